From an optimization exercise on the open Yosys and OpenROAD flow, aimed at small area, a short achievable clock period and few clock cycles per item; shortcuts taken in it are not production practice.
Where RTL was checked, it was by simulation tests only, not by an equivalence proof against the original.
The runs stand in the order in which they began. Some may have run side by side, so a run need not build on the results above it, and the first need not be the original design.
Some runs may be left out. An edit can pass the tests and still lose a function that they never use.
For runs 3, 4, 8 and 9, only the layout was checked, not whether the RTL still works.
Power figures rest on the tool's default switching activity, not on a simulated workload.

$ cat run.sh
#!/bin/bash
# synth_recipe.tcl (not shown) runs the flow's synth.tcl, then flattens the netlist and writes it again
# the make line also repeats each setting of config.mk as NAME=value (left out here)
make -C /OpenROAD-flow-scripts/flow DESIGN_CONFIG=/design/flow/config.mk WORK_HOME=/design/flow/orfs CLKGATE_MAP_FILE= SYNTH_SCRIPT=/design/flow/synth_recipe.tcl finish
$ cat config.mk
export PLATFORM = sky130hd
export DESIGN_NAME = priority_button_rule_resolver
export DESIGN_NICKNAME = priority_button_rule_resolver
export VERILOG_FILES = /design/flow/design.v
export SDC_FILE = /design/flow/constraint.sdc
export NUM_CORES = 4
export LEC_CHECK = 0
export CAP_MARGIN = 20
export CORE_MARGIN = 2
export CORE_UTILIZATION = 40
export SETUP_SLACK_MARGIN = 0.15
export SLEW_MARGIN = 20
$ cat constraint.sdc
create_clock -name core_clock -period 4.5 [get_ports {clk}]
set_input_delay 0.9000 -clock core_clock [delete_from_list [all_inputs] [get_ports {clk}]]
set_output_delay 0.9000 -clock core_clock [all_outputs]
set_load 0.01 [all_outputs]
$ cat design.v
package pbr_pkg;
  localparam int NUM_RULES_DEF = 8;
  localparam int IDX_W         = 3;
  localparam int MASK_W        = 16;
  localparam int PRIO_W        = 8;
  localparam int COORD_W       = 8;
  localparam int FORM_W        = 2;
  localparam int KEY_W         = 8;
  localparam int CFG_IDX_W     = 3;
  localparam int CFG_DATA_W    = 16;
  localparam int IN_DATA_W     = 96;
  localparam int OUT_DATA_W    = 56;
  typedef enum logic [2:0] {
    ST_RESOLVED,
    ST_NO_MATCH,
    ST_AMBIGUOUS,
    ST_BAD_OUTPUTS,
    ST_BAD_POLICY,
    ST_BAD_KEY,
    ST_BAD_FORM
  } status_t;
  localparam logic [FORM_W-1:0] FORM_FIXED = 2'd0;
  localparam logic [FORM_W-1:0] FORM_DIR   = 2'd1;
  localparam logic [CFG_IDX_W-1:0] REG_CUSTOM_EN   = 3'd0;
  localparam logic [CFG_IDX_W-1:0] REG_CUSTOM_L    = 3'd1;
  localparam logic [CFG_IDX_W-1:0] REG_CUSTOM_N    = 3'd2;
  localparam logic [CFG_IDX_W-1:0] REG_CUSTOM_R    = 3'd3;
  localparam logic [CFG_IDX_W-1:0] REG_DEFAULT_L   = 3'd4;
  localparam logic [CFG_IDX_W-1:0] REG_DEFAULT_N   = 3'd5;
  localparam logic [CFG_IDX_W-1:0] REG_DEFAULT_R   = 3'd6;
  localparam logic [CFG_IDX_W-1:0] REG_KNOWN_MASK  = 3'd7;
  typedef struct packed {
    logic [MASK_W-1:0]  outs;
    logic [FORM_W-1:0]  form;
    logic [MASK_W-1:0]  fixed_xy;
    logic               needs_dir;
    logic [COORD_W-1:0] forced_y;
  } action_t;
  typedef struct packed {
    logic               valid;
    logic               wr;
    logic [IDX_W-1:0]   index;
    logic               en;
    logic [MASK_W-1:0]  trig;
    logic [PRIO_W-1:0]  prio;
    action_t            wr_act;
    logic [MASK_W-1:0]  buttons;
    logic [KEY_W-1:0]   key;
    logic               found;
    logic               amb;
    logic [PRIO_W-1:0]  best;
    logic [IDX_W-1:0]   sel;
    action_t            win_act;
  } token_t;
  typedef struct packed {
    logic               custom_en;
    logic [COORD_W-1:0] custom_l;
    logic [COORD_W-1:0] custom_n;
    logic [COORD_W-1:0] custom_r;
    logic [COORD_W-1:0] default_l;
    logic [COORD_W-1:0] default_n;
    logic [COORD_W-1:0] default_r;
    logic [MASK_W-1:0]  known_mask;
  } cfg_t;
  typedef struct packed {
    logic [MASK_W-1:0]  detail;
    logic [COORD_W-1:0] y;
    logic [COORD_W-1:0] x;
    logic [MASK_W-1:0]  bits;
    logic [IDX_W-1:0]   sel;
    logic               matched;
    status_t            status;
  } result_t;
endpackage
module pbr_cell
#(
  parameter int CellIdx = 0
) (
  input  logic   clk,
  input  logic   rst_n,
  input  logic   advance,
  input  pbr_pkg::token_t tok_in,
  output pbr_pkg::token_t tok_out
);
  logic              en_r;
  logic [pbr_pkg::MASK_W-1:0] trig_r;
  logic [pbr_pkg::PRIO_W-1:0] prio_r;
  pbr_pkg::action_t           act_r;
  logic              valid_r;
  pbr_pkg::token_t            data_r;
  pbr_pkg::token_t            tok_nxt;
  logic              hit;
  logic              fire;
  assign hit = tok_in.valid && tok_in.wr && (int'(tok_in.index) == CellIdx);
  always_comb begin
    tok_nxt = tok_in;
    fire    = tok_in.valid && !tok_in.wr && en_r && (trig_r != '0) &&
              ((tok_in.buttons & trig_r) == trig_r);
    if (fire) begin
      if (!tok_in.found || (prio_r > tok_in.best)) begin
        tok_nxt.found   = 1'b1;
        tok_nxt.amb     = 1'b0;
        tok_nxt.best    = prio_r;
        tok_nxt.sel     = pbr_pkg::IDX_W'(CellIdx);
        tok_nxt.win_act = act_r;
      end else if (prio_r == tok_in.best) begin
        tok_nxt.amb = 1'b1;
      end
    end
  end
  always_ff @(posedge clk) begin
    if (!rst_n) begin
      valid_r <= 1'b0;
      en_r    <= 1'b0;
    end else if (advance) begin
      valid_r <= tok_in.valid;
      if (hit) begin
        en_r <= tok_in.en;
      end
    end
  end
  always_ff @(posedge clk) begin
    if (advance) begin
      data_r <= tok_nxt;
      if (hit) begin
        trig_r <= tok_in.trig;
        prio_r <= tok_in.prio;
        act_r  <= tok_in.wr_act;
      end
    end
  end
  always_comb begin
    tok_out       = data_r;
    tok_out.valid = valid_r;
  end
endmodule
module pbr_out
(
  input  logic                  clk,
  input  logic                  rst_n,
  input  pbr_pkg::token_t                tok,
  input  pbr_pkg::cfg_t                  cfg,
  input  logic                  out_tready,
  output logic                  out_tvalid,
  output logic [pbr_pkg::OUT_DATA_W-1:0] out_tdata,
  output logic                  advance
);
  logic              out_valid_r;
  pbr_pkg::result_t           res_r;
  pbr_pkg::result_t           res_nxt;
  logic [pbr_pkg::MASK_W-1:0] stray;
  logic [pbr_pkg::COORD_W-1:0] dir_x;
  assign advance = !out_valid_r || out_tready;
  assign stray   = tok.win_act.outs & ~cfg.known_mask;
  always_comb begin
    case (tok.key)
      8'd1, 8'd4, 8'd7: dir_x = cfg.custom_en ? cfg.custom_l : cfg.default_l;
      8'd3, 8'd6, 8'd9: dir_x = cfg.custom_en ? cfg.custom_r : cfg.default_r;
      default:          dir_x = cfg.custom_en ? cfg.custom_n : cfg.default_n;
    endcase
  end
  always_comb begin
    res_nxt         = '0;
    res_nxt.status  = pbr_pkg::ST_NO_MATCH;
    if (tok.found) begin
      res_nxt.matched = 1'b1;
      res_nxt.sel     = tok.sel;
      if (tok.amb) begin
        res_nxt.status = pbr_pkg::ST_AMBIGUOUS;
        res_nxt.detail = pbr_pkg::MASK_W'(tok.best);
      end else begin
        res_nxt.bits = tok.win_act.outs & cfg.known_mask;
        if (stray != '0) begin
          res_nxt.status = pbr_pkg::ST_BAD_OUTPUTS;
          res_nxt.detail = stray;
        end else begin
          case (tok.win_act.form)
            pbr_pkg::FORM_FIXED: begin
              res_nxt.status = pbr_pkg::ST_RESOLVED;
              res_nxt.x      = tok.win_act.fixed_xy[pbr_pkg::COORD_W-1:0];
              res_nxt.y      = tok.win_act.fixed_xy[pbr_pkg::MASK_W-1:pbr_pkg::COORD_W];
            end
            pbr_pkg::FORM_DIR: begin
              if (!tok.win_act.needs_dir) begin
                res_nxt.status = pbr_pkg::ST_BAD_POLICY;
              end else if ((tok.key == '0) || (tok.key > 8'd9)) begin
                res_nxt.status = pbr_pkg::ST_BAD_KEY;
                res_nxt.detail = pbr_pkg::MASK_W'(tok.key);
              end else begin
                res_nxt.status = pbr_pkg::ST_RESOLVED;
                res_nxt.x      = dir_x;
                res_nxt.y      = tok.win_act.forced_y;
              end
            end
            default: begin
              res_nxt.status = pbr_pkg::ST_BAD_FORM;
              res_nxt.detail = pbr_pkg::MASK_W'(tok.win_act.form);
            end
          endcase
        end
      end
    end
  end
  always_ff @(posedge clk) begin
    if (!rst_n) begin
      out_valid_r <= 1'b0;
    end else if (advance) begin
      out_valid_r <= tok.valid && !tok.wr;
    end
  end
  always_ff @(posedge clk) begin
    if (advance) begin
      res_r <= res_nxt;
    end
  end
  assign out_tvalid = out_valid_r;
  assign out_tdata  = {1'b0, res_r};
endmodule
module priority_button_rule_resolver
#(
  parameter int NUM_RULES = pbr_pkg::NUM_RULES_DEF
) (
  input  logic                  clk,
  input  logic                  rst_n,
  input  logic                  in_tvalid,
  output logic                  in_tready,
  input  logic [pbr_pkg::IN_DATA_W-1:0]  in_tdata,
  input  logic [0:0]            in_tuser,
  output logic                  out_tvalid,
  input  logic                  out_tready,
  output logic [pbr_pkg::OUT_DATA_W-1:0] out_tdata,
  input  logic                  cfg_we,
  input  logic [pbr_pkg::CFG_IDX_W-1:0]  cfg_index,
  input  logic [pbr_pkg::CFG_DATA_W-1:0] cfg_wdata
);
  pbr_pkg::cfg_t   cfg_r;
  localparam int TOK_W = 153;   
  pbr_pkg::token_t                 tok0;
  logic [(NUM_RULES+1)*TOK_W-1:0] chain;
  logic   advance;
  always_ff @(posedge clk) begin
    if (!rst_n) begin
      cfg_r.custom_en  <= 1'b0;
      cfg_r.custom_l   <= 8'd0;
      cfg_r.custom_n   <= 8'd128;
      cfg_r.custom_r   <= 8'd255;
      cfg_r.default_l  <= 8'd0;
      cfg_r.default_n  <= 8'd128;
      cfg_r.default_r  <= 8'd255;
      cfg_r.known_mask <= 16'hFFFF;
    end else if (cfg_we) begin
      case (cfg_index)
        pbr_pkg::REG_CUSTOM_EN:  cfg_r.custom_en  <= cfg_wdata[0];
        pbr_pkg::REG_CUSTOM_L:   cfg_r.custom_l   <= cfg_wdata[pbr_pkg::COORD_W-1:0];
        pbr_pkg::REG_CUSTOM_N:   cfg_r.custom_n   <= cfg_wdata[pbr_pkg::COORD_W-1:0];
        pbr_pkg::REG_CUSTOM_R:   cfg_r.custom_r   <= cfg_wdata[pbr_pkg::COORD_W-1:0];
        pbr_pkg::REG_DEFAULT_L:  cfg_r.default_l  <= cfg_wdata[pbr_pkg::COORD_W-1:0];
        pbr_pkg::REG_DEFAULT_N:  cfg_r.default_n  <= cfg_wdata[pbr_pkg::COORD_W-1:0];
        pbr_pkg::REG_DEFAULT_R:  cfg_r.default_r  <= cfg_wdata[pbr_pkg::COORD_W-1:0];
        pbr_pkg::REG_KNOWN_MASK: cfg_r.known_mask <= cfg_wdata[pbr_pkg::MASK_W-1:0];
        default: ;
      endcase
    end
  end
  assign in_tready = advance;
  always_comb begin
    tok0                  = '0;
    tok0.valid            = in_tvalid;
    tok0.wr               = in_tuser[0];
    tok0.index            = in_tdata[2:0];
    tok0.en               = in_tdata[3];
    tok0.trig             = in_tdata[19:4];
    tok0.prio             = in_tdata[27:20];
    tok0.wr_act.form      = in_tdata[29:28];
    tok0.wr_act.fixed_xy  = in_tdata[45:30];
    tok0.wr_act.needs_dir = in_tdata[46];
    tok0.wr_act.forced_y  = in_tdata[54:47];
    tok0.wr_act.outs      = in_tdata[70:55];
    tok0.buttons          = in_tdata[86:71];
    tok0.key              = in_tdata[94:87];
  end
  assign chain[TOK_W-1:0] = tok0;
  for (genvar g = 0; g < NUM_RULES; g++) begin : g_cell
    pbr_cell #(
      .CellIdx(g)
    ) u_cell (
      .clk     (clk),
      .rst_n   (rst_n),
      .advance (advance),
      .tok_in  (chain[g*TOK_W +: TOK_W]),
      .tok_out (chain[(g+1)*TOK_W +: TOK_W])
    );
  end
  pbr_out u_out (
    .clk        (clk),
    .rst_n      (rst_n),
    .tok        (chain[NUM_RULES*TOK_W +: TOK_W]),
    .cfg        (cfg_r),
    .out_tready (out_tready),
    .out_tvalid (out_tvalid),
    .out_tdata  (out_tdata),
    .advance    (advance)
  );
endmodule
==> results.cfg, run 1 <==
[critical_path]
critical_path_class = flop to flop
arrival_ns = 3.96
start_kind = flop
critPathLaunch = g_cell[1].u_cell.data_r[47]
crit_required_ns = 5.02
reg2reg_from = g_cell[1].u_cell.data_r[47]
worst_setup_path_end_kind = flop
worstPathMaxFanout = 33
critPathSlowestCell = a221o_2
crit_path_end = g_cell[2].u_cell.data_r[33]
path_cells = inv_1 > ha_1 > nor2b_1 > o21bai_1 > a21oi_1 > nor3b_1 > a221o_2 > buf_4 > mux2_2
max_stage_delay_ns = 0.91
r2r_slack_ns = 1.07
worstReg2RegEnd = g_cell[2].u_cell.data_r[33]
r2r_cells = 9

[route]
num_vias = 27942
finalWirelength_microns = 114000
via_per_inst = 4.84
drtIter0Drc = 2205
firstDrtPassIters = 6
postRouteAntennaNets = 0
remaining_drc_errors = 0
post_drt_wl_per_cell_microns = 19.8

[sta]
worstMarginPinSlew_ns = 1.08
finalHoldViolCount = 0
rsz0062_at_grt = false
clock.fmax_ghz = 0.291
relSlewSlack_pct = 28.0
fin_crit_ns = 3.43
setup_violations = 0
hold_ws_ns = 0.402
period_share_pct = 76.3
slew_viol_final = 0
skew_ns = 0.0579

[power_and_ir_drop]
power-per-cell-area_nw_per_um2 = 449
finalPower_uw = 33100
leakagePower_uw = 0.0271
ir_worst_vdd_mv = 0.371

[synthesis]
synthTopCellsByArea = edfxtp_1 (81%), mux2_2 (5.9%), dfxtp_1 (2.6%), ha_1 (1.1%), nand2_1 (0.99%)
synth_area_leader_cell = edfxtp_1
netlist.area_leader.share_pct = 80.9
yosysWarningCount = 10
ys_seq_area_share_pct = 83.5
synth.distinct_cells = 61
ys_ff_latch = 1794
netlist_top_cells_count = edfxtp_1 (1712), mux2_2 (331), nand2_1 (167), inv_1 (139), dfxtp_1 (82)
async_flop_share_pct = 0
synthesis.area_sq_um = 63600
yosysMostFrequentCell = edfxtp_1
synthCells = 3236
synth_edf_count = 1712
syn_nets = 3413
syn_area_per_cell_sq_um = 19.6
synth_flop_cell = edfxtp_1

[global_route]
grt_use_total_pct = 14.0
grt_pass1_vias = 28565
grt-ovfl-total = 0
grt_max_degree = 158
grt_antenna_before_repair = 12
grt_pass1_wl_microns = 172000

[place]
hpwlAfterDp_microns = 69500
gp_congestion = 0.821
place_inst = 5454
io_buffers = 176

[floorplan]
coreArea_sq_um = 158000
die_area_sq_um = 162000
start_util_pct = 40.2
fp.dieH_microns = 403
dieWidth_microns = 403
io-pin-count = 179
rows = 146

[clock_tree]
cts_resized = 0
root_buffer = clkbuf_16
hold_buffers = 0
clock_sinks = 1794
clock_path_buffers = 3
htree_num_levels = 4
post-cts-setup-buffers = 0
clk_pin_slew_ns = 0.06
cts_tree = done
clock_latency_ns = 0.80
cts_made_buffers = 176

[finish]
drive_gt1_share_pct = 18.6
utilization_pct = 46.7
fillers = 13052
syn_to_final_growth_pct = 16.1
fin_cells = 5772
nets = 3737

[run_status]
status = finished clean

[job]
cap_violations = 0

[hold_path]
min_path_type = flop to flop
-- layout by cell type, fill, tap and decap left out, drive strengths merged, types with 34 or more instances in the layout --
cell type and n:
edfxtp 1712, mux2 358, clkbuf 208, clkdlybuf4s50 175
nand2 168, inv 146, clkinv 83, dfxtp 82
nand2b 75, nand3 60, and2 59, ha 56
buf 48, nor4 45, nor2b 42, nor2 40
o22ai 35, a21boi 34
-- where the power goes --
part / leakage (uW) / internal (uW) / switching [uW]
Sequential: 0.0188 / 18600 / 187
Clock: 0.00274 / 8060 / 6020
Combinational: 0.00552 / 155 / 143
Total: 0.0271 / 26800 / 6350
-- cells by family after synthesis --
family                   share of synthesized area, %
AND/OR/NAND/NOR                                  4.92
multiplexers                                     7.02
AO/OA/AOI/OAI                                    2.05
other                                         0.00590
adder cells (fa/ha/maj)                          1.10
buffers and inverters                            1.43
XOR/XNOR                                       0.0138
flip-flops                                       83.5
-- layer usage --
metal | share of wire (%) | GRT usage (%)
met1 | 44 | 19.0
met2 | 49 | 23.0
met3 | 4.5 | 2.54
met4 | 2.7 | 4.78
met5 | 0 | 0
-- registers in the layout (all words and copies together) (netlist names) --
signal,cells
g_cell.u_cell.data_r,1121
g_cell.u_cell.act_r,344
g_cell.u_cell.trig_r,128
cfg_r,65
g_cell.u_cell.prio_r,64
u_out.res_r,55
g_cell.u_cell.en_r,8
g_cell.u_cell.valid_r,8
u_out.out_valid_r,1
-- stage by stage --
step,worst slack [ns],area [sq um],setup TNS (ns)
finish,1.07,73800,0
global route,0.815,73800,0
CTS,1.03,73800,0
detailed placement,1.03,68200,0
global placement,1.10,68200,0
floorplan,-1.93,63600,-575.29
-- final cells by class --
cell class / instances / area [sq um] / area share (%)
Antenna cell: 2 / 5.00 / 0.00678
Tap cell: 2072 / 2590 / 3.51
Inverter: 139 / 529 / 0.717
Clock inverter: 108 / 1010 / 1.37
Sequential cell: 1794 / 53100 / 71.9
Timing Repair Buffer: 223 / 2320 / 3.15
Multi-Input combinational cell: 1226 / 9720 / 13.2
Clock buffer: 208 / 4600 / 6.22
-- how the worst min path moves through the flow --
stage                                  from                          end  slack (ns)  depth (start not counted)
5_1_grt         g_cell[0].u_cell.data_r[73]  g_cell[1].u_cell.data_r[73]        0.41                          0
6_report        g_cell[1].u_cell.data_r[58]  g_cell[2].u_cell.data_r[58]        0.40                          0
2_1_floorplan   g_cell[0].u_cell.data_r[56]  g_cell[1].u_cell.data_r[56]        0.40                          0
3_5_place_dp    g_cell[6].u_cell.data_r[92]   g_cell[7].u_cell.act_r[12]        0.40                          0
3_3_place_gp   g_cell[6].u_cell.data_r[124]   g_cell[7].u_cell.prio_r[1]        0.40                          0
4_1_cts        g_cell[6].u_cell.data_r[124]   g_cell[7].u_cell.prio_r[1]        0.40                          0
-- worst max-delay path: cells and delay by family (launching register included) --
kind | cells | cell delay, ns
AO/OA/AOI/OAI | 3 | 1.13
buffers and inverters | 2 | 0.57
adder cells (fa/ha/maj) | 1 | 0.23
multiplexers | 1 | 0.39
AND/OR/NAND/NOR | 2 | 0.42
flip-flops | 1 | 0.39
Testbench counts, summed over its fixed seeds: cycles 12,072, items 12,000.
==> run 2: changes to the inputs <==
==> design.v (replaced) <==
package pbr_pkg;
  localparam int NUM_RULES_DEF = 8;
  localparam int IDX_W         = 3;
  localparam int MASK_W        = 16;
  localparam int PRIO_W        = 8;
  localparam int COORD_W       = 8;
  localparam int FORM_W        = 2;
  localparam int KEY_W         = 8;
  localparam int CFG_IDX_W     = 3;
  localparam int CFG_DATA_W    = 16;
  localparam int IN_DATA_W     = 96;
  localparam int OUT_DATA_W    = 56;
  localparam logic [2:0] ST_RESOLVED    = 3'd0;
  localparam logic [2:0] ST_NO_MATCH    = 3'd1;
  localparam logic [2:0] ST_AMBIGUOUS   = 3'd2;
  localparam logic [2:0] ST_BAD_OUTPUTS = 3'd3;
  localparam logic [2:0] ST_BAD_POLICY  = 3'd4;
  localparam logic [2:0] ST_BAD_KEY     = 3'd5;
  localparam logic [2:0] ST_BAD_FORM    = 3'd6;
endpackage
module pbr_cell (
  input  logic        clk,
  input  logic        rst_n,
  input  logic        we,
  input  logic [95:0] wdata,
  input  logic [15:0] buttons,
  output logic        fire,
  output logic [7:0]  prio,
  output logic [15:0] outs,
  output logic [1:0]  form,
  output logic        needs,
  output logic [15:0] pos
);
  logic        live_r;
  logic [15:0] trig_r;
  always_ff @(posedge clk) begin
    if (!rst_n)  live_r <= 1'b0;
    else if (we) live_r <= wdata[3] && (wdata[19:4] != 16'd0);
  end
  always_ff @(posedge clk) begin
    if (we) begin
      trig_r <= wdata[19:4];
      prio   <= wdata[27:20];
      form   <= wdata[29:28];
      needs  <= wdata[46];
      outs   <= wdata[70:55];
      pos    <= {(wdata[29:28] == 2'd0) ? wdata[45:38] : wdata[54:47], wdata[37:30]};
    end
  end
  assign fire = live_r && ((buttons & trig_r) == trig_r);
endmodule
module pbr_out (
  input  logic [7:0]        fire,
  input  logic [63:0]       ge,        
  input  logic [63:0]       eq,
  input  logic [7:0]        kx,        
  input  logic              badkey,
  input  logic [63:0]       prio,
  input  logic [127:0]      outs,
  input  logic [15:0]       form,
  input  logic [7:0]        needs,
  input  logic [127:0]      pos,
  input  logic [7:0]        stray,
  input  logic [15:0]       known,
  output logic [54:0]       res
);
  logic [7:0]  win;
  logic [7:0]  ambi;
  logic        found, amb;
  logic [2:0]  sel;
  logic [7:0]  w_prio;
  logic [15:0] w_outs;
  logic [1:0]  w_form;
  logic        w_needs;
  logic [15:0] w_pos;
  logic        w_stray;
  always_comb begin
    for (int i = 0; i < 8; i++) begin
      logic blk;
      logic tie;
      blk = 1'b0;
      tie = 1'b0;
      for (int j = 0; j < 8; j++) begin
        if (j < i) blk = blk | (fire[j] & ge[j*8+i]);
        if (j > i) begin
          blk = blk | (fire[j] & ~ge[i*8+j]);
          tie = tie | (fire[j] & eq[i*8+j]);
        end
      end
      win[i]  = fire[i] & ~blk;
      ambi[i] = tie;
    end
  end
  assign found = |fire;
  assign amb   = |(win & ambi);
  assign sel   = {|(win & 8'hF0), |(win & 8'hCC), |(win & 8'hAA)};
  always_comb begin
    w_prio  = '0;
    w_outs  = '0;
    w_form  = '0;
    w_needs = 1'b0;
    w_pos   = '0;
    w_stray = 1'b0;
    for (int i = 0; i < 8; i++) begin
      w_prio  = w_prio  | ({8{win[i]}}  & prio[i*8 +: 8]);
      w_outs  = w_outs  | ({16{win[i]}} & outs[i*16 +: 16]);
      w_form  = w_form  | ({2{win[i]}}  & form[i*2 +: 2]);
      w_needs = w_needs | (win[i] & needs[i]);
      w_pos   = w_pos   | ({16{win[i]}} & pos[i*16 +: 16]);
      w_stray = w_stray | (win[i] & stray[i]);
    end
  end
  logic [2:0]  status;
  logic [15:0] bits, detail;
  logic [7:0]  x, y;
  always_comb begin
    status = pbr_pkg::ST_NO_MATCH;
    bits   = '0;
    detail = '0;
    x      = '0;
    y      = '0;
    if (found) begin
      if (amb) begin
        status = pbr_pkg::ST_AMBIGUOUS;
        detail = {8'd0, w_prio};
      end else begin
        bits = w_outs & known;
        if (w_stray) begin
          status = pbr_pkg::ST_BAD_OUTPUTS;
          detail = w_outs & ~known;
        end else if (w_form == 2'd0) begin
          status = pbr_pkg::ST_RESOLVED;
          x      = w_pos[7:0];
          y      = w_pos[15:8];
        end else if (w_form == 2'd1) begin
          if (!w_needs) begin
            status = pbr_pkg::ST_BAD_POLICY;
          end else if (badkey) begin
            status = pbr_pkg::ST_BAD_KEY;
            detail = {8'd0, kx};
          end else begin
            status = pbr_pkg::ST_RESOLVED;
            x      = kx;
            y      = w_pos[15:8];
          end
        end else begin
          status = pbr_pkg::ST_BAD_FORM;
          detail = {14'd0, w_form};
        end
      end
    end
  end
  assign res = {detail, y, x, bits, sel, found, status};
endmodule
module priority_button_rule_resolver
#(
  parameter int NUM_RULES = pbr_pkg::NUM_RULES_DEF
) (
  input  logic                  clk,
  input  logic                  rst_n,
  input  logic                  in_tvalid,
  output logic                  in_tready,
  input  logic [pbr_pkg::IN_DATA_W-1:0]  in_tdata,
  input  logic [0:0]            in_tuser,
  output logic                  out_tvalid,
  input  logic                  out_tready,
  output logic [pbr_pkg::OUT_DATA_W-1:0] out_tdata,
  input  logic                  cfg_we,
  input  logic [pbr_pkg::CFG_IDX_W-1:0]  cfg_index,
  input  logic [pbr_pkg::CFG_DATA_W-1:0] cfg_wdata
);
  logic        custom_en;
  logic [7:0]  custom_l, custom_n, custom_r;
  logic [7:0]  default_l, default_n, default_r;
  logic [15:0] known;
  always_ff @(posedge clk) begin
    if (!rst_n) begin
      custom_en <= 1'b0;
      custom_l  <= 8'd0;
      custom_n  <= 8'd128;
      custom_r  <= 8'd255;
      default_l <= 8'd0;
      default_n <= 8'd128;
      default_r <= 8'd255;
      known     <= 16'hFFFF;
    end else if (cfg_we) begin
      case (cfg_index)
        3'd0: custom_en <= cfg_wdata[0];
        3'd1: custom_l  <= cfg_wdata[7:0];
        3'd2: custom_n  <= cfg_wdata[7:0];
        3'd3: custom_r  <= cfg_wdata[7:0];
        3'd4: default_l <= cfg_wdata[7:0];
        3'd5: default_n <= cfg_wdata[7:0];
        3'd6: default_r <= cfg_wdata[7:0];
        default: known  <= cfg_wdata;
      endcase
    end
  end
  logic s0_v, out_v;
  logic out_adv, s0_adv, acc, acc_wr, acc_lk;
  assign out_adv   = !out_v || out_tready;
  assign s0_adv    = !s0_v || out_adv;
  assign in_tready = s0_adv;
  assign acc       = in_tvalid && s0_adv;
  assign acc_wr    = acc && in_tuser[0];
  assign acc_lk    = acc && !in_tuser[0];
  logic [7:0]        fire;
  logic [63:0]       prio;
  logic [127:0]      outs;
  logic [15:0]       form;
  logic [7:0]        needs;
  logic [127:0]      pos;
  for (genvar g = 0; g < 8; g++) begin : g_cell
    pbr_cell u_cell (
      .clk     (clk),
      .rst_n   (rst_n),
      .we      (acc_wr && (in_tdata[2:0] == 3'(g))),
      .wdata   (in_tdata),
      .buttons (in_tdata[86:71]),
      .fire    (fire[g]),
      .prio    (prio[g*8 +: 8]),
      .outs    (outs[g*16 +: 16]),
      .form    (form[g*2 +: 2]),
      .needs   (needs[g]),
      .pos     (pos[g*16 +: 16])
    );
  end
  logic       upd_v;
  logic [2:0] upd_k;
  logic [7:0] upd_p;
  always_ff @(posedge clk) begin
    if (!rst_n) upd_v <= 1'b0;
    else        upd_v <= acc_wr;
    upd_k <= in_tdata[2:0];
    upd_p <= in_tdata[27:20];
  end
  logic [7:0] p_gt, p_eq;
  for (genvar g = 0; g < 8; g++) begin : g_cmp
    assign p_gt[g] = upd_p > prio[g*8 +: 8];
    assign p_eq[g] = upd_p == prio[g*8 +: 8];
  end
  logic [63:0] ge_r, eq_r;
  always_ff @(posedge clk) begin
    for (int i = 0; i < 8; i++) begin
      for (int j = 0; j < 8; j++) if (j > i) begin
        if (upd_v && upd_k == 3'(i)) begin
          ge_r[i*8+j] <= p_gt[j] || p_eq[j];
          eq_r[i*8+j] <= p_eq[j];
        end else if (upd_v && upd_k == 3'(j)) begin
          ge_r[i*8+j] <= !p_gt[i];
          eq_r[i*8+j] <= p_eq[i];
        end
      end
    end
  end
  logic [7:0] stray_r;
  always_ff @(posedge clk) begin
    for (int i = 0; i < 8; i++) stray_r[i] <= |(outs[i*16 +: 16] & ~known);
  end
  logic [7:0] key;
  logic [7:0] dir_x;
  logic       key_bad;
  assign key = in_tdata[94:87];
  always_comb begin
    key_bad = 1'b0;
    case (key)
      8'd1, 8'd4, 8'd7: dir_x = custom_en ? custom_l : default_l;
      8'd3, 8'd6, 8'd9: dir_x = custom_en ? custom_r : default_r;
      8'd2, 8'd5, 8'd8: dir_x = custom_en ? custom_n : default_n;
      default: begin
        dir_x   = key;
        key_bad = 1'b1;
      end
    endcase
  end
  logic [7:0] s0_fire;
  logic [7:0] s0_kx;
  logic       s0_badkey;
  always_ff @(posedge clk) begin
    if (!rst_n)      s0_v <= 1'b0;
    else if (s0_adv) s0_v <= acc_lk;
  end
  always_ff @(posedge clk) begin
    if (s0_adv) begin
      s0_fire   <= fire;
      s0_kx     <= dir_x;
      s0_badkey <= key_bad;
    end
  end
  logic [54:0] res_nxt, res_r;
  pbr_out u_out (
    .fire   (s0_fire),
    .ge     (ge_r),
    .eq     (eq_r),
    .kx     (s0_kx),
    .badkey (s0_badkey),
    .prio   (prio),
    .outs   (outs),
    .form   (form),
    .needs  (needs),
    .pos    (pos),
    .stray  (stray_r),
    .known  (known),
    .res    (res_nxt)
  );
  always_ff @(posedge clk) begin
    if (!rst_n)       out_v <= 1'b0;
    else if (out_adv) out_v <= s0_v;
  end
  always_ff @(posedge clk) begin
    if (out_adv) res_r <= res_nxt;
  end
  assign out_tvalid = out_v;
  assign out_tdata  = {1'b0, res_r};
endmodule
==> run 2 against run 1 <==
First-iteration DRC count increased by 18%; via count decreased by 31%; synthesized area decreased by 55%; clock skew decreased by 0.038 ns; clock power decreased by 59%; power decreased by 58%; sequential cell count decreased by 1099; clock-buffer cell count decreased by 112; largest cell class unchanged; largest power group unchanged; highest routed layer is now met5.
==> results.cfg, run 2 <==
[run_status]
status = finished clean

[sta]
fin_crit_ns = 3.86
clock.fmax_ghz = 0.259
slew_viol_final = 0
rsz0062_at_grt = false
worstMarginPinSlew_ns = 1.02
period_share_pct = 85.8
skew_ns = 0.0197
worst_slack_ns = 0.638
relSlewSlack_pct = 30.2
finalHoldViolCount = 0
setup_violations = 0

[synthesis]
synthesis.area_sq_um = 28400
synthTopCellsByArea = edfxtp_1 (63%), dfxtp_1 (6.7%), nand2_1 (3.0%), ha_1 (2.8%), a22o_1 (2.3%)
syn_nets = 2205
ys_ff_latch = 695
yosysMostFrequentCell = edfxtp_1
yosysWarningCount = 3
netlist.area_leader.share_pct = 63.3
synthCells = 2020
synth_edf_count = 600
synth_area_leader_cell = edfxtp_1
ys_seq_area_share_pct = 70.0
synth_flop_cell = edfxtp_1
netlist_top_cells_count = edfxtp_1 (600), nand2_1 (225), dfxtp_1 (95), inv_1 (93), a22oi_1 (81)
syn_area_per_cell_sq_um = 14.1
synth.distinct_cells = 74
async_flop_share_pct = 0

[critical_path]
crit_required_ns = 4.86
cp.buffers_inverters = 0
worstPathMaxFanout = 19
start_kind = flop
worst_setup_path_end_kind = flop
max_stage_delay_ns = 0.92
critPathSlowestCell = a2111oi_0
path_cells = or2b_1 > o2111ai_1 > a2111oi_0 > a221oi_1 > and4_1 > and2_1 > and3_4 > a221o_1
critPathTopFamily = compound AO/OA/AOI/OAI gates
arrival_ns = 4.23
critical_path_class = flop to flop

[global_route]
grt_use_total_pct = 23.4
grt-ovfl-total = 0
grt_max_degree = 61
grt_pass1_vias = 18931
grt_antenna_before_repair = 3
grt_pass1_wl_microns = 128000

[route]
finalWirelength_microns = 87000
remaining_drc_errors = 0
drtIter0Drc = 2605
num_vias = 19238
post_drt_wl_per_cell_microns = 26.9
firstDrtPassIters = 6
via_per_inst = 5.94
postRouteAntennaNets = 0

[clock_tree]
clock_sinks = 695
post-cts-setup-buffers = 0
cts_made_buffers = 74
htree_num_levels = 3
cts_resized = 0
root_buffer = clkbuf_16
clock_latency_ns = 0.62
hold_buffers = 0
clk_pin_slew_ns = 0.06
cts_tree = done
clock_path_buffers = 3

[floorplan]
die_area_sq_um = 73300
rows = 97
coreArea_sq_um = 70300
start_util_pct = 40.5
dieWidth_microns = 271
fp.dieH_microns = 271
io-pin-count = 179

[power_and_ir_drop]
finalPower_uw = 13800
power-per-cell-area_nw_per_um2 = 406
leakagePower_uw = 0.0114
ir_worst_vdd_mv = 0.321

[hold_path]
min_path_type = flop to flop

[finish]
multi_input_comb_area_sq_um = 7800
layout_commonest_cell = edfxtp_1
syn_to_final_growth_pct = 19.2
final_cell_mix = edfxtp_1 (600), nand2_1 (225), clkdlybuf4s50_1 (175)
regArea_sq_um = 19900
fillers = 6064
drive_gt1_share_pct = 9.09
top_regs = g_cell.u_cell.outs (128), g_cell.u_cell.pos (128), g_cell.u_cell.trig_r (128)
nets = 2423

[place]
io_buffers = 176
gp_congestion = 0.914
hpwlAfterDp_microns = 57900
dpl_worst_slack_ns = 0.758

[job]
cap_violations = 0
run 2: logic make-up (layout without fill, tap and decap cells):
| logic type | Yosys count | in the layout | share of synthesized area [%] |
|---|---|---|---|
| DFF | 695 | 695 | 70.0 |
| AOI/OAI and AO/OA | 529 | 529 | 14.5 |
| and+or+nand+nor | 513 | 513 | 8.97 |
| buffers and inverters | 195 | 474 | 2.86 |
| adders and majority gates | 64 | 64 | 2.81 |
| muxes | 21 | 21 | 0.796 |
| xor gates and xnor gates | 2 | 2 | 0.0616 |
| other | 1 | 3 | 0.0132 |
run 2: stage by stage:
stage	utilization, %	TNS (ns)	instances	instance area, sq um	hold slack (ns)
2_1_floorplan	-	-146.96	2020	28500	0.435
3_3_place_gp	44.9	0	3102	31600	0.449
3_5_place_dp	44.9	0	3102	31600	0.451
4_1_cts	48.3	0	3239	33900	0.465
5_1_grt	48.3	0	3239	33900	0.487
6_report	48.3	0	3241	33900	0.465
run 2: final cells by class:
cell class,count,area share (%)
diodes,2,0.0148
repair buffers,224,6.65
clock inverters,41,1.01
well taps,940,3.47
flip-flops and latches,695,58.7
inverters,113,1.26
multi-input cells,1130,23.0
clock buffers,96,5.88
run 2: worst register-to-register path, cell delays in order, from the launching register on:
cell and delay (ns):
edfxtp_1 0.65, or2b_1 0.26, o2111ai_1 0.19, a2111oi_0 0.92, a221oi_1 0.09, and4_1 0.38
and2_1 0.46, and3_4 0.30, a221o_1 0.37
run 2: power breakdown:
| part | internal (uW) | switching, uW | leakage (uW) |
|---|---|---|---|
| Sequential | 7150 | 86.9 | 0.00636 |
| Combinational | 267 | 424 | 0.00393 |
| Clock | 3290 | 2550 | 0.00115 |
run 2: path summary, 6_finish.rpt:
| check | slack (ns) | start | cells after the start | end |
|---|---|---|---|---|
| worst min-delay path | 0.47 | s0_v | 1 | out_v |
| worst max register to register | 0.64 | s0_fire[5] | 8 | res_r[42] |
| worst min register to register | 0.47 | s0_v | 1 | out_v |
| worst max-delay path | 0.64 | s0_fire[5] | 8 | res_r[42] |
run 2: per-layer routing:
metal / track usage (%) / routed length, microns
met5: 0 / 41
met2: 38.4 / 41800
met4: 7.95 / 2870
met3: 3.94 / 6770
met1: 31.6 / 35600
Testbench counts for the RTL of run 2, summed over its fixed seeds: cycles 12,016, items 12,000.
==> run 3: changes to the inputs <==
--- a/design.v
+++ b/design.v
@@ -49,31 +49,14 @@
   end
   assign fire = live_r && ((buttons & trig_r) == trig_r);
 endmodule
-module pbr_out (
+module pbr_pick (
   input  logic [7:0]        fire,
-  input  logic [63:0]       ge,        
+  input  logic [63:0]       ge,
   input  logic [63:0]       eq,
-  input  logic [7:0]        kx,        
-  input  logic              badkey,
-  input  logic [63:0]       prio,
-  input  logic [127:0]      outs,
-  input  logic [15:0]       form,
-  input  logic [7:0]        needs,
-  input  logic [127:0]      pos,
-  input  logic [7:0]        stray,
-  input  logic [15:0]       known,
-  output logic [54:0]       res
+  output logic [7:0]        win,
+  output logic              amb
 );
-  logic [7:0]  win;
-  logic [7:0]  ambi;
-  logic        found, amb;
-  logic [2:0]  sel;
-  logic [7:0]  w_prio;
-  logic [15:0] w_outs;
-  logic [1:0]  w_form;
-  logic        w_needs;
-  logic [15:0] w_pos;
-  logic        w_stray;
+  logic [7:0] ambi;
   always_comb begin
     for (int i = 0; i < 8; i++) begin
       logic blk;
@@ -91,8 +74,31 @@
       ambi[i] = tie;
     end
   end
-  assign found = |fire;
-  assign amb   = |(win & ambi);
+  assign amb = |(win & ambi);
+endmodule
+module pbr_out (
+  input  logic [7:0]        win,
+  input  logic              amb,
+  input  logic [7:0]        kx,        
+  input  logic              badkey,
+  input  logic [63:0]       prio,
+  input  logic [127:0]      outs,
+  input  logic [15:0]       form,
+  input  logic [7:0]        needs,
+  input  logic [127:0]      pos,
+  input  logic [7:0]        stray,
+  input  logic [15:0]       known,
+  output logic [54:0]       res
+);
+  logic        found;
+  logic [2:0]  sel;
+  logic [7:0]  w_prio;
+  logic [15:0] w_outs;
+  logic [1:0]  w_form;
+  logic        w_needs;
+  logic [15:0] w_pos;
+  logic        w_stray;
+  assign found = |win;
   assign sel   = {|(win & 8'hF0), |(win & 8'hCC), |(win & 8'hAA)};
   always_comb begin
     w_prio  = '0;
@@ -225,28 +231,23 @@
       .pos     (pos[g*16 +: 16])
     );
   end
-  logic       upd_v;
-  logic [2:0] upd_k;
-  logic [7:0] upd_p;
-  always_ff @(posedge clk) begin
-    if (!rst_n) upd_v <= 1'b0;
-    else        upd_v <= acc_wr;
-    upd_k <= in_tdata[2:0];
-    upd_p <= in_tdata[27:20];
-  end
+  logic [2:0] wr_k;
+  logic [7:0] wr_p;
+  assign wr_k = in_tdata[2:0];
+  assign wr_p = in_tdata[27:20];
   logic [7:0] p_gt, p_eq;
   for (genvar g = 0; g < 8; g++) begin : g_cmp
-    assign p_gt[g] = upd_p > prio[g*8 +: 8];
-    assign p_eq[g] = upd_p == prio[g*8 +: 8];
+    assign p_gt[g] = wr_p > prio[g*8 +: 8];
+    assign p_eq[g] = wr_p == prio[g*8 +: 8];
   end
   logic [63:0] ge_r, eq_r;
   always_ff @(posedge clk) begin
     for (int i = 0; i < 8; i++) begin
       for (int j = 0; j < 8; j++) if (j > i) begin
-        if (upd_v && upd_k == 3'(i)) begin
+        if (acc_wr && wr_k == 3'(i)) begin
           ge_r[i*8+j] <= p_gt[j] || p_eq[j];
           eq_r[i*8+j] <= p_eq[j];
-        end else if (upd_v && upd_k == 3'(j)) begin
+        end else if (acc_wr && wr_k == 3'(j)) begin
           ge_r[i*8+j] <= !p_gt[i];
           eq_r[i*8+j] <= p_eq[i];
         end
@@ -273,7 +274,17 @@
       end
     endcase
   end
-  logic [7:0] s0_fire;
+  logic [7:0] win;
+  logic       amb;
+  pbr_pick u_pick (
+    .fire (fire),
+    .ge   (ge_r),
+    .eq   (eq_r),
+    .win  (win),
+    .amb  (amb)
+  );
+  logic [7:0] s0_win;
+  logic       s0_amb;
   logic [7:0] s0_kx;
   logic       s0_badkey;
   always_ff @(posedge clk) begin
@@ -282,16 +293,16 @@
   end
   always_ff @(posedge clk) begin
     if (s0_adv) begin
-      s0_fire   <= fire;
+      s0_win    <= win;
+      s0_amb    <= amb;
       s0_kx     <= dir_x;
       s0_badkey <= key_bad;
     end
   end
   logic [54:0] res_nxt, res_r;
   pbr_out u_out (
-    .fire   (s0_fire),
-    .ge     (ge_r),
-    .eq     (eq_r),
+    .win    (s0_win),
+    .amb    (s0_amb),
     .kx     (s0_kx),
     .badkey (s0_badkey),
     .prio   (prio),
--- a/config.mk
+++ b/config.mk
@@ -8,5 +8,5 @@
 export CAP_MARGIN = 20
 export CORE_MARGIN = 2
 export CORE_UTILIZATION = 40
-export SETUP_SLACK_MARGIN = 0.15
+export SETUP_SLACK_MARGIN = 2.3
 export SLEW_MARGIN = 20
==> run 3 against run 2 <==
Still clean on timing, DRC and antenna; critical path type is now primary input to flop; clock skew is 0.0061 ns higher; synthesized area increased by 0.11%; power up 1.8%; highest routed layer unchanged.
==> results.cfg, run 3 <==
[run_status]
status = finished clean

[critical_path]
r2r_cells = 9
worstPathMaxFanout = 7
cp.buffers_inverters = 2
max_stage_delay_ns = 0.59
cpMostUsedCell = buf_6
worst_setup_path_end_kind = flop
arrival_ns = 3.31
start_kind = primary input
crit_required_ns = 4.85
path_cells = buf_6 > buf_6 > nor2b_1 > a2111o_1 > or4_4 > nor2_8 > a221oi_2 > and3_4 > a22o_1 > or4_1
critPathSlowestCell = or4_4
worstSetupPathDepth = 10
critical_path_class = primary input to flop
critPathTopFamily = simple AND/OR/NAND/NOR gates

[sta]
relSlewSlack_pct = 27.1
slew_viol_final = 0
worst_slack_ns = 1.54
period_share_pct = 65.8
fin_tns_setup_ns = 0
fin_crit_ns = 2.96
worstMarginPinSlew_ns = 1.09
clock.fmax_ghz = 0.338
finalHoldViolCount = 0
setup_violations = 0
rsz0062_at_grt = true
skew_ns = 0.0258

[finish]
final_cell_mix = edfxtp_1 (601), nand2_1 (160), buf_4 (146)
syn_to_final_growth_pct = 29.6
utilization_pct = 52.5
n_antenna_cell = 0
drive_gt1_share_pct = 25.0
top_regs = g_cell.u_cell.outs (128), g_cell.u_cell.pos (128), g_cell.u_cell.trig_r (128)
layout_commonest_cell = edfxtp_1
nets = 2614

[synthesis]
ys_ff_latch = 684
yosysMostFrequentCell = edfxtp_1
synthCells = 2034
netlist.area_leader.share_pct = 63.4
synth.distinct_cells = 78
synthTopCellsByArea = edfxtp_1 (63%), dfxtp_1 (5.8%), a22oi_1 (4.0%), ha_1 (2.8%), nand2_1 (2.3%)
syn_area_per_cell_sq_um = 14.0
synth_edf_count = 601
netlist_top_cells_count = edfxtp_1 (601), nand2_1 (176), a22oi_1 (151), inv_1 (97), dfxtp_1 (83)
syn_nets = 2219
synth_flop_cell = edfxtp_1
synthesis.area_sq_um = 28500
yosysWarningCount = 4
async_flop_share_pct = 0
ys_seq_area_share_pct = 69.2
synth_area_leader_cell = edfxtp_1

[place]
dpl_worst_slack_ns = 0.208
gp_congestion = 0.937
hpwlAfterDp_microns = 59000
io_buffers = 176

[global_route]
grt_pass1_wl_microns = 132000
grt-ovfl-total = 0
grt_use_total_pct = 24.3
grt_max_degree = 57
grt_antenna_before_repair = 7
grt_pass1_vias = 20095

[clock_tree]
clock_path_buffers = 3
cts_made_buffers = 74
htree_num_levels = 3
clock_sinks = 684
cts_tree = done
clock_latency_ns = 0.63
clk_pin_slew_ns = 0.06
root_buffer = clkbuf_16
hold_buffers = 0

[floorplan]
dieWidth_microns = 271
io-pin-count = 179
start_util_pct = 40.5
fp.dieH_microns = 271
coreArea_sq_um = 70300
rows = 97
die_area_sq_um = 73300

[route]
drtIter0Drc = 2333
post_drt_wl_per_cell_microns = 26.8
finalWirelength_microns = 91900
firstDrtPassIters = 6
via_per_inst = 5.90
num_vias = 20221
postRouteAntennaNets = 0
remaining_drc_errors = 0

[hold_path]
holdPathStages = 2
min_path_type = flop to flop

[job]
cap_violations = 0

[power_and_ir_drop]
leakagePower_uw = 0.0130
power-per-cell-area_nw_per_um2 = 380
finalPower_uw = 14000
ir_worst_vdd_mv = 0.328
## run 3: cell types whose count changed after synthesis, sizes merged, moves of 10 or more
cell    previous run  this run
a2111o             1        12
nand3             43        23
dfxtp             95        83
a22oi             81       151
nor2b             21        71
a222oi            61        18
a221oi            72        58
buf               28        15
nand2b            22        33
nand2            226       176
o21ai             82        72
## run 3: layout make-up
type | instances | area (sq um)
Fill cell | 5773 | 33400
Sequential cell | 684 | 19700
Multi-Input combinational cell | 1160 | 9270
Timing Repair Buffer | 394 | 3860
Clock buffer | 92 | 1960
Tap cell | 940 | 1180
Inverter | 114 | 480
Clock inverter | 44 | 440
Timing Repair inverter | 1 | 7.51
## run 3: kinds of logic after synthesis
group | after synthesis | share of synthesized area, %
flip-flops | 684 | 69.2
AO/OA/AOI/OAI | 542 | 14.5
AND/OR/NAND/NOR | 523 | 9.88
buffers and inverters | 191 | 2.56
adder cells (fa/ha/maj) | 64 | 2.81
multiplexers | 27 | 1.01
XOR/XNOR | 2 | 0.0615
other | 1 | 0.0132
## run 3: path summary, 6_finish.rpt
kind,startpoint,slack (ns),end
hold reg to reg,s0_v,0.45,out_v
hold / removal,s0_v,0.45,out_v
setup / recovery,in_tdata[84],1.54,s0_amb
setup reg to reg,g_cell[4].u_cell.trig_r[11],1.57,s0_amb
## run 3: per-stage QoR
step	cell area (sq um)	hold WS, ns	instances
after CTS	36200	0.452	3401
after global routing	36900	0.480	3429
after global placement	32100	0.449	3139
after floorplan	28900	0.435	2034
final	36900	0.452	3429
after detailed placement	32100	0.452	3139
## run 3: where the power goes
group | switching [uW] | internal, uW
sequential | 73.5 | 7050
clock | 2540 | 3520
combinational | 494 | 340
total | 3110 | 10900
## run 3: metal layers
metal  GRT usage, %  part of all wire [%]  wire, microns
met5              0                 0.069             63
met4           10.2                   4.1           3720
met1           32.4                    40          36800
met3           4.51                   8.5           7800
met2           39.0                    47          43500
## run 3: repair_timing
item	CTS	global route
setup endpoints to repair	647	215
setup buffers	120	24
pin swaps	72	64
gates cloned	6	3
gates resized for setup	495	129
## run 3: tightest hold or removal path: cells and delay by family (launching register included)
family / cells / cell delay (ns)
compound gates: 1 / 0.06
buf+inv: 1 / 0.04
flops: 1 / 0.31
==> run 4: changes to the inputs <==
--- a/design.v
+++ b/design.v
@@ -83,10 +83,10 @@
   input  logic              badkey,
   input  logic [63:0]       prio,
   input  logic [127:0]      outs,
-  input  logic [15:0]       form,
-  input  logic [7:0]        needs,
   input  logic [127:0]      pos,
-  input  logic [7:0]        stray,
+  input  logic              w_stray,   
+  input  logic [1:0]        w_form,    
+  input  logic              w_needs,   
   input  logic [15:0]       known,
   output logic [54:0]       res
 );
@@ -94,26 +94,17 @@
   logic [2:0]  sel;
   logic [7:0]  w_prio;
   logic [15:0] w_outs;
-  logic [1:0]  w_form;
-  logic        w_needs;
   logic [15:0] w_pos;
-  logic        w_stray;
   assign found = |win;
   assign sel   = {|(win & 8'hF0), |(win & 8'hCC), |(win & 8'hAA)};
   always_comb begin
     w_prio  = '0;
     w_outs  = '0;
-    w_form  = '0;
-    w_needs = 1'b0;
     w_pos   = '0;
-    w_stray = 1'b0;
     for (int i = 0; i < 8; i++) begin
       w_prio  = w_prio  | ({8{win[i]}}  & prio[i*8 +: 8]);
       w_outs  = w_outs  | ({16{win[i]}} & outs[i*16 +: 16]);
-      w_form  = w_form  | ({2{win[i]}}  & form[i*2 +: 2]);
-      w_needs = w_needs | (win[i] & needs[i]);
       w_pos   = w_pos   | ({16{win[i]}} & pos[i*16 +: 16]);
-      w_stray = w_stray | (win[i] & stray[i]);
     end
   end
   logic [2:0]  status;
@@ -254,9 +245,9 @@
       end
     end
   end
-  logic [7:0] stray_r;
-  always_ff @(posedge clk) begin
-    for (int i = 0; i < 8; i++) stray_r[i] <= |(outs[i*16 +: 16] & ~known);
+  logic [7:0] stray;
+  for (genvar g = 0; g < 8; g++) begin : g_stray
+    assign stray[g] = |(outs[g*16 +: 16] & ~known);
   end
   logic [7:0] key;
   logic [7:0] dir_x;
@@ -283,8 +274,24 @@
     .win  (win),
     .amb  (amb)
   );
+  logic       w_stray;
+  logic [1:0] w_form;
+  logic       w_needs;
+  always_comb begin
+    w_stray = 1'b0;
+    w_form  = '0;
+    w_needs = 1'b0;
+    for (int i = 0; i < 8; i++) begin
+      w_stray = w_stray | (win[i] & stray[i]);
+      w_form  = w_form  | ({2{win[i]}} & form[i*2 +: 2]);
+      w_needs = w_needs | (win[i] & needs[i]);
+    end
+  end
   logic [7:0] s0_win;
   logic       s0_amb;
+  logic       s0_stray;
+  logic [1:0] s0_form;
+  logic       s0_needs;
   logic [7:0] s0_kx;
   logic       s0_badkey;
   always_ff @(posedge clk) begin
@@ -295,6 +302,9 @@
     if (s0_adv) begin
       s0_win    <= win;
       s0_amb    <= amb;
+      s0_stray  <= w_stray;
+      s0_form   <= w_form;
+      s0_needs  <= w_needs;
       s0_kx     <= dir_x;
       s0_badkey <= key_bad;
     end
@@ -307,10 +317,10 @@
     .badkey (s0_badkey),
     .prio   (prio),
     .outs   (outs),
-    .form   (form),
-    .needs  (needs),
     .pos    (pos),
-    .stray  (stray_r),
+    .w_stray (s0_stray),
+    .w_form  (s0_form),
+    .w_needs (s0_needs),
     .known  (known),
     .res    (res_nxt)
   );
==> run 4 against run 3 <==
Global-route usage fell by 0.72 points; clock power shrank 4.0%; core utilization shrank 1.8 points; die area decreased by 0.23%; register-to-register slack worse by 0.03 ns; hold slack better by 0.012 ns; combinational power is 4.8% lower.
==> results.cfg, run 4 <==
[run_status]
status = finished clean

[route]
post_drt_wl_per_cell_microns = 26.5
finalWirelength_microns = 88600
remaining_drc_errors = 0
drtIter0Drc = 2329
num_vias = 19700
postRouteAntennaNets = 0
via_per_inst = 5.89
firstDrtPassIters = 6

[synthesis]
synth_area_leader_cell = edfxtp_1
netlist_top_cells_count = edfxtp_1 (605), nand2_1 (181), a22oi_1 (151), inv_1 (94), nor2b_1 (82)
synthesis.area_sq_um = 28400
synthTopCellsByArea = edfxtp_1 (64%), dfxtp_1 (5.3%), a22oi_1 (4.0%), ha_1 (2.8%), nand2_1 (2.4%)
syn_area_per_cell_sq_um = 14.0
synthCells = 2028
ys_seq_area_share_pct = 69.2
syn_nets = 2213
synth_flop_cell = edfxtp_1
synth.distinct_cells = 70
ys_ff_latch = 680
netlist.area_leader.share_pct = 63.9
yosysMostFrequentCell = edfxtp_1
yosysWarningCount = 4
synth_edf_count = 605
async_flop_share_pct = 0

[clock_tree]
root_buffer = clkbuf_16
clk_pin_slew_ns = 0.06
clock_latency_ns = 0.62
clock_sinks = 680
cts_made_buffers = 71
clock_path_buffers = 3
htree_num_levels = 3
cts_tree = done

[finish]
utilization_pct = 50.7
top_regs = g_cell.u_cell.outs (128), g_cell.u_cell.pos (128), g_cell.u_cell.trig_r (128)
nets = 2532
multi_input_comb_area_sq_um = 8780
fillers = 5961
syn_to_final_growth_pct = 25.3
drive_gt1_share_pct = 19.8
final_cell_mix = edfxtp_1 (605), nand2_1 (173), a22oi_1 (142)
regArea_sq_um = 19700
layout_commonest_cell = edfxtp_1

[sta]
skew_ns = 0.0220
finalHoldViolCount = 0
rsz0062_at_grt = true
fin_tns_setup_ns = 0
period_share_pct = 65.9
relSlewSlack_pct = 46.3
worstMarginPinSlew_ns = 0.802
fin_crit_ns = 2.97
slew_viol_final = 0
clock.fmax_ghz = 0.337
setup_violations = 0

[global_route]
grt_pass1_vias = 19525
grt_max_degree = 62
grt_antenna_before_repair = 4
grt_pass1_wl_microns = 129000
grt_use_total_pct = 23.6
grt_use_met2_pct = 38.7
grt-ovfl-total = 0
grtUsageMet3_pct = 4.31
grt.busiest_layer = met2
use_met1_pct = 31.6

[power_and_ir_drop]
ir_worst_vdd_mv = 0.362
finalPower_uw = 13700
combPwrFrac_pct = 5.8
switching_share_pct = 22.2
power.switching_uw = 3030
p_int_uw = 10700
leakagePower_uw = 0.0124
p_seq_share_pct = 51.7
power-per-cell-area_nw_per_um2 = 385
clockPowerShare_pct = 42.6

[floorplan]
start_util_pct = 40.5
rows = 97
die_area_sq_um = 73200
coreArea_sq_um = 70100
fp.dieH_microns = 271
io-pin-count = 179
dieWidth_microns = 271

[critical_path]
crit_required_ns = 4.85
critical_path_class = primary input to flop
worstPathMaxFanout = 6
worst_setup_path_end_kind = flop
start_kind = primary input
arrival_ns = 3.32

[place]
gp_congestion = 0.940
io_buffers = 176
hpwlAfterDp_microns = 57100

[hold_path]
min_path_type = flop to flop

[job]
cap_violations = 0
run 4: final cells by class:
type	count	area share (%)
sequential	680	55.3
multi-input combinational	1158	24.7
tap	940	3.30
clock buffer	95	5.42
antenna	1	0.00703
clock inverter	35	1.02
inverter	110	1.28
timing repair buffer	326	9.06
run 4: kinds of logic (layout without fill, tap and decap cells):
| logic type | after synthesis | in the layout | synth area share (%) |
|---|---|---|---|
| DFF | 680 | 680 | 69.2 |
| and+or+nand+nor | 538 | 538 | 9.87 |
| AOI/OAI and AO/OA | 515 | 515 | 14.1 |
| buffers and inverters | 190 | 566 | 2.52 |
| adders and majority gates | 64 | 64 | 2.82 |
| muxes | 39 | 39 | 1.45 |
| other | 1 | 2 | 0.0132 |
| xor gates and xnor gates | 1 | 1 | 0.0308 |
run 4: power by group through the flow:
stage,sequential (uW),combinational [uW],clock [uW]
after floorplan,7180,300,0
after CTS,7070,743,5900
after detailed placement,7200,706,0
after global routing,7080,849,6140
after global placement,7200,692,0
final,7070,794,5830
run 4: through the flow:
| step | cells | setup slack (ns) | instance area, sq um | hold WS [ns] |
|---|---|---|---|---|
| 2_1_floorplan | 2028 | 1.00 | 28600 | 0.435 |
| 3_3_place_gp | 3131 | 0.0899 | 31700 | 0.446 |
| 3_5_place_dp | 3131 | 0.0535 | 31700 | 0.457 |
| 4_1_cts | 3314 | 1.58 | 34900 | 0.466 |
| 5_1_grt | 3344 | 1.47 | 35600 | 0.478 |
| 6_report | 3345 | 1.53 | 35600 | 0.463 |
run 4: path summary, 6_finish.rpt:
kind / slack [ns] / end / cells after the start / start
max reg2reg: 1.54 / s0_amb / 9 / g_cell[4].u_cell.trig_r[9]
min: 0.46 / default_n[1] / 2 / default_n[1]
max: 1.53 / s0_amb / 12 / in_tdata[81]
min reg2reg: 0.46 / default_n[1] / 2 / default_n[1]
run 4: worst max-delay path, stage by stage:
cell and delay (ns):
buf_6 0.07, buf_6 0.10, buf_4 0.11, nor2b_1 0.04, a2111o_1 0.37, or4_4 0.59
buf_4 0.17, nor3_1 0.34, nor4_4 0.10, buf_6 0.16, a221oi_2 0.26, o211ai_2 0.11
run 4: per-layer routing:
metal  part of all wire [%]  up-vias
li1                       -     8656
met1                     40     9851
met2                     47     1009
met3                    9.0      178
met4                    3.2        6
met5                  0.041        -
run 4: repair_timing:
| action | 4_1_cts | 5_1_grt |
|---|---|---|
| hold buffers | 0 | 0 |
| resized for setup | 381 | 133 |
| setup buffers | 50 | 27 |
| setup endpoints to repair | 759 | 303 |
| pin swaps | 55 | 44 |
| cloned | 3 | 3 |
==> run 5: changes to the inputs <==
--- a/design.v
+++ b/design.v
@@ -21,33 +21,47 @@
 module pbr_cell (
   input  logic        clk,
   input  logic        rst_n,
-  input  logic        we,
-  input  logic [95:0] wdata,
+  input  logic        we0,
+  input  logic        w_en,
+  input  logic [15:0] w_trig,
   input  logic [15:0] buttons,
   output logic        fire,
+  input  logic        we1,
+  input  logic [7:0]  w_prio,
+  input  logic [15:0] w_outs,
+  input  logic [1:0]  w_form,
+  input  logic        w_needs,
+  input  logic [15:0] w_pos,
+  input  logic [15:0] known,
   output logic [7:0]  prio,
   output logic [15:0] outs,
   output logic [1:0]  form,
   output logic        needs,
-  output logic [15:0] pos
+  output logic [15:0] pos,
+  output logic        stray
 );
   logic        live_r;
   logic [15:0] trig_r;
   always_ff @(posedge clk) begin
-    if (!rst_n)  live_r <= 1'b0;
-    else if (we) live_r <= wdata[3] && (wdata[19:4] != 16'd0);
+    if (!rst_n)   live_r <= 1'b0;
+    else if (we0) live_r <= w_en && (w_trig != 16'd0);
   end
   always_ff @(posedge clk) begin
-    if (we) begin
-      trig_r <= wdata[19:4];
-      prio   <= wdata[27:20];
-      form   <= wdata[29:28];
-      needs  <= wdata[46];
-      outs   <= wdata[70:55];
-      pos    <= {(wdata[29:28] == 2'd0) ? wdata[45:38] : wdata[54:47], wdata[37:30]};
-    end
+    if (we0) trig_r <= w_trig;
   end
   assign fire = live_r && ((buttons & trig_r) == trig_r);
+  always_ff @(posedge clk) begin
+    if (we1) begin
+      prio  <= w_prio;
+      outs  <= w_outs;
+      form  <= w_form;
+      needs <= w_needs;
+      pos   <= w_pos;
+    end
+  end
+  always_ff @(posedge clk) begin
+    stray <= |(outs & ~known);
+  end
 endmodule
 module pbr_pick (
   input  logic [7:0]        fire,
@@ -84,9 +98,9 @@
   input  logic [63:0]       prio,
   input  logic [127:0]      outs,
   input  logic [127:0]      pos,
-  input  logic              w_stray,   
-  input  logic [1:0]        w_form,    
-  input  logic              w_needs,   
+  input  logic [15:0]       form,
+  input  logic [7:0]        needs,
+  input  logic [7:0]        stray,
   input  logic [15:0]       known,
   output logic [54:0]       res
 );
@@ -95,16 +109,25 @@
   logic [7:0]  w_prio;
   logic [15:0] w_outs;
   logic [15:0] w_pos;
+  logic [1:0]  w_form;
+  logic        w_needs;
+  logic        w_stray;
   assign found = |win;
   assign sel   = {|(win & 8'hF0), |(win & 8'hCC), |(win & 8'hAA)};
   always_comb begin
     w_prio  = '0;
     w_outs  = '0;
     w_pos   = '0;
+    w_form  = '0;
+    w_needs = 1'b0;
+    w_stray = 1'b0;
     for (int i = 0; i < 8; i++) begin
       w_prio  = w_prio  | ({8{win[i]}}  & prio[i*8 +: 8]);
       w_outs  = w_outs  | ({16{win[i]}} & outs[i*16 +: 16]);
       w_pos   = w_pos   | ({16{win[i]}} & pos[i*16 +: 16]);
+      w_form  = w_form  | ({2{win[i]}}  & form[i*2 +: 2]);
+      w_needs = w_needs | (win[i] & needs[i]);
+      w_stray = w_stray | (win[i] & stray[i]);
     end
   end
   logic [2:0]  status;
@@ -193,62 +216,54 @@
       endcase
     end
   end
-  logic s0_v, out_v;
-  logic out_adv, s0_adv, acc, acc_wr, acc_lk;
-  assign out_adv   = !out_v || out_tready;
-  assign s0_adv    = !s0_v || out_adv;
-  assign in_tready = s0_adv;
-  assign acc       = in_tvalid && s0_adv;
+  logic out_v;
+  logic adv, acc, acc_wr, acc_lk;
+  assign adv       = !out_v || out_tready;
+  assign in_tready = adv;
+  assign acc       = in_tvalid && adv;
   assign acc_wr    = acc && in_tuser[0];
   assign acc_lk    = acc && !in_tuser[0];
+  logic        r1_v, r1_w;
+  logic [7:0]  r1_fire;
+  logic [7:0]  r1_kx;
+  logic        r1_badkey;
+  logic [2:0]  r1_k;
+  logic [7:0]  r1_prio;
+  logic [15:0] r1_outs;
+  logic [1:0]  r1_form;
+  logic        r1_needs;
+  logic [15:0] r1_pos;
   logic [7:0]        fire;
   logic [63:0]       prio;
   logic [127:0]      outs;
   logic [15:0]       form;
   logic [7:0]        needs;
   logic [127:0]      pos;
+  logic [7:0]        stray;
   for (genvar g = 0; g < 8; g++) begin : g_cell
     pbr_cell u_cell (
       .clk     (clk),
       .rst_n   (rst_n),
-      .we      (acc_wr && (in_tdata[2:0] == 3'(g))),
-      .wdata   (in_tdata),
+      .we0     (acc_wr && (in_tdata[2:0] == 3'(g))),
+      .w_en    (in_tdata[3]),
+      .w_trig  (in_tdata[19:4]),
       .buttons (in_tdata[86:71]),
       .fire    (fire[g]),
+      .we1     (adv && r1_w && (r1_k == 3'(g))),
+      .w_prio  (r1_prio),
+      .w_outs  (r1_outs),
+      .w_form  (r1_form),
+      .w_needs (r1_needs),
+      .w_pos   (r1_pos),
+      .known   (known),
       .prio    (prio[g*8 +: 8]),
       .outs    (outs[g*16 +: 16]),
       .form    (form[g*2 +: 2]),
       .needs   (needs[g]),
-      .pos     (pos[g*16 +: 16])
+      .pos     (pos[g*16 +: 16]),
+      .stray   (stray[g])
     );
   end
-  logic [2:0] wr_k;
-  logic [7:0] wr_p;
-  assign wr_k = in_tdata[2:0];
-  assign wr_p = in_tdata[27:20];
-  logic [7:0] p_gt, p_eq;
-  for (genvar g = 0; g < 8; g++) begin : g_cmp
-    assign p_gt[g] = wr_p > prio[g*8 +: 8];
-    assign p_eq[g] = wr_p == prio[g*8 +: 8];
-  end
-  logic [63:0] ge_r, eq_r;
-  always_ff @(posedge clk) begin
-    for (int i = 0; i < 8; i++) begin
-      for (int j = 0; j < 8; j++) if (j > i) begin
-        if (acc_wr && wr_k == 3'(i)) begin
-          ge_r[i*8+j] <= p_gt[j] || p_eq[j];
-          eq_r[i*8+j] <= p_eq[j];
-        end else if (acc_wr && wr_k == 3'(j)) begin
-          ge_r[i*8+j] <= !p_gt[i];
-          eq_r[i*8+j] <= p_eq[i];
-        end
-      end
-    end
-  end
-  logic [7:0] stray;
-  for (genvar g = 0; g < 8; g++) begin : g_stray
-    assign stray[g] = |(outs[g*16 +: 16] & ~known);
-  end
   logic [7:0] key;
   logic [7:0] dir_x;
   logic       key_bad;
@@ -265,71 +280,95 @@
       end
     endcase
   end
+  always_ff @(posedge clk) begin
+    if (!rst_n) begin
+      r1_v <= 1'b0;
+      r1_w <= 1'b0;
+    end else if (adv) begin
+      r1_v <= acc_lk;
+      r1_w <= acc_wr;
+    end
+  end
+  always_ff @(posedge clk) begin
+    if (adv) begin
+      r1_fire   <= fire;
+      r1_kx     <= dir_x;
+      r1_badkey <= key_bad;
+      r1_k      <= in_tdata[2:0];
+      r1_prio   <= in_tdata[27:20];
+      r1_form   <= in_tdata[29:28];
+      r1_needs  <= in_tdata[46];
+      r1_outs   <= in_tdata[70:55];
+      r1_pos    <= {(in_tdata[29:28] == 2'd0) ? in_tdata[45:38] : in_tdata[54:47],
+                    in_tdata[37:30]};
+    end
+  end
+  logic [7:0] p_gt, p_eq;
+  for (genvar g = 0; g < 8; g++) begin : g_cmp
+    assign p_gt[g] = r1_prio > prio[g*8 +: 8];
+    assign p_eq[g] = r1_prio == prio[g*8 +: 8];
+  end
+  logic [63:0] ge_r, eq_r;
+  always_ff @(posedge clk) begin
+    for (int i = 0; i < 8; i++) begin
+      for (int j = 0; j < 8; j++) if (j > i) begin
+        if (r1_w && r1_k == 3'(i)) begin
+          ge_r[i*8+j] <= p_gt[j] || p_eq[j];
+          eq_r[i*8+j] <= p_eq[j];
+        end else if (r1_w && r1_k == 3'(j)) begin
+          ge_r[i*8+j] <= !p_gt[i];
+          eq_r[i*8+j] <= p_eq[i];
+        end
+      end
+    end
+  end
   logic [7:0] win;
   logic       amb;
   pbr_pick u_pick (
-    .fire (fire),
+    .fire (r1_fire),
     .ge   (ge_r),
     .eq   (eq_r),
     .win  (win),
     .amb  (amb)
   );
-  logic       w_stray;
-  logic [1:0] w_form;
-  logic       w_needs;
-  always_comb begin
-    w_stray = 1'b0;
-    w_form  = '0;
-    w_needs = 1'b0;
-    for (int i = 0; i < 8; i++) begin
-      w_stray = w_stray | (win[i] & stray[i]);
-      w_form  = w_form  | ({2{win[i]}} & form[i*2 +: 2]);
-      w_needs = w_needs | (win[i] & needs[i]);
-    end
+  logic       r2_v;
+  logic [7:0] r2_win;
+  logic       r2_amb;
+  logic [7:0] r2_kx;
+  logic       r2_badkey;
+  always_ff @(posedge clk) begin
+    if (!rst_n)   r2_v <= 1'b0;
+    else if (adv) r2_v <= r1_v;
   end
-  logic [7:0] s0_win;
-  logic       s0_amb;
-  logic       s0_stray;
-  logic [1:0] s0_form;
-  logic       s0_needs;
-  logic [7:0] s0_kx;
-  logic       s0_badkey;
-  always_ff @(posedge clk) begin
-    if (!rst_n)      s0_v <= 1'b0;
-    else if (s0_adv) s0_v <= acc_lk;
-  end
-  always_ff @(posedge clk) begin
-    if (s0_adv) begin
-      s0_win    <= win;
-      s0_amb    <= amb;
-      s0_stray  <= w_stray;
-      s0_form   <= w_form;
-      s0_needs  <= w_needs;
-      s0_kx     <= dir_x;
-      s0_badkey <= key_bad;
+  always_ff @(posedge clk) begin
+    if (adv) begin
+      r2_win    <= win;
+      r2_amb    <= amb;
+      r2_kx     <= r1_kx;
+      r2_badkey <= r1_badkey;
     end
   end
   logic [54:0] res_nxt, res_r;
   pbr_out u_out (
-    .win    (s0_win),
-    .amb    (s0_amb),
-    .kx     (s0_kx),
-    .badkey (s0_badkey),
+    .win    (r2_win),
+    .amb    (r2_amb),
+    .kx     (r2_kx),
+    .badkey (r2_badkey),
     .prio   (prio),
     .outs   (outs),
     .pos    (pos),
-    .w_stray (s0_stray),
-    .w_form  (s0_form),
-    .w_needs (s0_needs),
+    .form   (form),
+    .needs  (needs),
+    .stray  (stray),
     .known  (known),
     .res    (res_nxt)
   );
   always_ff @(posedge clk) begin
-    if (!rst_n)       out_v <= 1'b0;
-    else if (out_adv) out_v <= s0_v;
+    if (!rst_n)   out_v <= 1'b0;
+    else if (adv) out_v <= r2_v;
   end
   always_ff @(posedge clk) begin
-    if (out_adv) res_r <= res_nxt;
+    if (adv) res_r <= res_nxt;
   end
   assign out_tvalid = out_v;
   assign out_tdata  = {1'b0, res_r};
--- a/config.mk
+++ b/config.mk
@@ -7,6 +7,8 @@
 export LEC_CHECK = 0
 export CAP_MARGIN = 20
 export CORE_MARGIN = 2
-export CORE_UTILIZATION = 40
-export SETUP_SLACK_MARGIN = 2.3
+export CORE_UTILIZATION = 55
+export CTS_CLUSTER_DIAMETER = 100
+export CTS_CLUSTER_SIZE = 30
+export SETUP_SLACK_MARGIN = 2.4
 export SLEW_MARGIN = 20
==> run 5 against run 4 <==
Die area is 22% lower; hold slack worse by 0.031 ns; sequential cell count is 69 higher; clock skew is 0.0031 ns higher.
==> results.cfg, run 5 <==
[run_status]
status = finished clean

[synthesis]
syn_area_per_cell_sq_um = 14.7
netlist.area_leader.share_pct = 65.9
ys_ff_latch = 749
synth_flop_cell = edfxtp_1
synth_edf_count = 664
synth.distinct_cells = 75
yosysWarningCount = 4
synthTopCellsByArea = edfxtp_1 (66%), dfxtp_1 (5.6%), a22oi_1 (4.7%), ha_1 (2.6%), a22o_1 (1.8%)
netlist_top_cells_count = edfxtp_1 (664), a22oi_1 (188), nand2_1 (140), inv_1 (107), dfxtp_1 (85)
async_flop_share_pct = 0
synthCells = 2058
synthesis.area_sq_um = 30300
ys_seq_area_share_pct = 71.5
syn_nets = 2243
synth_area_leader_cell = edfxtp_1
yosysMostFrequentCell = edfxtp_1

[power_and_ir_drop]
power-per-cell-area_nw_per_um2 = 335
ir_worst_vdd_mv = 0.314
leakagePower_uw = 0.0130

[sta]
fin_tns_setup_ns = 0
clock.fmax_ghz = 0.428
period_share_pct = 51.9
slew_viol_final = 0
worst_slack_ns = 2.17
fin_crit_ns = 2.33
rsz0062_at_grt = true
skew_ns = 0.0250
setup_violations = 0
finalHoldViolCount = 0
worstMarginPinSlew_ns = 0.796
relSlewSlack_pct = 46.9

[finish]
drive_gt1_share_pct = 22.6
top_regs = g_cell.u_cell.outs (128), g_cell.u_cell.pos (128), g_cell.u_cell.trig_r (128)
layout_commonest_cell = edfxtp_1
syn_to_final_growth_pct = 22.8
fillers = 3695
final_cell_mix = edfxtp_1 (664), a22oi_1 (169), buf_4 (154)
nets = 2609

[route]
firstDrtPassIters = 8
postRouteAntennaNets = 0
post_drt_wl_per_cell_microns = 29.0
finalWirelength_microns = 91100
drtIter0Drc = 2987
via_per_inst = 6.53
num_vias = 20527
remaining_drc_errors = 0

[floorplan]
io-pin-count = 179
fp.dieH_microns = 239
dieWidth_microns = 239
start_util_pct = 55.9
coreArea_sq_um = 54100
rows = 85
die_area_sq_um = 56900

[critical_path]
reg2reg_from = r1_prio[1]
crit_required_ns = 3.60
r2r_cells = 8
critical_path_class = primary input to output pin
start_kind = primary input
critPathTopFamily = buffers and inverters
arrival_ns = 1.43
path_cells = buf_2 > nor2b_4 > clkinvlp_4 > buf_12
worst_setup_path_end_kind = output pin
worstPathMaxFanout = 2
worstReg2RegEnd = ge_r[11]
critPathSlowestCell = buf_12
cp.buffers_inverters = 3
r2r_slack_ns = 2.18
max_stage_delay_ns = 0.15

[place]
dpl_worst_slack_ns = 1.11
io_buffers = 176
hpwlAfterDp_microns = 55400
gp_congestion = 0.941

[clock_tree]
clock_path_buffers = 3
clk_pin_slew_ns = 0.11
clock_sinks = 749
cts_made_buffers = 30
cts_tree = done
hold_buffers = 0
htree_num_levels = 1
root_buffer = clkbuf_16
clock_latency_ns = 0.65

[global_route]
grt_max_degree = 64
grt_pass1_vias = 19448
grt_antenna_before_repair = 2
grt_use_total_pct = 30.8
grt_pass1_wl_microns = 128000
grt-ovfl-total = 0

[hold_path]
whs_endpoint = r2_kx[5]
min_path_type = flop to flop
holdPathStages = 0
min_from = r1_kx[5]

[job]
cap_violations = 0
==> run 5: cells by family (layout without fill, tap and decap cells) <==
logic type | Yosys count | in the layout | share of synthesized area, %
DFF | 749 | 749 | 71.5
AOI/OAI and AO/OA | 536 | 536 | 13.5
and+or+nand+nor | 442 | 444 | 7.71
buffers and inverters | 210 | 598 | 2.71
adders and majority gates | 64 | 64 | 2.65
muxes | 55 | 55 | 1.93
other | 1 | 2 | 0.0124
xor gates and xnor gates | 1 | 1 | 0.0289
==> run 5: how the worst max path moves through the flow <==
stage	from	slack (ns)	end	cells after the start
3_3_place_gp	out_tready	0.95	g_cell[1].u_cell.live_r	8
3_5_place_dp	out_tready	1.11	g_cell[5].u_cell.trig_r[7]	6
6_report	out_tready	2.17	in_tready	4
2_1_floorplan	out_tready	0.1	g_cell[1].u_cell.trig_r[0]	4
4_1_cts	out_v	2.15	in_tready	3
5_1_grt	r1_prio[1]	2.12	ge_r[11]	8
==> run 5: cell type report <==
class                      instances  area (sq um)  area share [%]
tap                              696           871            2.34
multi-input combinational       1101          9020            24.2
inverter                         123           522            1.40
clock buffer                      49           853            2.29
clock inverter                     7          96.3           0.259
antenna                            1          2.50         0.00673
timing repair buffer             419          4190            11.3
sequential                       749         21600            58.2
==> run 5: power breakdown <==
part / internal, uW / switching, uW / total (uW) / leakage, uW
sequential: 7710 / 109 / 7820 / 0.00706
combinational: 497 / 623 / 1120 / 0.00552
clock: 1410 / 2110 / 3520 / 0.000453
==> run 5: worst reg2reg max path: stages (launching register included) <==
cell	delay, ns
edfxtp_1	0.47
buf_12	0.18
buf_6	0.12
ha_4	0.21
nor2b_4	0.12
o211ai_1	0.28
a21oi_2	0.12
o41a_1	0.53
o21ai_1	0.14
==> run 5: metal layers <==
layer  vias up  share of wire [%]  track usage (%)
met4         0                2.8             8.92
met2      1125                 48             49.2
met1     10341                 40             44.5
met3       150                9.0             4.42
li1       8911                  -                -
met5         -                  0                0
==> run 5: what timing repair did <==
action / CTS / global route
endpoints found under the setup margin: 714 / 464
setup buffers: 117 / 66
gates resized for setup: 425 / 156
endpoints found under the hold margin: 0 / 0
pin swaps: 64 / 91
gates cloned: 9 / 9
==> run 5: through the flow <==
step | util [%] | cells | total power [uW] | cell area, sq um | hold WS (ns)
3_3_place_gp | 61.0 | 2886 | 8800 | 33000 | 0.407
5_1_grt | 68.7 | 3145 | 12800 | 37200 | 0.448
4_1_cts | 66.1 | 3069 | 12300 | 35800 | 0.432
2_1_floorplan | - | 2058 | 8340 | 30400 | 0.400
3_5_place_dp | 61.0 | 2887 | 8820 | 33000 | 0.405
6_report | 68.7 | 3145 | 12500 | 37200 | 0.432
Testbench counts for the RTL of run 5, summed over its fixed seeds: cycles 12,024, items 12,000.
==> run 6: changes to the inputs <==
--- a/config.mk
+++ b/config.mk
@@ -8,7 +8,5 @@
 export CAP_MARGIN = 20
 export CORE_MARGIN = 2
 export CORE_UTILIZATION = 55
-export CTS_CLUSTER_DIAMETER = 100
-export CTS_CLUSTER_SIZE = 30
 export SETUP_SLACK_MARGIN = 2.4
 export SLEW_MARGIN = 20
==> run 6 against run 5 <==
Still clean on timing, DRC and antenna; core utilization is 2.5 points higher; synthesized cell count stayed put; combinational power about the same; die area stayed put; hold slack worse by 0.012 ns; non-clock buffer count fell by 15; register-to-register slack better by 0.03 ns; fmax increased by 0.87%; synthesized area unchanged; cell area rose by 3.7%; clock power increased by 79%; worst setup slack better by 0.020 ns.
==> results.cfg, run 6 <==
[run_status]
status = finished clean

[route]
wl_met2_microns = 43800
via_per_inst = 6.50
drtIter0Drc = 2669
remaining_drc_errors = 0
postRouteAntennaNets = 0
wl_met1_microns = 37100
post_drt_wl_per_cell_microns = 28.6
num_vias = 20887
top_layer_used = met4
dr_wl_met3_microns = 8300
finalWirelength_microns = 91800
firstDrtPassIters = 6

[floorplan]
coreArea_sq_um = 54100
io-pin-count = 179
fp.dieH_microns = 239
start_util_pct = 55.9
die_area_sq_um = 56900
dieWidth_microns = 239
rows = 85

[synthesis]
synthesis.area_sq_um = 30300
yosysMostFrequentCell = edfxtp_1
yosysWarningCount = 4
syn_nets = 2243
ys_ff_latch = 749
ys_seq_area_share_pct = 71.5
syn_area_per_cell_sq_um = 14.7
synthTopCellsByArea = edfxtp_1 (66%), dfxtp_1 (5.6%), a22oi_1 (4.7%), ha_1 (2.6%), a22o_1 (1.8%)
netlist_top_cells_count = edfxtp_1 (664), a22oi_1 (188), nand2_1 (140), inv_1 (107), dfxtp_1 (85)
synth_edf_count = 664
synth.distinct_cells = 75
async_flop_share_pct = 0
netlist.area_leader.share_pct = 65.9
synth_area_leader_cell = edfxtp_1
synth_flop_cell = edfxtp_1
synthCells = 2058

[finish]
fillers = 3528
utilization_pct = 71.2
final_area_sq_um = 38600
nets = 2640
n_antenna_cell = 0
top_regs = g_cell.u_cell.outs (128), g_cell.u_cell.pos (128), g_cell.u_cell.trig_r (128)
layout_commonest_cell = edfxtp_1
final_cell_mix = edfxtp_1 (664), a22oi_1 (171), buf_4 (145)
syn_to_final_growth_pct = 27.3
fin_cells = 3211
drive_gt1_share_pct = 24.7

[global_route]
grt-ovfl-total = 0
grt_antenna_before_repair = 2
grt_max_degree = 64
grt_pass1_wl_microns = 131000
grt_use_total_pct = 31.6
grt_pass1_vias = 20014

[clock_tree]
htree_num_levels = 3
clock_latency_ns = 0.63
clock_sinks = 749
root_buffer = clkbuf_16
clk_pin_slew_ns = 0.05
cts_made_buffers = 77
cts_tree = done
clock_path_buffers = 3

[critical_path]
crit_required_ns = 3.60
critical_path_class = primary input to output pin
worstPathMaxFanout = 2
reg2reg_from = r1_prio[3]
arrival_ns = 1.41
r2r_slack_ns = 2.21
worst_setup_path_end_kind = output pin
r2r_cells = 7
start_kind = primary input
worstReg2RegEnd = ge_r[4]

[place]
dpl_cell_area_sq_um = 33000
io_buffers = 176
hpwlAfterDp_microns = 55400
place_inst = 2887
gp_congestion = 0.941

[sta]
fin_tns_setup_ns = 0
skew_ns = 0.0206
rsz0062_at_grt = true
setup_violations = 0
relSlewSlack_pct = 45.2
slew_viol_final = 0
worstMarginPinSlew_ns = 0.823
period_share_pct = 51.4
clock.fmax_ghz = 0.432
fin_crit_ns = 2.31
finalHoldViolCount = 0

[power_and_ir_drop]
power-per-cell-area_nw_per_um2 = 395
leakagePower_uw = 0.0137
ir_worst_vdd_mv = 0.351

[hold_path]
holdPathStages = 0
min_path_type = flop to flop
whs_endpoint = r2_kx[5]
min_from = r1_kx[5]

[job]
cap_violations = 0
==> run 6: worst max-delay path: stages <==
cell and delay (ns):
buf_6 0.09, nor2b_4 0.13, clkinvlp_4 0.12, buf_12 0.15
==> run 6: area by class of cell <==
type,count,area [sq um],area share [%]
multi-input cells,1100,9010,23.4
clock buffers,104,2100,5.44
well taps,696,871,2.26
clock inverters,35,394,1.02
repair buffers,404,4010,10.4
inverters,123,522,1.35
flip-flops and latches,749,21600,56.1
==> run 6: repair_timing <==
item | CTS | global route
pin swaps | 76 | 85
endpoints found under the setup margin | 713 | 478
gates cloned | 9 | 3
resized for setup | 429 | 160
endpoints found under the hold margin | 0 | 0
hold buffers | 0 | 0
setup buffers | 126 | 47
==> run 6: report_power, final <==
part	switching (uW)	leakage (uW)	internal, uW	total [uW]
combinational	613	0.00544	482	1090
clock	2660	0.00122	3650	6310
sequential	109	0.00706	7720	7830
total	3380	0.0137	11800	15200
==> run 6: metal layers <==
metal,up-vias,track usage [%]
met1,10495,45.1
met2,1171,50.0
li1,9031,-
met5,-,0
met3,190,5.80
met4,0,9.58
==> run 6: cell families after synthesis <==
group / count (synthesis) / synth area share, %
compound gates: 536 / 13.5
flops: 749 / 71.5
other cells: 1 / 0.0124
xor+xnor: 1 / 0.0289
fa+ha+maj: 64 / 2.65
simple gates: 442 / 7.71
buf+inv: 210 / 2.71
mux: 55 / 1.93
==> run 6: worst max path at each step <==
stage                           from                    endpoint  depth (start not counted)
final                     out_tready                   in_tready                          4
after CTS                      out_v                   in_tready                          3
after floorplan           out_tready  g_cell[1].u_cell.trig_r[0]                          4
after detailed placement  out_tready  g_cell[5].u_cell.trig_r[7]                          6
after global placement    out_tready     g_cell[1].u_cell.live_r                          8
after global routing           out_v                   in_tready                          3
==> run 6: through the flow <==
step	worst slack, ns	total power (uW)	hold WS (ns)
global placement	0.945	8800	0.407
CTS	2.16	15200	0.419
floorplan	0.0986	8340	0.400
detailed placement	1.11	8820	0.405
global route	2.14	15600	0.434
finish	2.19	15200	0.419
==> run 7: changes to the inputs <==
--- a/config.mk
+++ b/config.mk
@@ -7,6 +7,6 @@
 export LEC_CHECK = 0
 export CAP_MARGIN = 20
 export CORE_MARGIN = 2
-export CORE_UTILIZATION = 55
-export SETUP_SLACK_MARGIN = 2.4
+export CORE_UTILIZATION = 65
+export SETUP_SLACK_MARGIN = 2.2
 export SLEW_MARGIN = 20
==> run 7 against run 6 <==
Still clean on timing, DRC and antenna; register-to-register slack lost 0.10 ns; hold slack got worse by 0.0027 ns; clock-buffer cell count is 11 lower; first-iteration DRC count is 29% higher; sequential power about the same; core utilization rose by 8.1 points; worst setup slack worse by 0.11 ns; critical path depth unchanged; wire length down 2.7%; clock skew up 0.0097 ns; critical endpoint unchanged; largest power group unchanged; highest routed layer unchanged.
==> results.cfg, run 7 <==
[place]
gp_congestion = 0.980
io_buffers = 176
place_inst = 2800
hpwlAfterDp_microns = 54500

[route]
drtIter0Drc = 3448
finalWirelength_microns = 89400
firstDrtPassIters = 6
via_per_inst = 6.96
num_vias = 21136
post_drt_wl_per_cell_microns = 29.4
postRouteAntennaNets = 0
remaining_drc_errors = 0

[critical_path]
reg2reg_from = r2_win[3]
max_stage_delay_ns = 0.20
start_kind = primary input
worstReg2RegEnd = res_r[33]
worstPathMaxFanout = 2
path_cells = buf_6 > nor2b_4 > clkinvlp_4 > buf_6
r2r_cells = 8
r2r_slack_ns = 2.11
critPathSlowestCell = clkinvlp_4
worst_setup_path_end_kind = output pin
crit_path_end = in_tready
critPathLaunch = out_tready
arrival_ns = 1.53
crit_required_ns = 3.60
critical_path_class = primary input to output pin
cpMostUsedCell = buf_6

[global_route]
grt_antenna_before_repair = 0
grt-ovfl-total = 0
grt_max_degree = 63
grt_pass1_vias = 20032
grt_pass1_wl_microns = 127000
grt_use_total_pct = 36.3

[synthesis]
synth_flop_cell = edfxtp_1
yosysWarningCount = 4
yosysMostFrequentCell = edfxtp_1
syn_area_per_cell_sq_um = 14.7
async_flop_share_pct = 0
netlist_top_cells_count = edfxtp_1 (664), a22oi_1 (188), nand2_1 (140), inv_1 (107), dfxtp_1 (85)
syn_nets = 2243
synth_edf_count = 664
ys_ff_latch = 749
synthCells = 2058
ys_seq_area_share_pct = 71.5
synth.distinct_cells = 75
synth_area_leader_cell = edfxtp_1
synthTopCellsByArea = edfxtp_1 (66%), dfxtp_1 (5.6%), a22oi_1 (4.7%), ha_1 (2.6%), a22o_1 (1.8%)
synthesis.area_sq_um = 30300
netlist.area_leader.share_pct = 65.9

[sta]
fin_tns_setup_ns = 0
rsz0062_at_grt = true
slew_viol_final = 0
skew_ns = 0.0303
period_share_pct = 54.0
clock.fmax_ghz = 0.412
fin_crit_ns = 2.43
relSlewSlack_pct = 37.2
finalHoldViolCount = 0
setup_violations = 0
worstMarginPinSlew_ns = 0.937

[clock_tree]
clock_sinks = 749
root_buffer = clkbuf_16
cts_made_buffers = 74
clock_latency_ns = 0.62
cts_tree = done
hold_buffers = 0
clock_path_buffers = 3
htree_num_levels = 3
clk_pin_slew_ns = 0.06

[power_and_ir_drop]
p_seq_share_pct = 52.5
power-per-cell-area_nw_per_um2 = 406
combPwrFrac_pct = 6.3
switching_share_pct = 22.1
leakagePower_uw = 0.0131
p_int_uw = 11600
clockPowerShare_pct = 41.1
finalPower_uw = 14900
power.switching_uw = 3300
ir_worst_vdd_mv = 0.345

[finish]
fillers = 2606
final_cell_mix = edfxtp_1 (664), a22oi_1 (182), nand2_1 (135)
nets = 2556
drive_gt1_share_pct = 15.5
layout_commonest_cell = edfxtp_1
utilization_pct = 79.3
top_regs = g_cell.u_cell.outs (128), g_cell.u_cell.pos (128), g_cell.u_cell.trig_r (128)
syn_to_final_growth_pct = 21.2
fin_cells = 3038

[floorplan]
start_util_pct = 65.4
die_area_sq_um = 48300
io-pin-count = 179
dieWidth_microns = 220
coreArea_sq_um = 46300
rows = 79
fp.dieH_microns = 220

[job]
cap_violations = 0

[run_status]
status = finished clean

[hold_path]
min_path_type = flop to flop
[run 7: changes by cell type in the layout (fill, tap and decap cells not counted), sizes merged]
cell / before / now
buf: 278 / 144
bufbuf: 6 / 0
clkbuf: 107 / 96
clkdlybuf4s15: 2 / 0
clkdlybuf4s50: 92 / 111
clkinv: 38 / 43
clkinvlp: 17 / 9
diode: 0 / 1
dlygate4sd2: 12 / 57
dlymetal6s2s: 11 / 5
inv: 97 / 107
nor2: 50 / 53
[run 7: worst min path at each step]
stage | start | slack (ns) | end | cells past startpoint
2_1_floorplan | r1_badkey | 0.40 | r2_badkey | 0
3_3_place_gp | r1_kx[1] | 0.41 | r2_kx[1] | 0
5_1_grt | r1_kx[5] | 0.42 | r2_kx[5] | 0
6_report | r1_kx[5] | 0.42 | r2_kx[5] | 0
3_5_place_dp | r1_kx[3] | 0.41 | r2_kx[3] | 0
4_1_cts | r1_kx[5] | 0.42 | r2_kx[5] | 0
[run 7: what timing repair did]
item,4_1_cts,5_1_grt
endpoints found under the hold margin,0,0
pin swaps,20,20
setup buffers,64,32
setup endpoints to repair,634,343
resized for setup,128,82
gates cloned,4,2
[run 7: layout make-up]
type | instances | area (sq um) | area share [%]
Clock inverter | 42 | 409 | 1.12
Clock buffer | 93 | 1990 | 5.41
Timing Repair Buffer | 320 | 3050 | 8.31
Sequential cell | 749 | 21600 | 59.0
Tap cell | 607 | 759 | 2.07
Antenna cell | 1 | 2.50 | 0.00682
Multi-Input combinational cell | 1103 | 8360 | 22.8
Inverter | 123 | 477 | 1.30
[run 7: cells by family after synthesis]
family,synth area share [%]
DFF,71.5
AOI/OAI and AO/OA,13.5
and+or+nand+nor,7.71
buffers and inverters,2.71
adders and majority gates,2.65
muxes,1.93
other,0.0124
xor gates and xnor gates,0.0289
[run 7: critical path, delay by kind of cell]
family	cells	cell delay, ns
and+or+nand+nor	1	0.13
buffers and inverters	3	0.49
[run 7: layer usage]
metal	wire (microns)	vias to the layer above	share of wire, %	global-route usage, %
met4	4020	0	4.5	15.5
met1	32300	10422	36	49.5
met3	10700	320	12	7.55
met5	0	-	0	0
li1	-	8835	-	-
met2	42400	1559	47	57.4
[run 7: power groups by stage]
stage | registers, uW | logic [uW] | clock network [uW]
after floorplan | 7950 | 387 | 0
after global placement | 7990 | 783 | 0
after detailed placement | 8000 | 801 | 0
after CTS | 7830 | 868 | 6150
after global routing | 7840 | 994 | 6420
final | 7830 | 946 | 6130
[run 7: per-stage QoR]
| stage | area, sq um | hold slack (ns) | worst slack (ns) |
|---|---|---|---|
| 2_1_floorplan | 30400 | 0.400 | 0.0986 |
| 3_3_place_gp | 32900 | 0.407 | 0.942 |
| 3_5_place_dp | 32900 | 0.407 | 0.875 |
| 4_1_cts | 36000 | 0.417 | 2.11 |
| 5_1_grt | 36700 | 0.422 | 2.07 |
| 6_report | 36700 | 0.417 | 2.07 |
==> run 8: changes to the inputs <==
--- a/design.v
+++ b/design.v
@@ -32,13 +32,11 @@
   input  logic [1:0]  w_form,
   input  logic        w_needs,
   input  logic [15:0] w_pos,
-  input  logic [15:0] known,
   output logic [7:0]  prio,
   output logic [15:0] outs,
   output logic [1:0]  form,
   output logic        needs,
-  output logic [15:0] pos,
-  output logic        stray
+  output logic [15:0] pos
 );
   logic        live_r;
   logic [15:0] trig_r;
@@ -59,9 +57,6 @@
       pos   <= w_pos;
     end
   end
-  always_ff @(posedge clk) begin
-    stray <= |(outs & ~known);
-  end
 endmodule
 module pbr_pick (
   input  logic [7:0]        fire,
@@ -100,7 +95,6 @@
   input  logic [127:0]      pos,
   input  logic [15:0]       form,
   input  logic [7:0]        needs,
-  input  logic [7:0]        stray,
   input  logic [15:0]       known,
   output logic [54:0]       res
 );
@@ -112,6 +106,7 @@
   logic [1:0]  w_form;
   logic        w_needs;
   logic        w_stray;
+  assign w_stray = |(w_outs & ~known);
   assign found = |win;
   assign sel   = {|(win & 8'hF0), |(win & 8'hCC), |(win & 8'hAA)};
   always_comb begin
@@ -120,14 +115,12 @@
     w_pos   = '0;
     w_form  = '0;
     w_needs = 1'b0;
-    w_stray = 1'b0;
     for (int i = 0; i < 8; i++) begin
       w_prio  = w_prio  | ({8{win[i]}}  & prio[i*8 +: 8]);
       w_outs  = w_outs  | ({16{win[i]}} & outs[i*16 +: 16]);
       w_pos   = w_pos   | ({16{win[i]}} & pos[i*16 +: 16]);
       w_form  = w_form  | ({2{win[i]}}  & form[i*2 +: 2]);
       w_needs = w_needs | (win[i] & needs[i]);
-      w_stray = w_stray | (win[i] & stray[i]);
     end
   end
   logic [2:0]  status;
@@ -239,7 +232,6 @@
   logic [15:0]       form;
   logic [7:0]        needs;
   logic [127:0]      pos;
-  logic [7:0]        stray;
   for (genvar g = 0; g < 8; g++) begin : g_cell
     pbr_cell u_cell (
       .clk     (clk),
@@ -255,13 +247,11 @@
       .w_form  (r1_form),
       .w_needs (r1_needs),
       .w_pos   (r1_pos),
-      .known   (known),
       .prio    (prio[g*8 +: 8]),
       .outs    (outs[g*16 +: 16]),
       .form    (form[g*2 +: 2]),
       .needs   (needs[g]),
-      .pos     (pos[g*16 +: 16]),
-      .stray   (stray[g])
+      .pos     (pos[g*16 +: 16])
     );
   end
   logic [7:0] key;
@@ -291,22 +281,37 @@
   end
   always_ff @(posedge clk) begin
     if (adv) begin
-      r1_fire   <= fire;
-      r1_kx     <= dir_x;
-      r1_badkey <= key_bad;
       r1_k      <= in_tdata[2:0];
       r1_prio   <= in_tdata[27:20];
       r1_form   <= in_tdata[29:28];
-      r1_needs  <= in_tdata[46];
-      r1_outs   <= in_tdata[70:55];
+      r1_needs  <= in_tuser[0] ? in_tdata[46]     : key_bad;
+      r1_outs   <= in_tuser[0] ? in_tdata[70:55]  : {dir_x, fire};
       r1_pos    <= {(in_tdata[29:28] == 2'd0) ? in_tdata[45:38] : in_tdata[54:47],
                     in_tdata[37:30]};
     end
   end
+  assign r1_fire   = r1_outs[7:0];
+  assign r1_kx     = r1_outs[15:8];
+  assign r1_badkey = r1_needs;
   logic [7:0] p_gt, p_eq;
   for (genvar g = 0; g < 8; g++) begin : g_cmp
-    assign p_gt[g] = r1_prio > prio[g*8 +: 8];
-    assign p_eq[g] = r1_prio == prio[g*8 +: 8];
+    logic [7:0] a, b, g1, e1;
+    logic [3:0] g2, e2;
+    logic [1:0] g3, e3;
+    assign a  = r1_prio;
+    assign b  = prio[g*8 +: 8];
+    assign g1 = a & ~b;
+    assign e1 = ~(a ^ b);
+    for (genvar k = 0; k < 4; k++) begin : g_l2
+      assign g2[k] = g1[2*k+1] | (e1[2*k+1] & g1[2*k]);
+      assign e2[k] = e1[2*k+1] & e1[2*k];
+    end
+    for (genvar k = 0; k < 2; k++) begin : g_l3
+      assign g3[k] = g2[2*k+1] | (e2[2*k+1] & g2[2*k]);
+      assign e3[k] = e2[2*k+1] & e2[2*k];
+    end
+    assign p_gt[g] = g3[1] | (e3[1] & g3[0]);
+    assign p_eq[g] = e3[1] & e3[0];
   end
   logic [63:0] ge_r, eq_r;
   always_ff @(posedge clk) begin
@@ -359,7 +364,6 @@
     .pos    (pos),
     .form   (form),
     .needs  (needs),
-    .stray  (stray),
     .known  (known),
     .res    (res_nxt)
   );
--- a/config.mk
+++ b/config.mk
@@ -7,6 +7,8 @@
 export LEC_CHECK = 0
 export CAP_MARGIN = 20
 export CORE_MARGIN = 2
-export CORE_UTILIZATION = 65
+export CORE_UTILIZATION = 55
+export CTS_CLUSTER_DIAMETER = 60
+export CTS_CLUSTER_SIZE = 20
 export SETUP_SLACK_MARGIN = 2.2
 export SLEW_MARGIN = 20
==> run 8 against run 7 <==
Cell area shrank 2.4%; hold slack gained 0.043 ns; non-clock buffer count increased by 39; critical path type is now flop to flop; sequential power down 2%; highest routed layer unchanged; cell count is 0.95% higher; via count down 8.4%; still clean on timing, DRC and antenna; wire length shrank 7.9%; clock power fell by 28%; sequential share of layout area is 0.39 points lower; clock-buffer cell count shrank 32.
==> results.cfg, run 8 <==
[run_status]
status = finished clean

[clock_tree]
clock_path_buffers = 3
htree_num_levels = 2
cts_tree = done
cts_made_buffers = 47
root_buffer = clkbuf_16
clk_pin_slew_ns = 0.08
hold_buffers = 0
clock_sinks = 724
clock_latency_ns = 0.62

[floorplan]
die_area_sq_um = 55300
rows = 84
coreArea_sq_um = 52700
io-pin-count = 179
start_util_pct = 55.8
fp.dieH_microns = 235
dieWidth_microns = 235

[critical_path]
crit_required_ns = 4.95
start_kind = flop
critPathLaunch = r2_win[0]
path_cells = buf_4 > buf_6 > a22oi_1 > nand4_1 > buf_4 > a2111oi_4 > and4_4 > clkbuf_16 > a311oi_2 > nor2_1
critical_path_class = flop to flop
worst_setup_path_end_kind = flop
critPathSlowestCell = a2111oi_4
worstPathMaxFanout = 5
max_stage_delay_ns = 0.43
reg2reg_from = r2_win[0]
arrival_ns = 3.12
cpMostUsedCell = buf_4

[route]
remaining_drc_errors = 0
drtIter0Drc = 2153
via_per_inst = 6.31
post_drt_wl_per_cell_microns = 26.8
postRouteAntennaNets = 0
num_vias = 19364
finalWirelength_microns = 82300
firstDrtPassIters = 6

[sta]
clock.fmax_ghz = 0.375
fin_crit_ns = 2.67
relSlewSlack_pct = 26.6
rsz0062_at_grt = true
worstMarginPinSlew_ns = 1.10
slew_viol_final = 0
finalHoldViolCount = 0
setup_violations = 0
skew_ns = 0.0282
period_share_pct = 59.2
fin_tns_setup_ns = 0

[synthesis]
synth_flop_cell = edfxtp_1
netlist_top_cells_count = edfxtp_1 (647), nand2_1 (192), a22oi_1 (152), inv_1 (112), nor2_1 (78)
yosysWarningCount = 4
netlist.area_leader.share_pct = 66.1
ys_seq_area_share_pct = 71.3
synthesis.area_sq_um = 29400
synth_edf_count = 647
async_flop_share_pct = 0
synth_area_leader_cell = edfxtp_1
yosysMostFrequentCell = edfxtp_1
synthCells = 2030
syn_nets = 2215
ys_ff_latch = 724
synth.distinct_cells = 68
synthTopCellsByArea = edfxtp_1 (66%), dfxtp_1 (5.2%), a22oi_1 (3.9%), ha_1 (2.7%), nand2_1 (2.5%)
syn_area_per_cell_sq_um = 14.5

[hold_path]
min_from = r2_v
min_path_type = flop to flop

[finish]
final_cell_mix = edfxtp_1 (647), nand2_1 (190), a22oi_1 (127)
syn_to_final_growth_pct = 21.7
drive_gt1_share_pct = 18.8
regArea_sq_um = 21000
nets = 2532
multi_input_comb_area_sq_um = 8500
n_antenna_cell = 0
utilization_pct = 68.0
final_area_sq_um = 35800
fillers = 3726
top_regs = g_cell.u_cell.outs (128), g_cell.u_cell.pos (128), g_cell.u_cell.trig_r (128)
layout_commonest_cell = edfxtp_1

[global_route]
grt_antenna_before_repair = 0
grt_pass1_wl_microns = 121000
grt_use_total_pct = 29.4
grt_pass1_vias = 19063
grt_max_degree = 61
grt-ovfl-total = 0

[place]
dpl_cell_area_sq_um = 31900
hpwlAfterDp_microns = 49800
gp_congestion = 0.867
io_buffers = 176

[power_and_ir_drop]
leakagePower_uw = 0.0129
ir_worst_vdd_mv = 0.332
power-per-cell-area_nw_per_um2 = 378

[job]
cap_violations = 0
-- run 8: where the power goes --
group | switching (uW) | leakage (uW) | internal [uW] | total [uW]
logic | 834 | 0.00542 | 641 | 1470
registers | 144 | 0.00680 | 7520 | 7660
clock network | 2260 | 0.000701 | 2120 | 4390
-- run 8: final timing paths --
| path | end | slack [ns] | cells past startpoint |
|---|---|---|---|
| worst max-delay path | res_r[41] | 1.83 | 10 |
| worst min-delay path | r2_v | 0.46 | 2 |
| worst max register to register | res_r[41] | 1.83 | 10 |
| worst min register to register | r2_v | 0.46 | 2 |
-- run 8: final cells by class --
cell class | instances | share of cell area (%)
clock buffer | 61 | 3.61
sequential | 724 | 58.6
timing repair buffer | 359 | 9.89
multi-input combinational | 1102 | 23.8
tap | 688 | 2.41
clock inverter | 20 | 0.493
inverter | 113 | 1.24
-- run 8: cell families (layout without fill, tap and decap cells) --
group / count (synthesis) / count (layout) / share of synthesized area [%]
AO/OA/AOI/OAI: 508 / 508 / 13.2
XOR/XNOR: 2 / 2 / 0.0596
adder cells (fa/ha/maj): 64 / 64 / 2.72
buffers and inverters: 207 / 553 / 3.22
flip-flops: 724 / 724 / 71.3
multiplexers: 42 / 42 / 1.50
other: 1 / 1 / 0.0128
AND/OR/NAND/NOR: 482 / 485 / 7.95
-- run 8: what timing repair did --
item	in CTS	in global routing
setup endpoints to repair	728	405
pin swaps	30	43
gates resized for setup	185	123
setup buffers	105	37
cloned	6	2
-- run 8: per-stage QoR --
step           setup slack [ns]  power [uW]  hold slack, ns  std cells
2_1_floorplan             0.370        8370           0.435       2030
3_3_place_gp              0.555        8960           0.444       2836
3_5_place_dp              0.520        8980           0.453       2836
4_1_cts                    1.82       13400           0.464       3028
5_1_grt                    1.79       13900           0.486       3067
6_report                   1.83       13500           0.459       3067
-- run 8: critical path: cells and delay by family (launching register included) --
kind	cells	cell delay (ns)
simple gates	3	0.66
flops	1	0.36
compound gates	3	0.78
buf+inv	4	0.68
-- run 8: routing by layer --
metal  part of all wire [%]  global-route usage (%)  wire length (microns)  vias to the layer above
li1                       -                       -                      -                     8602
met1                     40                    40.1                  33200                     9776
met2                     49                    48.8                  40300                      829
met3                    7.0                    3.28                   5800                      157
met4                    3.7                    11.4                   3070                        0
met5                      0                       0                      0                        -
==> run 9: changes to the inputs <==
--- a/config.mk
+++ b/config.mk
@@ -10,5 +10,5 @@
 export CORE_UTILIZATION = 55
 export CTS_CLUSTER_DIAMETER = 60
 export CTS_CLUSTER_SIZE = 20
-export SETUP_SLACK_MARGIN = 2.2
+export SETUP_SLACK_MARGIN = 2.35
 export SLEW_MARGIN = 20
==> run 9 against run 8 <==
Synthesized cell count unchanged; fmax up 3.4%; sequential share of layout area down 1.1 points; clock skew down 0.0029 ns; cell count up 0.75%; via count up 0.34%; first-iteration DRC count down 5.4%; combinational power up 9%; die area unchanged; hold slack about the same; core utilization up 1.4 points.
==> results.cfg, run 9 <==
[global_route]
grt.busiest_layer = met2
grt_antenna_before_repair = 0
grt_pass1_wl_microns = 120000
grt_max_degree = 78
grtUsageMet3_pct = 3.86
grt_use_met2_pct = 47.1
grt-ovfl-total = 0
grt_pass1_vias = 19270
use_met1_pct = 39.5
grt_use_total_pct = 28.8

[sta]
period_share_pct = 57.3
rsz0062_at_grt = true
fin_crit_ns = 2.58
clock.fmax_ghz = 0.388
worstMarginPinSlew_ns = 1.02
finalHoldViolCount = 0
setup_violations = 0
slew_viol_final = 0
hold_ws_ns = 0.460
relSlewSlack_pct = 32.3
fin_tns_setup_ns = 0
skew_ns = 0.0253

[synthesis]
syn_nets = 2215
synth_fa_ha_area_share_pct = 2.72
synthesis.area_sq_um = 29400
synthCells = 2030
synth_flop_cell = edfxtp_1
yosysWarningCount = 4
synth-compound-area-share_pct = 13.2
synth_area_leader_cell = edfxtp_1
yosys.area_share.simple_pct = 7.95
synth_edf_count = 647
synth_comb_area_leader = compound AO/OA/AOI/OAI gates
netlist.area_leader.share_pct = 66.1
async_flop_share_pct = 0
ys_ff_latch = 724
synth.area.mux_share_pct = 1.50
syn_area_per_cell_sq_um = 14.5
netlist_top_cells_count = edfxtp_1 (647), nand2_1 (192), a22oi_1 (152), inv_1 (112), nor2_1 (78)
synth.distinct_cells = 68
ys_seq_area_share_pct = 71.3
yosysMostFrequentCell = edfxtp_1
synth-xor-area-share_pct = 0.0596
synthTopCellsByArea = edfxtp_1 (66%), dfxtp_1 (5.2%), a22oi_1 (3.9%), ha_1 (2.7%), nand2_1 (2.5%)

[finish]
syn_to_final_growth_pct = 24.2
multi_input_comb_area_sq_um = 8900
fin_cells = 3090
utilization_pct = 69.3
nets = 2550
fillers = 3682
regArea_sq_um = 21000
final_cell_mix = edfxtp_1 (647), nand2_1 (182), buf_4 (125)
final_area_sq_um = 36500
top_regs = g_cell.u_cell.outs (128), g_cell.u_cell.pos (128), g_cell.u_cell.trig_r (128)
layout_commonest_cell = edfxtp_1
n_antenna_cell = 0
drive_gt1_share_pct = 25.2

[route]
remaining_drc_errors = 0
drtIter0Drc = 2036
via_per_inst = 6.29
num_vias = 19430
firstDrtPassIters = 8
post_drt_wl_per_cell_microns = 26.5
finalWirelength_microns = 81800
postRouteAntennaNets = 0

[power_and_ir_drop]
power-per-cell-area_nw_per_um2 = 381
leakagePower_uw = 0.0131
power.switching_uw = 3370
switching_share_pct = 24.2
p_int_uw = 10500
ir_worst_vdd_mv = 0.384
clockPowerShare_pct = 33.5
combPwrFrac_pct = 11.5
p_seq_share_pct = 54.9

[floorplan]
io-pin-count = 179
dieWidth_microns = 235
coreArea_sq_um = 52700
fp.dieH_microns = 235
die_area_sq_um = 55300
rows = 84
start_util_pct = 55.8

[critical_path]
critical_path_class = flop to flop
critPathLaunch = r2_win[6]
worstPathMaxFanout = 8
start_kind = flop
worst_setup_path_end_kind = flop
crit_required_ns = 4.94
arrival_ns = 3.02
reg2reg_from = r2_win[6]

[place]
dpl_cell_area_sq_um = 31900
gp_congestion = 0.931
place_inst = 2839
io_buffers = 176
hpwlAfterDp_microns = 48800

[clock_tree]
clock_path_buffers = 3
clock_latency_ns = 0.62
cts_tree = done
htree_num_levels = 2
clock_sinks = 724
root_buffer = clkbuf_16
cts_made_buffers = 49
clk_pin_slew_ns = 0.08

[job]
cap_violations = 0

[hold_path]
min_from = r2_v
min_path_type = flop to flop

[run_status]
status = finished clean
-- run 9: stage by stage --
stage	worst slack (ns)	total power, uW
global placement	0.509	8960
global route	1.85	14300
floorplan	0.370	8370
finish	1.92	13900
CTS	1.95	13800
detailed placement	0.458	8980
-- run 9: worst paths after layout --
check                                  to  slack (ns)  cells after the start
worst max register to register  res_r[35]        1.92                      8
worst min register to register       r2_v        0.46                      2
worst max-delay path            res_r[35]        1.92                      8
worst min-delay path                 r2_v        0.46                      2
-- run 9: cells by family (layout without fill, tap and decap cells) --
family / Yosys count / count (layout)
XOR/XNOR: 2 / 2
AND/OR/NAND/NOR: 482 / 483
AO/OA/AOI/OAI: 508 / 508
multiplexers: 42 / 42
adder cells (fa/ha/maj): 64 / 64
other: 1 / 1
flip-flops: 724 / 724
buffers and inverters: 207 / 578
-- run 9: area by class of cell --
| class | instances | share of cell area [%] |
|---|---|---|
| flip-flops and latches | 724 | 57.5 |
| multi-input cells | 1100 | 24.4 |
| repair buffers | 377 | 10.1 |
| clock buffers | 67 | 3.75 |
| well taps | 688 | 2.36 |
| inverters | 113 | 1.25 |
| clock inverters | 21 | 0.682 |
-- run 9: power by group through the flow --
stage	Sequential, uW	Combinational, uW	Clock [uW]
5_1_grt	7660	1690	4980
4_1_cts	7640	1460	4730
3_5_place_dp	7860	1130	0
3_3_place_gp	7850	1120	0
2_1_floorplan	7790	582	0
6_report	7640	1600	4670
-- run 9: critical path: stages (launching register included) --
cell and delay [ns]:
edfxtp_1 0.43, buf_6 0.16, buf_8 0.14, a22oi_2 0.24, a41oi_2 0.20, a2111oi_2 0.37
and4_4 0.40, nand3_4 0.23, a31oi_4 0.22
-- run 9: routing by layer --
layer,part of all wire [%],routed length [microns]
met1,40,32600
met4,3.8,3140
met2,49,39900
met3,7.7,6300
met5,0,0
-- run 9: what timing repair did --
item | in CTS | in global routing
pin swaps | 82 | 92
gates resized for setup | 417 | 185
setup endpoints to repair | 715 | 452
hold buffers | 0 | 0
gates cloned | 4 | 2
setup buffers | 119 | 38
==> run 10: changes to the inputs <==
==> design.v: back to that of run 5 <==
--- a/config.mk
+++ b/config.mk
@@ -10,5 +10,5 @@
 export CORE_UTILIZATION = 55
 export CTS_CLUSTER_DIAMETER = 60
 export CTS_CLUSTER_SIZE = 20
-export SETUP_SLACK_MARGIN = 2.35
+export SETUP_SLACK_MARGIN = 2.2
 export SLEW_MARGIN = 20
==> run 10 against run 9 <==
Critical path depth shrank 2; clock-buffer cell count decreased by 1; first-iteration DRC count up 7.6%; combinational power down 42%; worst setup slack gained 0.20 ns; highest routed layer is now met5; power decreased by 2.9%; still clean; critical endpoint is now r1_fire[7]; wire length grew 4.5%; cell count decreased by 0.58%; hold slack got worse by 0.043 ns; synthesized cell count up 1.4%; sequential power up 2%.
==> results.cfg, run 10 <==
[floorplan]
dieWidth_microns = 239
fp.dieH_microns = 239
die_area_sq_um = 56900
start_util_pct = 55.9
coreArea_sq_um = 54100
rows = 85
io-pin-count = 179

[finish]
regArea_sq_um = 21600
fillers = 3902
layout_commonest_cell = edfxtp_1
final_cell_mix = edfxtp_1 (664), a22oi_1 (181), nand2_1 (135)
drive_gt1_share_pct = 13.4
syn_to_final_growth_pct = 18.6
multi_input_comb_area_sq_um = 8280
top_regs = g_cell.u_cell.outs (128), g_cell.u_cell.pos (128), g_cell.u_cell.trig_r (128)
nets = 2520

[synthesis]
synthesis.area_sq_um = 30300
synthCells = 2058
syn_nets = 2243
synth.distinct_cells = 75
ys_ff_latch = 749
synth_area_leader_cell = edfxtp_1
async_flop_share_pct = 0
netlist_top_cells_count = edfxtp_1 (664), a22oi_1 (188), nand2_1 (140), inv_1 (107), dfxtp_1 (85)
synthTopCellsByArea = edfxtp_1 (66%), dfxtp_1 (5.6%), a22oi_1 (4.7%), ha_1 (2.6%), a22o_1 (1.8%)
ys_seq_area_share_pct = 71.5
yosysWarningCount = 4
syn_area_per_cell_sq_um = 14.7
yosysMostFrequentCell = edfxtp_1
synth_flop_cell = edfxtp_1
synth_edf_count = 664
netlist.area_leader.share_pct = 65.9

[route]
wl_met1_microns = 34600
via_per_inst = 6.49
firstDrtPassIters = 5
dr_wl_met3_microns = 8030
wl_met2_microns = 40200
remaining_drc_errors = 0
post_drt_wl_per_cell_microns = 27.8
postRouteAntennaNets = 0
num_vias = 19947
drtIter0Drc = 2190
finalWirelength_microns = 85500
top_layer_used = met5

[sta]
fin_tns_setup_ns = 0
hold_ws_ns = 0.417
rsz0062_at_grt = true
fin_crit_ns = 2.38
relSlewSlack_pct = 36.0
setup_violations = 0
slew_viol_final = 0
skew_ns = 0.0290
worstMarginPinSlew_ns = 0.955
clock.fmax_ghz = 0.421
finalHoldViolCount = 0
period_share_pct = 52.8

[global_route]
grt_max_degree = 68
grt_pass1_wl_microns = 124000
grt_antenna_before_repair = 3
grt-ovfl-total = 0
grt_use_total_pct = 29.8
grt_pass1_vias = 19147

[job]
cap_violations = 0

[clock_tree]
cts_tree = done
clk_pin_slew_ns = 0.08
cts_made_buffers = 51
clock_latency_ns = 0.63
htree_num_levels = 2
clock_sinks = 749
clock_path_buffers = 3
root_buffer = clkbuf_16

[power_and_ir_drop]
combPwrFrac_pct = 6.8
switching_share_pct = 22.8
leakagePower_uw = 0.0126
p_seq_share_pct = 57.8
p_int_uw = 10400
ir_worst_vdd_mv = 0.292
power.switching_uw = 3080
clockPowerShare_pct = 35.3
power-per-cell-area_nw_per_um2 = 376

[critical_path]
worstPathMaxFanout = 7
arrival_ns = 2.81
crit_required_ns = 4.94
critical_path_class = primary input to flop
start_kind = primary input
worst_setup_path_end_kind = flop
r2r_cells = 8

[place]
io_buffers = 176
hpwlAfterDp_microns = 55200
gp_congestion = 0.947

[hold_path]
holdPathStages = 0
min_path_type = flop to flop

[run_status]
status = finished clean
-- run 10: changes by cell type after synthesis, sizes merged, moves of 13 or more --
cell	change
edfxtp	+17
o211ai	+20
a21boi	-16
a21o	-14
nand2	-52
a22oi	+35
nor2b	+22
clkinv	+16
mux2i	+13
nor2	-39
a221oi	+31
a22o	+22
-- run 10: timing repair --
item                       CTS  global route
setup buffers               60            24
hold buffers                 0             0
setup endpoints to repair  621           339
pin swaps                   15            40
resized for setup          131            65
gates cloned                 4             1
hold endpoints to repair     0             0
-- run 10: cell families (layout without fill, tap and decap cells) --
family / Yosys count / after routing / synth area share, %
muxes: 55 / 55 / 1.93
xor gates and xnor gates: 1 / 1 / 0.0289
adders and majority gates: 64 / 64 / 2.65
buffers and inverters: 210 / 524 / 2.71
DFF: 749 / 749 / 71.5
other: 1 / 2 / 0.0124
AOI/OAI and AO/OA: 536 / 536 / 13.5
and+or+nand+nor: 442 / 445 / 7.71
-- run 10: area by class of cell --
type	count	area share (%)
sequential	749	60.3
multi-input combinational	1102	23.1
timing repair buffer	308	8.29
clock buffer	66	3.80
tap	696	2.43
inverter	123	1.32
clock inverter	27	0.826
antenna	1	0.00697
-- run 10: power by group through the flow --
stage / registers [uW] / clock network, uW / logic, uW
floorplan: 7950 / 0 / 387
global placement: 7990 / 0 / 805
detailed placement: 7990 / 0 / 815
CTS: 7810 / 4840 / 885
global route: 7830 / 5080 / 982
finish: 7810 / 4780 / 921
-- run 10: worst max-delay path, cell delays in order --
cell	delay, ns
clkdlybuf4s50_1	0.50
clkinvlp_4	0.24
a22o_1	0.28
a221oi_1	0.26
nand4_1	0.32
a211oi_2	0.31
-- run 10: layer usage --
| layer | vias to the layer above | global-route usage (%) |
|---|---|---|
| met5 | - | 0 |
| met3 | 178 | 6.93 |
| met1 | 10001 | 41.1 |
| li1 | 8753 | - |
| met2 | 1011 | 47.6 |
| met4 | 4 | 9.03 |
-- run 10: worst paths after layout --
check	start	endpoint	slack [ns]
setup / recovery	in_tdata[76]	r1_fire[7]	2.12
hold / removal	r1_kx[1]	r2_kx[1]	0.42
setup reg to reg	r2_win[0]	res_r[26]	2.14
hold reg to reg	r1_kx[1]	r2_kx[1]	0.42
-- run 10: through the flow --
stage	util, %	instance area (sq um)	cells	worst slack [ns]	total power [uW]
2_1_floorplan	-	30400	2058	0.0986	8340
5_1_grt	66.3	35900	3072	2.04	13900
3_5_place_dp	61.0	33000	2889	0.733	8810
6_report	66.3	35900	3072	2.12	13500
4_1_cts	65.5	35500	3046	1.97	13500
3_3_place_gp	61.0	33000	2889	0.806	8790
Testbench counts for the RTL of run 10, summed over its fixed seeds: cycles 12,024, items 12,000.
==> run 11: changes to the inputs <==
--- a/design.v
+++ b/design.v
@@ -291,22 +291,37 @@
   end
   always_ff @(posedge clk) begin
     if (adv) begin
-      r1_fire   <= fire;
-      r1_kx     <= dir_x;
-      r1_badkey <= key_bad;
       r1_k      <= in_tdata[2:0];
       r1_prio   <= in_tdata[27:20];
       r1_form   <= in_tdata[29:28];
-      r1_needs  <= in_tdata[46];
-      r1_outs   <= in_tdata[70:55];
+      r1_needs  <= in_tuser[0] ? in_tdata[46]     : key_bad;
+      r1_outs   <= in_tuser[0] ? in_tdata[70:55]  : {dir_x, fire};
       r1_pos    <= {(in_tdata[29:28] == 2'd0) ? in_tdata[45:38] : in_tdata[54:47],
                     in_tdata[37:30]};
     end
   end
+  assign r1_fire   = r1_outs[7:0];
+  assign r1_kx     = r1_outs[15:8];
+  assign r1_badkey = r1_needs;
   logic [7:0] p_gt, p_eq;
   for (genvar g = 0; g < 8; g++) begin : g_cmp
-    assign p_gt[g] = r1_prio > prio[g*8 +: 8];
-    assign p_eq[g] = r1_prio == prio[g*8 +: 8];
+    logic [7:0] a, b, g1, e1;
+    logic [3:0] g2, e2;
+    logic [1:0] g3, e3;
+    assign a  = r1_prio;
+    assign b  = prio[g*8 +: 8];
+    assign g1 = a & ~b;
+    assign e1 = ~(a ^ b);
+    for (genvar k = 0; k < 4; k++) begin : g_l2
+      assign g2[k] = g1[2*k+1] | (e1[2*k+1] & g1[2*k]);
+      assign e2[k] = e1[2*k+1] & e1[2*k];
+    end
+    for (genvar k = 0; k < 2; k++) begin : g_l3
+      assign g3[k] = g2[2*k+1] | (e2[2*k+1] & g2[2*k]);
+      assign e3[k] = e2[2*k+1] & e2[2*k];
+    end
+    assign p_gt[g] = g3[1] | (e3[1] & g3[0]);
+    assign p_eq[g] = e3[1] & e3[0];
   end
   logic [63:0] ge_r, eq_r;
   always_ff @(posedge clk) begin
--- a/config.mk
+++ b/config.mk
@@ -10,5 +10,5 @@
 export CORE_UTILIZATION = 55
 export CTS_CLUSTER_DIAMETER = 60
 export CTS_CLUSTER_SIZE = 20
-export SETUP_SLACK_MARGIN = 2.2
+export SETUP_SLACK_MARGIN = 2.3
 export SLEW_MARGIN = 20
==> run 11 against run 10 <==
Core utilization grew 2.4 points; via count is 4.1% higher; register-to-register slack gained 0.03 ns; sequential power fell by 0.9%; critical path depth is 1 higher; clock-buffer cell count is 4 higher.
==> results.cfg, run 11 <==
[synthesis]
synth.distinct_cells = 75
yosysWarningCount = 4
async_flop_share_pct = 0
syn_area_per_cell_sq_um = 14.4
netlist_top_cells_count = edfxtp_1 (647), nand2_1 (194), a22oi_1 (163), inv_1 (108), dfxtp_1 (85)
synthTopCellsByArea = edfxtp_1 (65%), dfxtp_1 (5.7%), a22oi_1 (4.1%), ha_1 (2.7%), nand2_1 (2.4%)
ys_seq_area_share_pct = 70.3
syn_nets = 2279
synth_flop_cell = edfxtp_1
netlist.area_leader.share_pct = 64.6
synth_area_leader_cell = edfxtp_1
synthesis.area_sq_um = 30100
ys_ff_latch = 732
synthCells = 2094
synth_edf_count = 647
yosysMostFrequentCell = edfxtp_1

[critical_path]
path_cells = buf_8 > ha_4 > a21o_1 > a221o_1 > a221oi_4 > and2_4 > o21ai_2
max_stage_delay_ns = 0.44
worst_setup_path_end_kind = flop
worstPathMaxFanout = 8
crit_required_ns = 4.85
critPathSlowestCell = a221oi_4
cp.buffers_inverters = 1
start_kind = flop
critical_path_class = flop to flop
critPathTopFamily = compound AO/OA/AOI/OAI gates
arrival_ns = 2.67

[finish]
n_antenna_cell = 0
final_cell_mix = edfxtp_1 (647), nand2_1 (186), a22oi_1 (153)
drive_gt1_share_pct = 20.7
nets = 2621
fillers = 3771
syn_to_final_growth_pct = 23.4
layout_commonest_cell = edfxtp_1
top_regs = g_cell.u_cell.outs (128), g_cell.u_cell.pos (128), g_cell.u_cell.trig_r (128)

[power_and_ir_drop]
leakagePower_uw = 0.0131
power-per-cell-area_nw_per_um2 = 375
finalPower_uw = 13900
ir_worst_vdd_mv = 0.425

[hold_path]
min_path_type = flop to flop

[clock_tree]
root_buffer = clkbuf_16
clock_sinks = 732
cts_made_buffers = 49
cts_tree = done
hold_buffers = 0
htree_num_levels = 2
clk_pin_slew_ns = 0.07
clock_latency_ns = 0.62
clock_path_buffers = 3

[route]
remaining_drc_errors = 0
drtIter0Drc = 2411
firstDrtPassIters = 9
post_drt_wl_per_cell_microns = 28.8
finalWirelength_microns = 91500
via_per_inst = 6.54
num_vias = 20756
postRouteAntennaNets = 0

[global_route]
grt_pass1_wl_microns = 130000
grtUsageMet3_pct = 4.33
grt-ovfl-total = 0
grt_antenna_before_repair = 1
grt_use_met2_pct = 50.8
grt_use_total_pct = 31.2
grt.busiest_layer = met2
use_met1_pct = 43.2
grt_max_degree = 65
grt_pass1_vias = 19977

[sta]
finalHoldViolCount = 0
worstMarginPinSlew_ns = 0.957
period_share_pct = 51.7
slew_viol_final = 0
setup_violations = 0
hold_ws_ns = 0.467
worst_slack_ns = 2.17
relSlewSlack_pct = 36.2
rsz0062_at_grt = true
clock.fmax_ghz = 0.430
fin_tns_setup_ns = 0
fin_crit_ns = 2.33
skew_ns = 0.0242

[floorplan]
start_util_pct = 55.7
coreArea_sq_um = 53900
fp.dieH_microns = 238
die_area_sq_um = 56500
rows = 85
dieWidth_microns = 238
io-pin-count = 179

[run_status]
status = finished clean

[place]
gp_congestion = 0.922
io_buffers = 176
hpwlAfterDp_microns = 55200
dpl_worst_slack_ns = 1.07

[job]
cap_violations = 0
-- run 11: cell types whose count changed after synthesis, moves of 9 or more --
cell,delta
edfxtp_1,-17
a22o_1,+9
nor4_1,-9
a21o_1,+15
a22oi_1,-25
a21boi_0,+16
nor2b_1,-28
mux2_2,+19
nand4_1,-15
mux2i_1,-32
nand2_1,+54
-- run 11: worst min-delay path: stages, from the launching register on --
cell and delay (ns):
dfxtp_1 0.31, nand2_1 0.04, a21boi_0 0.06
-- run 11: path summary, 6_finish.rpt --
check / start / end / slack [ns] / depth (start not counted)
hold / removal: default_n[4] / default_n[4] / 0.47 / 2
hold reg to reg: default_n[4] / default_n[4] / 0.47 / 2
setup reg to reg: r1_prio[1] / ge_r[3] / 2.17 / 7
setup / recovery: r1_prio[1] / ge_r[3] / 2.17 / 7
-- run 11: layer usage --
metal	up-vias	share of wire (%)	wire [microns]
met2	1122	48	43800
li1	9014	-	-
met5	-	0.014	13
met1	10405	40	36300
met4	2	3.9	3600
met3	213	8.5	7760
-- run 11: what timing repair did --
action                                  4_1_cts  5_1_grt
gates cloned                                  3        9
resized for setup                           259      146
endpoints found under the setup margin      709      319
setup buffers                               102       56
pin swaps                                    43       62
-- run 11: cell families (layout without fill, tap and decap cells) --
| logic type | Yosys count | in the layout | synth area share, % |
|---|---|---|---|
| flip-flops | 732 | 732 | 70.3 |
| other | 1 | 1 | 0.0125 |
| AO/OA/AOI/OAI | 575 | 575 | 14.8 |
| XOR/XNOR | 2 | 2 | 0.0583 |
| multiplexers | 38 | 38 | 1.39 |
| buffers and inverters | 219 | 600 | 2.90 |
| adder cells (fa/ha/maj) | 64 | 64 | 2.66 |
| AND/OR/NAND/NOR | 463 | 465 | 7.86 |
-- run 11: layout make-up --
type / count / area, sq um / share of cell area, %
Inverter: 128 / 512 / 1.38
Timing Repair Buffer: 378 / 3810 / 10.3
Clock buffer: 70 / 1410 / 3.80
Clock inverter: 22 / 179 / 0.483
Tap cell: 696 / 871 / 2.35
Sequential cell: 732 / 21100 / 57.0
Multi-Input combinational cell: 1145 / 9150 / 24.7
Timing Repair inverter: 2 / 17.5 / 0.0472
-- run 11: per-stage QoR --
| step | area (sq um) | instances | util, % |
|---|---|---|---|
| after floorplan | 30200 | 2094 | - |
| after global placement | 32700 | 2911 | 60.7 |
| after detailed placement | 32700 | 2911 | 60.7 |
| after CTS | 35700 | 3108 | 66.3 |
| after global routing | 37100 | 3173 | 68.8 |
| final | 37100 | 3173 | 68.8 |
-- run 11: report_power, final --
| part | leakage, uW | switching [uW] | internal, uW | total (uW) |
|---|---|---|---|---|
| combinational | 0.00544 | 867 | 642 | 1510 |
| clock | 0.000771 | 2390 | 2250 | 4640 |
| sequential | 0.00686 | 143 | 7600 | 7740 |
Testbench counts for the RTL of run 11, summed over its fixed seeds: cycles 12,024, items 12,000.
==> run 12: changes to the inputs <==
==> flow/run.sh (new file) <==
#!/bin/bash
# Own flow: the standard flow, with the ports buffered by the smallest
# buffer (sky130_fd_sc_hd__buf_1) instead of the default port buffer cell.
# Every port still gets its own buffer; the resizer upsizes them where timing needs it.
set -euo pipefail
echo 'export BUFFER_PORTS_ARGS = -buffer_cell sky130_fd_sc_hd__buf_1' >> config.mk
bash standard.sh > standard_flow.log 2>&1
==> standard.sh (new file) <==
#!/bin/bash
# synth_recipe.tcl (not shown) runs the flow's synth.tcl, then flattens the netlist and writes it again
# the make line also repeats each setting of config.mk as NAME=value (left out here)
make -C /OpenROAD-flow-scripts/flow DESIGN_CONFIG=/design/flow/config.mk WORK_HOME=/design/flow/orfs CLKGATE_MAP_FILE= SYNTH_SCRIPT=/design/flow/synth_recipe.tcl "${@:-finish}"
--- a/config.mk
+++ b/config.mk
@@ -12,3 +12,4 @@
 export CTS_CLUSTER_SIZE = 20
 export SETUP_SLACK_MARGIN = 2.3
 export SLEW_MARGIN = 20
+export BUFFER_PORTS_ARGS = -buffer_cell sky130_fd_sc_hd__buf_1
removed: run.sh
==> run 12 against run 11 <==
Wire length shrank 0.13%; sequential cell count stayed put; highest routed layer unchanged; hold slack lost 0.026 ns; clock power is 3% higher; via count decreased by 0.75%; global-route usage grew 0.61 points; sequential power barely moved; still clean; core utilization is 3.0 points lower; synthesized area did not move; cell area down 4.4%; cell count shrank 1.3%.
==> results.cfg, run 12 <==
[power_and_ir_drop]
ir_worst_vdd_mv = 0.394
power-per-cell-area_nw_per_um2 = 392
combPwrFrac_pct = 9.6
power.switching_uw = 3420
clockPowerShare_pct = 34.5
leakagePower_uw = 0.0123
p_seq_share_pct = 55.8
p_int_uw = 10500
switching_share_pct = 24.6

[sta]
skew_ns = 0.0200
clock.fmax_ghz = 0.426
worstMarginPinSlew_ns = 1.10
relSlewSlack_pct = 26.3
setup_violations = 0
slew_viol_final = 0
finalHoldViolCount = 0
fin_tns_setup_ns = 0
rsz0062_at_grt = true
fin_crit_ns = 2.34
period_share_pct = 52.1

[critical_path]
worstPathMaxFanout = 3
max_stage_delay_ns = 0.45
path_cells = buf_6 > ha_4 > a21o_1 > a221o_1 > a221oi_4 > and2_4 > o21ai_2
cp.buffers_inverters = 1
start_kind = flop
critPathTopFamily = compound AO/OA/AOI/OAI gates
arrival_ns = 2.70
critical_path_class = flop to flop
crit_required_ns = 4.86
critPathSlowestCell = a221oi_4
worst_setup_path_end_kind = flop

[clock_tree]
root_buffer = clkbuf_16
cts_made_buffers = 50
clock_path_buffers = 3
cts_tree = done
clock_latency_ns = 0.62
clock_sinks = 732
clk_pin_slew_ns = 0.08
htree_num_levels = 2

[global_route]
grtUsageMet3_pct = 4.75
grt_pass1_wl_microns = 131000
grt_pass1_vias = 20110
grt_max_degree = 55
grt_antenna_before_repair = 1
grt-ovfl-total = 0
grt.busiest_layer = met2
grt_use_met2_pct = 51.8
grt_use_total_pct = 31.8
use_met1_pct = 44.0

[synthesis]
synthesis.area_sq_um = 30100
synth_flop_cell = edfxtp_1
syn_area_per_cell_sq_um = 14.4
syn_nets = 2279
synth_area_leader_cell = edfxtp_1
synthCells = 2094
yosysWarningCount = 4
yosysMostFrequentCell = edfxtp_1
synth.distinct_cells = 75
synth_edf_count = 647
ys_seq_area_share_pct = 70.3
ys_ff_latch = 732
netlist_top_cells_count = edfxtp_1 (647), nand2_1 (194), a22oi_1 (163), inv_1 (108), dfxtp_1 (85)
netlist.area_leader.share_pct = 64.6
synthTopCellsByArea = edfxtp_1 (65%), dfxtp_1 (5.7%), a22oi_1 (4.1%), ha_1 (2.7%), nand2_1 (2.4%)
async_flop_share_pct = 0

[finish]
nets = 2581
layout_commonest_cell = edfxtp_1
syn_to_final_growth_pct = 17.9
final_cell_mix = edfxtp_1 (647), nand2_1 (185), buf_1 (172)
fin_cells = 3133
top_regs = g_cell.u_cell.outs (128), g_cell.u_cell.pos (128), g_cell.u_cell.trig_r (128)
n_antenna_cell = 0
drive_gt1_share_pct = 17.6

[floorplan]
rows = 85
coreArea_sq_um = 53900
io-pin-count = 179
die_area_sq_um = 56500
fp.dieH_microns = 238
start_util_pct = 55.7
dieWidth_microns = 238

[route]
num_vias = 20600
firstDrtPassIters = 6
drtIter0Drc = 2270
post_drt_wl_per_cell_microns = 29.2
postRouteAntennaNets = 0
via_per_inst = 6.58
finalWirelength_microns = 91400
remaining_drc_errors = 0

[run_status]
status = finished clean

[place]
place_inst = 2913
hpwlAfterDp_microns = 56100
io_buffers = 176
gp_congestion = 0.931

[job]
cap_violations = 0

[hold_path]
min_path_type = primary input to flop
## run 12: layout make-up
class                   count  area [sq um]
flip-flops and latches    732         21100
fillers                  3956         18500
multi-input cells        1145          8960
repair buffers            337          2310
clock buffers              68          1360
well taps                 696           871
inverters                 128           497
clock inverters            25           294
repair inverters            2          17.5
## run 12: worst reg2reg max path: stages (launching register included)
cell and delay (ns):
edfxtp_1 0.41, buf_6 0.16, ha_4 0.21, a21o_1 0.15
a221o_1 0.38, a221oi_4 0.45, and2_4 0.26, o21ai_2 0.07
## run 12: kinds of logic (layout without fill, tap and decap cells)
kind of cell / Yosys count / after routing / share of synthesized area, %
AOI/OAI and AO/OA: 575 / 575 / 14.8
xor gates and xnor gates: 2 / 2 / 0.0583
adders and majority gates: 64 / 64 / 2.66
buffers and inverters: 219 / 560 / 2.90
DFF: 732 / 732 / 70.3
muxes: 38 / 38 / 1.39
other: 1 / 1 / 0.0125
and+or+nand+nor: 463 / 465 / 7.86
## run 12: worst paths after layout
check                                   from         to  slack [ns]  cells past startpoint
worst max register to register    r1_prio[1]    ge_r[3]        2.16                      7
worst min register to register          r1_v       r1_v        0.47                      2
worst max-delay path              r1_prio[1]    ge_r[3]        2.16                      7
worst min-delay path            in_tdata[33]  r1_pos[3]        0.44                      1
## run 12: what timing repair did
item,4_1_cts,5_1_grt
cloned,5,2
hold buffers,0,0
setup buffers,78,42
pin swaps,50,48
gates resized for setup,125,96
endpoints found under the setup margin,560,320
## run 12: routing by layer
layer	wire, microns	share of wire (%)
met3	7940	8.7
met1	36600	40
met5	12	0.013
met4	3280	3.6
met2	43500	48
## run 12: stage by stage
step / power [uW] / hold slack [ns] / util, % / setup WS, ns / cell area, sq um
2_1_floorplan: 8450 / 0.435 / - / 1.85 / 30200
3_3_place_gp: 8950 / 0.446 / 58.6 / 1.32 / 31600
3_5_place_dp: 8970 / 0.455 / 58.6 / 1.22 / 31600
4_1_cts: 13800 / 0.421 / 64.1 / 2.05 / 34600
5_1_grt: 14300 / 0.442 / 65.7 / 2.14 / 35400
6_report: 13900 / 0.441 / 65.7 / 2.16 / 35400
## run 12: power groups by stage
stage	sequential [uW]	clock, uW	combinational, uW
floorplan	7880	0	574
global placement	7930	0	1020
detailed placement	7940	0	1030
CTS	7760	4850	1200
global route	7770	5080	1420
finish	7750	4800	1340
==> run 13: changes to the inputs <==
--- a/config.mk
+++ b/config.mk
@@ -10,6 +10,6 @@
 export CORE_UTILIZATION = 55
 export CTS_CLUSTER_DIAMETER = 60
 export CTS_CLUSTER_SIZE = 20
-export SETUP_SLACK_MARGIN = 2.3
+export SETUP_SLACK_MARGIN = 2.2
 export SLEW_MARGIN = 20
 export BUFFER_PORTS_ARGS = -buffer_cell sky130_fd_sc_hd__buf_1
==> run 13 against run 12 <==
Wire length shrank 2.4%; highest routed layer unchanged; non-clock buffer count is 40 lower; largest power group unchanged; hold slack better by 0.0076 ns; sequential share of layout area up 0.99 points.
==> results.cfg, run 13 <==
[critical_path]
start_kind = primary input
worstPathMaxFanout = 3
arrival_ns = 1.47
worstReg2RegEnd = ge_r[2]
reg2reg_from = r1_prio[3]
worst_setup_path_end_kind = output pin
r2r_slack_ns = 2.13
crit_required_ns = 3.60
r2r_cells = 8
critical_path_class = primary input to output pin

[clock_tree]
root_buffer = clkbuf_16
htree_num_levels = 2
hold_buffers = 0
clock_path_buffers = 3
clock_latency_ns = 0.63
clock_sinks = 732
cts_made_buffers = 51
cts_tree = done
clk_pin_slew_ns = 0.08

[place]
dpl_worst_slack_ns = 1.32
gp_congestion = 0.927
hpwlAfterDp_microns = 55400
io_buffers = 176

[route]
num_vias = 20353
post_drt_wl_per_cell_microns = 28.9
remaining_drc_errors = 0
via_per_inst = 6.59
firstDrtPassIters = 5
postRouteAntennaNets = 0
finalWirelength_microns = 89200
drtIter0Drc = 2367

[sta]
worst_slack_ns = 2.13
clock.fmax_ghz = 0.422
worstMarginPinSlew_ns = 1.08
fin_tns_setup_ns = 0
rsz0062_at_grt = true
slew_viol_final = 0
setup_violations = 0
finalHoldViolCount = 0
period_share_pct = 52.7
fin_crit_ns = 2.37
skew_ns = 0.0323
relSlewSlack_pct = 27.2

[global_route]
grt_max_degree = 72
grt_pass1_wl_microns = 130000
grt_use_total_pct = 31.5
grt_pass1_vias = 19767
grt_antenna_before_repair = 2
grt-ovfl-total = 0

[power_and_ir_drop]
leakagePower_uw = 0.0121
ir_worst_vdd_mv = 0.401
power.switching_uw = 3390
power-per-cell-area_nw_per_um2 = 401
p_seq_share_pct = 55.5
clockPowerShare_pct = 35.8
p_int_uw = 10600
switching_share_pct = 24.3
combPwrFrac_pct = 8.7

[hold_path]
holdPathStages = 1
whs_endpoint = r1_pos[1]
min_path_type = primary input to flop
min_from = in_tdata[31]

[finish]
final_cell_mix = edfxtp_1 (647), nand2_1 (189), buf_1 (172)
layout_commonest_cell = edfxtp_1
utilization_pct = 64.7
nets = 2543
top_regs = g_cell.u_cell.outs (128), g_cell.u_cell.pos (128), g_cell.u_cell.trig_r (128)
drive_gt1_share_pct = 15.1
n_antenna_cell = 0
syn_to_final_growth_pct = 16.0

[floorplan]
die_area_sq_um = 56500
coreArea_sq_um = 53900
io-pin-count = 179
rows = 85
fp.dieH_microns = 238
dieWidth_microns = 238
start_util_pct = 55.7

[synthesis]
syn_area_per_cell_sq_um = 14.4
ys_ff_latch = 732
netlist.area_leader.share_pct = 64.6
yosysMostFrequentCell = edfxtp_1
yosysWarningCount = 4
synthCells = 2094
synth_edf_count = 647
synth.distinct_cells = 75
async_flop_share_pct = 0
synthesis.area_sq_um = 30100
synth_flop_cell = edfxtp_1
synth_area_leader_cell = edfxtp_1
ys_seq_area_share_pct = 70.3
syn_nets = 2279
synthTopCellsByArea = edfxtp_1 (65%), dfxtp_1 (5.7%), a22oi_1 (4.1%), ha_1 (2.7%), nand2_1 (2.4%)
netlist_top_cells_count = edfxtp_1 (647), nand2_1 (194), a22oi_1 (163), inv_1 (108), dfxtp_1 (85)

[job]
cap_violations = 0

[run_status]
status = finished clean
==> run 13: cell families after synthesis <==
group | synth area share (%)
adders and majority gates | 2.66
xor gates and xnor gates | 0.0583
muxes | 1.39
DFF | 70.3
AOI/OAI and AO/OA | 14.8
and+or+nand+nor | 7.86
buffers and inverters | 2.90
other | 0.0125
==> run 13: stage by stage <==
stage | hold slack [ns] | area, sq um | cells | total power, uW
after global routing | 0.429 | 34900 | 3090 | 14400
after floorplan | 0.435 | 30200 | 2094 | 8450
final | 0.448 | 34900 | 3090 | 14000
after CTS | 0.420 | 34300 | 3072 | 14000
after detailed placement | 0.451 | 31600 | 2907 | 8960
after global placement | 0.447 | 31600 | 2907 | 8940
==> run 13: per-layer routing <==
layer | routed length (microns) | vias up | track usage, %
li1 | - | 8852 | -
met1 | 35900 | 10192 | 43.1
met2 | 41900 | 1070 | 51.0
met3 | 7200 | 237 | 4.49
met4 | 4100 | 2 | 12.9
met5 | 12 | - | 0
==> run 13: power groups by stage <==
stage	Clock, uW	Sequential, uW	Combinational [uW]
floorplan	0	7880	574
global placement	0	7930	1010
detailed placement	0	7940	1020
CTS	5060	7770	1130
global route	5300	7780	1290
finish	5000	7760	1220
==> run 13: worst max path at each step <==
stage / startpoint / endpoint / cells past startpoint
floorplan: out_tready / g_cell[0].u_cell.live_r / 6
global placement: out_tready / g_cell[4].u_cell.live_r / 7
detailed placement: out_tready / g_cell[4].u_cell.live_r / 7
CTS: r1_k[1] / g_cell[1].u_cell.pos[9] / 3
global route: out_v / g_cell[3].u_cell.live_r / 7
finish: out_tready / in_tready / 4
==> run 13: worst max-delay path: stages <==
cell	delay, ns
clkbuf_2	0.10
nor2b_4	0.30
inv_16	0.05
buf_6	0.12
==> run 13: repair_timing <==
action	4_1_cts	5_1_grt
pin swaps	25	30
setup buffers	71	18
endpoints found under the setup margin	529	334
resized for setup	73	81
cloned	5	0
==> run 13: cell type report <==
class                           count  area [sq um]
Inverter                          128           497
Timing Repair Buffer              297          1910
Clock buffer                       62          1390
Sequential cell                   732         21100
Timing Repair inverter              2          17.5
Tap cell                          696           871
Multi-Input combinational cell   1146          8680
Fill cell                        4004         19100
Clock inverter                     27           372
==> run 14: changes to the inputs <==
==> flow/run.sh (replaced) <==
#!/bin/bash
# Own flow: the standard flow, with two changes:
# - the ports are buffered by the smallest buffer (sky130_fd_sc_hd__buf_1)
#   instead of the default port buffer cell; every port still gets its own
#   buffer, and the resizer upsizes them where timing needs it;
# - clock tree synthesis inserts no dummy loads (same clustering as config.mk).
set -euo pipefail
cat >> config.mk <<'EOC'
export BUFFER_PORTS_ARGS = -buffer_cell sky130_fd_sc_hd__buf_1
export CTS_ARGS = -sink_clustering_enable -repair_clock_nets -sink_clustering_size 20 -sink_clustering_max_diameter 60 -dont_use_dummy_load
EOC
bash standard.sh > standard_flow.log 2>&1
--- a/config.mk
+++ b/config.mk
@@ -13,3 +13,4 @@
 export SETUP_SLACK_MARGIN = 2.2
 export SLEW_MARGIN = 20
 export BUFFER_PORTS_ARGS = -buffer_cell sky130_fd_sc_hd__buf_1
+export CTS_ARGS = -sink_clustering_enable -repair_clock_nets -sink_clustering_size 20 -sink_clustering_max_diameter 60 -dont_use_dummy_load
==> run 14 against run 13 <==
Cell count fell by 1.3%; largest cell class unchanged; critical path type is now flop to flop; wire length fell by 0.44%; die area did not move; sequential share of layout area rose by 1.1 points; register-to-register slack got worse by 0.05 ns; clock skew rose by 0.0054 ns; non-clock buffer count fell by 3; clock power fell by 17%; power fell by 6.2%.
==> results.cfg, run 14 <==
[synthesis]
synth_flop_cell = edfxtp_1
synth_edf_count = 647
yosysWarningCount = 4
ys_ff_latch = 732
synthTopCellsByArea = edfxtp_1 (65%), dfxtp_1 (5.7%), a22oi_1 (4.1%), ha_1 (2.7%), nand2_1 (2.4%)
synthesis.area_sq_um = 30100
synth.distinct_cells = 75
syn_nets = 2279
async_flop_share_pct = 0
syn_area_per_cell_sq_um = 14.4
synthCells = 2094
netlist.area_leader.share_pct = 64.6
yosysMostFrequentCell = edfxtp_1
netlist_top_cells_count = edfxtp_1 (647), nand2_1 (194), a22oi_1 (163), inv_1 (108), dfxtp_1 (85)
ys_seq_area_share_pct = 70.3
synth_area_leader_cell = edfxtp_1

[sta]
fin_tns_setup_ns = 0
rsz0062_at_grt = true
fin_crit_ns = 2.43
worstMarginPinSlew_ns = 1.06
clock.fmax_ghz = 0.412
period_share_pct = 53.9
finalHoldViolCount = 0
relSlewSlack_pct = 28.8
skew_ns = 0.0377
setup_violations = 0
slew_viol_final = 0

[critical_path]
worstPathMaxFanout = 4
arrival_ns = 2.78
start_kind = flop
critical_path_class = flop to flop
crit_required_ns = 4.85
worst_setup_path_end_kind = flop
r2r_cells = 11
r2r_slack_ns = 2.07

[route]
finalWirelength_microns = 88800
remaining_drc_errors = 0
firstDrtPassIters = 6
post_drt_wl_per_cell_microns = 29.1
postRouteAntennaNets = 0
drtIter0Drc = 2290
via_per_inst = 6.60
num_vias = 20135

[place]
hpwlAfterDp_microns = 55400
io_buffers = 176
gp_congestion = 0.927
dpl_cell_area_sq_um = 31600

[floorplan]
rows = 85
io-pin-count = 179
die_area_sq_um = 56500
dieWidth_microns = 238
fp.dieH_microns = 238
start_util_pct = 55.7
coreArea_sq_um = 53900

[power_and_ir_drop]
combPwrFrac_pct = 9.0
p_int_uw = 10000
clockPowerShare_pct = 31.8
switching_share_pct = 23.6
power.switching_uw = 3100
leakagePower_uw = 0.0118
ir_worst_vdd_mv = 0.397
power-per-cell-area_nw_per_um2 = 383
p_seq_share_pct = 59.3

[clock_tree]
clk_pin_slew_ns = 0.08
cts_made_buffers = 51
hold_buffers = 0
clock_latency_ns = 0.63
cts_tree = done
htree_num_levels = 2
clock_sinks = 732
clock_path_buffers = 3
root_buffer = clkbuf_16

[global_route]
grt_antenna_before_repair = 2
grt_pass1_vias = 19816
grt_max_degree = 72
grt_pass1_wl_microns = 129000
grt-ovfl-total = 0
grt_use_total_pct = 31.3

[hold_path]
min_path_type = flop to flop
holdPathStages = 2

[finish]
regArea_sq_um = 21100
nets = 2540
multi_input_comb_area_sq_um = 8580
final_cell_mix = edfxtp_1 (647), nand2_1 (188), buf_1 (172)
top_regs = g_cell.u_cell.outs (128), g_cell.u_cell.pos (128), g_cell.u_cell.trig_r (128)
fillers = 4072
syn_to_final_growth_pct = 13.9
final_area_sq_um = 34200
layout_commonest_cell = edfxtp_1
drive_gt1_share_pct = 13.3

[run_status]
status = finished clean

[job]
cap_violations = 0
==> run 14: area by class of cell <==
cell class | count | area share (%)
sequential | 732 | 61.8
inverter | 128 | 1.45
multi-input combinational | 1146 | 25.1
timing repair buffer | 294 | 5.38
clock buffer | 51 | 3.73
tap | 696 | 2.54
antenna | 1 | 0.00731
timing repair inverter | 2 | 0.0512
==> run 14: power groups by stage <==
stage / combinational [uW] / clock [uW] / sequential, uW
floorplan: 574 / 0 / 7880
global placement: 1010 / 0 / 7930
detailed placement: 1020 / 0 / 7940
CTS: 1120 / 4220 / 7770
global route: 1260 / 4440 / 7790
finish: 1180 / 4160 / 7770
==> run 14: repair_timing <==
| item | 4_1_cts | 5_1_grt |
|---|---|---|
| setup endpoints to repair | 541 | 327 |
| pin swaps | 20 | 9 |
| cloned | 5 | 0 |
| setup buffers | 72 | 14 |
| resized for setup | 71 | 57 |
==> run 14: worst paths after layout <==
kind / from / end
setup / recovery: r1_prio[3] / ge_r[4]
hold / removal: r1_v / r2_v
setup reg to reg: r1_prio[3] / ge_r[4]
hold reg to reg: r1_v / r2_v
==> run 14: cells by family after synthesis <==
group,Yosys count,synth area share (%)
flops,732,70.3
mux,38,1.39
fa+ha+maj,64,2.66
other cells,1,0.0125
simple gates,463,7.86
xor+xnor,2,0.0583
compound gates,575,14.8
buf+inv,219,2.90
==> run 14: per-layer routing <==
layer  GRT usage [%]  up-vias  part of all wire, %
met4            13.1        2                  4.2
met2            50.5     1127                   47
li1                -     8796                    -
met1            42.8    10013                   39
met3            4.88      197                  9.2
met5               0        -                0.014
==> run 14: per-stage QoR <==
step / worst slack (ns) / hold WS, ns / power, uW / utilization (%) / cells
final: 2.07 / 0.444 / 13100 / 63.5 / 3050
after CTS: 1.95 / 0.426 / 13100 / 62.7 / 3035
after floorplan: 1.85 / 0.435 / 8450 / - / 2094
after global routing: 2.03 / 0.427 / 13500 / 63.5 / 3050
after global placement: 1.43 / 0.447 / 8940 / 58.6 / 2907
after detailed placement: 1.32 / 0.451 / 8960 / 58.6 / 2907
==> run 14: worst max-delay path: stages, from the launching register on <==
cell,delay (ns)
edfxtp_1,0.47
buf_6,0.17
buf_6,0.12
buf_4,0.13
buf_6,0.12
buf_6,0.11
ha_4,0.20
and2_4,0.13
a221o_1,0.30
nand2_2,0.12
and3_4,0.24
o21ai_1,0.06
==> run 15: changes to the inputs <==
--- a/config.mk
+++ b/config.mk
@@ -10,7 +10,7 @@
 export CORE_UTILIZATION = 55
 export CTS_CLUSTER_DIAMETER = 60
 export CTS_CLUSTER_SIZE = 20
-export SETUP_SLACK_MARGIN = 2.2
+export SETUP_SLACK_MARGIN = 2.0
 export SLEW_MARGIN = 20
 export BUFFER_PORTS_ARGS = -buffer_cell sky130_fd_sc_hd__buf_1
 export CTS_ARGS = -sink_clustering_enable -repair_clock_nets -sink_clustering_size 20 -sink_clustering_max_diameter 60 -dont_use_dummy_load
==> run 15 against run 14 <==
Clock-buffer cell count decreased by 2; worst setup slack got worse by 0.11 ns; sequential share of layout area increased by 1.3 points; sequential power about the same; cell count decreased by 1.2%; first-iteration DRC count increased by 4.6%; cell area decreased by 2.1%; register-to-register slack got worse by 0.11 ns; non-clock buffer count decreased by 31; clock skew increased by 0.0096 ns; global-route usage decreased by 0.48 points; synthesized area unchanged; critical endpoint is now res_r[40].
==> results.cfg, run 15 <==
[run_status]
status = finished clean

[critical_path]
worstSetupPathDepth = 8
path_cells = buf_6 > buf_4 > a22oi_1 > nand2_1 > o21ai_2 > buf_4 > a21oi_1 > a211oi_1
cp.buffers_inverters = 3
reg2reg_from = r2_win[4]
r2r_slack_ns = 1.96
worstPathMaxFanout = 29
cpMostUsedCell = buf_4
r2r_cells = 8
worstReg2RegEnd = res_r[40]
arrival_ns = 2.88
max_stage_delay_ns = 0.49
critPathSlowestCell = a21oi_1
worst_setup_path_end_kind = flop
critPathTopFamily = buffers and inverters
crit_required_ns = 4.84
start_kind = flop
critical_path_class = flop to flop

[sta]
slew_viol_final = 0
setup_violations = 0
finalHoldViolCount = 0
period_share_pct = 56.4
fin_tns_setup_ns = 0
worstMarginPinSlew_ns = 1.10
clock.fmax_ghz = 0.394
relSlewSlack_pct = 25.7
skew_ns = 0.0474
hold_ws_ns = 0.456
rsz0062_at_grt = true
fin_crit_ns = 2.54

[floorplan]
die_area_sq_um = 56500
fp.dieH_microns = 238
coreArea_sq_um = 53900
io-pin-count = 179
rows = 85
start_util_pct = 55.7
dieWidth_microns = 238

[clock_tree]
clock_latency_ns = 0.61
clock_sinks = 732
cts_made_buffers = 49
htree_num_levels = 2
cts_tree = done
clk_pin_slew_ns = 0.08
root_buffer = clkbuf_16
clock_path_buffers = 3

[power_and_ir_drop]
p_seq_share_pct = 60.0
leakagePower_uw = 0.0116
finalPower_uw = 12900
clockPowerShare_pct = 31.2
power.switching_uw = 3030
p_int_uw = 9910
switching_share_pct = 23.4
ir_worst_vdd_mv = 0.310
power-per-cell-area_nw_per_um2 = 386
combPwrFrac_pct = 8.8

[synthesis]
synthCells = 2094
synth_flop_cell = edfxtp_1
netlist_top_cells_count = edfxtp_1 (647), nand2_1 (194), a22oi_1 (163), inv_1 (108), dfxtp_1 (85)
netlist.area_leader.share_pct = 64.6
synth_edf_count = 647
ys_ff_latch = 732
synthesis.area_sq_um = 30100
async_flop_share_pct = 0
synthTopCellsByArea = edfxtp_1 (65%), dfxtp_1 (5.7%), a22oi_1 (4.1%), ha_1 (2.7%), nand2_1 (2.4%)
ys_seq_area_share_pct = 70.3
synth.distinct_cells = 75
yosysWarningCount = 4
syn_nets = 2279
yosysMostFrequentCell = edfxtp_1
synth_area_leader_cell = edfxtp_1
syn_area_per_cell_sq_um = 14.4

[finish]
syn_to_final_growth_pct = 11.5
drive_gt1_share_pct = 10.2
nets = 2505
layout_commonest_cell = edfxtp_1
n_antenna_cell = 0
final_cell_mix = edfxtp_1 (647), nand2_1 (192), buf_1 (174)
fillers = 4180
top_regs = g_cell.u_cell.outs (128), g_cell.u_cell.pos (128), g_cell.u_cell.trig_r (128)
utilization_pct = 62.1

[place]
hpwlAfterDp_microns = 55700
gp_congestion = 0.936
io_buffers = 176

[global_route]
grt-ovfl-total = 0
grt_pass1_vias = 19215
grt_pass1_wl_microns = 127000
grt_max_degree = 71
grt_use_total_pct = 30.8
grt_antenna_before_repair = 1

[route]
firstDrtPassIters = 6
postRouteAntennaNets = 0
drtIter0Drc = 2395
post_drt_wl_per_cell_microns = 29.1
finalWirelength_microns = 87700
num_vias = 20036
via_per_inst = 6.65
remaining_drc_errors = 0

[hold_path]
holdPathStages = 1
whs_endpoint = r1_pos[4]
min_from = in_tdata[34]
min_path_type = primary input to flop

[job]
cap_violations = 0
==> run 15: cell types whose count changed in the layout (fill, tap and decap cells not counted), sizes merged <==
cell,delta
diode,-1
inv,-2
bufinv,+1
buf,-28
clkbuf,-5
nor2,-1
==> run 15: worst max path at each step <==
stage	start	to	slack, ns
after global routing	r2_win[4]	res_r[40]	1.96
after global placement	out_tready	g_cell[4].u_cell.live_r	1.16
after detailed placement	out_tready	g_cell[4].u_cell.live_r	1.08
final	r2_win[4]	res_r[40]	1.96
after CTS	r1_k[1]	g_cell[6].u_cell.outs[1]	1.87
after floorplan	out_tready	g_cell[0].u_cell.live_r	1.70
==> run 15: stage by stage <==
step	instance area, sq um	cells	setup slack [ns]
floorplan	30200	2094	1.70
global placement	31600	2916	1.16
detailed placement	31600	2916	1.08
CTS	33300	3006	1.87
global route	33500	3014	1.96
finish	33500	3014	1.96
==> run 15: what timing repair did <==
action / in CTS / in global routing
gates resized for setup: 18 / 22
pin swaps: 9 / 3
endpoints found under the setup margin: 369 / 237
hold buffers: 0 / 0
cloned: 3 / 0
setup buffers: 38 / 8
==> run 15: worst reg2reg max path, delay by kind of cell, from the launching register on <==
kind	cells	cell delay, ns
buffers and inverters	3	0.92
AOI/OAI and AO/OA	4	0.81
and+or+nand+nor	1	0.19
DFF	1	0.36
==> run 15: metal layers <==
metal	GRT usage [%]	vias to the layer above	share of wire, %
met3	4.39	206	8.0
met2	51.0	1021	48
met5	0	-	0.015
met1	42.5	10096	40
met4	10.1	2	3.5
li1	-	8711	-
==> run 15: cell type report <==
cell class	instances	area, sq um	share of cell area, %
multi-input combinational	1145	8310	24.8
inverter	128	507	1.51
timing repair inverter	1	8.76	0.0261
sequential	732	21100	63.1
tap	696	871	2.60
timing repair buffer	263	1450	4.32
clock buffer	49	1230	3.66
==> run 15: cells by family (layout without fill, tap and decap cells) <==
family / Yosys count / count (layout) / synth area share [%]
AO/OA/AOI/OAI: 575 / 575 / 14.8
AND/OR/NAND/NOR: 463 / 465 / 7.86
other: 1 / 1 / 0.0125
multiplexers: 38 / 38 / 1.39
buffers and inverters: 219 / 441 / 2.90
adder cells (fa/ha/maj): 64 / 64 / 2.66
XOR/XNOR: 2 / 2 / 0.0583
flip-flops: 732 / 732 / 70.3
==> run 15: power by group through the flow <==
stage / Combinational (uW) / Clock [uW] / Sequential (uW)
detailed placement: 1040 / 0 / 7930
global placement: 1020 / 0 / 7930
global route: 1210 / 4320 / 7780
CTS: 1100 / 4100 / 7760
finish: 1140 / 4030 / 7760
floorplan: 573 / 0 / 7880
==> run 16: changes to the inputs <==
--- a/config.mk
+++ b/config.mk
@@ -10,7 +10,7 @@
 export CORE_UTILIZATION = 55
 export CTS_CLUSTER_DIAMETER = 60
 export CTS_CLUSTER_SIZE = 20
-export SETUP_SLACK_MARGIN = 2.0
+export SETUP_SLACK_MARGIN = 1.7
 export SLEW_MARGIN = 20
 export BUFFER_PORTS_ARGS = -buffer_cell sky130_fd_sc_hd__buf_1
 export CTS_ARGS = -sink_clustering_enable -repair_clock_nets -sink_clustering_size 20 -sink_clustering_max_diameter 60 -dont_use_dummy_load
==> run 16 against run 15 <==
Still clean; cell area decreased by 0.64%; sequential share of layout area increased by 0.41 points; non-clock buffer count decreased by 20; highest routed layer is now met4.
==> results.cfg, run 16 <==
[clock_tree]
htree_num_levels = 2
clock_latency_ns = 0.62
cts_tree = done
clk_pin_slew_ns = 0.07
clock_path_buffers = 3
clock_sinks = 732
root_buffer = clkbuf_16
cts_made_buffers = 51

[synthesis]
yosys.area_share.simple_pct = 7.86
yosysWarningCount = 4
synth_fa_ha_area_share_pct = 2.66
synth_area_leader_cell = edfxtp_1
synthTopCellsByArea = edfxtp_1 (65%), dfxtp_1 (5.7%), a22oi_1 (4.1%), ha_1 (2.7%), nand2_1 (2.4%)
syn_nets = 2279
synth_edf_count = 647
syn_area_per_cell_sq_um = 14.4
synth_flop_cell = edfxtp_1
ys_ff_latch = 732
synth.distinct_cells = 75
synth-compound-area-share_pct = 14.8
synthCells = 2094
netlist_top_cells_count = edfxtp_1 (647), nand2_1 (194), a22oi_1 (163), inv_1 (108), dfxtp_1 (85)
synth_comb_area_leader = compound AO/OA/AOI/OAI gates
async_flop_share_pct = 0
netlist.area_leader.share_pct = 64.6
ys_seq_area_share_pct = 70.3
synthesis.area_sq_um = 30100
synth-xor-area-share_pct = 0.0583
yosysMostFrequentCell = edfxtp_1
synth.area.mux_share_pct = 1.39

[route]
firstDrtPassIters = 6
wl_met2_microns = 42200
dr_wl_met3_microns = 7710
finalWirelength_microns = 89700
post_drt_wl_per_cell_microns = 30.0
via_per_inst = 6.66
postRouteAntennaNets = 0
remaining_drc_errors = 0
drtIter0Drc = 2426
num_vias = 19953
top_layer_used = met4
wl_met1_microns = 37800

[critical_path]
critical_path_class = flop to flop
start_kind = flop
reg2reg_from = r1_k[0]
worstPathMaxFanout = 23
worst_setup_path_end_kind = flop
crit_required_ns = 4.73
critPathLaunch = r1_k[0]
arrival_ns = 3.00

[sta]
worstMarginPinSlew_ns = 1.01
relSlewSlack_pct = 31.5
finalHoldViolCount = 0
slew_viol_final = 0
worst_slack_ns = 1.73
rsz0062_at_grt = false
period_share_pct = 61.5
skew_ns = 0.0409
fin_crit_ns = 2.77
fin_tns_setup_ns = 0
setup_violations = 0
clock.fmax_ghz = 0.361
hold_ws_ns = 0.451

[finish]
final_area_sq_um = 33300
fillers = 4187
syn_to_final_growth_pct = 10.8
layout_commonest_cell = edfxtp_1
drive_gt1_share_pct = 8.84
top_regs = g_cell.u_cell.outs (128), g_cell.u_cell.pos (128), g_cell.u_cell.trig_r (128)
final_cell_mix = edfxtp_1 (647), nand2_1 (194), buf_1 (173)
nets = 2484

[place]
io_buffers = 176
dpl_worst_slack_ns = 1.45
gp_congestion = 0.928
dpl_cell_area_sq_um = 31700
hpwlAfterDp_microns = 56500

[floorplan]
start_util_pct = 55.7
rows = 85
coreArea_sq_um = 53900
dieWidth_microns = 238
io-pin-count = 179
fp.dieH_microns = 238
die_area_sq_um = 56500

[global_route]
grt-ovfl-total = 0
grt_max_degree = 47
grt_pass1_vias = 19427
grt_use_total_pct = 31.6
grt_antenna_before_repair = 1
grt_pass1_wl_microns = 130000

[power_and_ir_drop]
leakagePower_uw = 0.0115
ir_worst_vdd_mv = 0.353
power-per-cell-area_nw_per_um2 = 392

[hold_path]
min_path_type = primary input to flop
min_from = in_tdata[33]

[run_status]
status = finished clean

[job]
cap_violations = 0
==> run 16: cell counts after synthesis <==
Identical to the previous run, type by type.
==> run 16: cell families (layout without fill, tap and decap cells) <==
| family | count (synthesis) | in the layout |
|---|---|---|
| other cells | 1 | 2 |
| simple gates | 463 | 463 |
| flops | 732 | 732 |
| compound gates | 575 | 575 |
| mux | 38 | 38 |
| xor+xnor | 2 | 2 |
| buf+inv | 219 | 422 |
| fa+ha+maj | 64 | 64 |
==> run 16: layer usage <==
metal / global-route usage [%] / up-vias
met3: 4.98 / 130
met5: 0 / -
met1: 45.9 / 10108
met4: 7.38 / 0
met2: 50.6 / 1048
li1: - / 8667
==> run 16: final timing paths <==
kind                                                 end  slack (ns)  cells past startpoint
worst max register to register  g_cell[2].u_cell.outs[4]        1.73                      5
worst min-delay path                           r1_pos[3]        0.45                      1
worst max-delay path            g_cell[2].u_cell.outs[4]        1.73                      5
worst min register to register               custom_n[6]        0.47                      2
==> run 16: report_power, final <==
part           internal (uW)  total [uW]  switching [uW]  leakage [uW]
Combinational            355        1120             761       0.00397
Sequential              7610        7780             169       0.00686
Clock                   2000        4160            2170      0.000628
==> run 16: layout make-up <==
cell class / count / area [sq um] / area share, %
Timing Repair Buffer: 243 / 1310 / 3.93
Sequential cell: 732 / 21100 / 63.5
Clock buffer: 51 / 1280 / 3.83
Inverter: 128 / 494 / 1.48
Antenna cell: 1 / 2.50 / 0.00752
Tap cell: 696 / 871 / 2.62
Multi-Input combinational cell: 1143 / 8210 / 24.7
==> run 16: worst max-delay path, stage by stage (launching register included) <==
cell and delay (ns):
edfxtp_1 0.42, nand2b_1 0.23, nor2_1 0.43, nand2_1 0.47
nor2_4 0.35, buf_4 0.48
==> run 16: through the flow <==
step                power (uW)  instances  utilization [%]
floorplan                 8450       2094                -
global placement          8980       2915             58.7
detailed placement        9000       2915             58.7
CTS                      13100       2970             61.2
global route             13400       2993             61.7
finish                   13100       2994             61.7
==> run 16: what timing repair did <==
item | in CTS | in global routing
endpoints found under the setup margin | 36 | 131
resized for setup | 4 | 10
setup buffers | 3 | 21
hold endpoints to repair | 0 | 0
hold buffers | 0 | 0
pin swaps | 1 | 0
cloned | 1 | 2
==> run 17: changes to the inputs <==
--- a/config.mk
+++ b/config.mk
@@ -7,10 +7,10 @@
 export LEC_CHECK = 0
 export CAP_MARGIN = 20
 export CORE_MARGIN = 2
-export CORE_UTILIZATION = 55
+export CORE_UTILIZATION = 45
 export CTS_CLUSTER_DIAMETER = 60
 export CTS_CLUSTER_SIZE = 20
-export SETUP_SLACK_MARGIN = 1.7
+export SETUP_SLACK_MARGIN = 2.2
 export SLEW_MARGIN = 20
 export BUFFER_PORTS_ARGS = -buffer_cell sky130_fd_sc_hd__buf_1
 export CTS_ARGS = -sink_clustering_enable -repair_clock_nets -sink_clustering_size 20 -sink_clustering_max_diameter 60 -dont_use_dummy_load
==> run 17 against run 16 <==
Sequential power about the same; cell area up 4.9%; cell count up 8.3%; global-route usage down 5.8 points; clock-buffer cell count up 1; first-iteration DRC count down 8.3%; register-to-register slack better by 0.36 ns; critical path type unchanged; largest cell class unchanged.
==> results.cfg, run 17 <==
[hold_path]
holdPathStages = 1
min_path_type = primary input to flop

[route]
drtIter0Drc = 2224
remaining_drc_errors = 0
post_drt_wl_per_cell_microns = 28.1
finalWirelength_microns = 91000
num_vias = 20393
via_per_inst = 6.29
firstDrtPassIters = 7
postRouteAntennaNets = 0

[clock_tree]
hold_buffers = 0
clock_sinks = 732
cts_made_buffers = 52
htree_num_levels = 2
clock_latency_ns = 0.63
cts_tree = done
clk_pin_slew_ns = 0.08
root_buffer = clkbuf_16
clock_path_buffers = 3

[global_route]
grt_pass1_vias = 20074
grt_antenna_before_repair = 1
grt_max_degree = 68
grt_use_total_pct = 25.8
grt-ovfl-total = 0
grt_pass1_wl_microns = 133000

[synthesis]
syn_nets = 2279
netlist.area_leader.share_pct = 64.6
async_flop_share_pct = 0
syn_area_per_cell_sq_um = 14.4
synth.distinct_cells = 75
synthesis.area_sq_um = 30100
netlist_top_cells_count = edfxtp_1 (647), nand2_1 (194), a22oi_1 (163), inv_1 (108), dfxtp_1 (85)
synth_edf_count = 647
synth_flop_cell = edfxtp_1
synthTopCellsByArea = edfxtp_1 (65%), dfxtp_1 (5.7%), a22oi_1 (4.1%), ha_1 (2.7%), nand2_1 (2.4%)
yosysMostFrequentCell = edfxtp_1
synthCells = 2094
ys_ff_latch = 732
ys_seq_area_share_pct = 70.3
yosysWarningCount = 4
synth_area_leader_cell = edfxtp_1

[finish]
layout_commonest_cell = edfxtp_1
final_cell_mix = edfxtp_1 (647), nand2_1 (188), buf_1 (172)
fin_cells = 3243
drive_gt1_share_pct = 14.9
utilization_pct = 52.9
syn_to_final_growth_pct = 16.2
nets = 2566
n_antenna_cell = 0
final_area_sq_um = 34900
top_regs = g_cell.u_cell.outs (128), g_cell.u_cell.pos (128), g_cell.u_cell.trig_r (128)

[sta]
skew_ns = 0.0402
hold_ws_ns = 0.433
period_share_pct = 53.6
clock.fmax_ghz = 0.415
fin_tns_setup_ns = 0
finalHoldViolCount = 0
rsz0062_at_grt = true
fin_crit_ns = 2.41
worstMarginPinSlew_ns = 1.01
slew_viol_final = 0
relSlewSlack_pct = 32.6
setup_violations = 0

[power_and_ir_drop]
ir_worst_vdd_mv = 0.253
switching_share_pct = 23.6
p_int_uw = 10100
power-per-cell-area_nw_per_um2 = 379
combPwrFrac_pct = 9.6
clockPowerShare_pct = 31.7
leakagePower_uw = 0.0120
power.switching_uw = 3120
p_seq_share_pct = 58.7

[floorplan]
io-pin-count = 179
fp.dieH_microns = 262
die_area_sq_um = 68900
coreArea_sq_um = 66000
dieWidth_microns = 262
start_util_pct = 45.5
rows = 94

[place]
place_inst = 3074
io_buffers = 176
gp_congestion = 0.924
hpwlAfterDp_microns = 56800
dpl_cell_area_sq_um = 31800

[job]
cap_violations = 0

[critical_path]
crit_required_ns = 4.76
worst_setup_path_end_kind = flop
worstPathMaxFanout = 20
r2r_slack_ns = 2.09
start_kind = flop
r2r_cells = 5
arrival_ns = 2.67
critical_path_class = flop to flop

[run_status]
status = finished clean
run 17: cell counts after synthesis:
Identical to the previous run, type by type.
run 17: per-layer routing:
layer  part of all wire (%)  vias up  GRT usage (%)
li1                       -     8851              -
met1                     40    10176           34.8
met2                     47     1119           42.1
met3                    8.7      245           4.07
met4                    4.4        2           10.5
met5                  0.014        -              0
run 17: power groups by stage:
stage / Clock, uW / Sequential (uW) / Combinational (uW)
after floorplan: 0 / 7880 / 574
after global placement: 0 / 7950 / 1010
after detailed placement: 0 / 7950 / 1020
after CTS: 4250 / 7780 / 1150
after global routing: 4500 / 7780 / 1340
final: 4190 / 7760 / 1270
run 17: logic make-up after synthesis:
group	share of synthesized area [%]
compound gates	14.8
xor+xnor	0.0583
fa+ha+maj	2.66
buf+inv	2.90
flops	70.3
mux	1.39
other cells	0.0125
simple gates	7.86
run 17: cell type report:
| class | count | area [sq um] |
|---|---|---|
| sequential | 732 | 21100 |
| timing repair inverter | 2 | 17.5 |
| inverter | 128 | 497 |
| timing repair buffer | 319 | 2130 |
| tap | 864 | 1080 |
| fill | 5462 | 31100 |
| multi-input combinational | 1146 | 8750 |
| clock buffer | 52 | 1300 |
run 17: worst max-delay path, stage by stage (launching register included):
cell      delay, ns
edfxtp_1       0.55
and3_1         0.41
nand2_1        0.37
nor2_4         0.22
buf_12         0.14
buf_4          0.35
run 17: worst paths after layout:
check | startpoint | end
worst max register to register | r1_k[2] | g_cell[7].u_cell.pos[1]
worst min register to register | r2_v | r2_v
worst max-delay path | r1_k[2] | g_cell[7].u_cell.pos[1]
worst min-delay path | in_tdata[37] | r1_pos[7]
run 17: timing repair:
item | CTS | global route
resized for setup | 70 | 89
endpoints found under the setup margin | 528 | 386
endpoints found under the hold margin | 0 | 0
pin swaps | 29 | 32
cloned | 5 | 0
setup buffers | 68 | 44
run 17: metrics by stage:
stage	total power [uW]	setup slack, ns
global route	13600	2.01
global placement	8960	1.37
finish	13200	2.09
floorplan	8450	1.85
detailed placement	8980	1.31
CTS	13200	1.94
==> run 18: changes to the inputs <==
--- a/config.mk
+++ b/config.mk
@@ -7,7 +7,7 @@
 export LEC_CHECK = 0
 export CAP_MARGIN = 20
 export CORE_MARGIN = 2
-export CORE_UTILIZATION = 45
+export CORE_UTILIZATION = 70
 export CTS_CLUSTER_DIAMETER = 60
 export CTS_CLUSTER_SIZE = 20
 export SETUP_SLACK_MARGIN = 2.2
==> run 18 against run 17 <==
Power shrank 2.2%; critical path type is now primary input to output pin; die area down 35%; register-to-register slack better by 0.10 ns; synthesized area did not move; critical endpoint is now in_tready; largest power group unchanged; non-clock buffer count is 3 lower; clock power down 6.2%; still clean on timing, DRC and antenna; clock-buffer cell count is 5 lower; cell area down 2.2%.
==> results.cfg, run 18 <==
[power_and_ir_drop]
p_int_uw = 9890
power.switching_uw = 3050
clockPowerShare_pct = 30.4
finalPower_uw = 12900
combPwrFrac_pct = 9.6
p_seq_share_pct = 59.9
leakagePower_uw = 0.0119
power-per-cell-area_nw_per_um2 = 379
switching_share_pct = 23.5
ir_worst_vdd_mv = 0.453

[global_route]
grt_pass1_vias = 20246
grt_pass1_wl_microns = 126000
grt_antenna_before_repair = 1
grt_use_total_pct = 38.9
grt_max_degree = 59
grt-ovfl-total = 0

[clock_tree]
hold_buffers = 0
root_buffer = clkbuf_16
htree_num_levels = 2
clock_latency_ns = 0.61
cts_tree = done
cts_made_buffers = 47
clock_sinks = 732
clk_pin_slew_ns = 0.08
clock_path_buffers = 3

[floorplan]
die_area_sq_um = 44600
start_util_pct = 71.3
fp.dieH_microns = 211
io-pin-count = 179
rows = 75
dieWidth_microns = 211
coreArea_sq_um = 42100

[sta]
clock.fmax_ghz = 0.425
rsz0062_at_grt = true
setup_violations = 0
fin_crit_ns = 2.36
finalHoldViolCount = 0
relSlewSlack_pct = 28.5
worstMarginPinSlew_ns = 1.06
skew_ns = 0.0409
worst_slack_ns = 2.14
slew_viol_final = 0
fin_tns_setup_ns = 0
period_share_pct = 52.3

[finish]
syn_to_final_growth_pct = 13.6
top_regs = g_cell.u_cell.outs (128), g_cell.u_cell.pos (128), g_cell.u_cell.trig_r (128)
drive_gt1_share_pct = 14.1
layout_commonest_cell = edfxtp_1
fillers = 2344
multi_input_comb_area_sq_um = 8630
n_antenna_cell = 0
nets = 2558
final_area_sq_um = 34100
regArea_sq_um = 21100
final_cell_mix = edfxtp_1 (647), nand2_1 (189), buf_1 (172)

[synthesis]
synth_comb_area_leader = compound AO/OA/AOI/OAI gates
synth_area_leader_cell = edfxtp_1
yosysMostFrequentCell = edfxtp_1
syn_nets = 2279
synth-compound-area-share_pct = 14.8
yosysWarningCount = 4
synth.area.mux_share_pct = 1.39
synthCells = 2094
synthTopCellsByArea = edfxtp_1 (65%), dfxtp_1 (5.7%), a22oi_1 (4.1%), ha_1 (2.7%), nand2_1 (2.4%)
synthesis.area_sq_um = 30100
ys_seq_area_share_pct = 70.3
synth_fa_ha_area_share_pct = 2.66
async_flop_share_pct = 0
synth-xor-area-share_pct = 0.0583
synth_edf_count = 647
netlist.area_leader.share_pct = 64.6
ys_ff_latch = 732
syn_area_per_cell_sq_um = 14.4
synth_flop_cell = edfxtp_1
yosys.area_share.simple_pct = 7.86
netlist_top_cells_count = edfxtp_1 (647), nand2_1 (194), a22oi_1 (163), inv_1 (108), dfxtp_1 (85)
synth.distinct_cells = 75

[critical_path]
max_stage_delay_ns = 0.14
cp.buffers_inverters = 4
critPathSlowestCell = buf_12
worst_setup_path_end_kind = output pin
start_kind = primary input
path_cells = buf_6 > nor2b_4 > buf_12 > clkinv_16 > buf_6
reg2reg_from = r2_win[6]
r2r_slack_ns = 2.19
arrival_ns = 1.46
cpMostUsedCell = buf_6
critical_path_class = primary input to output pin
r2r_cells = 6
worstPathMaxFanout = 5
crit_required_ns = 3.60
worstReg2RegEnd = res_r[35]
critPathTopFamily = buffers and inverters

[route]
num_vias = 21089
postRouteAntennaNets = 0
post_drt_wl_per_cell_microns = 30.4
via_per_inst = 7.25
firstDrtPassIters = 9
remaining_drc_errors = 0
finalWirelength_microns = 88400
drtIter0Drc = 3501

[place]
dpl_worst_slack_ns = 1.20
hpwlAfterDp_microns = 54100
io_buffers = 176
dpl_cell_area_sq_um = 31400
gp_congestion = 0.995

[hold_path]
holdPathStages = 1
whs_endpoint = r1_pos[2]
min_from = in_tdata[32]
min_path_type = primary input to flop

[job]
cap_violations = 0

[run_status]
status = finished clean
-- run 18: cell counts after synthesis --
No cell type changed its count.
-- run 18: cell type report --
class	count	share of cell area, %
multi-input combinational	1145	25.3
timing repair inverter	3	0.0916
sequential	732	61.9
timing repair buffer	316	5.85
tap	539	1.98
inverter	128	1.48
clock buffer	47	3.44
-- run 18: kinds of logic (layout without fill, tap and decap cells) --
group / Yosys count / in the layout
xor+xnor: 2 / 2
fa+ha+maj: 64 / 64
other cells: 1 / 1
mux: 38 / 38
compound gates: 575 / 575
simple gates: 463 / 465
flops: 732 / 732
buf+inv: 219 / 494
-- run 18: worst max path at each step --
| stage | from | endpoint | depth (start not counted) |
|---|---|---|---|
| 2_1_floorplan | out_tready | g_cell[0].u_cell.live_r | 6 |
| 3_3_place_gp | out_tready | g_cell[4].u_cell.live_r | 7 |
| 3_5_place_dp | out_tready | g_cell[4].u_cell.live_r | 7 |
| 4_1_cts | r1_w | g_cell[3].u_cell.prio[5] | 5 |
| 5_1_grt | out_tready | in_tready | 5 |
| 6_report | out_tready | in_tready | 5 |
-- run 18: power groups by stage --
| stage | registers (uW) | logic (uW) | clock network, uW |
|---|---|---|---|
| 5_1_grt | 7770 | 1310 | 4150 |
| 4_1_cts | 7750 | 1140 | 3930 |
| 6_report | 7750 | 1250 | 3930 |
| 2_1_floorplan | 7880 | 574 | 0 |
| 3_5_place_dp | 7930 | 1030 | 0 |
| 3_3_place_gp | 7920 | 999 | 0 |
-- run 18: repair_timing --
item	CTS	global route
pin swaps	12	26
setup buffers	61	40
resized for setup	59	77
setup endpoints to repair	551	407
cloned	3	2
-- run 18: stage by stage --
step	utilization, %	cells	hold WS [ns]
after global placement	74.6	2757	0.445
final	81.0	2910	0.463
after global routing	81.0	2910	0.456
after detailed placement	74.6	2757	0.457
after floorplan	-	2094	0.435
after CTS	79.4	2868	0.443
-- run 18: routing by layer --
layer	GRT usage [%]	share of wire, %	vias up
met5	0	0	-
li1	-	-	8826
met1	52.6	35	10207
met4	19.4	5.8	0
met3	6.99	13	332
met2	61.9	47	1724
==> run 19: changes to the inputs <==
--- a/config.mk
+++ b/config.mk
@@ -7,7 +7,7 @@
 export LEC_CHECK = 0
 export CAP_MARGIN = 20
 export CORE_MARGIN = 2
-export CORE_UTILIZATION = 70
+export CORE_UTILIZATION = 62
 export CTS_CLUSTER_DIAMETER = 60
 export CTS_CLUSTER_SIZE = 20
 export SETUP_SLACK_MARGIN = 2.2
==> run 19 against run 18 <==
Via count decreased by 2.1%; core utilization decreased by 9.8 points; sequential share of layout area increased by 0.27 points; clock power increased by 3%; power increased by 0.46%; non-clock buffer count decreased by 16; sequential power about the same; sequential cell count unchanged; register-to-register slack got worse by 0.05 ns; clock skew increased by 0.027 ns; critical endpoint is now ge_r[3]; largest cell class unchanged.
==> results.cfg, run 19 <==
[route]
post_drt_wl_per_cell_microns = 29.5
remaining_drc_errors = 0
drtIter0Drc = 2644
via_per_inst = 6.94
num_vias = 20644
firstDrtPassIters = 6
postRouteAntennaNets = 0
finalWirelength_microns = 87800

[clock_tree]
clock_sinks = 732
clock_latency_ns = 0.63
cts_tree = done
hold_buffers = 0
htree_num_levels = 2
clock_path_buffers = 3
clk_pin_slew_ns = 0.08
root_buffer = clkbuf_16
cts_made_buffers = 49

[sta]
fin_tns_setup_ns = 0
rsz0062_at_grt = true
clock.fmax_ghz = 0.424
setup_violations = 0
relSlewSlack_pct = 34.6
finalHoldViolCount = 0
slew_viol_final = 0
worstMarginPinSlew_ns = 0.974
period_share_pct = 52.4
skew_ns = 0.0681
worst_slack_ns = 2.14
fin_crit_ns = 2.36

[finish]
fillers = 3226
drive_gt1_share_pct = 13.1
syn_to_final_growth_pct = 13.1
layout_commonest_cell = edfxtp_1
final_cell_mix = edfxtp_1 (647), nand2_1 (186), buf_1 (172)
nets = 2545
top_regs = g_cell.u_cell.outs (128), g_cell.u_cell.pos (128), g_cell.u_cell.trig_r (128)

[floorplan]
start_util_pct = 62.9
rows = 80
coreArea_sq_um = 47700
die_area_sq_um = 50200
dieWidth_microns = 224
io-pin-count = 179
fp.dieH_microns = 224

[global_route]
grt_pass1_wl_microns = 128000
grt-ovfl-total = 0
grt_antenna_before_repair = 2
grt_max_degree = 61
grt_use_total_pct = 35.1
grt_pass1_vias = 20162

[synthesis]
syn_area_per_cell_sq_um = 14.4
yosysMostFrequentCell = edfxtp_1
async_flop_share_pct = 0
synth_edf_count = 647
synth_flop_cell = edfxtp_1
synth.distinct_cells = 75
ys_ff_latch = 732
netlist_top_cells_count = edfxtp_1 (647), nand2_1 (194), a22oi_1 (163), inv_1 (108), dfxtp_1 (85)
synthTopCellsByArea = edfxtp_1 (65%), dfxtp_1 (5.7%), a22oi_1 (4.1%), ha_1 (2.7%), nand2_1 (2.4%)
syn_nets = 2279
yosysWarningCount = 4
synthesis.area_sq_um = 30100
netlist.area_leader.share_pct = 64.6
ys_seq_area_share_pct = 70.3
synthCells = 2094
synth_area_leader_cell = edfxtp_1

[critical_path]
crit_required_ns = 4.82
start_kind = flop
worst_setup_path_end_kind = flop
arrival_ns = 2.68
worstPathMaxFanout = 3
critical_path_class = flop to flop

[place]
hpwlAfterDp_microns = 54700
gp_congestion = 0.967
dpl_worst_slack_ns = 1.22
io_buffers = 176

[power_and_ir_drop]
power-per-cell-area_nw_per_um2 = 382
finalPower_uw = 13000
leakagePower_uw = 0.0118
ir_worst_vdd_mv = 0.373

[hold_path]
min_path_type = primary input to flop

[job]
cap_violations = 0

[run_status]
status = finished clean
run 19: cell counts after synthesis:
No cell type changed its count.
run 19: layout make-up:
class / instances / area, sq um / share of cell area (%)
Sequential cell: 732 / 21100 / 62.2
Tap cell: 615 / 769 / 2.26
Antenna cell: 3 / 7.51 / 0.0221
Timing Repair inverter: 2 / 17.5 / 0.0515
Timing Repair Buffer: 300 / 1800 / 5.31
Inverter: 128 / 497 / 1.46
Clock buffer: 49 / 1230 / 3.61
Multi-Input combinational cell: 1147 / 8540 / 25.1
run 19: what timing repair did:
item | in CTS | in global routing
hold endpoints to repair | 0 | 0
endpoints found under the setup margin | 517 | 342
gates resized for setup | 59 | 49
pin swaps | 22 | 15
cloned | 6 | 0
setup buffers | 63 | 22
run 19: metal layers:
layer / vias up / GRT usage (%) / share of wire, %
met1: 10230 / 47.3 / 37
met2: 1359 / 57.0 / 48
met4: 0 / 15.1 / 4.6
li1: 8823 / - / -
met3: 232 / 5.92 / 10
met5: - / 0 / 0
run 19: worst max-delay path, stage by stage (launching register included):
cell	delay, ns
edfxtp_1	0.43
buf_6	0.16
ha_4	0.23
a21o_1	0.17
a221o_1	0.35
a221oi_4	0.41
and2_4	0.25
o21ai_0	0.08
run 19: path summary, 6_finish.rpt:
path                             endpoint         start  slack [ns]  cells past startpoint
worst max-delay path              ge_r[3]    r1_prio[1]        2.14                      7
worst min-delay path            r1_pos[4]  in_tdata[34]        0.45                      1
worst max register to register    ge_r[3]    r1_prio[1]        2.14                      7
worst min register to register       r1_v          r1_v        0.46                      2
run 19: stage by stage:
step | std cells | utilization, % | hold slack, ns | cell area [sq um]
after floorplan | 2094 | - | 0.435 | 30200
after global placement | 2833 | 66.0 | 0.446 | 31500
after detailed placement | 2833 | 66.0 | 0.454 | 31500
after CTS | 2951 | 70.4 | 0.421 | 33600
after global routing | 2974 | 71.2 | 0.430 | 34000
final | 2976 | 71.2 | 0.451 | 34000
run 19: kinds of logic after synthesis:
logic type | count (synthesis) | share of synthesized area [%]
buf+inv | 219 | 2.90
compound gates | 575 | 14.8
simple gates | 463 | 7.86
fa+ha+maj | 64 | 2.66
xor+xnor | 2 | 0.0583
other cells | 1 | 0.0125
mux | 38 | 1.39
flops | 732 | 70.3
run 19: power by group:
group / switching [uW] / internal [uW] / leakage (uW) / total, uW
logic: 789 / 415 / 0.00433 / 1200
clock network: 2110 / 1920 / 0.000604 / 4030
registers: 153 / 7600 / 0.00686 / 7760
total: 3050 / 9940 / 0.0118 / 13000
==> run 20: changes to the inputs <==
--- a/config.mk
+++ b/config.mk
@@ -10,7 +10,7 @@
 export CORE_UTILIZATION = 62
 export CTS_CLUSTER_DIAMETER = 60
 export CTS_CLUSTER_SIZE = 20
-export SETUP_SLACK_MARGIN = 2.2
+export SETUP_SLACK_MARGIN = 2.3
 export SLEW_MARGIN = 20
 export BUFFER_PORTS_ARGS = -buffer_cell sky130_fd_sc_hd__buf_1
 export CTS_ARGS = -sink_clustering_enable -repair_clock_nets -sink_clustering_size 20 -sink_clustering_max_diameter 60 -dont_use_dummy_load
==> run 20 against run 19 <==
Still clean; power is 1.1% higher; fmax is 1.2% higher; clock skew is 0.013 ns lower; synthesized cell count stayed put; sequential cell count stayed put; via count hardly changed.
==> results.cfg, run 20 <==
[run_status]
status = finished clean

[sta]
skew_ns = 0.0554
period_share_pct = 51.8
hold_ws_ns = 0.443
setup_violations = 0
slew_viol_final = 0
clock.fmax_ghz = 0.429
fin_crit_ns = 2.33
fin_tns_setup_ns = 0
finalHoldViolCount = 0
worstMarginPinSlew_ns = 0.935
rsz0062_at_grt = true
relSlewSlack_pct = 37.7

[route]
via_per_inst = 6.88
firstDrtPassIters = 5
finalWirelength_microns = 88600
drtIter0Drc = 2527
post_drt_wl_per_cell_microns = 29.5
num_vias = 20652
remaining_drc_errors = 0
postRouteAntennaNets = 0

[floorplan]
die_area_sq_um = 50200
dieWidth_microns = 224
start_util_pct = 62.9
rows = 80
coreArea_sq_um = 47700
fp.dieH_microns = 224
io-pin-count = 179

[critical_path]
start_kind = flop
r2r_cells = 7
critical_path_class = flop to flop
r2r_slack_ns = 2.17
max_stage_delay_ns = 0.48
worstReg2RegEnd = ge_r[2]
cpMostUsedCell = and2_4
arrival_ns = 2.66
reg2reg_from = r1_prio[2]
critPathSlowestCell = edfxtp_1
cp.buffers_inverters = 1
critPathTopFamily = compound AO/OA/AOI/OAI gates
path_cells = buf_6 > ha_4 > and2_4 > a221o_1 > a221oi_4 > and2_4 > o21ai_2
crit_required_ns = 4.83
worst_setup_path_end_kind = flop
worstPathMaxFanout = 4

[synthesis]
synth.area.mux_share_pct = 1.39
netlist.area_leader.share_pct = 64.6
synthCells = 2094
synth_comb_area_leader = compound AO/OA/AOI/OAI gates
synthTopCellsByArea = edfxtp_1 (65%), dfxtp_1 (5.7%), a22oi_1 (4.1%), ha_1 (2.7%), nand2_1 (2.4%)
synth_area_leader_cell = edfxtp_1
async_flop_share_pct = 0
yosysMostFrequentCell = edfxtp_1
synth_fa_ha_area_share_pct = 2.66
synth_edf_count = 647
synthesis.area_sq_um = 30100
synth-xor-area-share_pct = 0.0583
syn_area_per_cell_sq_um = 14.4
yosys.area_share.simple_pct = 7.86
ys_ff_latch = 732
yosysWarningCount = 4
syn_nets = 2279
ys_seq_area_share_pct = 70.3
synth-compound-area-share_pct = 14.8
netlist_top_cells_count = edfxtp_1 (647), nand2_1 (194), a22oi_1 (163), inv_1 (108), dfxtp_1 (85)
synth.distinct_cells = 75
synth_flop_cell = edfxtp_1

[finish]
drive_gt1_share_pct = 15.6
utilization_pct = 72.6
final_cell_mix = edfxtp_1 (647), nand2_1 (186), buf_1 (172)
final_area_sq_um = 34700
layout_commonest_cell = edfxtp_1
syn_to_final_growth_pct = 15.4
n_antenna_cell = 0
top_regs = g_cell.u_cell.outs (128), g_cell.u_cell.pos (128), g_cell.u_cell.trig_r (128)
nets = 2574
fillers = 3191

[hold_path]
whs_endpoint = r1_pos[4]
holdPathStages = 1
min_from = in_tdata[34]
min_path_type = primary input to flop

[global_route]
grt_pass1_wl_microns = 126000
grt_max_degree = 67
grt_use_total_pct = 34.4
grt_antenna_before_repair = 1
grt-ovfl-total = 0
grt_pass1_vias = 19899

[place]
dpl_cell_area_sq_um = 31400
io_buffers = 176
gp_congestion = 0.964
hpwlAfterDp_microns = 53600

[clock_tree]
htree_num_levels = 2
clk_pin_slew_ns = 0.08
clock_sinks = 732
cts_tree = done
clock_latency_ns = 0.62
root_buffer = clkbuf_16
hold_buffers = 0
clock_path_buffers = 3
cts_made_buffers = 50

[power_and_ir_drop]
leakagePower_uw = 0.0121
ir_worst_vdd_mv = 0.381
power-per-cell-area_nw_per_um2 = 379

[job]
cap_violations = 0
-- run 20: worst max-delay path by stage --
| stage | cells past startpoint | slack (ns) | startpoint | endpoint |
|---|---|---|---|---|
| after floorplan | 6 | 1.85 | out_tready | g_cell[0].u_cell.live_r |
| after global placement | 7 | 1.31 | out_tready | g_cell[4].u_cell.live_r |
| after detailed placement | 7 | 1.17 | out_tready | g_cell[4].u_cell.live_r |
| after CTS | 4 | 2.03 | out_tready | in_tready |
| after global routing | 7 | 2.14 | r1_prio[2] | ge_r[2] |
| final | 7 | 2.17 | r1_prio[2] | ge_r[2] |
-- run 20: cells by family after synthesis --
group | after synthesis
flip-flops | 732
AO/OA/AOI/OAI | 575
AND/OR/NAND/NOR | 463
buffers and inverters | 219
adder cells (fa/ha/maj) | 64
multiplexers | 38
XOR/XNOR | 2
other | 1
-- run 20: worst register-to-register path, delay by kind of cell, from the launching register on --
kind            cells  cell delay, ns
compound gates      3            0.83
flops               1            0.48
simple gates        2            0.37
fa+ha+maj           1            0.21
buf+inv             1            0.19
-- run 20: stage by stage --
stage | setup slack [ns] | cells | power, uW
finish | 2.17 | 3002 | 13100
global route | 2.14 | 3002 | 13500
CTS | 2.03 | 2951 | 13000
detailed placement | 1.17 | 2824 | 8950
global placement | 1.31 | 2824 | 8930
floorplan | 1.85 | 2094 | 8450
-- run 20: final cells by class --
class | count | area, sq um | share of cell area, %
Inverter | 128 | 507 | 1.46
Timing Repair inverter | 2 | 22.5 | 0.0649
Sequential cell | 732 | 21100 | 60.9
Multi-Input combinational cell | 1144 | 8730 | 25.2
Tap cell | 615 | 769 | 2.22
Timing Repair Buffer | 331 | 2270 | 6.55
Clock buffer | 50 | 1250 | 3.61
-- run 20: what timing repair did --
action                     CTS  global route
setup endpoints to repair  614           469
gates resized for setup     90            83
pin swaps                   28            28
cloned                       3             5
setup buffers               74            46
-- run 20: per-layer routing --
layer | part of all wire, % | routed length (microns) | vias to the layer above | track usage (%)
li1 | - | - | 8863 | -
met1 | 37 | 33000 | 10188 | 46.3
met3 | 10 | 8950 | 243 | 5.57
met2 | 48 | 42300 | 1358 | 56.2
met4 | 5.0 | 4460 | 0 | 14.3
met5 | 0 | 0 | - | 0
-- run 20: power breakdown --
| part | switching (uW) | internal, uW |
|---|---|---|
| registers | 151 | 7600 |
| clock network | 2120 | 1960 |
| logic | 823 | 477 |
==> run 21: changes to the inputs <==
--- a/config.mk
+++ b/config.mk
@@ -7,10 +7,10 @@
 export LEC_CHECK = 0
 export CAP_MARGIN = 20
 export CORE_MARGIN = 2
-export CORE_UTILIZATION = 62
+export CORE_UTILIZATION = 66
 export CTS_CLUSTER_DIAMETER = 60
 export CTS_CLUSTER_SIZE = 20
-export SETUP_SLACK_MARGIN = 2.3
+export SETUP_SLACK_MARGIN = 2.2
 export SLEW_MARGIN = 20
 export BUFFER_PORTS_ARGS = -buffer_cell sky130_fd_sc_hd__buf_1
 export CTS_ARGS = -sink_clustering_enable -repair_clock_nets -sink_clustering_size 20 -sink_clustering_max_diameter 60 -dont_use_dummy_load
==> run 21 against run 20 <==
Still clean; sequential power barely moved; clock skew fell by 0.014 ns; combinational power fell by 8%; global-route usage rose by 1.7 points; sequential share of layout area rose by 1.4 points; non-clock buffer count fell by 42; hold slack improved by 0.016 ns; worst setup slack got worse by 0.040 ns; fmax fell by 1.7%; first-iteration DRC count rose by 11%; synthesized area did not move; clock-buffer cell count fell by 2; critical path type unchanged; largest cell class unchanged; largest power group unchanged; highest routed layer unchanged.
==> results.cfg, run 21 <==
[run_status]
status = finished clean

[synthesis]
synth.distinct_cells = 75
synthTopCellsByArea = edfxtp_1 (65%), dfxtp_1 (5.7%), a22oi_1 (4.1%), ha_1 (2.7%), nand2_1 (2.4%)
synth_flop_cell = edfxtp_1
syn_area_per_cell_sq_um = 14.4
netlist_top_cells_count = edfxtp_1 (647), nand2_1 (194), a22oi_1 (163), inv_1 (108), dfxtp_1 (85)
yosysMostFrequentCell = edfxtp_1
netlist.area_leader.share_pct = 64.6
synth_edf_count = 647
synth_area_leader_cell = edfxtp_1
ys_ff_latch = 732
synthesis.area_sq_um = 30100
synthCells = 2094
yosysWarningCount = 4
ys_seq_area_share_pct = 70.3
async_flop_share_pct = 0
syn_nets = 2279

[sta]
finalHoldViolCount = 0
skew_ns = 0.0409
fin_tns_setup_ns = 0
period_share_pct = 52.6
worstMarginPinSlew_ns = 0.983
setup_violations = 0
relSlewSlack_pct = 34.0
rsz0062_at_grt = true
clock.fmax_ghz = 0.422
fin_crit_ns = 2.37
slew_viol_final = 0
worst_slack_ns = 2.13

[clock_tree]
clock_latency_ns = 0.61
clock_sinks = 732
root_buffer = clkbuf_16
clock_path_buffers = 3
cts_made_buffers = 48
clk_pin_slew_ns = 0.07
cts_tree = done
hold_buffers = 0
htree_num_levels = 2

[global_route]
grt_pass1_vias = 20112
grt_use_total_pct = 36.1
grt_antenna_before_repair = 0
grt_max_degree = 71
grt-ovfl-total = 0
grt_pass1_wl_microns = 125000

[hold_path]
holdPathStages = 1
min_path_type = primary input to flop

[critical_path]
start_kind = flop
r2r_cells = 8
reg2reg_from = r1_prio[3]
critPathLaunch = r1_prio[3]
r2r_slack_ns = 2.13
crit_required_ns = 4.84
arrival_ns = 2.71
crit_path_end = ge_r[3]
worstPathMaxFanout = 3
critical_path_class = flop to flop
worst_setup_path_end_kind = flop
worstReg2RegEnd = ge_r[3]

[floorplan]
io-pin-count = 179
die_area_sq_um = 47300
coreArea_sq_um = 45200
fp.dieH_microns = 217
start_util_pct = 66.5
rows = 78
dieWidth_microns = 217

[finish]
drive_gt1_share_pct = 13.3
n_antenna_cell = 0
nets = 2532
final_area_sq_um = 33900
top_regs = g_cell.u_cell.outs (128), g_cell.u_cell.pos (128), g_cell.u_cell.trig_r (128)
syn_to_final_growth_pct = 12.9
final_cell_mix = edfxtp_1 (647), nand2_1 (187), buf_1 (172)
layout_commonest_cell = edfxtp_1

[route]
post_drt_wl_per_cell_microns = 29.3
via_per_inst = 7.01
drtIter0Drc = 2817
firstDrtPassIters = 8
postRouteAntennaNets = 0
num_vias = 20649
finalWirelength_microns = 86300
remaining_drc_errors = 0

[power_and_ir_drop]
power.switching_uw = 3030
clockPowerShare_pct = 30.8
combPwrFrac_pct = 9.2
p_seq_share_pct = 60.0
ir_worst_vdd_mv = 0.396
power-per-cell-area_nw_per_um2 = 381
switching_share_pct = 23.4
leakagePower_uw = 0.0117
p_int_uw = 9900

[place]
gp_congestion = 0.936
dpl_cell_area_sq_um = 31400
hpwlAfterDp_microns = 53400
io_buffers = 176
dpl_worst_slack_ns = 1.24

[job]
cap_violations = 0
## run 21: cell types whose count changed in the layout (fill, tap and decap cells not counted), moves of 3 or more
cell and delta:
buf_12 -11, buf_4 -24, buf_6 -4, buf_8 +3, clkbuf_16 -6, ha_1 +5, ha_4 -5, o21ai_0 -4
o21ai_1 +6
## run 21: how the worst min path moves through the flow
| stage | endpoint | slack (ns) | start |
|---|---|---|---|
| 2_1_floorplan | custom_n[7] | 0.44 | custom_n[7] |
| 3_3_place_gp | custom_r[5] | 0.45 | custom_r[5] |
| 3_5_place_dp | custom_l[0] | 0.46 | custom_l[0] |
| 4_1_cts | r1_pos[4] | 0.44 | in_tdata[34] |
| 5_1_grt | r1_pos[6] | 0.45 | in_tdata[36] |
| 6_report | r1_prio[0] | 0.46 | in_tdata[20] |
## run 21: cells by family (layout without fill, tap and decap cells)
| family | count (synthesis) | after routing | synth area share (%) |
|---|---|---|---|
| other cells | 1 | 1 | 0.0125 |
| compound gates | 575 | 575 | 14.8 |
| buf+inv | 219 | 467 | 2.90 |
| simple gates | 463 | 466 | 7.86 |
| flops | 732 | 732 | 70.3 |
| fa+ha+maj | 64 | 64 | 2.66 |
| xor+xnor | 2 | 2 | 0.0583 |
| mux | 38 | 38 | 1.39 |
## run 21: power by group through the flow
| stage | sequential, uW | combinational [uW] | clock [uW] |
|---|---|---|---|
| 6_report | 7760 | 1190 | 3980 |
| 4_1_cts | 7760 | 1110 | 4000 |
| 2_1_floorplan | 7880 | 574 | 0 |
| 5_1_grt | 7770 | 1260 | 4220 |
| 3_3_place_gp | 7930 | 983 | 0 |
| 3_5_place_dp | 7930 | 1000 | 0 |
## run 21: final cells by class
| cell class | count | area, sq um |
|---|---|---|
| repair buffers | 289 | 1710 |
| repair inverters | 2 | 22.5 |
| flip-flops and latches | 732 | 21100 |
| fillers | 2848 | 11300 |
| inverters | 128 | 507 |
| clock buffers | 48 | 1200 |
| multi-input cells | 1146 | 8600 |
| well taps | 600 | 751 |
## run 21: per-layer routing
metal / part of all wire [%] / GRT usage, % / vias up
li1: - / - / 8777
met1: 36 / 48.6 / 10162
met2: 49 / 59.1 / 1478
met3: 11 / 6.28 / 232
met4: 4.5 / 14.6 / 0
met5: 0 / 0 / -
## run 21: through the flow
step / hold slack, ns / total power (uW) / cells / util [%]
6_report: 0.459 / 12900 / 2945 / 75.1
5_1_grt: 0.451 / 13300 / 2945 / 75.1
4_1_cts: 0.436 / 12900 / 2925 / 74.0
3_5_place_dp: 0.456 / 8940 / 2807 / 69.6
3_3_place_gp: 0.445 / 8910 / 2807 / 69.6
2_1_floorplan: 0.435 / 8450 / 2094 / -
## run 21: worst max-delay path: stages (launching register included)
cell	delay [ns]
edfxtp_1	0.43
buf_6	0.16
buf_6	0.11
ha_4	0.23
and2_4	0.16
a221o_1	0.33
a221oi_4	0.38
and2_4	0.24
o21ai_1	0.07
## run 21: timing repair
item / CTS / global route
setup buffers: 67 / 18
pin swaps: 22 / 16
endpoints found under the setup margin: 600 / 411
gates cloned: 3 / 2
gates resized for setup: 52 / 84
==> run 22: changes to the inputs <==
--- a/flow/run.sh
+++ b/flow/run.sh
@@ -7,6 +7,6 @@
 set -euo pipefail
 cat >> config.mk <<'EOC'
 export BUFFER_PORTS_ARGS = -buffer_cell sky130_fd_sc_hd__buf_1
-export CTS_ARGS = -sink_clustering_enable -repair_clock_nets -sink_clustering_size 20 -sink_clustering_max_diameter 60 -dont_use_dummy_load
+export CTS_ARGS = -sink_clustering_enable -repair_clock_nets -sink_clustering_size 30 -sink_clustering_max_diameter 80 -dont_use_dummy_load
 EOC
 bash standard.sh > standard_flow.log 2>&1
==> config.mk (replaced) <==
export PLATFORM = sky130hd
export DESIGN_NAME = priority_button_rule_resolver
export DESIGN_NICKNAME = priority_button_rule_resolver
export VERILOG_FILES = /design/flow/design.v
export SDC_FILE = /design/flow/constraint.sdc
export NUM_CORES = 4
export LEC_CHECK = 0
export CAP_MARGIN = 20
export CORE_MARGIN = 2
export CORE_UTILIZATION = 62
export CTS_CLUSTER_DIAMETER = 80
export CTS_CLUSTER_SIZE = 30
export SETUP_SLACK_MARGIN = 2.25
export SLEW_MARGIN = 20
export BUFFER_PORTS_ARGS = -buffer_cell sky130_fd_sc_hd__buf_1
export CTS_ARGS = -sink_clustering_enable -repair_clock_nets -sink_clustering_size 30 -sink_clustering_max_diameter 80 -dont_use_dummy_load
==> run 22 against run 21 <==
Still clean on timing, DRC and antenna; clock-buffer cell count down 11; core utilization down 3.0 points; sequential share of layout area down 0.88 points; hold slack better by 0.0059 ns; critical path type unchanged; highest routed layer unchanged.
==> results.cfg, run 22 <==
[synthesis]
yosysWarningCount = 4
synth_area_leader_cell = edfxtp_1
yosysMostFrequentCell = edfxtp_1
synthesis.area_sq_um = 30100
synth-compound-area-share_pct = 14.8
netlist.area_leader.share_pct = 64.6
synth_flop_cell = edfxtp_1
yosys.area_share.simple_pct = 7.86
syn_nets = 2279
synth_fa_ha_area_share_pct = 2.66
syn_area_per_cell_sq_um = 14.4
synth.distinct_cells = 75
synth_edf_count = 647
ys_ff_latch = 732
netlist_top_cells_count = edfxtp_1 (647), nand2_1 (194), a22oi_1 (163), inv_1 (108), dfxtp_1 (85)
synth-xor-area-share_pct = 0.0583
synth.area.mux_share_pct = 1.39
synth_comb_area_leader = compound AO/OA/AOI/OAI gates
ys_seq_area_share_pct = 70.3
synthTopCellsByArea = edfxtp_1 (65%), dfxtp_1 (5.7%), a22oi_1 (4.1%), ha_1 (2.7%), nand2_1 (2.4%)
synthCells = 2094
async_flop_share_pct = 0

[global_route]
grt_antenna_before_repair = 1
grt_pass1_vias = 19714
grt_use_total_pct = 34.3
grt-ovfl-total = 0
grt_max_degree = 74
grt_pass1_wl_microns = 126000

[clock_tree]
cts_made_buffers = 37
clk_pin_slew_ns = 0.08
htree_num_levels = 2
clock_path_buffers = 3
cts_tree = done
clock_sinks = 732
root_buffer = clkbuf_16
clock_latency_ns = 0.60

[power_and_ir_drop]
p_int_uw = 9560
p_seq_share_pct = 61.8
ir_worst_vdd_mv = 0.375
finalPower_uw = 12500
combPwrFrac_pct = 10.4
power.switching_uw = 2980
clockPowerShare_pct = 27.8
power-per-cell-area_nw_per_um2 = 365
switching_share_pct = 23.8
leakagePower_uw = 0.0119

[route]
post_drt_wl_per_cell_microns = 29.4
finalWirelength_microns = 88000
remaining_drc_errors = 0
postRouteAntennaNets = 0
firstDrtPassIters = 5
drtIter0Drc = 2495
via_per_inst = 6.88
num_vias = 20615

[critical_path]
start_kind = flop
max_stage_delay_ns = 0.43
crit_required_ns = 4.81
worst_setup_path_end_kind = flop
critical_path_class = flop to flop
worstPathMaxFanout = 3
path_cells = buf_6 > buf_12 > ha_4 > a21o_1 > a221o_1 > a221oi_4 > and2_4 > o21ai_2
arrival_ns = 2.71
critPathSlowestCell = edfxtp_1

[sta]
worstMarginPinSlew_ns = 1.09
rsz0062_at_grt = true
fin_tns_setup_ns = 0
relSlewSlack_pct = 27.3
period_share_pct = 53.4
skew_ns = 0.0465
setup_violations = 0
worst_slack_ns = 2.10
fin_crit_ns = 2.40
slew_viol_final = 0
finalHoldViolCount = 0
clock.fmax_ghz = 0.416

[finish]
fillers = 3116
top_regs = g_cell.u_cell.outs (128), g_cell.u_cell.pos (128), g_cell.u_cell.trig_r (128)
layout_commonest_cell = edfxtp_1
n_antenna_cell = 0
final_cell_mix = edfxtp_1 (647), nand2_1 (187), buf_1 (172)
drive_gt1_share_pct = 15.3
syn_to_final_growth_pct = 14.5
nets = 2570
utilization_pct = 72.1

[floorplan]
die_area_sq_um = 50200
dieWidth_microns = 224
coreArea_sq_um = 47700
rows = 80
start_util_pct = 62.9
fp.dieH_microns = 224
io-pin-count = 179

[place]
hpwlAfterDp_microns = 54300
dpl_worst_slack_ns = 1.33
gp_congestion = 0.963
io_buffers = 176

[job]
cap_violations = 0

[hold_path]
min_path_type = flop to flop

[run_status]
status = finished clean
==> run 22: cell counts after synthesis <==
Identical to the previous run, type by type.
==> run 22: path summary, 6_finish.rpt <==
path / startpoint / to / slack [ns] / cells past startpoint
hold / removal: default_n[5] / default_n[5] / 0.47 / 2
hold reg to reg: default_n[5] / default_n[5] / 0.47 / 2
setup reg to reg: r1_prio[1] / ge_r[3] / 2.10 / 8
setup / recovery: r1_prio[1] / ge_r[3] / 2.10 / 8
==> run 22: layout make-up <==
class	instances	area [sq um]	area share, %
Sequential cell	732	21100	61.4
Multi-Input combinational cell	1147	8790	25.5
Timing Repair Buffer	337	2270	6.61
Clock buffer	37	926	2.69
Tap cell	615	769	2.24
Inverter	128	497	1.44
Timing Repair inverter	2	17.5	0.0509
==> run 22: power by group through the flow <==
stage | registers (uW) | logic (uW) | clock network, uW
6_report | 7750 | 1300 | 3490
3_5_place_dp | 7940 | 1020 | 0
2_1_floorplan | 7880 | 574 | 0
4_1_cts | 7750 | 1170 | 3520
3_3_place_gp | 7930 | 1000 | 0
5_1_grt | 7770 | 1370 | 3710
==> run 22: cell families (layout without fill, tap and decap cells) <==
logic type      Yosys count  count (layout)
compound gates          575             575
xor+xnor                  2               2
fa+ha+maj                64              64
buf+inv                 219             504
flops                   732             732
mux                      38              38
other cells               1               1
simple gates            463             467
==> run 22: critical path: cells and delay by family, from the launching register on <==
family                     cells  cell delay [ns]
and+or+nand+nor                1             0.25
AOI/OAI and AO/OA              4             0.98
adders and majority gates      1             0.20
DFF                            1             0.43
buffers and inverters          2             0.27
==> run 22: metrics by stage <==
stage,hold WS [ns],instance area [sq um],cells
after floorplan,0.435,30200,2094
after global placement,0.447,31600,2833
after detailed placement,0.453,31600,2833
after CTS,0.453,33700,2955
after global routing,0.463,34400,2998
final,0.465,34400,2998
==> run 22: layer usage <==
metal  GRT usage, %  routed length, microns  vias up
met4           15.0                    4180        0
met1           46.1                   33300    10233
met3           5.00                    8500      243
met5              0                       0        -
li1               -                       -     8861
met2           56.5                   42100     1278
==> run 22: timing repair <==
action                                  CTS  global route
endpoints found under the setup margin  629           339
hold endpoints to repair                  0             0
resized for setup                        88            76
pin swaps                                33            29
setup buffers                            80            39
hold buffers                              0             0
gates cloned                              5             4
==> run 23: changes to the inputs <==
==> flow/run.sh (replaced) <==
#!/bin/bash
# Own flow: the standard flow, with two changes:
# - the ports are buffered by the smallest buffer (sky130_fd_sc_hd__buf_1)
#   instead of the default port buffer cell; every port still gets its own
#   buffer, and the resizer upsizes them where timing needs it;
# - clock tree synthesis inserts no dummy loads.
set -euo pipefail
cat >> config.mk <<'EOC'
export BUFFER_PORTS_ARGS = -buffer_cell sky130_fd_sc_hd__buf_1
export CTS_ARGS = -sink_clustering_enable -repair_clock_nets -dont_use_dummy_load
EOC
bash standard.sh > standard_flow.log 2>&1
==> config.mk (replaced) <==
export PLATFORM = sky130hd
export DESIGN_NAME = priority_button_rule_resolver
export DESIGN_NICKNAME = priority_button_rule_resolver
export VERILOG_FILES = /design/flow/design.v
export SDC_FILE = /design/flow/constraint.sdc
export NUM_CORES = 4
export LEC_CHECK = 0
export CAP_MARGIN = 20
export CORE_MARGIN = 2
export CORE_UTILIZATION = 62
export SETUP_SLACK_MARGIN = 2.2
export SLEW_MARGIN = 20
export BUFFER_PORTS_ARGS = -buffer_cell sky130_fd_sc_hd__buf_1
export CTS_ARGS = -sink_clustering_enable -repair_clock_nets -dont_use_dummy_load
==> run 23 against run 22 <==
Still clean on timing, DRC and antenna; sequential share of layout area fell by 0.75 points; register-to-register slack improved by 0.11 ns; first-iteration DRC count rose by 10%; worst setup slack improved by 0.11 ns; critical path depth fell by 2; sequential power barely moved; sequential cell count did not move; fmax rose by 4.7%; global-route usage rose by 1.1 points; clock power rose by 49%; critical path type unchanged; largest power group unchanged.
==> results.cfg, run 23 <==
[hold_path]
min_path_type = primary input to flop
whs_endpoint = r1_pos[4]
holdPathStages = 1
min_from = in_tdata[34]

[finish]
n_antenna_cell = 0
nets = 2581
layout_commonest_cell = edfxtp_1
fillers = 3136
multi_input_comb_area_sq_um = 8600
syn_to_final_growth_pct = 15.9
top_regs = g_cell.u_cell.outs (128), g_cell.u_cell.pos (128), g_cell.u_cell.trig_r (128)
utilization_pct = 72.9
drive_gt1_share_pct = 14.6
regArea_sq_um = 21100
final_cell_mix = edfxtp_1 (647), nand2_1 (187), buf_1 (172)
final_area_sq_um = 34800

[synthesis]
async_flop_share_pct = 0
synthTopCellsByArea = edfxtp_1 (65%), dfxtp_1 (5.7%), a22oi_1 (4.1%), ha_1 (2.7%), nand2_1 (2.4%)
ys_seq_area_share_pct = 70.3
synth_edf_count = 647
ys_ff_latch = 732
yosysMostFrequentCell = edfxtp_1
netlist_top_cells_count = edfxtp_1 (647), nand2_1 (194), a22oi_1 (163), inv_1 (108), dfxtp_1 (85)
synthesis.area_sq_um = 30100
syn_nets = 2279
synth_flop_cell = edfxtp_1
synth.distinct_cells = 75
syn_area_per_cell_sq_um = 14.4
netlist.area_leader.share_pct = 64.6
synthCells = 2094
synth_area_leader_cell = edfxtp_1
yosysWarningCount = 4

[global_route]
grt_pass1_wl_microns = 130000
grt-ovfl-total = 0
grt_pass1_vias = 20541
grt_antenna_before_repair = 2
grt_max_degree = 61
grt_use_total_pct = 35.4

[clock_tree]
clk_pin_slew_ns = 0.06
clock_path_buffers = 3
clock_latency_ns = 0.63
root_buffer = clkbuf_16
htree_num_levels = 3
clock_sinks = 732
cts_made_buffers = 74
cts_tree = done

[place]
dpl_cell_area_sq_um = 31500
gp_congestion = 0.967
hpwlAfterDp_microns = 54700
io_buffers = 176
dpl_worst_slack_ns = 1.22

[route]
drtIter0Drc = 2754
post_drt_wl_per_cell_microns = 29.5
via_per_inst = 6.98
finalWirelength_microns = 88900
num_vias = 21006
firstDrtPassIters = 8
remaining_drc_errors = 0
postRouteAntennaNets = 0

[power_and_ir_drop]
ir_worst_vdd_mv = 0.358
power-per-cell-area_nw_per_um2 = 407
leakagePower_uw = 0.0122

[floorplan]
fp.dieH_microns = 224
rows = 80
dieWidth_microns = 224
coreArea_sq_um = 47700
die_area_sq_um = 50200
io-pin-count = 179
start_util_pct = 62.9

[sta]
hold_ws_ns = 0.456
fin_crit_ns = 2.30
period_share_pct = 51.0
skew_ns = 0.0621
setup_violations = 0
rsz0062_at_grt = true
fin_tns_setup_ns = 0
clock.fmax_ghz = 0.435
slew_viol_final = 0
finalHoldViolCount = 0
relSlewSlack_pct = 32.4
worstMarginPinSlew_ns = 1.01
worst_slack_ns = 2.20

[critical_path]
worstReg2RegEnd = res_r[43]
worstPathMaxFanout = 38
crit_required_ns = 4.84
path_cells = buf_12 > a22oi_1 > nand2_1 > or2_4 > a31oi_1 > a21oi_1
start_kind = flop
critPathSlowestCell = edfxtp_1
max_stage_delay_ns = 0.52
worst_setup_path_end_kind = flop
critical_path_class = flop to flop
r2r_cells = 6
reg2reg_from = r2_win[3]
arrival_ns = 2.63
r2r_slack_ns = 2.20

[job]
cap_violations = 0

[run_status]
status = finished clean
==> run 23: worst max path at each step <==
stage	from	to	slack [ns]	cells past startpoint
final	r2_win[3]	res_r[43]	2.20	6
after global routing	r1_prio[1]	ge_r[3]	2.13	7
after CTS	r1_k[1]	g_cell[1].u_cell.outs[14]	1.97	3
after detailed placement	out_tready	g_cell[0].u_cell.live_r	1.22	7
after global placement	out_tready	g_cell[4].u_cell.live_r	1.34	7
after floorplan	out_tready	g_cell[0].u_cell.live_r	1.85	6
==> run 23: cells by family (layout without fill, tap and decap cells) <==
kind of cell | after synthesis | after routing | synth area share (%)
AOI/OAI and AO/OA | 575 | 575 | 14.8
other | 1 | 1 | 0.0125
DFF | 732 | 732 | 70.3
buffers and inverters | 219 | 515 | 2.90
muxes | 38 | 38 | 1.39
adders and majority gates | 64 | 64 | 2.66
xor gates and xnor gates | 2 | 2 | 0.0583
and+or+nand+nor | 463 | 467 | 7.86
==> run 23: worst max-delay path: cells and delay by family, from the launching register on <==
kind / cells / cell delay (ns)
AO/OA/AOI/OAI: 3 / 0.77
buffers and inverters: 1 / 0.27
flip-flops: 1 / 0.52
AND/OR/NAND/NOR: 2 / 0.47
==> run 23: per-layer routing <==
layer | share of wire [%] | global-route usage [%] | vias up
li1 | - | - | 8891
met1 | 37 | 46.9 | 10365
met2 | 47 | 57.1 | 1465
met3 | 11 | 6.99 | 281
met5 | 0.026 | 0 | -
met4 | 5.1 | 16.3 | 4
==> run 23: power by group <==
group | total (uW) | internal, uW | leakage (uW) | switching [uW]
clock | 5200 | 2880 | 0.000912 | 2310
sequential | 7770 | 7620 | 0.00686 | 152
combinational | 1220 | 428 | 0.00440 | 792
==> run 23: timing repair <==
action / 4_1_cts / 5_1_grt
setup buffers: 63 / 32
pin swaps: 22 / 24
hold buffers: 0 / 0
endpoints found under the setup margin: 520 / 336
resized for setup: 54 / 64
gates cloned: 6 / 1
==> run 23: cell type report <==
type / count / area share [%]
Tap cell: 615 / 2.21
Multi-Input combinational cell: 1147 / 24.7
Sequential cell: 732 / 60.7
Timing Repair inverter: 2 / 0.0503
Inverter: 128 / 1.43
Clock buffer: 74 / 5.32
Timing Repair Buffer: 311 / 5.63
==> run 23: stage by stage <==
stage / std cells / total power [uW]
2_1_floorplan: 2094 / 8450
3_3_place_gp: 2833 / 8930
3_5_place_dp: 2833 / 8960
4_1_cts: 2976 / 14100
5_1_grt: 3009 / 14500
6_report: 3009 / 14200

==> separate check: timing with driven ports <==
In the flow no input, the clock included, has a driving cell. The finished layouts below were timed again as built, in two steps. Step 1 assumes that a clkbuf_16 drives the clock port and a buf_2 every other input. Step 2 moves the port delays by t, midway between the first and last clock arrival at a register: inputs arrive t later, outputs are due t later. That takes back most of the time a late clock gives input paths. Slacks: ideal ports / drivers / drivers and shift; pairs: ideal ports / drivers.
| run | t, ns | setup slack, ns | clock arrival spread, ns | worst data-port slew with drivers (ns) |
|---|---|---|---|---|
| run 1 | 0.845 | 1.065 / 1.065 / 1.065 | 0.068 / 0.069 | 0.12 |
| run 2 | 0.679 | 0.638 / 0.638 / 0.638 | 0.025 / 0.025 | 0.16 |
| run 3 | 0.682 | 1.540 / 1.564 / 0.882 | 0.026 / 0.026 | 0.15 |
| run 4 | 0.678 | 1.534 / 1.544 / 0.877 | 0.025 / 0.025 | 0.10 |
| run 5 | 0.698 | 2.166 / 2.112 / 1.754 | 0.031 / 0.030 | 0.12 |
| run 6 | 0.679 | 2.186 / 2.149 / 1.789 | 0.021 / 0.021 | 0.12 |
| run 7 | 0.669 | 2.071 / 2.035 / 1.566 | 0.031 / 0.031 | 0.07 |
| run 8 | 0.667 | 1.834 / 1.834 / 1.630 | 0.031 / 0.032 | 0.05 |
| run 9 | 0.666 | 1.923 / 1.923 / 1.725 | 0.026 / 0.026 | 0.05 |
| run 10 | 0.674 | 2.124 / 2.105 / 1.484 | 0.035 / 0.034 | 0.08 |
| run 11 | 0.675 | 2.173 / 2.161 / 1.693 | 0.025 / 0.025 | 0.06 |
| run 12 | 0.677 | 2.155 / 2.155 / 1.713 | 0.021 / 0.021 | 0.07 |
| run 13 | 0.675 | 2.128 / 2.077 / 1.622 | 0.035 / 0.035 | 0.05 |
| run 14 | 0.671 | 2.074 / 2.074 / 1.662 | 0.046 / 0.046 | 0.05 |
| run 15 | 0.655 | 1.963 / 1.963 / 1.489 | 0.052 / 0.051 | 0.05 |
| run 16 | 0.662 | 1.733 / 1.733 / 1.468 | 0.048 / 0.048 | 0.06 |
| run 17 | 0.666 | 2.088 / 2.088 / 1.664 | 0.059 / 0.058 | 0.09 |
| run 18 | 0.647 | 2.145 / 2.109 / 1.672 | 0.044 / 0.044 | 0.05 |
| run 19 | 0.659 | 2.144 / 2.144 / 1.678 | 0.071 / 0.071 | 0.05 |
| run 20 | 0.655 | 2.171 / 2.135 / 1.759 | 0.056 / 0.055 | 0.05 |
| run 21 | 0.650 | 2.131 / 2.130 / 1.623 | 0.043 / 0.044 | 0.06 |
| run 22 | 0.639 | 2.096 / 2.096 / 1.656 | 0.048 / 0.047 | 0.06 |
| run 23 | 0.660 | 2.204 / 2.172 / 1.608 | 0.062 / 0.062 | 0.05 |
After both steps setup and hold are still met in every run listed. For run 3, which loses most, drivers alone change the setup slack by +0.024 ns; drivers and shift together by -0.658 ns.
